This design comes from an exercise in tuning for small area, a short achievable clock period and few clock cycles per item on the open sky130 flow, not from production work.
Where RTL was checked, it was by simulation tests only, not by an equivalence proof against the original.
The runs stand in the order in which they began. Some may have run side by side, so a run need not build on the results above it, and the first need not be the original design.
Some runs may be left out. An edit can pass the tests and still lose a function that they never use.
Function not checked in runs 2 to 4 and 11: the RTL went through the layout flow alone.
Power and IR drop assume default switching activity.

## flow/config.mk

```make
export PLATFORM = sky130hd
export DESIGN_NAME = integer_to_radix_text
export DESIGN_NICKNAME = integer_to_radix_text
export VERILOG_FILES = /design/flow/design.v
export SDC_FILE = /design/flow/constraint.sdc
export NUM_CORES = 4
export LEC_CHECK = 0
export CAP_MARGIN = 20
export CORE_MARGIN = 2
export CORE_UTILIZATION = 40
export SLEW_MARGIN = 20
```

## flow/constraint.sdc

```tcl
create_clock -name core_clock -period 5.0 [get_ports {clk}]
set_input_delay 1.0000 -clock core_clock [delete_from_list [all_inputs] [get_ports {clk}]]
set_output_delay 1.0000 -clock core_clock [all_outputs]
set_load 0.01 [all_outputs]
```

## flow/design.v

```verilog
`default_nettype none
package irt_pkg;
  localparam int NCELL = 65;
  function automatic int cell_w(input int i);
    if (i < 20)      cell_w = 6;
    else if (i < 23) cell_w = 5;
    else if (i < 28) cell_w = 4;
    else if (i < 35) cell_w = 3;
    else if (i < 48) cell_w = 2;
    else             cell_w = 1;
  endfunction
  localparam int NODD = 48;
  function automatic logic [12:0] digits_per_bit(input logic [5:0] r);
    logic [12:0] k;
    case (r)
      6'd2:  k = 13'd4096;  6'd3:  k = 13'd2583;  6'd4:  k = 13'd2048;
      6'd5:  k = 13'd1756;  6'd6:  k = 13'd1583;  6'd7:  k = 13'd1458;
      6'd8:  k = 13'd1365;  6'd9:  k = 13'd1290;  6'd10: k = 13'd1229;
      6'd11: k = 13'd1184;  6'd12: k = 13'd1142;  6'd13: k = 13'd1106;
      6'd14: k = 13'd1075;  6'd15: k = 13'd1048;  6'd16: k = 13'd1024;
      6'd17: k = 13'd1002;  6'd18: k = 13'd980;   6'd19: k = 13'd964;
      6'd20: k = 13'd946;   6'd21: k = 13'd931;   6'd22: k = 13'd919;
      6'd23: k = 13'd903;   6'd24: k = 13'd891;   6'd25: k = 13'd878;
      6'd26: k = 13'd869;   6'd27: k = 13'd859;   6'd28: k = 13'd851;
      6'd29: k = 13'd841;   6'd30: k = 13'd835;   6'd31: k = 13'd820;
      6'd32: k = 13'd806;   6'd33: k = 13'd806;   6'd34: k = 13'd805;
      6'd35: k = 13'd797;   default: k = 13'd791;
    endcase
    digits_per_bit = k;
  endfunction
  function automatic logic [7:0] digit_char(input logic [5:0] d);
    logic [7:0] c;
    if (d < 6'd10) begin
      c = 8'h30 + {2'b00, d};
    end else begin
      c = 8'h57 + {2'b00, d};
    end
    digit_char = c;
  endfunction
  function automatic logic [6:0] bit_length(input logic [63:0] x);
    logic [7:0] nz;
    logic [2:0] hi, lo;
    logic [7:0] blk;
    for (int b = 0; b < 8; b++) nz[b] = |x[b*8 +: 8];
    hi = 3'd0;
    for (int b = 1; b < 8; b++) if (nz[b]) hi = 3'(b);
    blk = x[hi*8 +: 8];
    lo = 3'd0;
    for (int b = 1; b < 8; b++) if (blk[b]) lo = 3'(b);
    bit_length = (|nz) ? ({1'b0, hi, lo} + 7'd1) : 7'd0;
  endfunction
  function automatic logic [5:0] low_bit(input logic [63:0] x);
    logic [7:0] nz;
    logic [2:0] hi, lo;
    logic [7:0] blk;
    for (int b = 0; b < 8; b++) nz[b] = |x[b*8 +: 8];
    hi = 3'd7;
    for (int b = 6; b >= 0; b--) if (nz[b]) hi = 3'(b);
    blk = x[hi*8 +: 8];
    lo = 3'd7;
    for (int b = 6; b >= 0; b--) if (blk[b]) lo = 3'(b);
    low_bit = {hi, lo};
  endfunction
endpackage
`default_nettype wire
`default_nettype none
module integer_to_radix_text (
  input  wire logic        clk,
  input  wire logic        rst,
  input  wire logic        in_valid,
  output logic             in_ready,
  input  wire logic [63:0] value,
  input  wire logic [7:0]  radix,
  input  wire logic        signed_mode,
  input  wire logic [7:0]  min_digits,
  output logic             out_valid,
  input  wire logic        out_ready,
  output logic [63:0]      text_chunk,
  output logic [3:0]       chunk_bytes,
  output logic             last_chunk
);
  localparam int NC = irt_pkg::NCELL;
  localparam int NO = irt_pkg::NODD;
  localparam logic [2:0] C_IDLE = 3'd0;
  localparam logic [2:0] C_S1   = 3'd1;
  localparam logic [2:0] C_S2   = 3'd2;
  localparam logic [2:0] C_S3   = 3'd3;
  localparam logic [2:0] C_WAIT = 3'd4;
  localparam logic [2:0] C_DD   = 3'd5;
  logic [2:0]  cst;
  logic [63:0] v;           
  logic        negc;        
  logic [5:0]  rad;         
  logic [4:0]  hh;          
  logic [4:0]  hu;          
  logic        odd;         
  logic [12:0] kr;          
  logic [6:0]  mdig;        
  logic [6:0]  blen;        
  logic [5:0]  lowb;        
  logic [6:0]  np;          
  logic [2:0]  pp;          
  logic [3:0]  q8;          
  logic [6:0]  ecell;       
  logic [6:0]  ptr;         
  logic        nbit;        
  logic [6:0]  act;         
  logic        msnz;        
  logic [5:0]  dcell [NC];
  logic        creg  [NO];
  logic        busy_e;      
  logic        neg_e;
  logic        first_e;
  logic [3:0]  q8_e;
  logic [6:0]  cnt_e;       
  logic        sk_e;        
  logic [3:0]  drain;       
  logic        dd_done;
  logic        accept;
  logic [5:0]  rad_in;
  logic [6:0]  mdig_in;
  assign in_ready = (cst == C_IDLE) || ((cst == C_DD) && dd_done);
  assign accept   = in_valid && in_ready;
  always_comb begin
    if (radix < 8'd2)       rad_in = 6'd2;
    else if (radix > 8'd36) rad_in = 6'd36;
    else                    rad_in = radix[5:0];
    if (min_digits < 8'd1)       mdig_in = 7'd1;
    else if (min_digits > 8'd64) mdig_in = 7'd64;
    else                         mdig_in = min_digits[6:0];
  end
  logic [6:0]  blen_c;
  logic [5:0]  lowb_c;
  logic [19:0] prod;
  logic [6:0]  pad_c;
  logic [6:0]  pre_c;
  always_comb begin
    logic [6:0] lz;
    lowb_c = irt_pkg::low_bit(v);
    lz     = irt_pkg::bit_length(negc ? ~v : v);
    if (negc && ({1'b0, lowb_c} >= lz)) blen_c = {1'b0, lowb_c} + 7'd1;
    else                                blen_c = lz;
    prod  = 20'(blen) * 20'(kr) + 20'd4095;
    pad_c = (mdig > np) ? (mdig - np) : 7'd0;
    pre_c = pad_c + {6'd0, negc};
  end
  logic        load_o;      
  logic        last_ld;     
  logic        pop;
  logic        cells_free;
  logic [4:0]  sumh  [NC];
  logic        cin   [NC];
  logic        cout  [NC];
  logic        stepc [NC];
  logic        inj   [NC];
  logic [5:0]  dnext [NC];
  logic [8:0]  e_hi;
  logic [7:0]  e_lo;
  logic [8:0]  a_hi;        
  logic [8:0]  a_eq;
  logic [7:0]  a_lo;        
  assign cells_free = (drain == 4'd0) && !busy_e;
  assign dd_done    = (ptr <= 7'd1) && (!odd || (act == {4'd0, pp}));
  logic [5:0]  aw [7];
  always_comb begin
    for (int w = 2; w <= 6; w++) begin
      aw[w] = ({1'b0, hu} <= 6'(1 << (w - 1))) ? 6'(6'(1 << (w - 1)) - {1'b0, hu}) : 6'd0;
    end
    aw[0] = 6'd0;
    aw[1] = 6'd0;
    for (int b = 0; b < 9; b++) begin
      e_hi[b] = (ecell[6:3] == 4'(b));
      a_eq[b] = (act[6:3] == 4'(b));
      a_hi[b] = (act[6:3] > 4'(b));
    end
    for (int b = 0; b < 8; b++) begin
      e_lo[b] = (ecell[2:0] == 3'(b));
      a_lo[b] = (act[2:0] >= 3'(b));
    end
    for (int i = 0; i < NC; i++) begin
      inj[i] = e_hi[i/8] && e_lo[i%8] && (ptr != 7'd0);
    end
  end
  for (genvar i = 0; i < NC; i++) begin : g_cell
    localparam int W = irt_pkg::cell_w(i);
    if (W == 1) begin : g_bin
      assign cout[i] = dcell[i][0];
      assign sumh[i] = 5'd0;
    end else begin : g_gen
      logic [6:0] sum;
      logic       ci;
      always_comb begin
        if (inj[i])           ci = odd && nbit;
        else if (i + 1 < NO)  ci = odd && creg[(i+1) % NO];
        else                  ci = 1'b0;
        sum = 7'(dcell[i] & 6'((1 << W) - 1)) + 7'(aw[W]) + 7'(ci);
      end
      assign cout[i] = sum[W-1];
      assign sumh[i] = 5'(sum);
    end
  end
  always_comb begin
    for (int i = 0; i < NC; i++) begin
      if (inj[i])                   cin[i] = nbit;
      else if (odd && (i + 1 < NO)) cin[i] = creg[(i+1) % NO];
      else if (i + 1 < NC)          cin[i] = cout[(i+1) % NC];
      else                          cin[i] = 1'b0;
      if (irt_pkg::cell_w(i) == 1) begin
        dnext[i] = {5'd0, cin[i]};
      end else begin
        dnext[i] = cout[i] ? {sumh[i], cin[i] ^ odd} : {dcell[i][4:0], cin[i]};
      end
      if (i < NO) stepc[i] = !odd || a_hi[i/8] || (a_eq[i/8] && a_lo[i%8]);
      else        stepc[i] = 1'b1;
    end
  end
  always_ff @(posedge clk) begin
    for (int i = 0; i < NC; i++) begin
      if ((cst == C_DD) && stepc[i]) begin
        dcell[i] <= dnext[i] & 6'((1 << irt_pkg::cell_w(i)) - 1);
      end else if (pop) begin
        dcell[i] <= ((i + 8 < NC) && !((i == 0) && last_ld)) ?
                    (dcell[(i+8) % NC] & 6'((1 << irt_pkg::cell_w(i)) - 1)) : 6'd0;
      end
    end
    for (int i = 1; i < NO; i++) begin
      creg[i] <= (cst == C_DD) && odd && stepc[i] && cout[i];
    end
    creg[0] <= 1'b0;
  end
  logic [6:0] ptr_n;
  logic       cin_pp;
  logic       sk_c;
  always_comb begin
    ptr_n = ptr;
    if (cst == C_S3) ptr_n = blen;
    else if ((cst == C_DD) && (ptr != 7'd0)) ptr_n = ptr - 7'd1;
    cin_pp = 1'b0;
    for (int i = 0; i < 8; i++) if (pp == 3'(i)) cin_pp = cin[i];
    sk_c = !(msnz || cin_pp) && (np > mdig);
  end
  always_ff @(posedge clk) begin
    if (rst) begin
      cst <= C_IDLE;
    end else begin
      case (cst)
        C_IDLE: if (accept) cst <= C_S1;
        C_S1:   cst <= C_S2;
        C_S2:   cst <= C_S3;
        C_S3, C_WAIT: cst <= cells_free ? C_DD : C_WAIT;
        C_DD:   if (dd_done) cst <= accept ? C_S1 : C_IDLE;
        default: cst <= C_IDLE;
      endcase
    end
  end
  always_ff @(posedge clk) begin
    if (accept) begin
      v    <= value;
      negc <= signed_mode & value[63];
      rad  <= rad_in;
      mdig <= mdig_in;
    end
    case (cst)
      C_S1: begin
        hh   <= rad[5:1];
        hu   <= 5'((7'(rad) + 7'd1) >> 1);
        odd  <= rad[0];
        kr   <= irt_pkg::digits_per_bit(rad);
        blen <= blen_c;
        lowb <= lowb_c;
      end
      C_S2: begin
        np <= (blen == 7'd0) ? 7'd1 : prod[18:12];
      end
      C_S3: begin
        pp    <= pre_c[2:0];
        q8    <= pre_c[6:3];
        ecell <= 7'(pre_c[2:0]) + np - 7'd1;
        act   <= 7'(pre_c[2:0]) + np - 7'd1;
        msnz  <= 1'b0;
      end
      C_DD: begin
        if (ptr <= 7'd1) act <= act - 7'd1;
        if (stepc[pp]) msnz <= msnz || cin_pp;
      end
      default: begin
      end
    endcase
    ptr  <= ptr_n;
    nbit <= (ptr_n != 7'd0) &&
            (v[6'(ptr_n - 7'd1)] ^ (negc && (6'(ptr_n - 7'd1) > lowb)));
  end
  logic [63:0] chunk_c;
  logic [3:0]  bytes_c;
  assign load_o  = busy_e && (!out_valid || out_ready);
  assign last_ld = (q8_e == 4'd0) && (cnt_e <= 7'd8);
  assign pop     = (load_o && (q8_e == 4'd0)) || (!busy_e && (cst != C_DD));
  always_comb begin
    bytes_c = (q8_e != 4'd0) ? 4'd8 : ((cnt_e >= 7'd8) ? 4'd8 : cnt_e[3:0]);
    for (int b = 0; b < 8; b++) begin
      logic [5:0] d;
      logic [7:0] ch;
      d = sk_e ? dcell[b+1] : dcell[b];
      if (q8_e != 4'd0) begin
        ch = 8'h30;
      end else if (7'(b) < cnt_e) begin
        ch = irt_pkg::digit_char(d);
      end else begin
        ch = 8'h00;
      end
      if ((b == 0) && first_e && neg_e) ch = 8'h2d;
      chunk_c[b*8 +: 8] = ch;
    end
  end
  always_ff @(posedge clk) begin
    if (rst) begin
      busy_e    <= 1'b0;
      out_valid <= 1'b0;
      drain     <= 4'd9;
    end else begin
      if (pop && (drain != 4'd0)) drain <= drain - 4'd1;
      if (load_o) begin
        out_valid <= 1'b1;
      end else if (out_ready) begin
        out_valid <= 1'b0;
      end
      if ((cst == C_DD) && dd_done) begin
        busy_e  <= 1'b1;
        neg_e   <= negc;
        first_e <= 1'b1;
        q8_e    <= q8;
        cnt_e   <= 7'(pp) + np - 7'(sk_c);
        sk_e    <= sk_c;
      end else if (load_o) begin
        first_e <= 1'b0;
        if (q8_e != 4'd0) begin
          q8_e <= q8_e - 4'd1;
        end else begin
          cnt_e <= cnt_e - 7'd8;
          if (cnt_e <= 7'd8) busy_e <= 1'b0;
        end
      end
    end
  end
  always_ff @(posedge clk) begin
    if (load_o) begin
      text_chunk  <= chunk_c;
      chunk_bytes <= bytes_c;
      last_chunk  <= last_ld;
    end
  end
endmodule
`default_nettype wire
```

## flow/run.sh

```bash
#!/bin/bash
# synth_recipe.tcl (not shown) runs the flow's synth.tcl, then flattens the netlist and writes it again
# the make line also repeats each setting of config.mk as NAME=value (left out here)
make -C /OpenROAD-flow-scripts/flow DESIGN_CONFIG=/design/flow/config.mk WORK_HOME=/design/flow/orfs CLKGATE_MAP_FILE= SYNTH_SCRIPT=/design/flow/synth_recipe.tcl finish
```

==> results of run 1 <==
## cells in the mapped netlist, drive strengths merged (6+ instances only)
library cell,number,area [µm²]
nor4,13,81.3
or3,13,86.3
nand3b,11,82.6
nor2b,21,131
inv,243,912
and3,20,125
a21oi,326,1630
nor3b,9,67.6
nand3,78,390
o21bai,9,71.3
nand2,471,1780
a211oi,34,255
a2111oi,12,175
or4,16,124
xor2,152,1340
mux4,19,432
nand2b,24,150
fa,144,2880
or2,29,181
o22ai,12,81.3
o21ai,372,1880
nand4,17,106
ha,240,3000
buf,34,184
o21a,18,144
a31oi,21,131
nor2,414,1570
and2,78,488
a21o,102,766
a22oi,6,45.0
mux2i,171,1720
o31ai,11,92.6
xnor2,179,1570
mux2,34,387
clkbuf,115,432
dfxtp,64,1280
o211ai,20,150
nor3,48,278
edfxtp,441,13200
a21boi,8,63.8
## worst register-to-register path: cells and delay by family (launching register included)
kind	cells	cell delay, ns
AOI/OAI and AO/OA	2	0.28
buffers and inverters	32	3.99
DFF	1	0.42
muxes	1	0.29
and+or+nand+nor	5	0.48
## metrics by stage
step | area (µm²) | utilization
after global routing | 48400 | 0.500
after detailed placement | 45000 | 0.465
after global placement | 45000 | 0.465
after CTS | 48000 | 0.496
after floorplan | 39300 | -
final | 48400 | 0.500
## worst min-delay path by stage
| stage | start | to | slack (ns) | cells past startpoint |
|---|---|---|---|---|
| floorplan | busy_e$_SDFFE_PP0P_ | busy_e$_SDFFE_PP0P_ | 0.45 | 2 |
| global placement | busy_e$_SDFFE_PP0P_ | busy_e$_SDFFE_PP0P_ | 0.46 | 2 |
| detailed placement | busy_e$_SDFFE_PP0P_ | busy_e$_SDFFE_PP0P_ | 0.49 | 2 |
| CTS | busy_e$_SDFFE_PP0P_ | busy_e$_SDFFE_PP0P_ | 0.50 | 2 |
| global route | busy_e$_SDFFE_PP0P_ | busy_e$_SDFFE_PP0P_ | 0.53 | 2 |
| finish | busy_e$_SDFFE_PP0P_ | busy_e$_SDFFE_PP0P_ | 0.50 | 2 |
## routing by layer
layer,up-vias,track usage,wire length (µm)
li1,15700,-,-
met1,15700,0.303,50200
met2,1044,0.400,57300
met3,256,0.0337,6750
met4,0,0.0934,5240
met5,-,0,0
## layout make-up
class	count	area (µm²)	share of cell area
flip-flops and latches	505	14500	0.300
clock inverters	29	307	0.00633
inverters	243	920	0.0190
repair buffers	632	5340	0.110
clock buffers	92	1940	0.0400
multi-input cells	3213	23800	0.491
well taps	1276	1600	0.0330
## registers in the layout, summed over array words and instances (netlist names), 13 cells and up
signal / flops
dcell: 219
text_chunk: 64
v: 64
creg: 47
kr: 13
## cell families after synthesis
group / share of synthesized area
compound gates: 0.153
xor+xnor: 0.0743
fa+ha+maj: 0.151
buf+inv: 0.0391
flops: 0.371
mux: 0.0648
simple gates: 0.147
## power by group
part | total (µW) | internal (µW) | switching, µW
Combinational | 11200 | 4950 | 6290
Clock | 4930 | 2940 | 1990
Sequential | 5970 | 5420 | 549
## cell usage in the layout (no fill, tap or decap), types with 155 or more instances in the layout
| cell type | Yosys | layout |
|---|---|---|
| mux2i_1 | 170 | 169 |
| nor2_1 | 411 | 402 |
| buf_4 | 1 | 443 |
| a21oi_1 | 326 | 300 |
| o21ai_0 | 355 | 332 |
| xnor2_1 | 179 | 168 |
| nand2_1 | 470 | 461 |
| inv_1 | 242 | 231 |
| clkdlybuf4s50_1 | 0 | 155 |
| edfxtp_1 | 441 | 441 |
| ha_1 | 240 | 233 |
## repair_timing
action                     CTS  global route
pin swaps                   67            59
setup endpoints to repair   14            19
setup buffers               53            20
resized for setup          105            71
gates cloned                 1             0
hold buffers                 0             0
==> impl_metrics.py, run 1 <==
metrics = {
    "status": {
        "outcome": "failed layout checks",
        "so.violations": "setup timing",
    },
    "critical_path": {
        "crit_fanout": 6,
        "reg2regPathDepth": 40,
        "path_depth": 40,
        "crit_path_start": "ecell[0]$_DFFE_PP_",
        "cp-endpoint": "sk_e$_DFFE_PP_",
        "crit_family": "buffers and inverters",
        "path_buf_inv": 32,
        "critPathArrivalTime_ns": 6.15,
        "slowest_stage": "edfxtp_1",
        "worst_r2r_endpoint": "sk_e$_DFFE_PP_",
        "r2r_start": "ecell[0]$_DFFE_PP_",
        "start_kind": "register",
        "max_stage_delay_ns": 0.42,
        "cp.required_ns": 5.40,
        "critPathKind": "reg2reg",
        "crit_path_end_kind": "register",
        "cp_common_cell": "buf_4",
        "rrSetupSlack_ns": -0.74,
    },
    "global_route": {
        "grt.overflow.total": 0,
        "antenna_found_initial": 1,
        "grt_max_degree": 72,
        "grt_pass1_vias": 32100,
        "grt_use_total": 0.236,
        "grt_pass1_wl_mm": 183,
    },
    "die": {
        "die_w_um": 317,
        "core_um2": 96900,
        "boundaryPins": 156,
        "die_h_um": 317,
        "dieArea_um2": 100000,
        "start_util": 0.404,
        "rows": 114,
    },
    "timing": {
        "post-route-period-util": 1.15,
        "hold_viol_final": 0,
        "slew_headroom": 0.272,
        "fin_crit_ns": 5.74,
        "finalClockSkew_ns": 0.0304,
        "clock.fmax_mhz": 174,
        "fin_hold_ws_ns": 0.498,
        "setup_viol": 13,
        "setup_ws_ns": -0.742,
        "rsz0062_at_grt": "true",
        "slew_viol_final": 0,
        "worst_pin_slew_ns": 1.08,
        "tns_ns": -4.52,
    },
    "clocking": {
        "cts_root_buffer": "clkbuf_16",
        "clockBufferDepth": 3,
        "insertion_delay_ns": 0.64,
        "path_clk_slew_ns": 0.06,
        "cts_sinks": 505,
        "htree_levels": 3,
        "cts_buffers": 66,
        "cts_tree": "done",
    },
    "yosys": {
        "avgSynthCellArea_um2": 9.51,
        "synth_enable_flop_cells": 441,
        "synthCells": 4110,
        "syn_area_um2": 39100,
        "ys_warn_count": 10,
        "ys_seq_area_frac": 0.371,
        "ys.flop_type": "edfxtp_1",
        "yosys_register_bits": 505,
        "async_reset_ff_frac": 0,
        "synth_cell_types": 102,
    },
    "layout": {
        "final.fill_count": 8848,
        "area_delta_synth_final_pct": 23.8,
        "layout-drive-gt1-share": 0.176,
        "fin_nets": 5130,
        "antennaDiodeCount": 0,
        "layout.cells.non_filler": 5990,
    },
    "pwr": {
        "ir_drop_mv": 0.429,
        "finalPower_uw": 22100,
        "power.leakage_uw": 0.0203,
        "power_density_nw_per_um2": 457,
    },
    "routing": {
        "drt_first_pass_iters": 6,
        "viasPerCell": 5.46,
        "wl_per_cell_um": 20.0,
        "drc_errors": 0,
        "ant_nets": 0,
        "drt_iter0_markers": 2595,
        "routed_wl_mm": 120,
        "via_count": 32700,
    },
    "job": {
        "cap_viol_max_count": 0,
    },
    "placement": {
        "place.gp.congestion": 0.911,
        "portBuffers": 155,
        "post-place-ws_ns": -1.10,
        "dp_hpwl_mm": 91.0,
        "dp.cells": 5799,
    },
    "worst_hold_path": {
        "hp-class": "reg2reg",
    },
}
Testbench counts, summed over its fixed seeds: cycles 8,633, items 384.
==> inputs of run 2 (changes only) <==
--- a/flow/design.v
+++ b/flow/design.v
@@ -11,30 +11,45 @@
   endfunction
   localparam int NODD = 48;
-  function automatic logic [12:0] digits_per_bit(input logic [5:0] r);
-    logic [12:0] k;
+  function automatic logic [6:0] max_digits(input logic [5:0] r);
+    logic [6:0] k;
     case (r)
-      6'd2:  k = 13'd4096;  6'd3:  k = 13'd2583;  6'd4:  k = 13'd2048;
-      6'd5:  k = 13'd1756;  6'd6:  k = 13'd1583;  6'd7:  k = 13'd1458;
-      6'd8:  k = 13'd1365;  6'd9:  k = 13'd1290;  6'd10: k = 13'd1229;
-      6'd11: k = 13'd1184;  6'd12: k = 13'd1142;  6'd13: k = 13'd1106;
-      6'd14: k = 13'd1075;  6'd15: k = 13'd1048;  6'd16: k = 13'd1024;
-      6'd17: k = 13'd1002;  6'd18: k = 13'd980;   6'd19: k = 13'd964;
-      6'd20: k = 13'd946;   6'd21: k = 13'd931;   6'd22: k = 13'd919;
-      6'd23: k = 13'd903;   6'd24: k = 13'd891;   6'd25: k = 13'd878;
-      6'd26: k = 13'd869;   6'd27: k = 13'd859;   6'd28: k = 13'd851;
-      6'd29: k = 13'd841;   6'd30: k = 13'd835;   6'd31: k = 13'd820;
-      6'd32: k = 13'd806;   6'd33: k = 13'd806;   6'd34: k = 13'd805;
-      6'd35: k = 13'd797;   default: k = 13'd791;
+      6'd2:  k = 7'd64;  6'd3:  k = 7'd41;  6'd4:  k = 7'd32;  6'd5:  k = 7'd28;
+      6'd6:  k = 7'd25;  6'd7:  k = 7'd23;  6'd8:  k = 7'd22;  6'd9:  k = 7'd21;
+      6'd10: k = 7'd20;  6'd11: k = 7'd19;  6'd12: k = 7'd18;  6'd13: k = 7'd18;
+      6'd14: k = 7'd17;  6'd15: k = 7'd17;  6'd16: k = 7'd16;  6'd17: k = 7'd16;
+      6'd18: k = 7'd16;  6'd19: k = 7'd16;  6'd20: k = 7'd15;  6'd21: k = 7'd15;
+      6'd22: k = 7'd15;  6'd23: k = 7'd15;  6'd24: k = 7'd14;  6'd25: k = 7'd14;
+      6'd26: k = 7'd14;  6'd27: k = 7'd14;  6'd28: k = 7'd14;  6'd29: k = 7'd14;
+      6'd30: k = 7'd14;  default: k = 7'd13;
     endcase
-    digits_per_bit = k;
+    max_digits = k;
   endfunction
   function automatic logic [7:0] digit_char(input logic [5:0] d);
-    logic [7:0] c;
-    if (d < 6'd10) begin
-      c = 8'h30 + {2'b00, d};
-    end else begin
-      c = 8'h57 + {2'b00, d};
-    end
-    digit_char = c;
+    logic ge10, ge25;
+    logic [3:0] lo;
+    ge10 = d[5] | d[4] | (d[3] & (d[2] | d[1]));
+    ge25 = d[5] | (d[4] & d[3] & (d[2] | d[1] | d[0]));
+    lo   = d[3:0] + (ge10 ? 4'd7 : 4'd0);
+    digit_char = {1'b0, ge10, 1'b1, !ge10 | ge25, lo};
+  endfunction
+  function automatic logic [5:0] la_add(input logic [5:0] a, input logic [5:0] b,
+                                        input logic ci, input int w);
+    logic [5:0] g, p, c, s;
+    logic       t, term;
+    g = a & b;
+    p = a | b;
+    for (int k = 0; k < 6; k++) begin
+      t = ci;
+      for (int j = 0; j < k; j++) t = t & p[j];
+      for (int j = 0; j < k; j++) begin
+        term = g[j];
+        for (int i = j + 1; i < k; i++) term = term & p[i];
+        t = t | term;
+      end
+      c[k] = t;
+    end
+    s = a ^ b ^ c;
+    for (int k = 0; k < 6; k++) if (k >= w) s[k] = 1'b0;
+    la_add = s;
   endfunction
   function automatic logic [6:0] bit_length(input logic [63:0] x);
@@ -92,19 +107,23 @@
   logic        negc;        
   logic [5:0]  rad;         
-  logic [4:0]  hh;          
-  logic [4:0]  hu;          
   logic        odd;         
-  logic [12:0] kr;          
+  logic [5:0]  aw [7];      
+  logic [6:0]  kr;          
   logic [6:0]  mdig;        
+  logic [5:0]  m1;          
+  logic [6:0]  c1;          
   logic [6:0]  blen;        
   logic [5:0]  lowb;        
-  logic [6:0]  np;          
+  logic [6:0]  np1;         
   logic [2:0]  pp;          
   logic [3:0]  q8;          
   logic [6:0]  ecell;       
+  logic [8:0]  e_hi;        
+  logic [7:0]  e_lo;        
   logic [6:0]  ptr;         
   logic        nbit;        
   logic [6:0]  act;         
-  logic        msnz;        
+  logic        msnz0;       
+  logic        msnz1;       
   logic [5:0]  dcell [NC];
   logic        creg  [NO];
@@ -113,6 +132,6 @@
   logic        first_e;
   logic [3:0]  q8_e;
-  logic [6:0]  cnt_e;       
-  logic        sk_e;        
+  logic [6:0]  last_e;      
+  logic [1:0]  sk_e;        
   logic [3:0]  drain;       
   logic        dd_done;
@@ -132,7 +151,9 @@
   logic [6:0]  blen_c;
   logic [5:0]  lowb_c;
-  logic [19:0] prod;
-  logic [6:0]  pad_c;
-  logic [6:0]  pre_c;
+  logic [13:0] prod;
+  logic [5:0]  hu_c;
+  logic        padded;
+  logic        lo_wrap;
+  logic [6:0]  e_c;
   always_comb begin
     logic [6:0] lz;
@@ -141,7 +162,10 @@
     if (negc && ({1'b0, lowb_c} >= lz)) blen_c = {1'b0, lowb_c} + 7'd1;
     else                                blen_c = lz;
-    prod  = 20'(blen) * 20'(kr) + 20'd4095;
-    pad_c = (mdig > np) ? (mdig - np) : 7'd0;
-    pre_c = pad_c + {6'd0, negc};
+    hu_c = 6'((7'(rad) + 7'd1) >> 1);
+    prod = 14'(blen) * 14'(kr);
+    padded  = ({1'b0, m1} > np1);
+    lo_wrap = (c1[2:0] < np1[2:0]);
+    if (padded) e_c = {np1[6:3] + {3'd0, lo_wrap}, c1[2:0]};
+    else        e_c = np1 + {6'd0, negc};
   end
   logic        load_o;      
@@ -149,4 +173,5 @@
   logic        pop;
   logic        cells_free;
+  logic        ptr_nz;
   logic [4:0]  sumh  [NC];
   logic        cin   [NC];
@@ -155,6 +180,4 @@
   logic        inj   [NC];
   logic [5:0]  dnext [NC];
-  logic [8:0]  e_hi;
-  logic [7:0]  e_lo;
   logic [8:0]  a_hi;        
   logic [8:0]  a_eq;
@@ -162,22 +185,15 @@
   assign cells_free = (drain == 4'd0) && !busy_e;
   assign dd_done    = (ptr <= 7'd1) && (!odd || (act == {4'd0, pp}));
-  logic [5:0]  aw [7];
+  assign ptr_nz     = (ptr != 7'd0);
   always_comb begin
-    for (int w = 2; w <= 6; w++) begin
-      aw[w] = ({1'b0, hu} <= 6'(1 << (w - 1))) ? 6'(6'(1 << (w - 1)) - {1'b0, hu}) : 6'd0;
-    end
-    aw[0] = 6'd0;
-    aw[1] = 6'd0;
     for (int b = 0; b < 9; b++) begin
-      e_hi[b] = (ecell[6:3] == 4'(b));
       a_eq[b] = (act[6:3] == 4'(b));
       a_hi[b] = (act[6:3] > 4'(b));
     end
     for (int b = 0; b < 8; b++) begin
-      e_lo[b] = (ecell[2:0] == 3'(b));
       a_lo[b] = (act[2:0] >= 3'(b));
     end
     for (int i = 0; i < NC; i++) begin
-      inj[i] = e_hi[i/8] && e_lo[i%8] && (ptr != 7'd0);
+      inj[i] = e_hi[i/8] && e_lo[i%8] && ptr_nz;
     end
   end
@@ -188,5 +204,5 @@
       assign sumh[i] = 5'd0;
     end else begin : g_gen
-      logic [6:0] sum;
+      logic [5:0] sum;
       logic       ci;
       always_comb begin
@@ -194,5 +210,5 @@
         else if (i + 1 < NO)  ci = odd && creg[(i+1) % NO];
         else                  ci = 1'b0;
-        sum = 7'(dcell[i] & 6'((1 << W) - 1)) + 7'(aw[W]) + 7'(ci);
+        sum = irt_pkg::la_add(dcell[i] & 6'((1 << W) - 1), aw[W], ci, W);
       end
       assign cout[i] = sum[W-1];
@@ -220,5 +236,5 @@
         dcell[i] <= dnext[i] & 6'((1 << irt_pkg::cell_w(i)) - 1);
       end else if (pop) begin
-        dcell[i] <= ((i + 8 < NC) && !((i == 0) && last_ld)) ?
+        dcell[i] <= ((i + 8 < NC) && !((i < 2) && last_ld)) ?
                     (dcell[(i+8) % NC] & 6'((1 << irt_pkg::cell_w(i)) - 1)) : 6'd0;
       end
@@ -231,12 +247,24 @@
   logic [6:0] ptr_n;
   logic       cin_pp;
-  logic       sk_c;
+  logic       cin_pp1;
+  logic       z0, z1;
+  logic [1:0] sk_c;
   always_comb begin
     ptr_n = ptr;
     if (cst == C_S3) ptr_n = blen;
-    else if ((cst == C_DD) && (ptr != 7'd0)) ptr_n = ptr - 7'd1;
-    cin_pp = 1'b0;
-    for (int i = 0; i < 8; i++) if (pp == 3'(i)) cin_pp = cin[i];
-    sk_c = !(msnz || cin_pp) && (np > mdig);
+    else if ((cst == C_DD) && ptr_nz) ptr_n = ptr - 7'd1;
+    cin_pp  = 1'b0;
+    cin_pp1 = 1'b0;
+    for (int i = 0; i < 8; i++) begin
+      if (pp == 3'(i)) begin
+        cin_pp  = cin[i];
+        cin_pp1 = cin[i+1];
+      end
+    end
+    z0 = !(msnz0 || cin_pp);
+    z1 = z0 && !(msnz1 || cin_pp1);
+    if (z1 && (np1 > 7'(m1) + 7'd1))  sk_c = 2'd2;
+    else if (z0 && (np1 > 7'(m1)))    sk_c = 2'd1;
+    else                              sk_c = 2'd0;
   end
   always_ff @(posedge clk) begin
@@ -263,28 +291,37 @@
     case (cst)
       C_S1: begin
-        hh   <= rad[5:1];
-        hu   <= 5'((7'(rad) + 7'd1) >> 1);
         odd  <= rad[0];
-        kr   <= irt_pkg::digits_per_bit(rad);
+        for (int w = 2; w <= 6; w++) begin
+          aw[w] <= (hu_c <= 6'(1 << (w - 1))) ? 6'(6'(1 << (w - 1)) - hu_c) : 6'd0;
+        end
+        kr   <= irt_pkg::max_digits(rad);
         blen <= blen_c;
         lowb <= lowb_c;
+        m1   <= 6'(mdig - 7'd1);
+        c1   <= mdig - 7'd1 + {6'd0, negc};
       end
       C_S2: begin
-        np <= (blen == 7'd0) ? 7'd1 : prod[18:12];
+        np1 <= (blen == 7'd0) ? 7'd0 : 7'((prod - 14'd1) >> 6);
       end
       C_S3: begin
-        pp    <= pre_c[2:0];
-        q8    <= pre_c[6:3];
-        ecell <= 7'(pre_c[2:0]) + np - 7'd1;
-        act   <= 7'(pre_c[2:0]) + np - 7'd1;
-        msnz  <= 1'b0;
+        ecell <= e_c;
+        act   <= e_c;
+        pp    <= padded ? 3'(c1[2:0] - np1[2:0]) : {2'd0, negc};
+        q8    <= padded ? (c1[6:3] - e_c[6:3]) : 4'd0;
+        for (int b = 0; b < 9; b++) e_hi[b] <= (e_c[6:3] == 4'(b));
+        for (int b = 0; b < 8; b++) e_lo[b] <= (e_c[2:0] == 3'(b));
+        msnz0 <= 1'b0;
+        msnz1 <= 1'b0;
       end
       C_DD: begin
         if (ptr <= 7'd1) act <= act - 7'd1;
-        if (stepc[pp]) msnz <= msnz || cin_pp;
+        msnz0 <= msnz0 || cin_pp;
+        msnz1 <= msnz1 || cin_pp1;
       end
       default: begin
       end
     endcase
+    aw[0] <= 6'd0;
+    aw[1] <= 6'd0;
     ptr  <= ptr_n;
     nbit <= (ptr_n != 7'd0) &&
@@ -293,16 +330,22 @@
   logic [63:0] chunk_c;
   logic [3:0]  bytes_c;
+  logic [6:0]  rem_c;       
   assign load_o  = busy_e && (!out_valid || out_ready);
-  assign last_ld = (q8_e == 4'd0) && (cnt_e <= 7'd8);
+  assign rem_c   = last_e - 7'(sk_e);
+  assign last_ld = (q8_e == 4'd0) && (rem_c <= 7'd7);
   assign pop     = (load_o && (q8_e == 4'd0)) || (!busy_e && (cst != C_DD));
   always_comb begin
-    bytes_c = (q8_e != 4'd0) ? 4'd8 : ((cnt_e >= 7'd8) ? 4'd8 : cnt_e[3:0]);
+    bytes_c = (q8_e != 4'd0) ? 4'd8 : ((rem_c >= 7'd7) ? 4'd8 : (rem_c[3:0] + 4'd1));
     for (int b = 0; b < 8; b++) begin
       logic [5:0] d;
       logic [7:0] ch;
-      d = sk_e ? dcell[b+1] : dcell[b];
+      case (sk_e)
+        2'd1:    d = dcell[b+1];
+        2'd2:    d = dcell[b+2];
+        default: d = dcell[b];
+      endcase
       if (q8_e != 4'd0) begin
         ch = 8'h30;
-      end else if (7'(b) < cnt_e) begin
+      end else if (7'(b) <= rem_c) begin
         ch = irt_pkg::digit_char(d);
       end else begin
@@ -330,5 +373,5 @@
         first_e <= 1'b1;
         q8_e    <= q8;
-        cnt_e   <= 7'(pp) + np - 7'(sk_c);
+        last_e  <= ecell;
         sk_e    <= sk_c;
       end else if (load_o) begin
@@ -337,6 +380,6 @@
           q8_e <= q8_e - 4'd1;
         end else begin
-          cnt_e <= cnt_e - 7'd8;
-          if (cnt_e <= 7'd8) busy_e <= 1'b0;
+          last_e <= last_e - 7'd8;
+          if (last_ld) busy_e <= 1'b0;
         end
       end
==> impl_metrics.py, run 2 <==
metrics = {
    "pwr": {
        "pwr-share-seq": 0.301,
        "finalPower_uw": 22400,
        "combPwrFrac": 0.475,
        "clkPwrFrac": 0.224,
        "power_density_nw_per_um2": 446,
        "p_switching_uw": 9190,
        "intPower_uw": 13200,
        "switching_share": 0.411,
        "power.leakage_uw": 0.0203,
        "ir_drop_mv": 0.442,
    },
    "timing": {
        "slew_headroom": 0.255,
        "slew_viol_final": 0,
        "worst_pin_slew_ns": 1.11,
        "setup_ws_ns": -0.253,
        "fin_hold_ws_ns": 0.519,
        "fin_crit_ns": 5.25,
        "finalClockSkew_ns": 0.0414,
        "post-route-period-util": 1.05,
        "clock.fmax_mhz": 190,
        "rsz0062_at_grt": "true",
        "setup_viol": 7,
        "hold_viol_final": 0,
    },
    "status": {
        "outcome": "failed layout checks",
        "so.violations": "setup timing",
    },
    "routing": {
        "wl_per_cell_um": 20.7,
        "drt_iter0_markers": 3070,
        "via_count": 35300,
        "routed_wl_mm": 133,
        "drc_errors": 0,
        "ant_nets": 0,
        "drt_first_pass_iters": 5,
        "viasPerCell": 5.49,
    },
    "yosys": {
        "synthTopCellsByCount": "nor2_1, edfxtp_1, nand2_1, ha_1, inv_1",
        "yosys_register_bits": 538,
        "syn_area_um2": 43000,
        "ys_seq_area_frac": 0.361,
        "async_reset_ff_frac": 0,
        "synthCells": 4653,
        "netlist.area_leader.share": 0.331,
        "synth_area_leaders": "edfxtp_1, ha_1, nor2_1, xnor2_1, fa_1",
        "avgSynthCellArea_um2": 9.25,
        "synth_enable_flop_cells": 474,
        "ys.flop_type": "edfxtp_1",
        "yosysMostFrequentCell": "nor2_1",
        "synth_cell_types": 114,
        "ys_warn_count": 10,
        "yosysTopAreaCell": "edfxtp_1",
    },
    "layout": {
        "top_regs": "dcell: 219 flops, v: 64 flops, text_chunk: 56 flops",
        "fin_nets": 5548,
        "area_delta_synth_final_pct": 16.7,
        "layout_commonest_cell": "nor2_1",
        "multi_input_area_um2": 25300,
        "largest_register_ffs": 219,
        "layout.cells.non_filler": 6428,
        "antennaDiodeCount": 0,
        "top_register": "dcell",
        "register_area_um2": 15500,
        "layout-drive-gt1-share": 0.112,
        "final_cell_mix": "nor2_1, edfxtp_1, nand2_1",
        "final.fill_count": 10300,
    },
    "global_route": {
        "grt_use_total": 0.237,
        "grt_pass1_vias": 34500,
        "grt_max_degree": 64,
        "gr-usage-met3": 0.0387,
        "grt_pass1_wl_mm": 203,
        "globalRouteMet2Util": 0.399,
        "busiest_layer": "met2",
        "grt_use_met1": 0.304,
        "antenna_found_initial": 0,
        "grt.overflow.total": 0,
    },
    "die": {
        "start_util": 0.402,
        "die_w_um": 332,
        "core_um2": 107000,
        "boundaryPins": 156,
        "rows": 120,
        "dieArea_um2": 110000,
        "die_h_um": 332,
    },
    "critical_path": {
        "critPathKind": "reg2reg",
        "cp.required_ns": 5.39,
        "crit_fanout": 6,
        "start_kind": "register",
        "max_stage_delay_ns": 0.57,
        "r2r_start": "v[33]$_DFFE_PP_",
        "slowest_stage": "or4_4",
        "critPathArrivalTime_ns": 5.64,
        "crit_path_start": "v[33]$_DFFE_PP_",
        "crit_path_end_kind": "register",
    },
    "job": {
        "cap_viol_max_count": 0,
    },
    "placement": {
        "dp_hpwl_mm": 99.3,
        "dp.cells": 6289,
        "place.gp.congestion": 0.924,
        "portBuffers": 147,
    },
    "clocking": {
        "cts_buffers": 68,
        "clockBufferDepth": 3,
        "cts_hold_buf": 0,
        "htree_levels": 3,
        "path_clk_slew_ns": 0.06,
        "cts_sinks": 538,
        "insertion_delay_ns": 0.65,
        "cts_tree": "done",
        "cts_root_buffer": "clkbuf_16",
    },
    "worst_hold_path": {
        "hp-class": "reg2reg",
        "min_from": "drain[1]$_SDFFE_PP0P_",
    },
}
run 2: metal layers:
layer / up-vias / share of wire
met2: 1133 / 0.47
met1: 17000 / 0.42
met4: 0 / 0.039
met5: - / 0
met3: 259 / 0.066
li1: 16900 / -
run 2: stage by stage:
step / util / setup TNS [ns] / area [µm²] / worst slack (ns)
after floorplan: - / -1.38 / 43100 / -0.257
after global placement: 0.447 / -2.92 / 47800 / -0.484
after detailed placement: 0.447 / -2.82 / 47800 / -0.459
after CTS: 0.469 / -1.68 / 50100 / -0.269
after global routing: 0.470 / -3.76 / 50200 / -0.578
final: 0.470 / -1.55 / 50200 / -0.253
run 2: kinds of logic after synthesis:
family | synth area share
other | 0.0000872
buffers and inverters | 0.0571
muxes | 0.0469
adders and majority gates | 0.158
and+or+nand+nor | 0.152
xor gates and xnor gates | 0.0683
AOI/OAI and AO/OA | 0.157
DFF | 0.361
run 2: layout make-up:
type / instances / area share
Multi-Input combinational cell: 3500 / 0.503
Sequential cell: 538 / 0.309
Timing Repair Buffer: 457 / 0.0780
Clock buffer: 89 / 0.0371
Tap cell: 1403 / 0.0350
Inverter: 406 / 0.0304
Clock inverter: 35 / 0.00718
run 2: path summary, 6_finish.rpt:
kind	cells past startpoint	to	slack, ns
setup / recovery	25	blen[0]$_DFFE_PP_	-0.25
hold / removal	2	drain[1]$_SDFFE_PP0P_	0.52
setup reg to reg	25	blen[0]$_DFFE_PP_	-0.25
hold reg to reg	2	drain[1]$_SDFFE_PP0P_	0.52
run 2: worst max-delay path: cells and delay by family, from the launching register on:
family,cells,cell delay (ns)
AO/OA/AOI/OAI,14,2.34
AND/OR/NAND/NOR,7,1.60
adder cells (fa/ha/maj),2,0.43
flip-flops,1,0.38
buffers and inverters,2,0.27
run 2: power by group through the flow:
stage          Sequential (µW)  Clock (µW)  Combinational [µW]
3_5_place_dp              6830           0               10500
2_1_floorplan             6430           0                7450
6_report                  6740        5010               10600
5_1_grt                   6820        5270               11800
3_3_place_gp              6810           0               10300
4_1_cts                   6730        5120               10600
run 2: repair_timing:
action                     in CTS  in global routing
resized for setup              20                  7
setup buffers                  10                  4
pin swaps                      22                  1
setup endpoints to repair       7                  8
==> inputs of run 3 (changes only) <==
--- a/flow/design.v
+++ b/flow/design.v
@@ -77,4 +77,168 @@
     low_bit = {hi, lo};
   endfunction
+  function automatic logic [14:0] csa_np(input logic [6:0] a, input logic [6:0] k,
+                                         input logic cr);
+    logic t1, t2, t3, t4, t5, t6, t7, t8, t9, t10, t11, t12, t13, t14, t15, t16, t17, t18, t19, t20, t21, t22, t23, t24, t25, t26, t27, t28, t29, t30, t31, t32, t33, t34, t35, t36, t37, t38, t39, t40, t41, t42, t43, t44, t45, t46, t47, t48, t49, t50, t51, t52, t53, t54, t55, t56, t57, t58, t59, t60, t61, t62, t63, t64, t65, t66, t67, t68, t69, t70, t71, t72, t73, t74, t75, t76, t77, t78, t79, t80, t81, t82, t83, t84, t85, t86, t87, t88, t89, t90, t91, t92, t93, t94, t95, t96, t97, t98, t99, t100, t101, t102, t103, t104, t105, t106, t107, t108, t109, t110, t111, t112, t113, t114, t115, t116, t117, t118, t119, t120, t121, t122, t123, t124, t125, t126, t127, t128, t129, t130, t131, t132, t133, t134, t135, t136, t137, t138, t139, t140, t141, t142, t143, t144, t145, t146, t147, t148, t149, t150, t151, t152, t153, t154;
+    logic [6:0] x, y;
+    logic       c6;
+    t1 = a[0] & k[0];
+    t2 = a[0] & k[1];
+    t3 = a[0] & k[2];
+    t4 = a[0] & k[3];
+    t5 = a[0] & k[4];
+    t6 = a[0] & k[5];
+    t7 = a[0] & k[6];
+    t8 = a[1] & k[0];
+    t9 = a[1] & k[1];
+    t10 = a[1] & k[2];
+    t11 = a[1] & k[3];
+    t12 = a[1] & k[4];
+    t13 = a[1] & k[5];
+    t14 = a[1] & k[6];
+    t15 = a[2] & k[0];
+    t16 = a[2] & k[1];
+    t17 = a[2] & k[2];
+    t18 = a[2] & k[3];
+    t19 = a[2] & k[4];
+    t20 = a[2] & k[5];
+    t21 = a[2] & k[6];
+    t22 = a[3] & k[0];
+    t23 = a[3] & k[1];
+    t24 = a[3] & k[2];
+    t25 = a[3] & k[3];
+    t26 = a[3] & k[4];
+    t27 = a[3] & k[5];
+    t28 = a[3] & k[6];
+    t29 = a[4] & k[0];
+    t30 = a[4] & k[1];
+    t31 = a[4] & k[2];
+    t32 = a[4] & k[3];
+    t33 = a[4] & k[4];
+    t34 = a[4] & k[5];
+    t35 = a[4] & k[6];
+    t36 = a[5] & k[0];
+    t37 = a[5] & k[1];
+    t38 = a[5] & k[2];
+    t39 = a[5] & k[3];
+    t40 = a[5] & k[4];
+    t41 = a[5] & k[5];
+    t42 = a[5] & k[6];
+    t43 = a[6] & k[0];
+    t44 = a[6] & k[1];
+    t45 = a[6] & k[2];
+    t46 = a[6] & k[3];
+    t47 = a[6] & k[4];
+    t48 = a[6] & k[5];
+    t49 = a[6] & k[6];
+    t50 = cr & k[0];
+    t51 = cr & k[1];
+    t52 = cr & k[2];
+    t53 = cr & k[3];
+    t54 = cr & k[4];
+    t55 = cr & k[5];
+    t56 = cr & k[6];
+    t57 = t1 ^ t50 ^ 1'b1;
+    t58 = (t1 & t50) | (t1 & 1'b1) | (t50 & 1'b1);
+    t59 = t2 ^ t8 ^ t51;
+    t60 = (t2 & t8) | (t2 & t51) | (t8 & t51);
+    t61 = t3 ^ t9 ^ t15;
+    t62 = (t3 & t9) | (t3 & t15) | (t9 & t15);
+    t63 = t4 ^ t10 ^ t16;
+    t64 = (t4 & t10) | (t4 & t16) | (t10 & t16);
+    t65 = t22 ^ t53 ^ 1'b1;
+    t66 = (t22 & t53) | (t22 & 1'b1) | (t53 & 1'b1);
+    t67 = t5 ^ t11 ^ t17;
+    t68 = (t5 & t11) | (t5 & t17) | (t11 & t17);
+    t69 = t23 ^ t29 ^ t54;
+    t70 = (t23 & t29) | (t23 & t54) | (t29 & t54);
+    t71 = t6 ^ t12 ^ t18;
+    t72 = (t6 & t12) | (t6 & t18) | (t12 & t18);
+    t73 = t24 ^ t30 ^ t36;
+    t74 = (t24 & t30) | (t24 & t36) | (t30 & t36);
+    t75 = t7 ^ t13 ^ t19;
+    t76 = (t7 & t13) | (t7 & t19) | (t13 & t19);
+    t77 = t25 ^ t31 ^ t37;
+    t78 = (t25 & t31) | (t25 & t37) | (t31 & t37);
+    t79 = t43 ^ t56 ^ 1'b1;
+    t80 = (t43 & t56) | (t43 & 1'b1) | (t56 & 1'b1);
+    t81 = t14 ^ t20 ^ t26;
+    t82 = (t14 & t20) | (t14 & t26) | (t20 & t26);
+    t83 = t32 ^ t38 ^ t44;
+    t84 = (t32 & t38) | (t32 & t44) | (t38 & t44);
+    t85 = t21 ^ t27 ^ t33;
+    t86 = (t21 & t27) | (t21 & t33) | (t27 & t33);
+    t87 = t39 ^ t45 ^ 1'b1;
+    t88 = (t39 & t45) | (t39 & 1'b1) | (t45 & 1'b1);
+    t89 = t28 ^ t34 ^ t40;
+    t90 = (t28 & t34) | (t28 & t40) | (t34 & t40);
+    t91 = t35 ^ t41 ^ t47;
+    t92 = (t35 & t41) | (t35 & t47) | (t41 & t47);
+    t93 = t42 ^ t48 ^ 1'b1;
+    t94 = (t42 & t48) | (t42 & 1'b1) | (t48 & 1'b1);
+    t95 = t58 ^ t59 ^ 1'b1;
+    t96 = (t58 & t59) | (t58 & 1'b1) | (t59 & 1'b1);
+    t97 = t60 ^ t61 ^ t52;
+    t98 = (t60 & t61) | (t60 & t52) | (t61 & t52);
+    t99 = t62 ^ t63 ^ t65;
+    t100 = (t62 & t63) | (t62 & t65) | (t63 & t65);
+    t101 = t64 ^ t66 ^ t67;
+    t102 = (t64 & t66) | (t64 & t67) | (t66 & t67);
+    t103 = t68 ^ t70 ^ t71;
+    t104 = (t68 & t70) | (t68 & t71) | (t70 & t71);
+    t105 = t73 ^ t55 ^ 1'b1;
+    t106 = (t73 & t55) | (t73 & 1'b1) | (t55 & 1'b1);
+    t107 = t72 ^ t74 ^ t75;
+    t108 = (t72 & t74) | (t72 & t75) | (t74 & t75);
+    t109 = t76 ^ t78 ^ t80;
+    t110 = (t76 & t78) | (t76 & t80) | (t78 & t80);
+    t111 = t81 ^ t83 ^ 1'b1;
+    t112 = (t81 & t83) | (t81 & 1'b1) | (t83 & 1'b1);
+    t113 = t82 ^ t84 ^ t85;
+    t114 = (t82 & t84) | (t82 & t85) | (t84 & t85);
+    t115 = t86 ^ t88 ^ t89;
+    t116 = (t86 & t88) | (t86 & t89) | (t88 & t89);
+    t117 = t90 ^ t91 ^ 1'b1;
+    t118 = (t90 & t91) | (t90 & 1'b1) | (t91 & 1'b1);
+    t119 = t94 ^ t49 ^ 1'b1;
+    t120 = (t94 & t49) | (t94 & 1'b1) | (t49 & 1'b1);
+    t121 = t96 ^ t97 ^ 1'b1;
+    t122 = (t96 & t97) | (t96 & 1'b1) | (t97 & 1'b1);
+    t123 = t100 ^ t101 ^ t69;
+    t124 = (t100 & t101) | (t100 & t69) | (t101 & t69);
+    t125 = t102 ^ t103 ^ t105;
+    t126 = (t102 & t103) | (t102 & t105) | (t103 & t105);
+    t127 = t104 ^ t106 ^ t107;
+    t128 = (t104 & t106) | (t104 & t107) | (t106 & t107);
+    t129 = t108 ^ t109 ^ t111;
+    t130 = (t108 & t109) | (t108 & t111) | (t109 & t111);
+    t131 = t110 ^ t112 ^ t113;
+    t132 = (t110 & t112) | (t110 & t113) | (t112 & t113);
+    t133 = t114 ^ t115 ^ t46;
+    t134 = (t114 & t115) | (t114 & t46) | (t115 & t46);
+    t135 = t118 ^ t92 ^ t93;
+    t136 = (t118 & t92) | (t118 & t93) | (t92 & t93);
+    t137 = t122 ^ t98 ^ t99;
+    t138 = (t122 & t98) | (t122 & t99) | (t98 & t99);
+    t139 = t126 ^ t127 ^ t77;
+    t140 = (t126 & t127) | (t126 & t77) | (t127 & t77);
+    t141 = t130 ^ t131 ^ t87;
+    t142 = (t130 & t131) | (t130 & t87) | (t131 & t87);
+    t143 = t132 ^ t133 ^ 1'b1;
+    t144 = (t132 & t133) | (t132 & 1'b1) | (t133 & 1'b1);
+    t145 = t134 ^ t116 ^ t117;
+    t146 = (t134 & t116) | (t134 & t117) | (t116 & t117);
+    t147 = t138 ^ t123 ^ 1'b1;
+    t148 = (t138 & t123) | (t138 & 1'b1) | (t123 & 1'b1);
+    t149 = t140 ^ t128 ^ t129;
+    t150 = (t140 & t128) | (t140 & t129) | (t128 & t129);
+    t151 = t148 ^ t124 ^ t125;
+    t152 = (t148 & t124) | (t148 & t125) | (t124 & t125);
+    t153 = t152 ^ t139 ^ t79;
+    t154 = (t152 & t139) | (t152 & t79) | (t139 & t79);
+    c6 = (t57 & 1'b0) & (t95 | 1'b0) & (t121 | 1'b0) & (t137 | 1'b0) & (t147 | 1'b0) & (t151 | 1'b0) | (t95 & 1'b0) & (t121 | 1'b0) & (t137 | 1'b0) & (t147 | 1'b0) & (t151 | 1'b0) | (t121 & 1'b0) & (t137 | 1'b0) & (t147 | 1'b0) & (t151 | 1'b0) | (t137 & 1'b0) & (t147 | 1'b0) & (t151 | 1'b0) | (t147 & 1'b0) & (t151 | 1'b0) | (t151 & 1'b0);
+    x = {t136, t146, t144, t142, t150, t154, t153};
+    y = {t119, t135, t145, t143, t141, t149, 1'b0};
+    csa_np = {x, y, c6};
+  endfunction
 endpackage
 `default_nettype wire
@@ -101,6 +265,7 @@
   localparam logic [2:0] C_S2   = 3'd2;
   localparam logic [2:0] C_S3   = 3'd3;
-  localparam logic [2:0] C_WAIT = 3'd4;
-  localparam logic [2:0] C_DD   = 3'd5;
+  localparam logic [2:0] C_S4   = 3'd4;
+  localparam logic [2:0] C_WAIT = 3'd5;
+  localparam logic [2:0] C_DD   = 3'd6;
   logic [2:0]  cst;
   logic [63:0] v;           
@@ -113,5 +278,10 @@
   logic [5:0]  m1;          
   logic [6:0]  c1;          
+  logic [6:0]  blen0;       
+  logic        onesz;       
+  logic        isz;         
   logic [6:0]  blen;        
+  logic [6:0]  mx, my;      
+  logic        mc6;         
   logic [5:0]  lowb;        
   logic [6:0]  np1;         
@@ -122,4 +292,6 @@
   logic [7:0]  e_lo;        
   logic [6:0]  ptr;         
+  logic        ptr_nz;      
+  logic        dd_done_q;   
   logic        nbit;        
   logic [6:0]  act;         
@@ -139,5 +311,5 @@
   logic [5:0]  rad_in;
   logic [6:0]  mdig_in;
-  assign in_ready = (cst == C_IDLE) || ((cst == C_DD) && dd_done);
+  assign in_ready = dd_done_q;
   assign accept   = in_valid && in_ready;
   always_comb begin
@@ -149,23 +321,22 @@
     else                         mdig_in = min_digits[6:0];
   end
-  logic [6:0]  blen_c;
+  logic [6:0]  blen0_c;
   logic [5:0]  lowb_c;
-  logic [13:0] prod;
+  logic        onesz_c;
   logic [5:0]  hu_c;
   logic        padded;
   logic        lo_wrap;
   logic [6:0]  e_c;
+  logic [2:0]  pp_c;
   always_comb begin
-    logic [6:0] lz;
-    lowb_c = irt_pkg::low_bit(v);
-    lz     = irt_pkg::bit_length(negc ? ~v : v);
-    if (negc && ({1'b0, lowb_c} >= lz)) blen_c = {1'b0, lowb_c} + 7'd1;
-    else                                blen_c = lz;
-    hu_c = 6'((7'(rad) + 7'd1) >> 1);
-    prod = 14'(blen) * 14'(kr);
+    lowb_c  = irt_pkg::low_bit(v);
+    blen0_c = irt_pkg::bit_length(negc ? ~v : v);
+    onesz_c = negc && !(|(~v[63:1] & v[62:0]));
+    hu_c    = 6'((7'(rad) + 7'd1) >> 1);
     padded  = ({1'b0, m1} > np1);
     lo_wrap = (c1[2:0] < np1[2:0]);
     if (padded) e_c = {np1[6:3] + {3'd0, lo_wrap}, c1[2:0]};
     else        e_c = np1 + {6'd0, negc};
+    pp_c = padded ? 3'(c1[2:0] - np1[2:0]) : {2'd0, negc};
   end
   logic        load_o;      
@@ -173,5 +344,4 @@
   logic        pop;
   logic        cells_free;
-  logic        ptr_nz;
   logic [4:0]  sumh  [NC];
   logic        cin   [NC];
@@ -185,5 +355,4 @@
   assign cells_free = (drain == 4'd0) && !busy_e;
   assign dd_done    = (ptr <= 7'd1) && (!odd || (act == {4'd0, pp}));
-  assign ptr_nz     = (ptr != 7'd0);
   always_comb begin
     for (int b = 0; b < 9; b++) begin
@@ -252,5 +421,5 @@
   always_comb begin
     ptr_n = ptr;
-    if (cst == C_S3) ptr_n = blen;
+    if (cst == C_S4) ptr_n = blen;
     else if ((cst == C_DD) && ptr_nz) ptr_n = ptr - 7'd1;
     cin_pp  = 1'b0;
@@ -268,17 +437,29 @@
     else                              sk_c = 2'd0;
   end
+  logic [2:0] cst_n;
+  logic [6:0] act_n;
+  logic [2:0] pp_n;
+  logic       odd_n;
+  always_comb begin
+    case (cst)
+      C_IDLE:       cst_n = accept ? C_S1 : C_IDLE;
+      C_S1:         cst_n = C_S2;
+      C_S2:         cst_n = C_S3;
+      C_S3:         cst_n = C_S4;
+      C_S4, C_WAIT: cst_n = cells_free ? C_DD : C_WAIT;
+      C_DD:         cst_n = dd_done ? (accept ? C_S1 : C_IDLE) : C_DD;
+      default:      cst_n = C_IDLE;
+    endcase
+    if (rst) cst_n = C_IDLE;
+    act_n = act;
+    if (cst == C_S4) act_n = e_c;
+    else if ((cst == C_DD) && (ptr <= 7'd1)) act_n = act - 7'd1;
+    pp_n  = (cst == C_S4) ? pp_c : pp;
+    odd_n = (cst == C_S1) ? rad[0] : odd;
+  end
   always_ff @(posedge clk) begin
-    if (rst) begin
-      cst <= C_IDLE;
-    end else begin
-      case (cst)
-        C_IDLE: if (accept) cst <= C_S1;
-        C_S1:   cst <= C_S2;
-        C_S2:   cst <= C_S3;
-        C_S3, C_WAIT: cst <= cells_free ? C_DD : C_WAIT;
-        C_DD:   if (dd_done) cst <= accept ? C_S1 : C_IDLE;
-        default: cst <= C_IDLE;
-      endcase
-    end
+    cst       <= cst_n;
+    dd_done_q <= (cst_n == C_IDLE) ||
+                 ((cst_n == C_DD) && (ptr_n <= 7'd1) && (!odd_n || (act_n == {4'd0, pp_n})));
   end
   always_ff @(posedge clk) begin
@@ -296,5 +477,6 @@
         end
         kr   <= irt_pkg::max_digits(rad);
-        blen <= blen_c;
+        blen0 <= blen0_c;
+        onesz <= onesz_c;
         lowb <= lowb_c;
         m1   <= 6'(mdig - 7'd1);
@@ -302,10 +484,14 @@
       end
       C_S2: begin
-        np1 <= (blen == 7'd0) ? 7'd0 : 7'((prod - 14'd1) >> 6);
+        blen         <= blen0 + {6'd0, onesz};
+        isz          <= (blen0 == 7'd0) && !onesz;
+        {mx, my, mc6} <= irt_pkg::csa_np(blen0, kr, onesz);
       end
       C_S3: begin
+        np1 <= isz ? 7'd0 : (mx + my + {6'd0, mc6});
+      end
+      C_S4: begin
         ecell <= e_c;
-        act   <= e_c;
-        pp    <= padded ? 3'(c1[2:0] - np1[2:0]) : {2'd0, negc};
+        pp    <= pp_c;
         q8    <= padded ? (c1[6:3] - e_c[6:3]) : 4'd0;
         for (int b = 0; b < 9; b++) e_hi[b] <= (e_c[6:3] == 4'(b));
@@ -315,5 +501,4 @@
       end
       C_DD: begin
-        if (ptr <= 7'd1) act <= act - 7'd1;
         msnz0 <= msnz0 || cin_pp;
         msnz1 <= msnz1 || cin_pp1;
@@ -322,7 +507,9 @@
       end
     endcase
+    act   <= act_n;
     aw[0] <= 6'd0;
     aw[1] <= 6'd0;
-    ptr  <= ptr_n;
+    ptr    <= ptr_n;
+    ptr_nz <= (ptr_n != 7'd0);
     nbit <= (ptr_n != 7'd0) &&
             (v[6'(ptr_n - 7'd1)] ^ (negc && (6'(ptr_n - 7'd1) > lowb)));
==> impl_metrics.py, run 3 <==
metrics = {
    "status": {
        "outcome": "finished clean",
    },
    "die": {
        "core_um2": 107000,
        "die_h_um": 332,
        "die_w_um": 332,
        "dieArea_um2": 110000,
        "start_util": 0.403,
        "rows": 120,
        "boundaryPins": 156,
    },
    "clocking": {
        "post_cts_resized": 0,
        "cts_tree": "done",
        "cts_buffers": 71,
        "cts_sinks": 562,
        "cts_root_buffer": "clkbuf_16",
        "htree_levels": 3,
        "insertion_delay_ns": 0.65,
        "clockBufferDepth": 3,
        "cts_hold_buf": 0,
        "path_clk_slew_ns": 0.06,
        "post_cts_buffers": 0,
    },
    "critical_path": {
        "start_kind": "register",
        "critPathKind": "reg2reg",
        "r2r_start": "negc$_DFFE_PP_",
        "critPathArrivalTime_ns": 4.99,
        "cp.required_ns": 5.38,
        "crit_fanout": 18,
        "max_stage_delay_ns": 0.84,
        "crit_path_start": "negc$_DFFE_PP_",
        "cp_common_cell": "buf_4",
        "slowest_stage": "edfxtp_1",
        "worstPathCellList": "buf_4 -> nand4_1 -> o22a_1 -> nand4b_1 -> a211oi_1 -> buf_4 -> mux4_2 -> mux2i_1 -> xnor2_1 -> a311o_1 -> a21o_1 -> ha_1 -> a21boi_0 -> and2_1",
        "crit_path_end_kind": "register",
    },
    "layout": {
        "area_delta_synth_final_pct": 13.5,
        "final_util": 0.457,
        "fin_nets": 5349,
        "layout_commonest_cell": "nand2_1",
        "top_regs": "dcell: 219 flops, v: 64 flops, text_chunk: 56 flops",
        "multi_input_area_um2": 24600,
        "layout-drive-gt1-share": 0.0710,
        "final.fill_count": 10200,
        "top_register": "dcell",
        "register_area_um2": 16100,
        "final_cell_mix": "nand2_1, edfxtp_1, nor2_1",
        "largest_register_ffs": 219,
    },
    "worst_hold_path": {
        "hp-class": "reg2reg",
        "min_from": "drain[1]$_SDFFE_PP0P_",
    },
    "timing": {
        "slew_viol_final": 0,
        "tns_ns": 0,
        "worst_pin_slew_ns": 1.05,
        "clock.fmax_mhz": 217,
        "slew_headroom": 0.299,
        "hold_viol_final": 0,
        "rsz0062_at_grt": "false",
        "fin_crit_ns": 4.61,
        "setup_viol": 0,
        "finalClockSkew_ns": 0.0202,
        "post-route-period-util": 0.921,
    },
    "yosys": {
        "synthMuxAreaShare": 0.0527,
        "async_reset_ff_frac": 0,
        "yosys.area_share.adder": 0.155,
        "synth_comb_area_leader": "adder cells",
        "yosysMostFrequentCell": "nand2_1",
        "avgSynthCellArea_um2": 9.27,
        "synthXorXnorAreaFrac": 0.0680,
        "syn_area_um2": 43000,
        "ys.flop_type": "edfxtp_1",
        "synth_compound_area_frac": 0.146,
        "yosysTopAreaCell": "edfxtp_1",
        "synthTopCellsByCount": "nand2_1, edfxtp_1, nor2_1, inv_1, ha_1",
        "synthCells": 4635,
        "netlist.area_leader.share": 0.339,
        "synth_cell_types": 85,
        "synth_enable_flop_cells": 485,
        "ys_seq_area_frac": 0.375,
        "yosys_register_bits": 562,
        "ys_warn_count": 10,
        "synth_area_leaders": "edfxtp_1, ha_1, nand2_1, xnor2_1, fa_1",
        "synth-simple-area-share": 0.147,
    },
    "placement": {
        "portBuffers": 147,
        "dp_hpwl_mm": 96.0,
        "place.gp.congestion": 0.940,
    },
    "global_route": {
        "grt_pass1_vias": 33500,
        "grt.overflow.total": 0,
        "grt_use_total": 0.230,
        "antenna_found_initial": 0,
        "grt_max_degree": 63,
        "grt_pass1_wl_mm": 199,
    },
    "routing": {
        "via_count": 34500,
        "wl_per_cell_um": 20.6,
        "drt_iter0_markers": 2847,
        "routed_wl_mm": 129,
        "drc_errors": 0,
        "viasPerCell": 5.52,
        "drt_first_pass_iters": 5,
        "ant_nets": 0,
    },
    "job": {
        "cap_viol_max_count": 0,
    },
    "pwr": {
        "power.leakage_uw": 0.0192,
        "ir_drop_mv": 0.283,
        "finalPower_uw": 19600,
        "power_density_nw_per_um2": 403,
    },
}
[run 3: kinds of logic after synthesis]
family          after synthesis
simple gates               1422
flops                       562
compound gates             1035
mux                         187
fa+ha+maj                   478
buf+inv                     617
other cells                   1
xor+xnor                    333
[run 3: power by group]
group | internal (µW) | leakage (µW) | total [µW] | switching [µW]
clock | 3020 | 0.00111 | 5150 | 2130
combinational | 3120 | 0.0123 | 7770 | 4650
sequential | 5790 | 0.00575 | 6730 | 943
total | 11900 | 0.0192 | 19600 | 7720
[run 3: worst paths after layout]
path / endpoint / slack [ns] / depth (start not counted)
hold reg to reg: drain[1]$_SDFFE_PP0P_ / 0.53 / 2
hold / removal: drain[1]$_SDFFE_PP0P_ / 0.53 / 2
setup reg to reg: blen0[6]$_SDFFCE_PN0P_ / 0.39 / 14
setup / recovery: blen0[6]$_SDFFCE_PN0P_ / 0.39 / 14
[run 3: critical path: cells and delay by family (launching register included)]
| family | cells | cell delay (ns) |
|---|---|---|
| and+or+nand+nor | 3 | 0.68 |
| xor gates and xnor gates | 1 | 0.13 |
| AOI/OAI and AO/OA | 5 | 1.22 |
| buffers and inverters | 2 | 0.51 |
| muxes | 2 | 0.74 |
| adders and majority gates | 1 | 0.21 |
| DFF | 1 | 0.84 |
[run 3: area by class of cell]
type | instances | area share
repair buffers | 280 | 0.0511
well taps | 1403 | 0.0360
flip-flops and latches | 562 | 0.330
multi-input cells | 3463 | 0.504
inverters | 409 | 0.0315
diodes | 1 | 0.0000513
clock buffers | 88 | 0.0390
clock inverters | 41 | 0.00798
[run 3: metrics by stage]
stage / hold slack [ns] / instances / area, µm² / setup slack (ns)
after detailed placement: 0.522 / 6117 / 46500 / 0.490
after global placement: 0.505 / 6117 / 46500 / 0.497
after floorplan: 0.451 / 4642 / 43000 / 0.269
after global routing: 0.562 / 6246 / 48800 / 0.104
after CTS: 0.528 / 6246 / 48800 / 0.465
final: 0.526 / 6247 / 48800 / 0.394
[run 3: layer usage]
layer | GRT usage | wire (µm)
met2 | 0.398 | 62900
met3 | 0.0340 | 7390
met4 | 0.0745 | 4080
met1 | 0.294 | 54600
met5 | 0 | 0
==> inputs of run 4 (changes only) <==
--- a/flow/design.v
+++ b/flow/design.v
@@ -379,5 +379,5 @@
         else if (i + 1 < NO)  ci = odd && creg[(i+1) % NO];
         else                  ci = 1'b0;
-        sum = irt_pkg::la_add(dcell[i] & 6'((1 << W) - 1), aw[W], ci, W);
+        sum = 6'(dcell[i] & 6'((1 << W) - 1)) + aw[W] + {5'd0, ci};
       end
       assign cout[i] = sum[W-1];
==> impl_metrics.py, run 4 <==
metrics = {
    "timing": {
        "worst_pin_slew_ns": 1.11,
        "setup_viol": 0,
        "fin_crit_ns": 4.41,
        "setup_ws_ns": 0.589,
        "slew_viol_final": 0,
        "post-route-period-util": 0.882,
        "rsz0062_at_grt": "false",
        "fin_hold_ws_ns": 0.518,
        "slew_headroom": 0.257,
        "finalClockSkew_ns": 0.0183,
        "hold_viol_final": 0,
        "tns_ns": 0,
        "clock.fmax_mhz": 227,
    },
    "pwr": {
        "combPwrFrac": 0.475,
        "clkPwrFrac": 0.201,
        "pwr-share-seq": 0.324,
        "power.leakage_uw": 0.0177,
        "p_switching_uw": 10800,
        "power_density_nw_per_um2": 570,
        "ir_drop_mv": 0.286,
        "switching_share": 0.421,
        "finalPower_uw": 25600,
        "intPower_uw": 14800,
    },
    "critical_path": {
        "crit_path_end_kind": "register",
        "r2r_start": "ptr_nz$_DFF_P_",
        "reg2regPathDepth": 15,
        "start_kind": "register",
        "cp.required_ns": 5.45,
        "worst_r2r_endpoint": "sk_e[0]$_SDFFCE_PP0P_",
        "rrSetupSlack_ns": 0.59,
        "critPathArrivalTime_ns": 4.86,
        "critPathKind": "reg2reg",
        "crit_fanout": 14,
    },
    "clocking": {
        "cts_sinks": 562,
        "cts_root_buffer": "clkbuf_16",
        "cts_buffers": 70,
        "post_cts_buffers": 0,
        "path_clk_slew_ns": 0.06,
        "cts_tree": "done",
        "cts_hold_buf": 0,
        "insertion_delay_ns": 0.64,
        "clockBufferDepth": 3,
        "htree_levels": 3,
        "post_cts_resized": 0,
    },
    "die": {
        "die_w_um": 318,
        "start_util": 0.402,
        "boundaryPins": 156,
        "die_h_um": 318,
        "dieArea_um2": 101000,
        "core_um2": 98100,
        "rows": 115,
    },
    "yosys": {
        "synth_enable_flop_cells": 485,
        "ys_seq_area_frac": 0.408,
        "ys.flop_type": "edfxtp_1",
        "synth_cell_types": 95,
        "synthCells": 4063,
        "yosys_register_bits": 562,
        "yosysTopAreaCell": "edfxtp_1",
        "yosysMostFrequentCell": "nand2_1",
        "ys_warn_count": 10,
        "synth_area_leaders": "edfxtp_1, fa_1, ha_1, nand2_1, xnor2_1",
        "async_reset_ff_frac": 0,
        "avgSynthCellArea_um2": 9.71,
        "netlist.area_leader.share": 0.369,
        "synthTopCellsByCount": "nand2_1, edfxtp_1, nor2_1, o21ai_0, a21oi_1",
        "syn_area_um2": 39500,
    },
    "global_route": {
        "grt_pass1_vias": 30000,
        "grt_use_total": 0.224,
        "antenna_found_initial": 0,
        "grt.overflow.total": 0,
        "grt_max_degree": 63,
        "grt_pass1_wl_mm": 177,
    },
    "layout": {
        "final_cell_mix": "nand2_1, edfxtp_1, nor2_1",
        "top_regs": "dcell: 219 flops, v: 64 flops, text_chunk: 56 flops",
        "layout_commonest_cell": "nand2_1",
        "layout-drive-gt1-share": 0.0696,
        "top_register": "dcell",
        "area_delta_synth_final_pct": 13.8,
        "fin_nets": 4612,
        "antennaDiodeCount": 0,
        "largest_register_ffs": 219,
        "layout.cells.non_filler": 5542,
    },
    "routing": {
        "viasPerCell": 5.53,
        "wl_per_cell_um": 20.6,
        "routed_wl_mm": 114,
        "drt_first_pass_iters": 7,
        "via_count": 30600,
        "drt_iter0_markers": 2468,
        "drc_errors": 0,
        "ant_nets": 0,
    },
    "job": {
        "cap_viol_max_count": 0,
    },
    "placement": {
        "dp.cells": 5413,
        "place.gp.congestion": 0.904,
        "post-place-ws_ns": 0.668,
        "portBuffers": 147,
        "dp_hpwl_mm": 85.8,
    },
    "worst_hold_path": {
        "hp-class": "reg2reg",
        "min_to": "drain[1]$_SDFFE_PP0P_",
        "hold_depth": 2,
        "min_from": "drain[1]$_SDFFE_PP0P_",
    },
    "status": {
        "outcome": "finished clean",
    },
}
[run 4: metrics by stage]
stage                     utilization  area (µm²)
after floorplan                     -       39500
after global placement          0.434       42600
after detailed placement        0.434       42600
after CTS                       0.458       44900
after global routing            0.458       44900
final                           0.458       44900
[run 4: worst max-delay path by stage]
stage / cells past startpoint / end / startpoint
2_1_floorplan: 18 / nbit$_DFF_P_ / cst[1]$_DFF_P_
3_3_place_gp: 15 / blen0[4]$_SDFFCE_PN0P_ / negc$_DFFE_PP_
3_5_place_dp: 15 / blen0[4]$_SDFFCE_PN0P_ / negc$_DFFE_PP_
4_1_cts: 15 / sk_e[0]$_SDFFCE_PP0P_ / ptr_nz$_DFF_P_
5_1_grt: 15 / sk_e[0]$_SDFFCE_PP0P_ / ptr_nz$_DFF_P_
6_report: 15 / sk_e[0]$_SDFFCE_PP0P_ / ptr_nz$_DFF_P_
[run 4: cell families (layout without fill, tap and decap cells)]
kind of cell | after synthesis | in the layout | share of synthesized area
compound gates | 945 | 945 | 0.147
other cells | 1 | 8 | 0.0000950
flops | 562 | 562 | 0.408
buf+inv | 392 | 577 | 0.0388
fa+ha+maj | 330 | 330 | 0.129
simple gates | 1309 | 1309 | 0.145
mux | 215 | 215 | 0.0628
xor+xnor | 309 | 309 | 0.0686
[run 4: final cells by class]
class | instances | area [µm²]
Clock buffer | 98 | 1970
Clock inverter | 31 | 304
Fill cell | 9358 | 53200
Inverter | 202 | 758
Multi-Input combinational cell | 3116 | 21900
Sequential cell | 562 | 16100
Tap cell | 1287 | 1610
Timing Repair Buffer | 246 | 2280
[run 4: power groups by stage]
| stage | Sequential, µW | Combinational, µW | Clock [µW] |
|---|---|---|---|
| finish | 8300 | 12200 | 5130 |
| detailed placement | 8390 | 12100 | 0 |
| global placement | 8370 | 11900 | 0 |
| global route | 8450 | 13700 | 5380 |
| floorplan | 7500 | 9180 | 0 |
| CTS | 8300 | 12200 | 5240 |
[run 4: per-layer routing]
layer / share of wire / routed length (µm) / GRT usage / vias up
li1: - / - / - / 14700
met1: 0.42 / 48400 / 0.288 / 14900
met2: 0.49 / 55900 / 0.384 / 872
met3: 0.052 / 5890 / 0.0291 / 201
met4: 0.036 / 4090 / 0.0810 / 0
met5: 0 / 0 / 0 / -
[run 4: critical path, stage by stage, from the launching register on]
cell	delay [ns]
dfxtp_1	0.60
and2_1	0.61
nand2_1	0.19
a21oi_1	0.18
nor2_1	0.07
fa_1	0.41
a21o_1	0.17
a21oi_1	0.22
o21bai_1	0.09
a21oi_1	0.17
xnor2_1	0.39
a31oi_1	0.27
o21bai_1	0.18
a21oi_1	0.11
o31ai_1	0.31
nor4b_1	0.25
==> inputs of run 5 (changes only) <==
--- a/flow/design.v
+++ b/flow/design.v
@@ -53,5 +53,5 @@
     la_add = s;
   endfunction
-  function automatic logic [6:0] bit_length(input logic [63:0] x);
+  function automatic logic [6:0] msb_index(input logic [63:0] x);
     logic [7:0] nz;
     logic [2:0] hi, lo;
@@ -63,5 +63,5 @@
     lo = 3'd0;
     for (int b = 1; b < 8; b++) if (blk[b]) lo = 3'(b);
-    bit_length = (|nz) ? ({1'b0, hi, lo} + 7'd1) : 7'd0;
+    msb_index = {|nz, hi, lo};
   endfunction
   function automatic logic [5:0] low_bit(input logic [63:0] x);
@@ -78,6 +78,6 @@
   endfunction
   function automatic logic [14:0] csa_np(input logic [6:0] a, input logic [6:0] k,
-                                         input logic cr);
-    logic t1, t2, t3, t4, t5, t6, t7, t8, t9, t10, t11, t12, t13, t14, t15, t16, t17, t18, t19, t20, t21, t22, t23, t24, t25, t26, t27, t28, t29, t30, t31, t32, t33, t34, t35, t36, t37, t38, t39, t40, t41, t42, t43, t44, t45, t46, t47, t48, t49, t50, t51, t52, t53, t54, t55, t56, t57, t58, t59, t60, t61, t62, t63, t64, t65, t66, t67, t68, t69, t70, t71, t72, t73, t74, t75, t76, t77, t78, t79, t80, t81, t82, t83, t84, t85, t86, t87, t88, t89, t90, t91, t92, t93, t94, t95, t96, t97, t98, t99, t100, t101, t102, t103, t104, t105, t106, t107, t108, t109, t110, t111, t112, t113, t114, t115, t116, t117, t118, t119, t120, t121, t122, t123, t124, t125, t126, t127, t128, t129, t130, t131, t132, t133, t134, t135, t136, t137, t138, t139, t140, t141, t142, t143, t144, t145, t146, t147, t148, t149, t150, t151, t152, t153, t154;
+                                         input logic nz, input logic cr);
+    logic t1, t2, t3, t4, t5, t6, t7, t8, t9, t10, t11, t12, t13, t14, t15, t16, t17, t18, t19, t20, t21, t22, t23, t24, t25, t26, t27, t28, t29, t30, t31, t32, t33, t34, t35, t36, t37, t38, t39, t40, t41, t42, t43, t44, t45, t46, t47, t48, t49, t50, t51, t52, t53, t54, t55, t56, t57, t58, t59, t60, t61, t62, t63, t64, t65, t66, t67, t68, t69, t70, t71, t72, t73, t74, t75, t76, t77, t78, t79, t80, t81, t82, t83, t84, t85, t86, t87, t88, t89, t90, t91, t92, t93, t94, t95, t96, t97, t98, t99, t100, t101, t102, t103, t104, t105, t106, t107, t108, t109, t110, t111, t112, t113, t114, t115, t116, t117, t118, t119, t120, t121, t122, t123, t124, t125, t126, t127, t128, t129, t130, t131, t132, t133, t134, t135, t136, t137, t138, t139, t140, t141, t142, t143, t144, t145, t146, t147, t148, t149, t150, t151, t152, t153, t154, t155, t156, t157, t158, t159, t160, t161, t162, t163, t164, t165, t166, t167;
     logic [6:0] x, y;
     logic       c6;
@@ -131,112 +131,125 @@
     t48 = a[6] & k[5];
     t49 = a[6] & k[6];
-    t50 = cr & k[0];
-    t51 = cr & k[1];
-    t52 = cr & k[2];
-    t53 = cr & k[3];
-    t54 = cr & k[4];
-    t55 = cr & k[5];
-    t56 = cr & k[6];
-    t57 = t1 ^ t50 ^ 1'b1;
-    t58 = (t1 & t50) | (t1 & 1'b1) | (t50 & 1'b1);
-    t59 = t2 ^ t8 ^ t51;
-    t60 = (t2 & t8) | (t2 & t51) | (t8 & t51);
-    t61 = t3 ^ t9 ^ t15;
-    t62 = (t3 & t9) | (t3 & t15) | (t9 & t15);
-    t63 = t4 ^ t10 ^ t16;
-    t64 = (t4 & t10) | (t4 & t16) | (t10 & t16);
-    t65 = t22 ^ t53 ^ 1'b1;
-    t66 = (t22 & t53) | (t22 & 1'b1) | (t53 & 1'b1);
-    t67 = t5 ^ t11 ^ t17;
-    t68 = (t5 & t11) | (t5 & t17) | (t11 & t17);
-    t69 = t23 ^ t29 ^ t54;
-    t70 = (t23 & t29) | (t23 & t54) | (t29 & t54);
-    t71 = t6 ^ t12 ^ t18;
-    t72 = (t6 & t12) | (t6 & t18) | (t12 & t18);
-    t73 = t24 ^ t30 ^ t36;
-    t74 = (t24 & t30) | (t24 & t36) | (t30 & t36);
-    t75 = t7 ^ t13 ^ t19;
-    t76 = (t7 & t13) | (t7 & t19) | (t13 & t19);
-    t77 = t25 ^ t31 ^ t37;
-    t78 = (t25 & t31) | (t25 & t37) | (t31 & t37);
-    t79 = t43 ^ t56 ^ 1'b1;
-    t80 = (t43 & t56) | (t43 & 1'b1) | (t56 & 1'b1);
-    t81 = t14 ^ t20 ^ t26;
-    t82 = (t14 & t20) | (t14 & t26) | (t20 & t26);
-    t83 = t32 ^ t38 ^ t44;
-    t84 = (t32 & t38) | (t32 & t44) | (t38 & t44);
-    t85 = t21 ^ t27 ^ t33;
-    t86 = (t21 & t27) | (t21 & t33) | (t27 & t33);
-    t87 = t39 ^ t45 ^ 1'b1;
-    t88 = (t39 & t45) | (t39 & 1'b1) | (t45 & 1'b1);
-    t89 = t28 ^ t34 ^ t40;
-    t90 = (t28 & t34) | (t28 & t40) | (t34 & t40);
-    t91 = t35 ^ t41 ^ t47;
-    t92 = (t35 & t41) | (t35 & t47) | (t41 & t47);
-    t93 = t42 ^ t48 ^ 1'b1;
-    t94 = (t42 & t48) | (t42 & 1'b1) | (t48 & 1'b1);
-    t95 = t58 ^ t59 ^ 1'b1;
-    t96 = (t58 & t59) | (t58 & 1'b1) | (t59 & 1'b1);
-    t97 = t60 ^ t61 ^ t52;
-    t98 = (t60 & t61) | (t60 & t52) | (t61 & t52);
-    t99 = t62 ^ t63 ^ t65;
-    t100 = (t62 & t63) | (t62 & t65) | (t63 & t65);
-    t101 = t64 ^ t66 ^ t67;
-    t102 = (t64 & t66) | (t64 & t67) | (t66 & t67);
-    t103 = t68 ^ t70 ^ t71;
-    t104 = (t68 & t70) | (t68 & t71) | (t70 & t71);
-    t105 = t73 ^ t55 ^ 1'b1;
-    t106 = (t73 & t55) | (t73 & 1'b1) | (t55 & 1'b1);
-    t107 = t72 ^ t74 ^ t75;
-    t108 = (t72 & t74) | (t72 & t75) | (t74 & t75);
-    t109 = t76 ^ t78 ^ t80;
-    t110 = (t76 & t78) | (t76 & t80) | (t78 & t80);
-    t111 = t81 ^ t83 ^ 1'b1;
-    t112 = (t81 & t83) | (t81 & 1'b1) | (t83 & 1'b1);
-    t113 = t82 ^ t84 ^ t85;
-    t114 = (t82 & t84) | (t82 & t85) | (t84 & t85);
-    t115 = t86 ^ t88 ^ t89;
-    t116 = (t86 & t88) | (t86 & t89) | (t88 & t89);
-    t117 = t90 ^ t91 ^ 1'b1;
-    t118 = (t90 & t91) | (t90 & 1'b1) | (t91 & 1'b1);
-    t119 = t94 ^ t49 ^ 1'b1;
-    t120 = (t94 & t49) | (t94 & 1'b1) | (t49 & 1'b1);
-    t121 = t96 ^ t97 ^ 1'b1;
-    t122 = (t96 & t97) | (t96 & 1'b1) | (t97 & 1'b1);
-    t123 = t100 ^ t101 ^ t69;
-    t124 = (t100 & t101) | (t100 & t69) | (t101 & t69);
-    t125 = t102 ^ t103 ^ t105;
-    t126 = (t102 & t103) | (t102 & t105) | (t103 & t105);
-    t127 = t104 ^ t106 ^ t107;
-    t128 = (t104 & t106) | (t104 & t107) | (t106 & t107);
-    t129 = t108 ^ t109 ^ t111;
-    t130 = (t108 & t109) | (t108 & t111) | (t109 & t111);
-    t131 = t110 ^ t112 ^ t113;
-    t132 = (t110 & t112) | (t110 & t113) | (t112 & t113);
-    t133 = t114 ^ t115 ^ t46;
-    t134 = (t114 & t115) | (t114 & t46) | (t115 & t46);
-    t135 = t118 ^ t92 ^ t93;
-    t136 = (t118 & t92) | (t118 & t93) | (t92 & t93);
-    t137 = t122 ^ t98 ^ t99;
-    t138 = (t122 & t98) | (t122 & t99) | (t98 & t99);
-    t139 = t126 ^ t127 ^ t77;
-    t140 = (t126 & t127) | (t126 & t77) | (t127 & t77);
-    t141 = t130 ^ t131 ^ t87;
-    t142 = (t130 & t131) | (t130 & t87) | (t131 & t87);
-    t143 = t132 ^ t133 ^ 1'b1;
-    t144 = (t132 & t133) | (t132 & 1'b1) | (t133 & 1'b1);
-    t145 = t134 ^ t116 ^ t117;
-    t146 = (t134 & t116) | (t134 & t117) | (t116 & t117);
-    t147 = t138 ^ t123 ^ 1'b1;
-    t148 = (t138 & t123) | (t138 & 1'b1) | (t123 & 1'b1);
-    t149 = t140 ^ t128 ^ t129;
-    t150 = (t140 & t128) | (t140 & t129) | (t128 & t129);
-    t151 = t148 ^ t124 ^ t125;
-    t152 = (t148 & t124) | (t148 & t125) | (t124 & t125);
-    t153 = t152 ^ t139 ^ t79;
-    t154 = (t152 & t139) | (t152 & t79) | (t139 & t79);
-    c6 = (t57 & 1'b0) & (t95 | 1'b0) & (t121 | 1'b0) & (t137 | 1'b0) & (t147 | 1'b0) & (t151 | 1'b0) | (t95 & 1'b0) & (t121 | 1'b0) & (t137 | 1'b0) & (t147 | 1'b0) & (t151 | 1'b0) | (t121 & 1'b0) & (t137 | 1'b0) & (t147 | 1'b0) & (t151 | 1'b0) | (t137 & 1'b0) & (t147 | 1'b0) & (t151 | 1'b0) | (t147 & 1'b0) & (t151 | 1'b0) | (t151 & 1'b0);
-    x = {t136, t146, t144, t142, t150, t154, t153};
-    y = {t119, t135, t145, t143, t141, t149, 1'b0};
+    t50 = (nz & cr) ? 1'b0 : ((nz | cr) ? k[0] : 1'b0);
+    t51 = (nz & cr) ? k[0] : ((nz | cr) ? k[1] : 1'b0);
+    t52 = (nz & cr) ? k[1] : ((nz | cr) ? k[2] : 1'b0);
+    t53 = (nz & cr) ? k[2] : ((nz | cr) ? k[3] : 1'b0);
+    t54 = (nz & cr) ? k[3] : ((nz | cr) ? k[4] : 1'b0);
+    t55 = (nz & cr) ? k[4] : ((nz | cr) ? k[5] : 1'b0);
+    t56 = (nz & cr) ? k[5] : ((nz | cr) ? k[6] : 1'b0);
+    t57 = (nz & cr) ? k[6] : ((nz | cr) ? 1'b0 : 1'b0);
+    t58 = t1 ^ t50 ^ 1'b1;
+    t59 = (t1 & t50) | (t1 & 1'b1) | (t50 & 1'b1);
+    t60 = t2 ^ t8 ^ t51;
+    t61 = (t2 & t8) | (t2 & t51) | (t8 & t51);
+    t62 = t3 ^ t9 ^ t15;
+    t63 = (t3 & t9) | (t3 & t15) | (t9 & t15);
+    t64 = t4 ^ t10 ^ t16;
+    t65 = (t4 & t10) | (t4 & t16) | (t10 & t16);
+    t66 = t22 ^ t53 ^ 1'b1;
+    t67 = (t22 & t53) | (t22 & 1'b1) | (t53 & 1'b1);
+    t68 = t5 ^ t11 ^ t17;
+    t69 = (t5 & t11) | (t5 & t17) | (t11 & t17);
+    t70 = t23 ^ t29 ^ t54;
+    t71 = (t23 & t29) | (t23 & t54) | (t29 & t54);
+    t72 = t6 ^ t12 ^ t18;
+    t73 = (t6 & t12) | (t6 & t18) | (t12 & t18);
+    t74 = t24 ^ t30 ^ t36;
+    t75 = (t24 & t30) | (t24 & t36) | (t30 & t36);
+    t76 = t7 ^ t13 ^ t19;
+    t77 = (t7 & t13) | (t7 & t19) | (t13 & t19);
+    t78 = t25 ^ t31 ^ t37;
+    t79 = (t25 & t31) | (t25 & t37) | (t31 & t37);
+    t80 = t43 ^ t56 ^ 1'b1;
+    t81 = (t43 & t56) | (t43 & 1'b1) | (t56 & 1'b1);
+    t82 = t14 ^ t20 ^ t26;
+    t83 = (t14 & t20) | (t14 & t26) | (t20 & t26);
+    t84 = t32 ^ t38 ^ t44;
+    t85 = (t32 & t38) | (t32 & t44) | (t38 & t44);
+    t86 = t21 ^ t27 ^ t33;
+    t87 = (t21 & t27) | (t21 & t33) | (t27 & t33);
+    t88 = t39 ^ t45 ^ 1'b1;
+    t89 = (t39 & t45) | (t39 & 1'b1) | (t45 & 1'b1);
+    t90 = t28 ^ t34 ^ t40;
+    t91 = (t28 & t34) | (t28 & t40) | (t34 & t40);
+    t92 = t35 ^ t41 ^ t47;
+    t93 = (t35 & t41) | (t35 & t47) | (t41 & t47);
+    t94 = t42 ^ t48 ^ 1'b1;
+    t95 = (t42 & t48) | (t42 & 1'b1) | (t48 & 1'b1);
+    t96 = t59 ^ t60 ^ 1'b1;
+    t97 = (t59 & t60) | (t59 & 1'b1) | (t60 & 1'b1);
+    t98 = t61 ^ t62 ^ t52;
+    t99 = (t61 & t62) | (t61 & t52) | (t62 & t52);
+    t100 = t63 ^ t64 ^ t66;
+    t101 = (t63 & t64) | (t63 & t66) | (t64 & t66);
+    t102 = t65 ^ t67 ^ t68;
+    t103 = (t65 & t67) | (t65 & t68) | (t67 & t68);
+    t104 = t69 ^ t71 ^ t72;
+    t105 = (t69 & t71) | (t69 & t72) | (t71 & t72);
+    t106 = t74 ^ t55 ^ 1'b1;
+    t107 = (t74 & t55) | (t74 & 1'b1) | (t55 & 1'b1);
+    t108 = t73 ^ t75 ^ t76;
+    t109 = (t73 & t75) | (t73 & t76) | (t75 & t76);
+    t110 = t77 ^ t79 ^ t81;
+    t111 = (t77 & t79) | (t77 & t81) | (t79 & t81);
+    t112 = t82 ^ t84 ^ t57;
+    t113 = (t82 & t84) | (t82 & t57) | (t84 & t57);
+    t114 = t83 ^ t85 ^ t86;
+    t115 = (t83 & t85) | (t83 & t86) | (t85 & t86);
+    t116 = t87 ^ t89 ^ t90;
+    t117 = (t87 & t89) | (t87 & t90) | (t89 & t90);
+    t118 = t91 ^ t92 ^ 1'b1;
+    t119 = (t91 & t92) | (t91 & 1'b1) | (t92 & 1'b1);
+    t120 = t95 ^ t49 ^ 1'b1;
+    t121 = (t95 & t49) | (t95 & 1'b1) | (t49 & 1'b1);
+    t122 = t97 ^ t98 ^ 1'b1;
+    t123 = (t97 & t98) | (t97 & 1'b1) | (t98 & 1'b1);
+    t124 = t101 ^ t102 ^ t70;
+    t125 = (t101 & t102) | (t101 & t70) | (t102 & t70);
+    t126 = t103 ^ t104 ^ t106;
+    t127 = (t103 & t104) | (t103 & t106) | (t104 & t106);
+    t128 = t105 ^ t107 ^ t108;
+    t129 = (t105 & t107) | (t105 & t108) | (t107 & t108);
+    t130 = t109 ^ t110 ^ t112;
+    t131 = (t109 & t110) | (t109 & t112) | (t110 & t112);
+    t132 = t111 ^ t113 ^ t114;
+    t133 = (t111 & t113) | (t111 & t114) | (t113 & t114);
+    t134 = t115 ^ t116 ^ t46;
+    t135 = (t115 & t116) | (t115 & t46) | (t116 & t46);
+    t136 = t119 ^ t93 ^ t94;
+    t137 = (t119 & t93) | (t119 & t94) | (t93 & t94);
+    t138 = t123 ^ t99 ^ t100;
+    t139 = (t123 & t99) | (t123 & t100) | (t99 & t100);
+    t140 = t127 ^ t128 ^ t78;
+    t141 = (t127 & t128) | (t127 & t78) | (t128 & t78);
+    t142 = t129 ^ t130 ^ 1'b1;
+    t143 = (t129 & t130) | (t129 & 1'b1) | (t130 & 1'b1);
+    t144 = t131 ^ t132 ^ t88;
+    t145 = (t131 & t132) | (t131 & t88) | (t132 & t88);
+    t146 = t133 ^ t134 ^ 1'b1;
+    t147 = (t133 & t134) | (t133 & 1'b1) | (t134 & 1'b1);
+    t148 = t135 ^ t117 ^ t118;
+    t149 = (t135 & t117) | (t135 & t118) | (t117 & t118);
+    t150 = t139 ^ t124 ^ 1'b1;
+    t151 = (t139 & t124) | (t139 & 1'b1) | (t124 & 1'b1);
+    t152 = t151 ^ t125 ^ t126;
+    t153 = (t151 & t125) | (t151 & t126) | (t125 & t126);
+    t154 = t153 ^ t140 ^ t80;
+    t155 = (t153 & t140) | (t153 & t80) | (t140 & t80);
+    t156 = t155 ^ t141 ^ t142;
+    t157 = (t155 & t141) | (t155 & t142) | (t141 & t142);
+    t158 = t157 ^ t143 ^ t144;
+    t159 = (t157 & t143) | (t157 & t144) | (t143 & t144);
+    t160 = t159 ^ t145 ^ t146;
+    t161 = (t159 & t145) | (t159 & t146) | (t145 & t146);
+    t162 = t161 ^ t147 ^ t148;
+    t163 = (t161 & t147) | (t161 & t148) | (t147 & t148);
+    t164 = t163 ^ t149 ^ t136;
+    t165 = (t163 & t149) | (t163 & t136) | (t149 & t136);
+    t166 = t165 ^ t137 ^ t120;
+    t167 = (t165 & t137) | (t165 & t120) | (t137 & t120);
+    c6 = (t58 & 1'b0) & (t96 | 1'b0) & (t122 | 1'b0) & (t138 | 1'b0) & (t150 | 1'b0) & (t152 | 1'b0) | (t96 & 1'b0) & (t122 | 1'b0) & (t138 | 1'b0) & (t150 | 1'b0) & (t152 | 1'b0) | (t122 & 1'b0) & (t138 | 1'b0) & (t150 | 1'b0) & (t152 | 1'b0) | (t138 & 1'b0) & (t150 | 1'b0) & (t152 | 1'b0) | (t150 & 1'b0) & (t152 | 1'b0) | (t152 & 1'b0);
+    x = {t166, t164, t162, t160, t158, t156, t154};
+    y = {1'b0, 1'b0, 1'b0, 1'b0, 1'b0, 1'b0, 1'b0};
     csa_np = {x, y, c6};
   endfunction
@@ -278,8 +291,12 @@
   logic [5:0]  m1;          
   logic [6:0]  c1;          
-  logic [6:0]  blen0;       
+  logic [5:0]  msb0;        
+  logic        nz0;         
   logic        onesz;       
   logic        isz;         
-  logic [6:0]  blen;        
+  logic [1:0]  jcap;        
+  logic [2:0]  acc;         
+  logic [1:0]  pn;          
+  logic        first_dd;    
   logic [6:0]  mx, my;      
   logic        mc6;         
@@ -290,4 +307,5 @@
   logic [6:0]  ecell;       
   logic [8:0]  e_hi;        
+  logic [8:0]  e_hin;       
   logic [7:0]  e_lo;        
   logic [6:0]  ptr;         
@@ -321,5 +339,5 @@
     else                         mdig_in = min_digits[6:0];
   end
-  logic [6:0]  blen0_c;
+  logic [6:0]  msb0_c;
   logic [5:0]  lowb_c;
   logic        onesz_c;
@@ -330,7 +348,7 @@
   logic [2:0]  pp_c;
   always_comb begin
-    lowb_c  = irt_pkg::low_bit(v);
-    blen0_c = irt_pkg::bit_length(negc ? ~v : v);
-    onesz_c = negc && !(|(~v[63:1] & v[62:0]));
+    lowb_c  = irt_pkg::low_bit(~v);
+    msb0_c  = irt_pkg::msb_index(v);
+    onesz_c = negc && !(|(v[63:1] & ~v[62:0]));
     hu_c    = 6'((7'(rad) + 7'd1) >> 1);
     padded  = ({1'b0, m1} > np1);
@@ -364,5 +382,12 @@
     end
     for (int i = 0; i < NC; i++) begin
-      inj[i] = e_hi[i/8] && e_lo[i%8] && ptr_nz;
+      inj[i] = e_hin[i/8] && e_lo[i%8];
+    end
+  end
+  logic [5:0]  deff  [NC];   
+  always_comb begin
+    for (int i = 0; i < NC; i++) begin
+      deff[i] = dcell[i] | ((first_dd && inj[i]) ? {3'd0, acc} : 6'd0);
+      deff[i] = deff[i] & 6'((1 << irt_pkg::cell_w(i)) - 1);
     end
   end
@@ -370,5 +395,5 @@
     localparam int W = irt_pkg::cell_w(i);
     if (W == 1) begin : g_bin
-      assign cout[i] = dcell[i][0];
+      assign cout[i] = deff[i][0];
       assign sumh[i] = 5'd0;
     end else begin : g_gen
@@ -379,5 +404,5 @@
         else if (i + 1 < NO)  ci = odd && creg[(i+1) % NO];
         else                  ci = 1'b0;
-        sum = 6'(dcell[i] & 6'((1 << W) - 1)) + aw[W] + {5'd0, ci};
+        sum = deff[i] + aw[W] + {5'd0, ci};
       end
       assign cout[i] = sum[W-1];
@@ -394,5 +419,5 @@
         dnext[i] = {5'd0, cin[i]};
       end else begin
-        dnext[i] = cout[i] ? {sumh[i], cin[i] ^ odd} : {dcell[i][4:0], cin[i]};
+        dnext[i] = cout[i] ? {sumh[i], cin[i] ^ odd} : {deff[i][4:0], cin[i]};
       end
       if (i < NO) stepc[i] = !odd || a_hi[i/8] || (a_eq[i/8] && a_lo[i%8]);
@@ -415,4 +440,6 @@
   end
   logic [6:0] ptr_n;
+  logic [6:0] blen_c;
+  logic [1:0] p_c;
   logic       cin_pp;
   logic       cin_pp1;
@@ -420,6 +447,11 @@
   logic [1:0] sk_c;
   always_comb begin
+    blen_c = nz0 ? (7'(msb0) + 7'd1 + {6'd0, onesz}) : {6'd0, onesz};
+    if (blen_c >= 7'd4)      p_c = jcap;
+    else if (blen_c == 7'd0) p_c = 2'd0;
+    else                     p_c = (2'(blen_c - 7'd1) < jcap) ? 2'(blen_c - 7'd1) : jcap;
     ptr_n = ptr;
-    if (cst == C_S4) ptr_n = blen;
+    if (cst == C_S2) ptr_n = blen_c - ((p_c != 2'd0) ? 7'd1 : 7'd0);
+    else if (((cst == C_S3) || (cst == C_S4)) && (pn != 2'd0)) ptr_n = ptr - 7'd1;
     else if ((cst == C_DD) && ptr_nz) ptr_n = ptr - 7'd1;
     cin_pp  = 1'b0;
@@ -427,6 +459,6 @@
     for (int i = 0; i < 8; i++) begin
       if (pp == 3'(i)) begin
-        cin_pp  = cin[i];
-        cin_pp1 = cin[i+1];
+        cin_pp  = cin[i] || (first_dd && inj[i] && (acc != 3'd0));
+        cin_pp1 = cin[i+1] || (first_dd && inj[i+1] && (acc != 3'd0));
       end
     end
@@ -465,5 +497,5 @@
   always_ff @(posedge clk) begin
     if (accept) begin
-      v    <= value;
+      v    <= value ^ {64{signed_mode & value[63]}};
       negc <= signed_mode & value[63];
       rad  <= rad_in;
@@ -477,5 +509,7 @@
         end
         kr   <= irt_pkg::max_digits(rad);
-        blen0 <= blen0_c;
+        jcap  <= (rad >= 6'd8) ? 2'd3 : ((rad >= 6'd4) ? 2'd2 : 2'd1);
+        msb0  <= msb0_c[5:0];
+        nz0   <= msb0_c[6];
         onesz <= onesz_c;
         lowb <= lowb_c;
@@ -484,7 +518,6 @@
       end
       C_S2: begin
-        blen         <= blen0 + {6'd0, onesz};
-        isz          <= (blen0 == 7'd0) && !onesz;
-        {mx, my, mc6} <= irt_pkg::csa_np(blen0, kr, onesz);
+        isz          <= !nz0 && !onesz;
+        {mx, my, mc6} <= irt_pkg::csa_np({1'b0, msb0}, kr, nz0, onesz);
       end
       C_S3: begin
@@ -511,7 +544,18 @@
     aw[1] <= 6'd0;
     ptr    <= ptr_n;
+    if (cst == C_S2) begin
+      acc <= (p_c != 2'd0) ? 3'd1 : 3'd0;
+      pn  <= (p_c != 2'd0) ? (p_c - 2'd1) : 2'd0;
+    end else if (((cst == C_S3) || (cst == C_S4)) && (pn != 2'd0)) begin
+      acc <= {acc[1:0], nbit};
+      pn  <= pn - 2'd1;
+    end
+    first_dd <= (cst_n == C_DD) && (cst != C_DD);
     ptr_nz <= (ptr_n != 7'd0);
     nbit <= (ptr_n != 7'd0) &&
-            (v[6'(ptr_n - 7'd1)] ^ (negc && (6'(ptr_n - 7'd1) > lowb)));
+            (v[6'(ptr_n - 7'd1)] ^ (negc && (6'(ptr_n - 7'd1) <= lowb)));
+    for (int b = 0; b < 9; b++) begin
+      e_hin[b] <= ((cst == C_S4) ? (e_c[6:3] == 4'(b)) : e_hi[b]) && (ptr_n != 7'd0);
+    end
   end
   logic [63:0] chunk_c;
--- a/flow/config.mk
+++ b/flow/config.mk
@@ -6,6 +6,7 @@
 export NUM_CORES = 4
 export LEC_CHECK = 0
-export CAP_MARGIN = 20
+export CAP_MARGIN = 0
 export CORE_MARGIN = 2
-export CORE_UTILIZATION = 40
-export SLEW_MARGIN = 20
+export CORE_UTILIZATION = 55
+export CTS_BUF_LIST = sky130_fd_sc_hd__clkbuf_4 sky130_fd_sc_hd__clkbuf_8
+export SLEW_MARGIN = 0
==> impl_metrics.py, run 5 <==
metrics = {
    "status": {
        "outcome": "failed layout checks",
        "so.violations": "setup timing",
    },
    "layout": {
        "largest_register_ffs": 219,
        "final.fill_count": 6530,
        "register_area_um2": 16000,
        "multi_input_area_um2": 24200,
        "final_cell_mix": "edfxtp_1, nand2_1, nor2_1",
        "layout.cells.non_filler": 5614,
        "top_register": "dcell",
        "layout-drive-gt1-share": 0.117,
        "fin_nets": 4961,
        "layout_commonest_cell": "edfxtp_1",
        "area_delta_synth_final_pct": 13.5,
        "top_regs": "dcell: 219 flops, v: 64 flops, text_chunk: 56 flops",
    },
    "yosys": {
        "syn_area_um2": 41800,
        "synthCells": 4344,
        "ys_warn_count": 11,
        "yosysMostFrequentCell": "edfxtp_1",
        "ys.flop_type": "edfxtp_1",
        "synth_enable_flop_cells": 470,
        "yosysTopAreaCell": "edfxtp_1",
        "async_reset_ff_frac": 0,
        "netlist.area_leader.share": 0.337,
        "synth_area_leaders": "edfxtp_1, fa_1, ha_1, xnor2_1, dfxtp_1",
        "yosys_register_bits": 566,
        "ys_seq_area_frac": 0.383,
        "synthTopCellsByCount": "edfxtp_1, nand2_1, nor2_1, a21oi_1, inv_1",
        "avgSynthCellArea_um2": 9.63,
        "synth_cell_types": 86,
    },
    "placement": {
        "dp_hpwl_mm": 92.7,
        "place.gp.congestion": 0.991,
        "portBuffers": 147,
        "post-place-ws_ns": -0.226,
        "dp.cells": 5411,
    },
    "critical_path": {
        "start_kind": "register",
        "r2r_start": "msb0[0]$_SDFFCE_PP1P_",
        "crit_family": "adder cells",
        "crit_path_end_kind": "register",
        "worstPathCellList": "buf_6 -> and2_4 -> fa_1 -> fa_1 -> fa_1 -> inv_2 -> fa_1 -> fa_2 -> fa_2 -> inv_2 -> fa_2 -> inv_2 -> fa_2 -> inv_2 -> fa_2 -> fa_2 -> xnor2_2 -> xnor2_1",
        "rrSetupSlack_ns": -0.16,
        "worst_r2r_endpoint": "mx[6]$_DFFE_PP_",
        "max_stage_delay_ns": 0.56,
        "path_buf_inv": 5,
        "critPathArrivalTime_ns": 5.61,
        "reg2regPathDepth": 18,
        "cp_common_cell": "fa_2",
        "cp.required_ns": 5.46,
        "crit_fanout": 3,
        "slowest_stage": "fa_1",
        "critPathKind": "reg2reg",
    },
    "pwr": {
        "switching_share": 0.389,
        "clkPwrFrac": 0.241,
        "intPower_uw": 12300,
        "combPwrFrac": 0.416,
        "p_switching_uw": 7820,
        "pwr-share-seq": 0.343,
        "ir_drop_mv": 0.354,
        "power_density_nw_per_um2": 423,
        "power.leakage_uw": 0.0197,
    },
    "routing": {
        "routed-wl-met2_mm": 58.6,
        "routed.top_layer": "met4",
        "routed_wl_mm": 125,
        "via_count": 33800,
        "drt_iter0_markers": 3244,
        "drc_errors": 0,
        "wl_met1_mm": 53.0,
        "routed-wl-met3_mm": 9.26,
        "drt_first_pass_iters": 7,
        "wl_per_cell_um": 22.3,
        "ant_nets": 0,
        "viasPerCell": 6.02,
    },
    "job": {
        "cap_viol_max_count": 0,
    },
    "die": {
        "start_util": 0.554,
        "dieArea_um2": 78300,
        "die_w_um": 280,
        "boundaryPins": 156,
        "die_h_um": 280,
        "core_um2": 75600,
        "rows": 101,
    },
    "global_route": {
        "grt_max_degree": 119,
        "grt_pass1_wl_mm": 193,
        "antenna_found_initial": 3,
        "grt_pass1_vias": 32700,
        "grt_use_total": 0.318,
        "grt.overflow.total": 0,
    },
    "timing": {
        "post-route-period-util": 1.03,
        "finalClockSkew_ns": 0.0455,
        "hold_viol_final": 0,
        "fin_crit_ns": 5.16,
        "worst_pin_slew_ns": 1.24,
        "clock.fmax_mhz": 194,
        "slew_headroom": 0.173,
        "setup_viol": 2,
        "rsz0062_at_grt": "true",
        "setup_ws_ns": -0.156,
        "slew_viol_final": 0,
        "fin_hold_ws_ns": 0.475,
    },
    "clocking": {
        "cts_root_buffer": "clkbuf_8",
        "cts_hold_buf": 0,
        "path_clk_slew_ns": 0.06,
        "cts_buffers": 102,
        "insertion_delay_ns": 0.73,
        "htree_levels": 3,
        "clockBufferDepth": 3,
        "cts_tree": "done",
        "cts_sinks": 566,
    },
    "worst_hold_path": {
        "hold_depth": 1,
        "min_to": "e_hi[0]$_DFF_P_",
        "hp-class": "reg2reg",
        "min_from": "e_hi[0]$_DFF_P_",
    },
}
run 5: cell count changes in the layout (fill, tap and decap cells not counted), sizes merged, moves of 31 or more:
cell and change:
nand2 -139, mux2 +92, a31oi +83, buf +67, inv +62, xor2 +56, a21oi +52, clkbuf +51
nand3 -48, nor2b +42, o21ai -39, a21o +37, nor2 -33, and2 +31
run 5: metrics by stage:
stage | total power [µW] | TNS, ns | instance area, µm² | util
2_1_floorplan | 12400 | -0.451 | 41900 | -
3_3_place_gp | 14800 | -0.238 | 45000 | 0.595
3_5_place_dp | 15000 | -0.491 | 45000 | 0.595
4_1_cts | 20000 | -0.176 | 47300 | 0.626
5_1_grt | 21300 | -0.786 | 47500 | 0.628
6_report | 20100 | -0.226 | 47500 | 0.628
run 5: cell type report:
type / count / area share
Multi-Input combinational cell: 3296 / 0.509
Sequential cell: 566 / 0.338
Timing Repair Buffer: 313 / 0.0585
Clock buffer: 149 / 0.0395
Tap cell: 978 / 0.0258
Inverter: 267 / 0.0212
Clock inverter: 42 / 0.00801
Antenna cell: 3 / 0.000158
run 5: per-layer routing:
layer	vias up	GRT usage
met1	16200	0.431
met5	-	0
met4	0	0.108
met3	293	0.0517
met2	1383	0.521
li1	16000	-
run 5: worst max path at each step:
stage | start | endpoint | slack (ns) | cells after the start
2_1_floorplan | onesz$_DFFE_PP_ | nbit$_DFF_P_ | -0.42 | 26
3_3_place_gp | msb0[0]$_SDFFCE_PP1P_ | nbit$_DFF_P_ | -0.12 | 27
3_5_place_dp | msb0[0]$_SDFFCE_PP1P_ | nbit$_DFF_P_ | -0.23 | 27
4_1_cts | msb0[0]$_SDFFCE_PP1P_ | mx[5]$_DFFE_PP_ | -0.07 | 17
5_1_grt | msb0[0]$_SDFFCE_PP1P_ | mx[6]$_DFFE_PP_ | -0.30 | 18
6_report | msb0[0]$_SDFFCE_PP1P_ | mx[6]$_DFFE_PP_ | -0.16 | 18
run 5: power by group through the flow:
stage          Sequential (µW)  Clock (µW)  Combinational (µW)
4_1_cts                   6850        4920                8190
6_report                  6890        4840                8360
3_5_place_dp              6950           0                8060
5_1_grt                   6920        5130                9270
3_3_place_gp              6950           0                7880
2_1_floorplan             6320           0                6060
run 5: what timing repair did:
| item | in CTS | in global routing |
|---|---|---|
| pin swaps | 9 | 26 |
| setup buffers | 4 | 5 |
| endpoints found under the setup margin | 3 | 4 |
| resized for setup | 15 | 26 |
run 5: logic make-up after synthesis:
group           after synthesis  share of synthesized area
compound gates             1099                      0.161
xor+xnor                    354                     0.0743
fa+ha+maj                   332                      0.122
buf+inv                     489                     0.0455
flops                       566                      0.383
mux                         286                     0.0800
other cells                   1                  0.0000896
simple gates               1217                      0.134
==> inputs of run 6 (changes only) <==
--- a/flow/design.v
+++ b/flow/design.v
@@ -278,15 +278,12 @@
   localparam logic [2:0] C_S2   = 3'd2;
   localparam logic [2:0] C_S3   = 3'd3;
-  localparam logic [2:0] C_S4   = 3'd4;
-  localparam logic [2:0] C_WAIT = 3'd5;
-  localparam logic [2:0] C_DD   = 3'd6;
+  localparam logic [2:0] C_WAIT = 3'd4;
+  localparam logic [2:0] C_DD   = 3'd5;
   logic [2:0]  cst;
   logic [63:0] v;           
   logic        negc;        
-  logic [5:0]  rad;         
   logic        odd;         
   logic [5:0]  aw [7];      
   logic [6:0]  kr;          
-  logic [6:0]  mdig;        
   logic [5:0]  m1;          
   logic [6:0]  c1;          
@@ -310,10 +307,11 @@
   logic [7:0]  e_lo;        
   logic [6:0]  ptr;         
+  logic [6:0]  lr;          
+  logic [1:0]  pr;          
+  logic [6:0]  fidx;        
   logic        ptr_nz;      
   logic        dd_done_q;   
   logic        nbit;        
   logic [6:0]  act;         
-  logic        msnz0;       
-  logic        msnz1;       
   logic [5:0]  dcell [NC];
   logic        creg  [NO];
@@ -324,4 +322,8 @@
   logic [6:0]  last_e;      
   logic [1:0]  sk_e;        
+  logic        fix_e;       
+  logic [2:0]  pp_e;
+  logic        al1_e;       
+  logic        al2_e;       
   logic [3:0]  drain;       
   logic        dd_done;
@@ -331,4 +333,5 @@
   assign in_ready = dd_done_q;
   assign accept   = in_valid && in_ready;
+  assign neg_in   = signed_mode & value[63];
   always_comb begin
     if (radix < 8'd2)       rad_in = 6'd2;
@@ -340,4 +343,6 @@
   end
   logic [6:0]  msb0_c;
+  logic [63:0] vin;
+  logic        neg_in;
   logic [5:0]  lowb_c;
   logic        onesz_c;
@@ -348,8 +353,9 @@
   logic [2:0]  pp_c;
   always_comb begin
-    lowb_c  = irt_pkg::low_bit(~v);
-    msb0_c  = irt_pkg::msb_index(v);
-    onesz_c = negc && !(|(v[63:1] & ~v[62:0]));
-    hu_c    = 6'((7'(rad) + 7'd1) >> 1);
+    vin     = value ^ {64{neg_in}};
+    lowb_c  = irt_pkg::low_bit(value);
+    msb0_c  = irt_pkg::msb_index(vin);
+    onesz_c = neg_in && !(|(vin[63:1] & ~vin[62:0]));
+    hu_c    = 6'((7'(rad_in) + 7'd1) >> 1);
     padded  = ({1'b0, m1} > np1);
     lo_wrap = (c1[2:0] < np1[2:0]);
@@ -442,6 +448,7 @@
   logic [6:0] blen_c;
   logic [1:0] p_c;
-  logic       cin_pp;
-  logic       cin_pp1;
+  logic       fbit;
+  logic       sbit;
+  logic       take;
   logic       z0, z1;
   logic [1:0] sk_c;
@@ -452,20 +459,21 @@
     else                     p_c = (2'(blen_c - 7'd1) < jcap) ? 2'(blen_c - 7'd1) : jcap;
     ptr_n = ptr;
-    if (cst == C_S2) ptr_n = blen_c - ((p_c != 2'd0) ? 7'd1 : 7'd0);
-    else if (((cst == C_S3) || (cst == C_S4)) && (pn != 2'd0)) ptr_n = ptr - 7'd1;
+    if (cst == C_S3) ptr_n = lr - 7'(pr);
     else if ((cst == C_DD) && ptr_nz) ptr_n = ptr - 7'd1;
-    cin_pp  = 1'b0;
-    cin_pp1 = 1'b0;
+    fbit = !fidx[6] && (v[fidx[5:0]] ^ (negc && (fidx[5:0] <= lowb)));
+    sbit = !onesz && nz0 && (msb0 != 6'd0) &&
+           (v[msb0 - 6'd1] ^ (negc && ({1'b0, msb0} <= {1'b0, lowb} + 7'd1)));
+    take = ((cst == C_S2) || (cst == C_S3)) && (pn != 2'd0);
+    z0 = 1'b0;
+    z1 = 1'b0;
     for (int i = 0; i < 8; i++) begin
-      if (pp == 3'(i)) begin
-        cin_pp  = cin[i] || (first_dd && inj[i] && (acc != 3'd0));
-        cin_pp1 = cin[i+1] || (first_dd && inj[i+1] && (acc != 3'd0));
+      if (pp_e == 3'(i)) begin
+        z0 = (dcell[i] == 6'd0);
+        z1 = (dcell[i+1] == 6'd0);
       end
     end
-    z0 = !(msnz0 || cin_pp);
-    z1 = z0 && !(msnz1 || cin_pp1);
-    if (z1 && (np1 > 7'(m1) + 7'd1))  sk_c = 2'd2;
-    else if (z0 && (np1 > 7'(m1)))    sk_c = 2'd1;
-    else                              sk_c = 2'd0;
+    if (z0 && z1 && al2_e) sk_c = 2'd2;
+    else if (z0 && al1_e)  sk_c = 2'd1;
+    else                   sk_c = 2'd0;
   end
   logic [2:0] cst_n;
@@ -478,6 +486,5 @@
       C_S1:         cst_n = C_S2;
       C_S2:         cst_n = C_S3;
-      C_S3:         cst_n = C_S4;
-      C_S4, C_WAIT: cst_n = cells_free ? C_DD : C_WAIT;
+      C_S3, C_WAIT: cst_n = cells_free ? C_DD : C_WAIT;
       C_DD:         cst_n = dd_done ? (accept ? C_S1 : C_IDLE) : C_DD;
       default:      cst_n = C_IDLE;
@@ -485,8 +492,8 @@
     if (rst) cst_n = C_IDLE;
     act_n = act;
-    if (cst == C_S4) act_n = e_c;
+    if (cst == C_S3) act_n = e_c;
     else if ((cst == C_DD) && (ptr <= 7'd1)) act_n = act - 7'd1;
-    pp_n  = (cst == C_S4) ? pp_c : pp;
-    odd_n = (cst == C_S1) ? rad[0] : odd;
+    pp_n  = (cst == C_S3) ? pp_c : pp;
+    odd_n = odd;
   end
   always_ff @(posedge clk) begin
@@ -497,32 +504,30 @@
   always_ff @(posedge clk) begin
     if (accept) begin
-      v    <= value ^ {64{signed_mode & value[63]}};
-      negc <= signed_mode & value[63];
-      rad  <= rad_in;
-      mdig <= mdig_in;
+      v     <= vin;
+      negc  <= neg_in;
+      odd   <= rad_in[0];
+      for (int w = 2; w <= 6; w++) begin
+        aw[w] <= (hu_c <= 6'(1 << (w - 1))) ? 6'(6'(1 << (w - 1)) - hu_c) : 6'd0;
+      end
+      kr    <= irt_pkg::max_digits(rad_in);
+      jcap  <= (rad_in >= 6'd8) ? 2'd3 : ((rad_in >= 6'd4) ? 2'd2 : 2'd1);
+      msb0  <= msb0_c[5:0];
+      nz0   <= msb0_c[6];
+      onesz <= onesz_c;
+      lowb  <= lowb_c;
+      m1    <= 6'(mdig_in - 7'd1);
+      c1    <= mdig_in - 7'd1 + {6'd0, neg_in};
     end
     case (cst)
       C_S1: begin
-        odd  <= rad[0];
-        for (int w = 2; w <= 6; w++) begin
-          aw[w] <= (hu_c <= 6'(1 << (w - 1))) ? 6'(6'(1 << (w - 1)) - hu_c) : 6'd0;
-        end
-        kr   <= irt_pkg::max_digits(rad);
-        jcap  <= (rad >= 6'd8) ? 2'd3 : ((rad >= 6'd4) ? 2'd2 : 2'd1);
-        msb0  <= msb0_c[5:0];
-        nz0   <= msb0_c[6];
-        onesz <= onesz_c;
-        lowb <= lowb_c;
-        m1   <= 6'(mdig - 7'd1);
-        c1   <= mdig - 7'd1 + {6'd0, negc};
-      end
-      C_S2: begin
-        isz          <= !nz0 && !onesz;
+        isz           <= !nz0 && !onesz;
+        lr            <= blen_c;
+        pr            <= p_c;
         {mx, my, mc6} <= irt_pkg::csa_np({1'b0, msb0}, kr, nz0, onesz);
       end
-      C_S3: begin
+      C_S2: begin
         np1 <= isz ? 7'd0 : (mx + my + {6'd0, mc6});
       end
-      C_S4: begin
+      C_S3: begin
         ecell <= e_c;
         pp    <= pp_c;
@@ -530,10 +535,6 @@
         for (int b = 0; b < 9; b++) e_hi[b] <= (e_c[6:3] == 4'(b));
         for (int b = 0; b < 8; b++) e_lo[b] <= (e_c[2:0] == 3'(b));
-        msnz0 <= 1'b0;
-        msnz1 <= 1'b0;
       end
       C_DD: begin
-        msnz0 <= msnz0 || cin_pp;
-        msnz1 <= msnz1 || cin_pp1;
       end
       default: begin
@@ -544,8 +545,14 @@
     aw[1] <= 6'd0;
     ptr    <= ptr_n;
-    if (cst == C_S2) begin
-      acc <= (p_c != 2'd0) ? 3'd1 : 3'd0;
-      pn  <= (p_c != 2'd0) ? (p_c - 2'd1) : 2'd0;
-    end else if (((cst == C_S3) || (cst == C_S4)) && (pn != 2'd0)) begin
+    if (cst == C_S1) begin
+      acc  <= (p_c != 2'd0) ? 3'd1 : 3'd0;
+      pn   <= (p_c != 2'd0) ? (p_c - 2'd1) : 2'd0;
+      nbit <= (p_c != 2'd0) ? sbit : (blen_c == 7'd1);
+      fidx <= {1'b0, msb0} - 7'd2;
+    end else if (take || ((cst == C_DD) && ptr_nz)) begin
+      nbit <= fbit;
+      fidx <= fidx - 7'd1;
+    end
+    if (take) begin
       acc <= {acc[1:0], nbit};
       pn  <= pn - 2'd1;
@@ -553,8 +560,6 @@
     first_dd <= (cst_n == C_DD) && (cst != C_DD);
     ptr_nz <= (ptr_n != 7'd0);
-    nbit <= (ptr_n != 7'd0) &&
-            (v[6'(ptr_n - 7'd1)] ^ (negc && (6'(ptr_n - 7'd1) <= lowb)));
     for (int b = 0; b < 9; b++) begin
-      e_hin[b] <= ((cst == C_S4) ? (e_c[6:3] == 4'(b)) : e_hi[b]) && (ptr_n != 7'd0);
+      e_hin[b] <= ((cst == C_S3) ? (e_c[6:3] == 4'(b)) : e_hi[b]) && (ptr_n != 7'd0);
     end
   end
@@ -562,5 +567,5 @@
   logic [3:0]  bytes_c;
   logic [6:0]  rem_c;       
-  assign load_o  = busy_e && (!out_valid || out_ready);
+  assign load_o  = busy_e && !fix_e && (!out_valid || out_ready);
   assign rem_c   = last_e - 7'(sk_e);
   assign last_ld = (q8_e == 4'd0) && (rem_c <= 7'd7);
@@ -590,4 +595,5 @@
     if (rst) begin
       busy_e    <= 1'b0;
+      fix_e     <= 1'b0;
       out_valid <= 1'b0;
       drain     <= 4'd9;
@@ -605,4 +611,10 @@
         q8_e    <= q8;
         last_e  <= ecell;
+        fix_e   <= 1'b1;
+        pp_e    <= pp;
+        al1_e   <= (np1 > 7'(m1));
+        al2_e   <= (np1 > 7'(m1) + 7'd1);
+      end else if (fix_e) begin
+        fix_e   <= 1'b0;
         sk_e    <= sk_c;
       end else if (load_o) begin
==> flow/config.mk (replaced) <==
export PLATFORM = sky130hd
export DESIGN_NAME = integer_to_radix_text
export DESIGN_NICKNAME = integer_to_radix_text
export VERILOG_FILES = /design/flow/design.v
export SDC_FILE = /design/flow/constraint.sdc
export NUM_CORES = 4
export LEC_CHECK = 0
export CAP_MARGIN = 20
export CORE_MARGIN = 2
export CORE_UTILIZATION = 40
export SLEW_MARGIN = 20
==> impl_metrics.py, run 6 <==
metrics = {
    "timing": {
        "hold_viol_final": 0,
        "finalClockSkew_ns": 0.0258,
        "setup_ws_ns": 0.0539,
        "rsz0062_at_grt": "true",
        "setup_viol": 0,
        "slew_viol_final": 0,
        "slew_headroom": 0.245,
        "worst_pin_slew_ns": 1.13,
        "clock.fmax_mhz": 202,
        "post-route-period-util": 0.989,
        "fin_crit_ns": 4.95,
        "tns_ns": 0,
    },
    "status": {
        "outcome": "finished clean",
    },
    "pwr": {
        "power_density_nw_per_um2": 400,
        "ir_drop_mv": 0.318,
        "power.leakage_uw": 0.0198,
        "finalPower_uw": 19700,
    },
    "layout": {
        "area_delta_synth_final_pct": 14.2,
        "layout_commonest_cell": "edfxtp_1",
        "antennaDiodeCount": 0,
        "postLayoutCellArea_um2": 49200,
        "fin_nets": 5051,
        "final_cell_mix": "edfxtp_1, nand2_1, nor2_1",
        "final.fill_count": 10200,
        "layout.cells.non_filler": 6084,
        "largest_register_ffs": 219,
        "top_register": "dcell",
        "layout-drive-gt1-share": 0.105,
        "top_regs": "dcell: 219 flops, v: 64 flops, text_chunk: 56 flops",
    },
    "routing": {
        "drt_first_pass_iters": 6,
        "viasPerCell": 5.65,
        "wl_per_cell_um": 21.5,
        "routed_wl_mm": 131,
        "via_count": 34300,
        "drc_errors": 0,
        "ant_nets": 0,
        "drt_iter0_markers": 2694,
    },
    "yosys": {
        "avgSynthCellArea_um2": 9.66,
        "syn_area_um2": 43100,
        "yosysTopAreaCell": "edfxtp_1",
        "synth_enable_flop_cells": 478,
        "synth_cell_types": 89,
        "yosysMostFrequentCell": "edfxtp_1",
        "yosys_register_bits": 573,
        "async_reset_ff_frac": 0,
        "synthTopCellsByCount": "edfxtp_1, nand2_1, nor2_1, inv_1, a21oi_1",
        "synth_area_leaders": "edfxtp_1, ha_1, fa_1, xnor2_1, dfxtp_1",
        "ys_warn_count": 11,
        "synthCells": 4459,
        "ys.flop_type": "edfxtp_1",
        "netlist.area_leader.share": 0.333,
        "ys_seq_area_frac": 0.377,
    },
    "job": {
        "cap_viol_max_count": 0,
    },
    "critical_path": {
        "path_depth": 17,
        "max_stage_delay_ns": 0.56,
        "start_kind": "register",
        "crit_fanout": 3,
        "worstPathCellList": "and2_4 -> fa_1 -> fa_1 -> fa_1 -> inv_2 -> fa_1 -> fa_2 -> fa_2 -> inv_2 -> fa_2 -> inv_2 -> fa_2 -> inv_2 -> fa_2 -> fa_2 -> xnor2_2 -> xnor2_1",
        "critPathKind": "reg2reg",
        "cp.required_ns": 5.39,
        "reg2regPathDepth": 17,
        "path_buf_inv": 4,
        "cp_common_cell": "fa_2",
        "slowest_stage": "fa_1",
        "crit_family": "adder cells",
        "critPathArrivalTime_ns": 5.34,
        "crit_path_end_kind": "register",
    },
    "clocking": {
        "cts_sinks": 573,
        "clockBufferDepth": 3,
        "cts_hold_buf": 0,
        "insertion_delay_ns": 0.65,
        "cts_tree": "done",
        "htree_levels": 3,
        "cts_root_buffer": "clkbuf_16",
        "cts_buffers": 71,
        "path_clk_slew_ns": 0.06,
    },
    "die": {
        "boundaryPins": 156,
        "rows": 120,
        "die_h_um": 332,
        "core_um2": 107000,
        "die_w_um": 332,
        "start_util": 0.403,
        "dieArea_um2": 110000,
    },
    "global_route": {
        "antenna_found_initial": 2,
        "grt_max_degree": 68,
        "grt_use_total": 0.233,
        "grt_pass1_vias": 34000,
        "grt_pass1_wl_mm": 202,
        "grt.overflow.total": 0,
    },
    "placement": {
        "place.gp.congestion": 0.944,
        "dp_hpwl_mm": 98.3,
        "portBuffers": 147,
        "post-place-ws_ns": -0.0624,
        "placed_area_um2": 46800,
        "dp.cells": 5949,
    },
    "worst_hold_path": {
        "hp-class": "reg2reg",
        "hold_depth": 2,
    },
}
run 6: cell count changes after synthesis, moves of 18 or more:
cell,delta
inv_1,+53
mux4_2,+32
nand2_1,-30
xnor2_1,+29
a21oi_1,-28
a31oi_1,+27
and2_1,-24
nor2_1,+23
xor2_1,-23
a21o_1,-21
o22ai_1,-18
run 6: through the flow:
step / hold slack (ns) / util
2_1_floorplan: 0.415 / -
5_1_grt: 0.478 / 0.460
3_3_place_gp: 0.435 / 0.438
3_5_place_dp: 0.440 / 0.438
4_1_cts: 0.460 / 0.460
6_report: 0.459 / 0.460
run 6: cells by family after synthesis:
logic type | synth area share
simple gates | 0.133
mux | 0.0850
buf+inv | 0.0495
compound gates | 0.159
fa+ha+maj | 0.123
xor+xnor | 0.0730
flops | 0.377
other cells | 0.0000870
run 6: cell type report:
cell class | count | area [µm²] | area share
multi-input cells | 3345 | 24800 | 0.504
clock inverters | 39 | 409 | 0.00832
inverters | 315 | 1180 | 0.0241
clock buffers | 92 | 1940 | 0.0394
repair buffers | 317 | 2840 | 0.0576
flip-flops and latches | 573 | 16300 | 0.330
well taps | 1403 | 1760 | 0.0357
run 6: metal layers:
layer	wire length, µm	share of wire	GRT usage
met5	14	0.00011	0
met1	54600	0.42	0.298
met4	4990	0.038	0.0915
met3	7570	0.058	0.0292
met2	63400	0.49	0.402
run 6: worst register-to-register path, stage by stage, from the launching register on:
cell      delay [ns]
edfxtp_1        0.41
and2_4          0.18
fa_1            0.56
fa_1            0.44
fa_1            0.55
inv_2           0.05
fa_1            0.50
fa_2            0.21
fa_2            0.19
inv_2           0.04
fa_2            0.33
inv_2           0.06
fa_2            0.19
inv_2           0.04
fa_2            0.34
fa_2            0.36
xnor2_2         0.14
xnor2_1         0.12
run 6: what timing repair did:
item,CTS,global route
gates cloned,0,0
endpoints found under the hold margin,0,0
pin swaps,1,0
resized for setup,0,7
setup buffers,1,3
endpoints found under the setup margin,1,2
run 6: worst paths after layout:
path / startpoint / endpoint / slack [ns]
min: e_hi[2]$_DFF_P_ / e_hi[2]$_DFF_P_ / 0.46
min reg2reg: e_hi[2]$_DFF_P_ / e_hi[2]$_DFF_P_ / 0.46
max reg2reg: kr[5]$_SDFFCE_PP0P_ / mx[6]$_DFFE_PP_ / 0.05
max: kr[5]$_SDFFCE_PP0P_ / mx[6]$_DFFE_PP_ / 0.05
run 6: report_power, final:
part           leakage, µW  switching [µW]  internal (µW)
clock              0.00113            2220           3040
sequential         0.00588             800           6020
combinational       0.0128            4330           3300
Testbench counts for the RTL of run 6, summed over its fixed seeds: cycles 7,796, items 384.
==> inputs of run 7 (changes only) <==
--- a/flow/design.v
+++ b/flow/design.v
@@ -77,9 +77,8 @@
     low_bit = {hi, lo};
   endfunction
-  function automatic logic [14:0] csa_np(input logic [6:0] a, input logic [6:0] k,
+  function automatic logic [25:0] csa_np(input logic [6:0] a, input logic [6:0] k,
                                          input logic nz, input logic cr);
     logic t1, t2, t3, t4, t5, t6, t7, t8, t9, t10, t11, t12, t13, t14, t15, t16, t17, t18, t19, t20, t21, t22, t23, t24, t25, t26, t27, t28, t29, t30, t31, t32, t33, t34, t35, t36, t37, t38, t39, t40, t41, t42, t43, t44, t45, t46, t47, t48, t49, t50, t51, t52, t53, t54, t55, t56, t57, t58, t59, t60, t61, t62, t63, t64, t65, t66, t67, t68, t69, t70, t71, t72, t73, t74, t75, t76, t77, t78, t79, t80, t81, t82, t83, t84, t85, t86, t87, t88, t89, t90, t91, t92, t93, t94, t95, t96, t97, t98, t99, t100, t101, t102, t103, t104, t105, t106, t107, t108, t109, t110, t111, t112, t113, t114, t115, t116, t117, t118, t119, t120, t121, t122, t123, t124, t125, t126, t127, t128, t129, t130, t131, t132, t133, t134, t135, t136, t137, t138, t139, t140, t141, t142, t143, t144, t145, t146, t147, t148, t149, t150, t151, t152, t153, t154, t155, t156, t157, t158, t159, t160, t161, t162, t163, t164, t165, t166, t167;
-    logic [6:0] x, y;
-    logic       c6;
+    logic [12:0] x, y;
     t1 = a[0] & k[0];
     t2 = a[0] & k[1];
@@ -249,8 +248,27 @@
     t166 = t165 ^ t137 ^ t120;
     t167 = (t165 & t137) | (t165 & t120) | (t137 & t120);
-    c6 = (t58 & 1'b0) & (t96 | 1'b0) & (t122 | 1'b0) & (t138 | 1'b0) & (t150 | 1'b0) & (t152 | 1'b0) | (t96 & 1'b0) & (t122 | 1'b0) & (t138 | 1'b0) & (t150 | 1'b0) & (t152 | 1'b0) | (t122 & 1'b0) & (t138 | 1'b0) & (t150 | 1'b0) & (t152 | 1'b0) | (t138 & 1'b0) & (t150 | 1'b0) & (t152 | 1'b0) | (t150 & 1'b0) & (t152 | 1'b0) | (t152 & 1'b0);
-    x = {t166, t164, t162, t160, t158, t156, t154};
-    y = {1'b0, 1'b0, 1'b0, 1'b0, 1'b0, 1'b0, 1'b0};
-    csa_np = {x, y, c6};
+    x = {t166, t164, t162, t160, t158, t156, t154, t152, t150, t138, t122, t96, t58};
+    y = {1'b0, 1'b0, 1'b0, 1'b0, 1'b0, 1'b0, 1'b0, 1'b0, 1'b0, 1'b0, 1'b0, 1'b0, 1'b0};
+    csa_np = {x, y};
+  endfunction
+  function automatic logic [6:0] add_hi(input logic [12:0] x, input logic [12:0] y);
+    logic [12:0] g, p, gg, pp, g2, p2, s;
+    g = x & y;
+    p = x ^ y;
+    gg = g;
+    pp = p;
+    for (int d = 1; d < 13; d = d * 2) begin
+      g2 = gg;
+      p2 = pp;
+      for (int i = d; i < 13; i++) begin
+        g2[i] = gg[i] | (pp[i] & gg[i-d]);
+        p2[i] = pp[i] & pp[i-d];
+      end
+      gg = g2;
+      pp = p2;
+    end
+    s[0] = p[0];
+    for (int i = 1; i < 13; i++) s[i] = p[i] ^ gg[i-1];
+    add_hi = s[12:6];
   endfunction
 endpackage
@@ -296,6 +314,5 @@
   logic [1:0]  pn;          
   logic        first_dd;    
-  logic [6:0]  mx, my;      
-  logic        mc6;         
+  logic [12:0] mx, my;      
   logic [5:0]  lowb;        
   logic [6:0]  np1;         
@@ -524,8 +541,8 @@
         lr            <= blen_c;
         pr            <= p_c;
-        {mx, my, mc6} <= irt_pkg::csa_np({1'b0, msb0}, kr, nz0, onesz);
+        {mx, my}      <= irt_pkg::csa_np({1'b0, msb0}, kr, nz0, onesz);
       end
       C_S2: begin
-        np1 <= isz ? 7'd0 : (mx + my + {6'd0, mc6});
+        np1 <= isz ? 7'd0 : irt_pkg::add_hi(mx, my);
       end
       C_S3: begin
==> impl_metrics.py, run 7 <==
metrics = {
    "clocking": {
        "clockBufferDepth": 3,
        "path_clk_slew_ns": 0.07,
        "cts_sinks": 573,
        "cts_tree": "done",
        "cts_hold_buf": 0,
        "htree_levels": 3,
        "cts_root_buffer": "clkbuf_16",
        "insertion_delay_ns": 0.63,
        "cts_buffers": 68,
    },
    "layout": {
        "fin_nets": 5046,
        "top_regs": "dcell: 219 flops, v: 64 flops, text_chunk: 56 flops",
        "layout_commonest_cell": "edfxtp_1",
        "layout-drive-gt1-share": 0.103,
        "final_util": 0.459,
        "top_register": "dcell",
        "antennaDiodeCount": 0,
        "area_delta_synth_final_pct": 14.1,
        "final_cell_mix": "edfxtp_1, nand2_1, nor2_1",
        "largest_register_ffs": 219,
        "layout.cells.non_filler": 6072,
        "final.fill_count": 10200,
    },
    "routing": {
        "ant_nets": 0,
        "drt_iter0_markers": 2871,
        "routed_wl_mm": 133,
        "drc_errors": 0,
        "viasPerCell": 5.72,
        "wl_per_cell_um": 21.9,
        "via_count": 34800,
        "drt_first_pass_iters": 9,
    },
    "timing": {
        "slew_headroom": 0.192,
        "setup_ws_ns": -0.0509,
        "fin_crit_ns": 5.05,
        "hold_viol_final": 0,
        "finalClockSkew_ns": 0.0321,
        "tns_ns": -0.0603,
        "post-route-period-util": 1.01,
        "rsz0062_at_grt": "true",
        "fin_hold_ws_ns": 0.478,
        "clock.fmax_mhz": 198,
        "setup_viol": 2,
        "slew_viol_final": 0,
        "worst_pin_slew_ns": 1.21,
    },
    "yosys": {
        "ys_warn_count": 11,
        "synth_comb_area_leader": "compound AO/OA/AOI/OAI gates",
        "synth_area_leaders": "edfxtp_1, ha_1, fa_1, xnor2_1, dfxtp_1",
        "async_reset_ff_frac": 0,
        "ys.flop_type": "edfxtp_1",
        "yosysTopAreaCell": "edfxtp_1",
        "yosys.area_share.adder": 0.123,
        "syn_area_um2": 43000,
        "synth_cell_types": 87,
        "synthCells": 4444,
        "synthXorXnorAreaFrac": 0.0768,
        "synthTopCellsByCount": "edfxtp_1, nand2_1, nor2_1, a21oi_1, inv_1",
        "avgSynthCellArea_um2": 9.68,
        "synth_compound_area_frac": 0.158,
        "netlist.area_leader.share": 0.334,
        "ys_seq_area_frac": 0.378,
        "yosys_register_bits": 573,
        "yosysMostFrequentCell": "edfxtp_1",
        "synth_enable_flop_cells": 478,
        "synthMuxAreaShare": 0.0855,
        "synth-simple-area-share": 0.131,
    },
    "critical_path": {
        "critPathArrivalTime_ns": 5.43,
        "r2r_start": "msb0[0]$_SDFFCE_PP1P_",
        "crit_fanout": 4,
        "rrSetupSlack_ns": -0.05,
        "crit_path_end_kind": "register",
        "cp-endpoint": "mx[12]$_DFFE_PP_",
        "critPathKind": "reg2reg",
        "crit_path_start": "msb0[0]$_SDFFCE_PP1P_",
        "cp.required_ns": 5.38,
        "start_kind": "register",
        "worst_r2r_endpoint": "mx[12]$_DFFE_PP_",
        "reg2regPathDepth": 17,
    },
    "pwr": {
        "finalPower_uw": 20200,
        "power_density_nw_per_um2": 412,
        "ir_drop_mv": 0.273,
        "power.leakage_uw": 0.0201,
    },
    "global_route": {
        "antenna_found_initial": 1,
        "grt_use_total": 0.237,
        "grt.overflow.total": 0,
        "grt_max_degree": 68,
        "grt_pass1_vias": 34200,
        "grt_pass1_wl_mm": 205,
    },
    "placement": {
        "dp.cells": 5945,
        "portBuffers": 147,
        "place.gp.congestion": 0.933,
        "dp_hpwl_mm": 100,
    },
    "worst_hold_path": {
        "hp-class": "reg2reg",
    },
    "die": {
        "core_um2": 107000,
        "start_util": 0.402,
        "rows": 120,
        "dieArea_um2": 110000,
        "die_w_um": 332,
        "die_h_um": 332,
        "boundaryPins": 156,
    },
    "job": {
        "cap_viol_max_count": 0,
    },
    "status": {
        "outcome": "failed layout checks",
        "so.violations": "setup timing",
    },
}
run 7: cell count changes in the layout (fill, tap and decap cells not counted), moves of 10 or more:
cell      change
a21oi_1      +46
xor2_1       +27
a21o_1       +19
inv_1        -19
a31oi_1      -18
o21ai_0      -17
a21boi_0     -15
and3_1       -13
nor3_1       +13
o32a_1       -11
a22o_1       +10
run 7: metal layers:
layer  GRT usage  up-vias  part of all wire
met2       0.416     1264              0.49
met3      0.0290      290             0.059
met5           0        -          0.000083
met4      0.0853        2             0.037
li1            -    16300                 -
met1       0.300    16900              0.41
run 7: power by group:
| group | switching (µW) | internal [µW] |
|---|---|---|
| logic | 4600 | 3410 |
| clock network | 2130 | 3020 |
| registers | 968 | 6090 |
run 7: worst max-delay path, stage by stage, from the launching register on:
cell and delay (ns):
edfxtp_1 0.44, and2_4 0.17, fa_1 0.58, fa_1 0.46, fa_1 0.51, inv_2 0.04
fa_1 0.50, fa_2 0.20, fa_2 0.19, inv_2 0.04, fa_2 0.35, inv_2 0.07
fa_2 0.19, inv_2 0.04, fa_2 0.34, fa_2 0.38, xnor2_2 0.15, xnor2_1 0.12
run 7: cell families after synthesis:
group / Yosys count
buf+inv: 524
flops: 573
mux: 299
fa+ha+maj: 346
compound gates: 1106
xor+xnor: 377
other cells: 1
simple gates: 1218
run 7: worst min path at each step:
stage,startpoint,to,slack (ns),cells after the start
final,e_hi[5]$_DFF_P_,e_hi[5]$_DFF_P_,0.48,1
after global routing,e_hi[1]$_DFF_P_,e_hi[1]$_DFF_P_,0.49,1
after CTS,e_hi[1]$_DFF_P_,e_hi[1]$_DFF_P_,0.48,1
after detailed placement,e_hi[5]$_DFF_P_,e_hi[5]$_DFF_P_,0.46,1
after global placement,e_hi[8]$_DFF_P_,e_hi[8]$_DFF_P_,0.45,1
after floorplan,e_hi[8]$_DFF_P_,e_hi[8]$_DFF_P_,0.44,1
run 7: through the flow:
stage / cell area [µm²] / worst slack [ns]
after floorplan: 43100 / 0.0112
after global placement: 46700 / 0.00274
after detailed placement: 46700 / -0.110
after CTS: 49000 / -0.0766
after global routing: 49100 / -0.210
final: 49100 / -0.0509
run 7: what timing repair did:
item,in CTS,in global routing
gates resized for setup,3,5
endpoints found under the setup margin,2,2
setup buffers,2,1
pin swaps,1,4
run 7: final cells by class:
cell class,instances,area (µm²),area share
multi-input cells,3354,24800,0.506
flip-flops and latches,573,16300,0.331
repair buffers,322,2830,0.0577
clock buffers,89,1870,0.0382
well taps,1403,1760,0.0358
inverters,297,1110,0.0227
clock inverters,34,390,0.00796
Testbench counts for the RTL of run 7, summed over its fixed seeds: cycles 7,796, items 384.
==> inputs of run 8 (changes only) <==
--- a/flow/config.mk
+++ b/flow/config.mk
@@ -9,3 +9,4 @@
 export CORE_MARGIN = 2
 export CORE_UTILIZATION = 40
+export SETUP_SLACK_MARGIN = 0.8
 export SLEW_MARGIN = 20
==> impl_metrics.py, run 8 <==
metrics = {
    "clocking": {
        "cts_sinks": 573,
        "cts_tree": "done",
        "path_clk_slew_ns": 0.06,
        "htree_levels": 3,
        "cts_buffers": 66,
        "insertion_delay_ns": 0.63,
        "clockBufferDepth": 3,
        "cts_root_buffer": "clkbuf_16",
    },
    "layout": {
        "layout-drive-gt1-share": 0.107,
        "top_regs": "dcell: 219 flops, v: 64 flops, text_chunk: 56 flops",
        "final.fill_count": 10200,
        "register_area_um2": 16300,
        "fin_nets": 5060,
        "final_cell_mix": "edfxtp_1, nand2_1, nor2_1",
        "area_delta_synth_final_pct": 14.2,
        "multi_input_area_um2": 24900,
        "layout_commonest_cell": "edfxtp_1",
        "antennaDiodeCount": 0,
        "top_register": "dcell",
        "largest_register_ffs": 219,
    },
    "pwr": {
        "power_density_nw_per_um2": 408,
        "power.leakage_uw": 0.0202,
        "pwr-share-seq": 0.349,
        "intPower_uw": 12400,
        "combPwrFrac": 0.408,
        "switching_share": 0.381,
        "clkPwrFrac": 0.242,
        "finalPower_uw": 20100,
        "ir_drop_mv": 0.283,
        "p_switching_uw": 7650,
    },
    "timing": {
        "slew_viol_final": 0,
        "slew_headroom": 0.238,
        "finalClockSkew_ns": 0.0298,
        "clock.fmax_mhz": 202,
        "worst_pin_slew_ns": 1.13,
        "tns_ns": 0,
        "rsz0062_at_grt": "true",
        "setup_viol": 0,
        "hold_viol_final": 0,
        "post-route-period-util": 0.988,
        "fin_crit_ns": 4.94,
    },
    "die": {
        "die_w_um": 332,
        "rows": 120,
        "start_util": 0.402,
        "core_um2": 107000,
        "dieArea_um2": 110000,
        "boundaryPins": 156,
        "die_h_um": 332,
    },
    "routing": {
        "via_count": 34800,
        "ant_nets": 0,
        "drt_iter0_markers": 2958,
        "wl_per_cell_um": 21.8,
        "viasPerCell": 5.72,
        "routed_wl_mm": 132,
        "drc_errors": 0,
        "drt_first_pass_iters": 8,
    },
    "yosys": {
        "synthTopCellsByCount": "edfxtp_1, nand2_1, nor2_1, a21oi_1, inv_1",
        "yosysMostFrequentCell": "edfxtp_1",
        "ys.flop_type": "edfxtp_1",
        "netlist.area_leader.share": 0.334,
        "synthCells": 4444,
        "synth_area_leaders": "edfxtp_1, ha_1, fa_1, xnor2_1, dfxtp_1",
        "ys_warn_count": 11,
        "yosysTopAreaCell": "edfxtp_1",
        "async_reset_ff_frac": 0,
        "yosys_register_bits": 573,
        "synth_enable_flop_cells": 478,
        "synth_cell_types": 87,
        "ys_seq_area_frac": 0.378,
        "syn_area_um2": 43000,
        "avgSynthCellArea_um2": 9.68,
    },
    "worst_hold_path": {
        "hp-class": "reg2reg",
    },
    "placement": {
        "portBuffers": 147,
        "place.gp.congestion": 0.935,
        "dp_hpwl_mm": 100,
    },
    "critical_path": {
        "crit_fanout": 3,
        "start_kind": "register",
        "crit_path_end_kind": "register",
        "cp.required_ns": 5.36,
        "critPathArrivalTime_ns": 5.30,
        "critPathKind": "reg2reg",
    },
    "global_route": {
        "grt_pass1_vias": 33900,
        "antenna_found_initial": 0,
        "grt_max_degree": 88,
        "grt_use_total": 0.236,
        "grt.overflow.total": 0,
        "grt_pass1_wl_mm": 203,
    },
    "status": {
        "outcome": "finished clean",
    },
    "job": {
        "cap_viol_max_count": 0,
    },
}
## run 8: cell counts after synthesis
Identical to the previous run, type by type.
## run 8: cell families after synthesis
| kind of cell | Yosys count | share of synthesized area |
|---|---|---|
| xor gates and xnor gates | 377 | 0.0768 |
| buffers and inverters | 524 | 0.0470 |
| AOI/OAI and AO/OA | 1106 | 0.158 |
| other | 1 | 0.0000872 |
| and+or+nand+nor | 1218 | 0.131 |
| muxes | 299 | 0.0855 |
| adders and majority gates | 346 | 0.123 |
| DFF | 573 | 0.378 |
## run 8: power groups by stage
stage / Sequential, µW / Combinational (µW) / Clock, µW
global placement: 7110 / 7860 / 0
detailed placement: 7120 / 8000 / 0
floorplan: 6510 / 5890 / 0
global route: 7070 / 9070 / 5120
finish: 7010 / 8190 / 4860
CTS: 7020 / 8110 / 4940
## run 8: timing repair
item | CTS | global route
hold buffers | 0 | 0
resized for setup | 10 | 14
setup buffers | 7 | 1
cloned | 0 | 0
endpoints found under the setup margin | 5 | 19
pin swaps | 3 | 2
## run 8: worst max-delay path, cell delays in order, from the launching register on
cell      delay [ns]
edfxtp_1        0.43
and2_4          0.17
fa_1            0.55
fa_1            0.44
fa_1            0.55
inv_2           0.04
fa_1            0.49
fa_2            0.20
fa_2            0.19
inv_2           0.04
fa_2            0.33
inv_2           0.06
fa_2            0.20
inv_2           0.04
fa_2            0.33
fa_2            0.36
xnor2_2         0.15
xnor2_1         0.12
## run 8: path summary, 6_finish.rpt
path	slack, ns	to	cells past startpoint	from
max reg2reg	0.06	mx[12]$_DFFE_PP_	17	msb0[1]$_SDFFCE_PP1P_
min	0.48	e_hi[1]$_DFF_P_	1	e_hi[1]$_DFF_P_
min reg2reg	0.48	e_hi[1]$_DFF_P_	1	e_hi[1]$_DFF_P_
max	0.06	mx[12]$_DFFE_PP_	17	msb0[1]$_SDFFCE_PP1P_
## run 8: area by class of cell
type                            count  share of cell area
Clock buffer                       97              0.0394
Clock inverter                     22             0.00387
Inverter                          297              0.0227
Multi-Input combinational cell   3354               0.507
Sequential cell                   573               0.331
Tap cell                         1403              0.0357
Timing Repair Buffer              338              0.0606
## run 8: metal layers
layer | track usage | vias up | part of all wire
li1 | - | 16300 | -
met1 | 0.298 | 16800 | 0.41
met2 | 0.403 | 1322 | 0.48
met3 | 0.0287 | 342 | 0.058
met4 | 0.110 | 0 | 0.051
met5 | 0 | - | 0
## run 8: metrics by stage
stage | instance area [µm²] | util | hold WS, ns | setup slack [ns] | instances
finish | 49100 | 0.460 | 0.477 | 0.0586 | 6084
floorplan | 43100 | - | 0.436 | 0.0319 | 4451
CTS | 49000 | 0.459 | 0.480 | 0.0294 | 6081
global route | 49100 | 0.460 | 0.494 | -0.104 | 6084
global placement | 46800 | 0.438 | 0.461 | 0.00121 | 5955
detailed placement | 46800 | 0.438 | 0.460 | -0.0409 | 5955
==> inputs of run 9 (changes only) <==
--- a/flow/design.v
+++ b/flow/design.v
@@ -138,116 +138,116 @@
     t56 = (nz & cr) ? k[5] : ((nz | cr) ? k[6] : 1'b0);
     t57 = (nz & cr) ? k[6] : ((nz | cr) ? 1'b0 : 1'b0);
-    t58 = t1 ^ t50 ^ 1'b1;
-    t59 = (t1 & t50) | (t1 & 1'b1) | (t50 & 1'b1);
-    t60 = t2 ^ t8 ^ t51;
-    t61 = (t2 & t8) | (t2 & t51) | (t8 & t51);
-    t62 = t3 ^ t9 ^ t15;
-    t63 = (t3 & t9) | (t3 & t15) | (t9 & t15);
-    t64 = t4 ^ t10 ^ t16;
-    t65 = (t4 & t10) | (t4 & t16) | (t10 & t16);
-    t66 = t22 ^ t53 ^ 1'b1;
-    t67 = (t22 & t53) | (t22 & 1'b1) | (t53 & 1'b1);
-    t68 = t5 ^ t11 ^ t17;
-    t69 = (t5 & t11) | (t5 & t17) | (t11 & t17);
-    t70 = t23 ^ t29 ^ t54;
-    t71 = (t23 & t29) | (t23 & t54) | (t29 & t54);
-    t72 = t6 ^ t12 ^ t18;
-    t73 = (t6 & t12) | (t6 & t18) | (t12 & t18);
-    t74 = t24 ^ t30 ^ t36;
-    t75 = (t24 & t30) | (t24 & t36) | (t30 & t36);
-    t76 = t7 ^ t13 ^ t19;
-    t77 = (t7 & t13) | (t7 & t19) | (t13 & t19);
-    t78 = t25 ^ t31 ^ t37;
-    t79 = (t25 & t31) | (t25 & t37) | (t31 & t37);
-    t80 = t43 ^ t56 ^ 1'b1;
-    t81 = (t43 & t56) | (t43 & 1'b1) | (t56 & 1'b1);
-    t82 = t14 ^ t20 ^ t26;
-    t83 = (t14 & t20) | (t14 & t26) | (t20 & t26);
-    t84 = t32 ^ t38 ^ t44;
-    t85 = (t32 & t38) | (t32 & t44) | (t38 & t44);
-    t86 = t21 ^ t27 ^ t33;
-    t87 = (t21 & t27) | (t21 & t33) | (t27 & t33);
-    t88 = t39 ^ t45 ^ 1'b1;
-    t89 = (t39 & t45) | (t39 & 1'b1) | (t45 & 1'b1);
-    t90 = t28 ^ t34 ^ t40;
-    t91 = (t28 & t34) | (t28 & t40) | (t34 & t40);
-    t92 = t35 ^ t41 ^ t47;
-    t93 = (t35 & t41) | (t35 & t47) | (t41 & t47);
-    t94 = t42 ^ t48 ^ 1'b1;
-    t95 = (t42 & t48) | (t42 & 1'b1) | (t48 & 1'b1);
-    t96 = t59 ^ t60 ^ 1'b1;
-    t97 = (t59 & t60) | (t59 & 1'b1) | (t60 & 1'b1);
-    t98 = t61 ^ t62 ^ t52;
-    t99 = (t61 & t62) | (t61 & t52) | (t62 & t52);
-    t100 = t63 ^ t64 ^ t66;
-    t101 = (t63 & t64) | (t63 & t66) | (t64 & t66);
-    t102 = t65 ^ t67 ^ t68;
-    t103 = (t65 & t67) | (t65 & t68) | (t67 & t68);
-    t104 = t69 ^ t71 ^ t72;
-    t105 = (t69 & t71) | (t69 & t72) | (t71 & t72);
-    t106 = t74 ^ t55 ^ 1'b1;
-    t107 = (t74 & t55) | (t74 & 1'b1) | (t55 & 1'b1);
-    t108 = t73 ^ t75 ^ t76;
-    t109 = (t73 & t75) | (t73 & t76) | (t75 & t76);
-    t110 = t77 ^ t79 ^ t81;
-    t111 = (t77 & t79) | (t77 & t81) | (t79 & t81);
-    t112 = t82 ^ t84 ^ t57;
-    t113 = (t82 & t84) | (t82 & t57) | (t84 & t57);
-    t114 = t83 ^ t85 ^ t86;
-    t115 = (t83 & t85) | (t83 & t86) | (t85 & t86);
-    t116 = t87 ^ t89 ^ t90;
-    t117 = (t87 & t89) | (t87 & t90) | (t89 & t90);
-    t118 = t91 ^ t92 ^ 1'b1;
-    t119 = (t91 & t92) | (t91 & 1'b1) | (t92 & 1'b1);
-    t120 = t95 ^ t49 ^ 1'b1;
-    t121 = (t95 & t49) | (t95 & 1'b1) | (t49 & 1'b1);
-    t122 = t97 ^ t98 ^ 1'b1;
-    t123 = (t97 & t98) | (t97 & 1'b1) | (t98 & 1'b1);
-    t124 = t101 ^ t102 ^ t70;
-    t125 = (t101 & t102) | (t101 & t70) | (t102 & t70);
-    t126 = t103 ^ t104 ^ t106;
-    t127 = (t103 & t104) | (t103 & t106) | (t104 & t106);
-    t128 = t105 ^ t107 ^ t108;
-    t129 = (t105 & t107) | (t105 & t108) | (t107 & t108);
-    t130 = t109 ^ t110 ^ t112;
-    t131 = (t109 & t110) | (t109 & t112) | (t110 & t112);
-    t132 = t111 ^ t113 ^ t114;
-    t133 = (t111 & t113) | (t111 & t114) | (t113 & t114);
-    t134 = t115 ^ t116 ^ t46;
-    t135 = (t115 & t116) | (t115 & t46) | (t116 & t46);
-    t136 = t119 ^ t93 ^ t94;
-    t137 = (t119 & t93) | (t119 & t94) | (t93 & t94);
-    t138 = t123 ^ t99 ^ t100;
-    t139 = (t123 & t99) | (t123 & t100) | (t99 & t100);
-    t140 = t127 ^ t128 ^ t78;
-    t141 = (t127 & t128) | (t127 & t78) | (t128 & t78);
-    t142 = t129 ^ t130 ^ 1'b1;
-    t143 = (t129 & t130) | (t129 & 1'b1) | (t130 & 1'b1);
-    t144 = t131 ^ t132 ^ t88;
-    t145 = (t131 & t132) | (t131 & t88) | (t132 & t88);
-    t146 = t133 ^ t134 ^ 1'b1;
-    t147 = (t133 & t134) | (t133 & 1'b1) | (t134 & 1'b1);
-    t148 = t135 ^ t117 ^ t118;
-    t149 = (t135 & t117) | (t135 & t118) | (t117 & t118);
-    t150 = t139 ^ t124 ^ 1'b1;
-    t151 = (t139 & t124) | (t139 & 1'b1) | (t124 & 1'b1);
-    t152 = t151 ^ t125 ^ t126;
-    t153 = (t151 & t125) | (t151 & t126) | (t125 & t126);
-    t154 = t153 ^ t140 ^ t80;
-    t155 = (t153 & t140) | (t153 & t80) | (t140 & t80);
-    t156 = t155 ^ t141 ^ t142;
-    t157 = (t155 & t141) | (t155 & t142) | (t141 & t142);
-    t158 = t157 ^ t143 ^ t144;
-    t159 = (t157 & t143) | (t157 & t144) | (t143 & t144);
-    t160 = t159 ^ t145 ^ t146;
-    t161 = (t159 & t145) | (t159 & t146) | (t145 & t146);
-    t162 = t161 ^ t147 ^ t148;
-    t163 = (t161 & t147) | (t161 & t148) | (t147 & t148);
-    t164 = t163 ^ t149 ^ t136;
-    t165 = (t163 & t149) | (t163 & t136) | (t149 & t136);
-    t166 = t165 ^ t137 ^ t120;
-    t167 = (t165 & t137) | (t165 & t120) | (t137 & t120);
-    x = {t166, t164, t162, t160, t158, t156, t154, t152, t150, t138, t122, t96, t58};
-    y = {1'b0, 1'b0, 1'b0, 1'b0, 1'b0, 1'b0, 1'b0, 1'b0, 1'b0, 1'b0, 1'b0, 1'b0, 1'b0};
+    t58 = t5 ^ t11;
+    t59 = t5 & t11;
+    t60 = t6 ^ t12 ^ t18;
+    t61 = (t6 & t12) | (t6 & t18) | (t12 & t18);
+    t62 = t24 ^ t30;
+    t63 = t24 & t30;
+    t64 = t7 ^ t13 ^ t19;
+    t65 = (t7 & t13) | (t7 & t19) | (t13 & t19);
+    t66 = t25 ^ t31 ^ t37;
+    t67 = (t25 & t31) | (t25 & t37) | (t31 & t37);
+    t68 = t43 ^ t56;
+    t69 = t43 & t56;
+    t70 = t14 ^ t20 ^ t26;
+    t71 = (t14 & t20) | (t14 & t26) | (t20 & t26);
+    t72 = t32 ^ t38 ^ t44;
+    t73 = (t32 & t38) | (t32 & t44) | (t38 & t44);
+    t74 = t57 ^ 1'b1;
+    t75 = t57 & 1'b1;
+    t76 = t21 ^ t27 ^ t33;
+    t77 = (t21 & t27) | (t21 & t33) | (t27 & t33);
+    t78 = t39 ^ t45;
+    t79 = t39 & t45;
+    t80 = t28 ^ t34;
+    t81 = t28 & t34;
+    t82 = t3 ^ t9;
+    t83 = t3 & t9;
+    t84 = t4 ^ t10 ^ t16;
+    t85 = (t4 & t10) | (t4 & t16) | (t10 & t16);
+    t86 = t22 ^ t53;
+    t87 = t22 & t53;
+    t88 = t58 ^ t17 ^ t23;
+    t89 = (t58 & t17) | (t58 & t23) | (t17 & t23);
+    t90 = t29 ^ t54 ^ 1'b1;
+    t91 = (t29 & t54) | (t29 & 1'b1) | (t54 & 1'b1);
+    t92 = t60 ^ t62 ^ t36;
+    t93 = (t60 & t62) | (t60 & t36) | (t62 & t36);
+    t94 = t55 ^ 1'b1 ^ t59;
+    t95 = (t55 & 1'b1) | (t55 & t59) | (1'b1 & t59);
+    t96 = t64 ^ t66 ^ t68;
+    t97 = (t64 & t66) | (t64 & t68) | (t66 & t68);
+    t98 = 1'b1 ^ t61 ^ t63;
+    t99 = (1'b1 & t61) | (1'b1 & t63) | (t61 & t63);
+    t100 = t70 ^ t72 ^ t74;
+    t101 = (t70 & t72) | (t70 & t74) | (t72 & t74);
+    t102 = t65 ^ t67 ^ t69;
+    t103 = (t65 & t67) | (t65 & t69) | (t67 & t69);
+    t104 = t76 ^ t78 ^ 1'b1;
+    t105 = (t76 & t78) | (t76 & 1'b1) | (t78 & 1'b1);
+    t106 = t71 ^ t73 ^ t75;
+    t107 = (t71 & t73) | (t71 & t75) | (t73 & t75);
+    t108 = t80 ^ t40 ^ t46;
+    t109 = (t80 & t40) | (t80 & t46) | (t40 & t46);
+    t110 = 1'b1 ^ t77 ^ t79;
+    t111 = (1'b1 & t77) | (1'b1 & t79) | (t77 & t79);
+    t112 = t35 ^ t41 ^ t47;
+    t113 = (t35 & t41) | (t35 & t47) | (t41 & t47);
+    t114 = 1'b1 ^ t81;
+    t115 = 1'b1 & t81;
+    t116 = t42 ^ t48;
+    t117 = t42 & t48;
+    t118 = t2 ^ t8;
+    t119 = t2 & t8;
+    t120 = t82 ^ t15 ^ t52;
+    t121 = (t82 & t15) | (t82 & t52) | (t15 & t52);
+    t122 = t84 ^ t86 ^ 1'b1;
+    t123 = (t84 & t86) | (t84 & 1'b1) | (t86 & 1'b1);
+    t124 = t88 ^ t90 ^ t85;
+    t125 = (t88 & t90) | (t88 & t85) | (t90 & t85);
+    t126 = t92 ^ t94 ^ t89;
+    t127 = (t92 & t94) | (t92 & t89) | (t94 & t89);
+    t128 = t96 ^ t98 ^ t93;
+    t129 = (t96 & t98) | (t96 & t93) | (t98 & t93);
+    t130 = t100 ^ t102 ^ t97;
+    t131 = (t100 & t102) | (t100 & t97) | (t102 & t97);
+    t132 = t104 ^ t106 ^ t101;
+    t133 = (t104 & t106) | (t104 & t101) | (t106 & t101);
+    t134 = t108 ^ t110 ^ t105;
+    t135 = (t108 & t110) | (t108 & t105) | (t110 & t105);
+    t136 = t112 ^ t114 ^ t109;
+    t137 = (t112 & t114) | (t112 & t109) | (t114 & t109);
+    t138 = t116 ^ 1'b1 ^ t113;
+    t139 = (t116 & 1'b1) | (t116 & t113) | (1'b1 & t113);
+    t140 = t49 ^ 1'b1;
+    t141 = t49 & 1'b1;
+    t142 = t1 ^ t50;
+    t143 = t1 & t50;
+    t144 = t118 ^ t51 ^ 1'b1;
+    t145 = (t118 & t51) | (t118 & 1'b1) | (t51 & 1'b1);
+    t146 = t120 ^ 1'b1 ^ t119;
+    t147 = (t120 & 1'b1) | (t120 & t119) | (1'b1 & t119);
+    t148 = t122 ^ t83 ^ t121;
+    t149 = (t122 & t83) | (t122 & t121) | (t83 & t121);
+    t150 = t124 ^ t87 ^ t123;
+    t151 = (t124 & t87) | (t124 & t123) | (t87 & t123);
+    t152 = t126 ^ t91 ^ t125;
+    t153 = (t126 & t91) | (t126 & t125) | (t91 & t125);
+    t154 = t128 ^ t95 ^ t127;
+    t155 = (t128 & t95) | (t128 & t127) | (t95 & t127);
+    t156 = t130 ^ t99 ^ t129;
+    t157 = (t130 & t99) | (t130 & t129) | (t99 & t129);
+    t158 = t132 ^ t103 ^ t131;
+    t159 = (t132 & t103) | (t132 & t131) | (t103 & t131);
+    t160 = t134 ^ t107 ^ t133;
+    t161 = (t134 & t107) | (t134 & t133) | (t107 & t133);
+    t162 = t136 ^ t111 ^ t135;
+    t163 = (t136 & t111) | (t136 & t135) | (t111 & t135);
+    t164 = t138 ^ t115 ^ t137;
+    t165 = (t138 & t115) | (t138 & t137) | (t115 & t137);
+    t166 = t140 ^ t117 ^ t139;
+    t167 = (t140 & t117) | (t140 & t139) | (t117 & t139);
+    x = {t166, t164, t162, t160, t158, t156, t154, t152, t150, t148, t146, t144, t142};
+    y = {t165, t163, t161, t159, t157, t155, t153, t151, t149, t147, t145, t143, 1'b1};
     csa_np = {x, y};
   endfunction
--- a/flow/config.mk
+++ b/flow/config.mk
@@ -9,4 +9,3 @@
 export CORE_MARGIN = 2
 export CORE_UTILIZATION = 40
-export SETUP_SLACK_MARGIN = 0.8
 export SLEW_MARGIN = 20
==> impl_metrics.py, run 9 <==
metrics = {
    "critical_path": {
        "worst_r2r_endpoint": "dcell[20][0]$_DFFE_PP_",
        "crit_family": "flip-flops",
        "crit_fanout": 23,
        "max_stage_delay_ns": 1.07,
        "worstPathCellList": "nand2_1 -> mux2_2 -> nand2_1 -> fa_1 -> fa_1 -> inv_1 -> a21o_1 -> a21oi_1 -> xnor2_1 -> buf_4 -> mux2i_1 -> o22ai_1 -> a31oi_1 -> o21ai_0",
        "critPathArrivalTime_ns": 4.53,
        "r2r_start": "e_lo[4]$_DFFE_PP_",
        "rrSetupSlack_ns": 0.83,
        "cp.required_ns": 5.36,
        "slowest_stage": "edfxtp_1",
        "crit_path_end_kind": "register",
        "start_kind": "register",
        "reg2regPathDepth": 14,
        "path_buf_inv": 2,
        "critPathKind": "reg2reg",
    },
    "yosys": {
        "ys_warn_count": 11,
        "synth_cell_types": 93,
        "ys_seq_area_frac": 0.383,
        "synthTopCellsByCount": "edfxtp_1, nand2_1, nor2_1, inv_1, a21oi_1",
        "yosysMostFrequentCell": "edfxtp_1",
        "synthCells": 4527,
        "ys.flop_type": "edfxtp_1",
        "synth_enable_flop_cells": 496,
        "avgSynthCellArea_um2": 9.70,
        "yosys_register_bits": 591,
        "async_reset_ff_frac": 0,
        "netlist.area_leader.share": 0.339,
        "yosysTopAreaCell": "edfxtp_1",
        "synth_area_leaders": "edfxtp_1, ha_1, fa_1, xnor2_1, dfxtp_1",
        "syn_area_um2": 43900,
    },
    "clocking": {
        "cts_hold_buf": 0,
        "htree_levels": 3,
        "path_clk_slew_ns": 0.06,
        "cts_sinks": 591,
        "post_cts_buffers": 0,
        "cts_tree": "done",
        "insertion_delay_ns": 0.63,
        "clockBufferDepth": 3,
        "post_cts_resized": 0,
        "cts_buffers": 70,
        "cts_root_buffer": "clkbuf_16",
    },
    "global_route": {
        "grt_max_degree": 123,
        "grt.overflow.total": 0,
        "grt_pass1_vias": 34600,
        "antenna_found_initial": 1,
        "grt_pass1_wl_mm": 205,
        "grt_use_total": 0.234,
    },
    "placement": {
        "place.gp.congestion": 0.938,
        "placed_area_um2": 47600,
        "dp_hpwl_mm": 101,
        "portBuffers": 147,
    },
    "timing": {
        "rsz0062_at_grt": "false",
        "fin_crit_ns": 4.17,
        "finalClockSkew_ns": 0.0244,
        "slew_headroom": 0.264,
        "clock.fmax_mhz": 240,
        "slew_viol_final": 0,
        "setup_viol": 0,
        "hold_viol_final": 0,
        "post-route-period-util": 0.834,
        "tns_ns": 0,
        "worst_pin_slew_ns": 1.10,
    },
    "routing": {
        "via_count": 34900,
        "viasPerCell": 5.68,
        "routed_wl_mm": 133,
        "ant_nets": 0,
        "wl_per_cell_um": 21.5,
        "drt_first_pass_iters": 6,
        "drt_iter0_markers": 2834,
        "drc_errors": 0,
    },
    "die": {
        "start_util": 0.403,
        "die_h_um": 335,
        "dieArea_um2": 112000,
        "boundaryPins": 156,
        "rows": 121,
        "die_w_um": 335,
        "core_um2": 109000,
    },
    "job": {
        "cap_viol_max_count": 0,
    },
    "layout": {
        "top_register": "dcell",
        "antennaDiodeCount": 0,
        "fin_nets": 5130,
        "layout-drive-gt1-share": 0.0977,
        "final_cell_mix": "edfxtp_1, nand2_1, nor2_1",
        "layout_commonest_cell": "edfxtp_1",
        "top_regs": "dcell: 219 flops, v: 64 flops, text_chunk: 56 flops",
        "largest_register_ffs": 219,
        "area_delta_synth_final_pct": 13.7,
        "postLayoutCellArea_um2": 49900,
    },
    "status": {
        "outcome": "finished clean",
    },
    "worst_hold_path": {
        "hold_depth": 2,
        "min_from": "e_hi[3]$_DFF_P_",
        "hp-class": "reg2reg",
        "min_to": "e_hi[3]$_DFF_P_",
    },
    "pwr": {
        "finalPower_uw": 19600,
        "power_density_nw_per_um2": 393,
        "ir_drop_mv": 0.222,
        "power.leakage_uw": 0.0200,
    },
}
run 9: changes by cell type after synthesis, sizes merged, moves of 20 or more:
cell   delta
nor2     +28
o21ai    +20
inv      +25
ha       +20
xor2     -48
a21oi    -53
run 9: how the worst max path moves through the flow:
stage / start / endpoint / cells after the start
after floorplan: in_valid / dd_done_q$_DFF_P_ / 7
after global placement: value[36] / lowb[1]$_SDFFCE_PP0P_ / 10
after detailed placement: value[48] / lowb[1]$_SDFFCE_PP0P_ / 10
after CTS: e_lo[1]$_DFFE_PP_ / dcell[17][0]$_DFFE_PP_ / 12
after global routing: e_lo[4]$_DFFE_PP_ / dcell[20][0]$_DFFE_PP_ / 14
final: e_lo[4]$_DFFE_PP_ / dcell[20][0]$_DFFE_PP_ / 14
run 9: report_power, final:
group          internal (µW)  switching (µW)
Combinational           3130            4150
Sequential              6230             865
Clock                   3090            2150
Total                  12400            7170
run 9: per-stage QoR:
| step | instances | hold slack, ns | setup slack [ns] | utilization |
|---|---|---|---|---|
| 2_1_floorplan | 4534 | 0.422 | 0.276 | - |
| 3_3_place_gp | 6030 | 0.436 | 0.321 | 0.437 |
| 3_5_place_dp | 6030 | 0.445 | 0.347 | 0.437 |
| 4_1_cts | 6155 | 0.454 | 0.877 | 0.459 |
| 5_1_grt | 6155 | 0.484 | 0.629 | 0.459 |
| 6_report | 6155 | 0.446 | 0.832 | 0.459 |
run 9: area by class of cell:
cell class | instances | area [µm²]
Fill cell | 10200 | 58900
Clock buffer | 94 | 1970
Sequential cell | 591 | 16800
Inverter | 321 | 1200
Clock inverter | 31 | 337
Tap cell | 1414 | 1770
Timing Repair Buffer | 314 | 2810
Multi-Input combinational cell | 3390 | 25000
run 9: worst min-delay path: stages (launching register included):
cell	delay, ns
dfxtp_1	0.30
nand2_1	0.04
o21ai_1	0.06
run 9: metal layers:
| layer | part of all wire | vias to the layer above | track usage |
|---|---|---|---|
| met5 | 0 | - | 0 |
| met4 | 0.043 | 0 | 0.100 |
| met3 | 0.045 | 275 | 0.0231 |
| met2 | 0.50 | 1068 | 0.411 |
| met1 | 0.41 | 17000 | 0.292 |
| li1 | - | 16600 | - |
run 9: cell families (layout without fill, tap and decap cells):
family	Yosys count	after routing	share of synthesized area
AND/OR/NAND/NOR	1276	1276	0.135
AO/OA/AOI/OAI	1093	1093	0.155
flip-flops	591	591	0.383
buffers and inverters	553	760	0.0488
adder cells (fa/ha/maj)	357	357	0.123
XOR/XNOR	347	347	0.0692
multiplexers	309	309	0.0867
other	1	8	0.0000854
Testbench counts for the RTL of run 9, summed over its fixed seeds: cycles 7,796, items 384.
==> inputs of run 10 (changes only) <==
--- a/flow/config.mk
+++ b/flow/config.mk
@@ -9,3 +9,4 @@
 export CORE_MARGIN = 2
 export CORE_UTILIZATION = 40
+export SETUP_SLACK_MARGIN = 1.0
 export SLEW_MARGIN = 20
==> impl_metrics.py, run 10 <==
metrics = {
    "critical_path": {
        "crit_path_end_kind": "register",
        "cp.required_ns": 5.36,
        "start_kind": "input port",
        "crit_path_start": "value[29]",
        "slowest_stage": "clkdlybuf4s50_1",
        "worstPathCellList": "clkdlybuf4s50_1 -> or4_1 -> or3_1 -> a22oi_2 -> o21a_1 -> mux2_2 -> o21ai_0 -> a211o_1 -> o221ai_1",
        "crit_family": "compound AO/OA/AOI/OAI gates",
        "max_stage_delay_ns": 0.57,
        "r2r_start": "acc[1]$_SDFFCE_PN0P_",
        "critPathArrivalTime_ns": 4.28,
        "path_buf_inv": 1,
        "critPathKind": "in2reg",
        "crit_fanout": 10,
    },
    "pwr": {
        "power_density_nw_per_um2": 398,
        "power.leakage_uw": 0.0200,
        "clkPwrFrac": 0.275,
        "switching_share": 0.365,
        "combPwrFrac": 0.373,
        "ir_drop_mv": 0.244,
        "p_switching_uw": 7280,
        "intPower_uw": 12700,
        "pwr-share-seq": 0.352,
    },
    "timing": {
        "tns_ns": 0,
        "hold_viol_final": 0,
        "post-route-period-util": 0.784,
        "slew_headroom": 0.257,
        "clock.fmax_mhz": 255,
        "setup_viol": 0,
        "fin_crit_ns": 3.92,
        "rsz0062_at_grt": "true",
        "slew_viol_final": 0,
        "worst_pin_slew_ns": 1.12,
        "fin_hold_ws_ns": 0.449,
        "finalClockSkew_ns": 0.0259,
    },
    "clocking": {
        "cts_tree": "done",
        "cts_hold_buf": 0,
        "cts_sinks": 591,
        "clockBufferDepth": 3,
        "cts_buffers": 74,
        "cts_root_buffer": "clkbuf_16",
        "htree_levels": 3,
        "insertion_delay_ns": 0.65,
        "path_clk_slew_ns": 0.05,
    },
    "global_route": {
        "grt.overflow.total": 0,
        "grt_pass1_vias": 34400,
        "gr-usage-met3": 0.0295,
        "antenna_found_initial": 2,
        "grt_use_total": 0.233,
        "grt_pass1_wl_mm": 204,
        "grt_max_degree": 123,
        "grt_use_met1": 0.288,
        "globalRouteMet2Util": 0.406,
        "busiest_layer": "met2",
    },
    "yosys": {
        "avgSynthCellArea_um2": 9.70,
        "synthCells": 4527,
        "yosysTopAreaCell": "edfxtp_1",
        "synth_enable_flop_cells": 496,
        "ys_warn_count": 11,
        "async_reset_ff_frac": 0,
        "ys.flop_type": "edfxtp_1",
        "synth_cell_types": 93,
        "synthTopCellsByCount": "edfxtp_1, nand2_1, nor2_1, inv_1, a21oi_1",
        "synth_area_leaders": "edfxtp_1, ha_1, fa_1, xnor2_1, dfxtp_1",
        "ys_seq_area_frac": 0.383,
        "yosys_register_bits": 591,
        "yosysMostFrequentCell": "edfxtp_1",
        "syn_area_um2": 43900,
        "netlist.area_leader.share": 0.339,
    },
    "routing": {
        "drt_iter0_markers": 2890,
        "drc_errors": 0,
        "via_count": 34900,
        "drt_first_pass_iters": 6,
        "routed_wl_mm": 132,
        "viasPerCell": 5.67,
        "wl_per_cell_um": 21.5,
        "ant_nets": 0,
    },
    "job": {
        "cap_viol_max_count": 0,
    },
    "status": {
        "outcome": "finished clean",
    },
    "placement": {
        "dp.cells": 6008,
        "portBuffers": 147,
        "dp_hpwl_mm": 99.8,
        "place.gp.congestion": 0.927,
    },
    "worst_hold_path": {
        "hp-class": "reg2reg",
        "min_from": "e_hi[2]$_DFF_P_",
    },
    "layout": {
        "fin_nets": 5120,
        "largest_register_ffs": 219,
        "final_cell_mix": "edfxtp_1, nand2_1, nor2_1",
        "layout_commonest_cell": "edfxtp_1",
        "antennaDiodeCount": 0,
        "top_regs": "dcell: 219 flops, v: 64 flops, text_chunk: 56 flops",
        "top_register": "dcell",
        "final.fill_count": 10200,
        "area_delta_synth_final_pct": 14.2,
        "layout-drive-gt1-share": 0.0975,
        "layout.cells.non_filler": 6151,
    },
    "die": {
        "start_util": 0.403,
        "dieArea_um2": 112000,
        "die_h_um": 335,
        "core_um2": 109000,
        "die_w_um": 335,
        "rows": 121,
        "boundaryPins": 156,
    },
}
run 10: cell types whose count changed in the layout (fill, tap and decap cells not counted), moves of 4 or more:
| cell | before | now |
|---|---|---|
| clkbuf_8 | 9 | 4 |
| xnor2_2 | 2 | 13 |
| buf_12 | 7 | 11 |
| buf_4 | 160 | 141 |
| clkbuf_1 | 13 | 18 |
| xnor2_1 | 257 | 244 |
| clkinv_1 | 8 | 14 |
run 10: worst paths after layout:
kind | endpoint | slack (ns) | cells past startpoint
worst max-delay path | msb0[0]$_SDFFCE_PP1P_ | 1.08 | 9
worst min-delay path | e_hi[2]$_DFF_P_ | 0.45 | 2
worst max register to register | dcell[18][0]$_DFFE_PP_ | 1.23 | 15
worst min register to register | e_hi[2]$_DFF_P_ | 0.45 | 2
run 10: area by class of cell:
cell class / instances / area [µm²] / area share
multi-input cells: 3390 / 25200 / 0.502
flip-flops and latches: 591 / 16800 / 0.335
repair buffers: 300 / 2760 / 0.0550
clock buffers: 96 / 1970 / 0.0394
well taps: 1414 / 1770 / 0.0353
inverters: 321 / 1200 / 0.0240
clock inverters: 39 / 460 / 0.00918
run 10: routing by layer:
layer | wire length, µm | vias up | part of all wire
li1 | - | 16600 | -
met1 | 54400 | 16800 | 0.41
met2 | 65100 | 1160 | 0.49
met3 | 6720 | 307 | 0.051
met4 | 6160 | 0 | 0.047
met5 | 0 | - | 0
run 10: metrics by stage:
step,cell area (µm²),util,total power [µW],worst slack [ns]
after CTS,49900,0.459,20000,1.03
after detailed placement,47500,0.436,14400,0.473
after global placement,47500,0.436,14300,0.547
final,50100,0.461,20000,1.08
after global routing,50100,0.461,21100,0.887
after floorplan,43900,-,12000,1.05
run 10: repair_timing:
action / in CTS / in global routing
gates resized for setup: 4 / 16
endpoints found under the setup margin: 7 / 60
setup buffers: 0 / 8
run 10: cell families (layout without fill, tap and decap cells):
logic type,after synthesis,in the layout,synth area share
adder cells (fa/ha/maj),357,357,0.123
other,1,8,0.0000854
buffers and inverters,553,756,0.0488
AND/OR/NAND/NOR,1276,1276,0.135
multiplexers,309,309,0.0867
XOR/XNOR,347,347,0.0692
AO/OA/AOI/OAI,1093,1093,0.155
flip-flops,591,591,0.383
run 10: worst register-to-register path, cell delays in order, from the launching register on:
cell and delay, ns:
edfxtp_1 0.38, and2_2 0.35, buf_12 0.23, a31oi_1 0.31, inv_1 0.10, ha_1 0.28, nor2b_1 0.12, o21ai_0 0.22
a21boi_1 0.12, o21ai_0 0.17, nand2b_1 0.11, xnor2_2 0.31, buf_4 0.22, xnor2_1 0.06, and3_1 0.17, o41ai_1 0.38
run 10: power by group through the flow:
stage | sequential [µW] | clock, µW | combinational, µW
after floorplan | 6650 | 0 | 5370
after global placement | 7140 | 0 | 7140
after detailed placement | 7150 | 0 | 7270
after CTS | 7060 | 5590 | 7330
after global routing | 7090 | 5760 | 8270
final | 7030 | 5490 | 7450
==> inputs of run 11 (changes only) <==
--- a/flow/design.v
+++ b/flow/design.v
@@ -313,5 +313,4 @@
   logic [2:0]  acc;         
   logic [1:0]  pn;          
-  logic        first_dd;    
   logic [12:0] mx, my;      
   logic [5:0]  lowb;        
@@ -320,5 +319,4 @@
   logic [3:0]  q8;          
   logic [6:0]  ecell;       
-  logic [8:0]  e_hi;        
   logic [8:0]  e_hin;       
   logic [7:0]  e_lo;        
@@ -332,5 +330,5 @@
   logic [6:0]  act;         
   logic [5:0]  dcell [NC];
-  logic        creg  [NO];
+  logic        creg  [NO + 1];
   logic        busy_e;      
   logic        neg_e;
@@ -408,15 +406,8 @@
     end
   end
-  logic [5:0]  deff  [NC];   
-  always_comb begin
-    for (int i = 0; i < NC; i++) begin
-      deff[i] = dcell[i] | ((first_dd && inj[i]) ? {3'd0, acc} : 6'd0);
-      deff[i] = deff[i] & 6'((1 << irt_pkg::cell_w(i)) - 1);
-    end
-  end
   for (genvar i = 0; i < NC; i++) begin : g_cell
     localparam int W = irt_pkg::cell_w(i);
     if (W == 1) begin : g_bin
-      assign cout[i] = deff[i][0];
+      assign cout[i] = dcell[i][0];
       assign sumh[i] = 5'd0;
     end else begin : g_gen
@@ -424,8 +415,6 @@
       logic       ci;
       always_comb begin
-        if (inj[i])           ci = odd && nbit;
-        else if (i + 1 < NO)  ci = odd && creg[(i+1) % NO];
-        else                  ci = 1'b0;
-        sum = deff[i] + aw[W] + {5'd0, ci};
+        ci  = (i + 1 <= NO) ? (odd && creg[(i+1) % (NO + 1)]) : 1'b0;
+        sum = (dcell[i] & 6'((1 << W) - 1)) + aw[W] + {5'd0, ci};
       end
       assign cout[i] = sum[W-1];
@@ -435,6 +424,6 @@
   always_comb begin
     for (int i = 0; i < NC; i++) begin
-      if (inj[i])                   cin[i] = nbit;
-      else if (odd && (i + 1 < NO)) cin[i] = creg[(i+1) % NO];
+      if (odd && (i + 1 <= NO))     cin[i] = creg[(i+1) % (NO + 1)];
+      else if (inj[i])              cin[i] = nbit;
       else if (i + 1 < NC)          cin[i] = cout[(i+1) % NC];
       else                          cin[i] = 1'b0;
@@ -442,5 +431,5 @@
         dnext[i] = {5'd0, cin[i]};
       end else begin
-        dnext[i] = cout[i] ? {sumh[i], cin[i] ^ odd} : {deff[i][4:0], cin[i]};
+        dnext[i] = cout[i] ? {sumh[i], cin[i] ^ odd} : {dcell[i][4:0], cin[i]};
       end
       if (i < NO) stepc[i] = !odd || a_hi[i/8] || (a_eq[i/8] && a_lo[i%8]);
@@ -448,8 +437,30 @@
     end
   end
+  logic        dd_start;
+  logic [8:0]  eh_n;
+  logic [7:0]  el_n;
+  logic        inj_n [NC];
+  logic        prew  [NC];
+  logic [2:0]  acc_n;
+  logic        nbit_n;
+  always_comb begin
+    dd_start = (cst_n == C_DD) && (cst != C_DD);
+    for (int b = 0; b < 9; b++) eh_n[b] = (cst == C_S3) ? (e_c[6:3] == 4'(b)) : e_hin[b];
+    for (int b = 0; b < 8; b++) el_n[b] = (cst == C_S3) ? (e_c[2:0] == 3'(b)) : e_lo[b];
+    for (int i = 0; i < NC; i++) begin
+      inj_n[i] = eh_n[i/8] && el_n[i%8] && (ptr_n != 7'd0) && (cst_n == C_DD);
+      prew[i]  = eh_n[i/8] && el_n[i%8] && dd_start;
+    end
+    acc_n = take ? {acc[1:0], nbit} : acc;
+    if (cst == C_S1)                          nbit_n = (p_c != 2'd0) ? sbit : lone;
+    else if (take || ((cst == C_DD) && ptr_nz)) nbit_n = fbit;
+    else                                      nbit_n = nbit;
+  end
   always_ff @(posedge clk) begin
     for (int i = 0; i < NC; i++) begin
       if ((cst == C_DD) && stepc[i]) begin
         dcell[i] <= dnext[i] & 6'((1 << irt_pkg::cell_w(i)) - 1);
+      end else if (prew[i]) begin
+        dcell[i] <= {3'd0, acc_n} & 6'((1 << irt_pkg::cell_w(i)) - 1);
       end else if (pop) begin
         dcell[i] <= ((i + 8 < NC) && !((i < 2) && last_ld)) ?
@@ -457,6 +468,6 @@
       end
     end
-    for (int i = 1; i < NO; i++) begin
-      creg[i] <= (cst == C_DD) && odd && stepc[i] && cout[i];
+    for (int i = 1; i <= NO; i++) begin
+      creg[i] <= odd && (((cst == C_DD) && stepc[i] && cout[i]) || (inj_n[i-1] && nbit_n));
     end
     creg[0] <= 1'b0;
@@ -464,4 +475,6 @@
   logic [6:0] ptr_n;
   logic [6:0] blen_c;
+  logic       lbig, lone;
+  logic [1:0] lsm1;
   logic [1:0] p_c;
   logic       fbit;
@@ -472,7 +485,10 @@
   always_comb begin
     blen_c = nz0 ? (7'(msb0) + 7'd1 + {6'd0, onesz}) : {6'd0, onesz};
-    if (blen_c >= 7'd4)      p_c = jcap;
-    else if (blen_c == 7'd0) p_c = 2'd0;
-    else                     p_c = (2'(blen_c - 7'd1) < jcap) ? 2'(blen_c - 7'd1) : jcap;
+    lbig   = nz0 && ((msb0 >= 6'd3) || ((msb0 == 6'd2) && onesz));
+    lsm1   = msb0[1:0] + {1'b0, onesz};
+    if (!nz0)               p_c = 2'd0;
+    else if (lbig)          p_c = jcap;
+    else                    p_c = (lsm1 < jcap) ? lsm1 : jcap;
+    lone   = (nz0 && (msb0 == 6'd0) && !onesz) || (!nz0 && onesz);
     ptr_n = ptr;
     if (cst == C_S3) ptr_n = lr - 7'(pr);
@@ -550,5 +566,4 @@
         pp    <= pp_c;
         q8    <= padded ? (c1[6:3] - e_c[6:3]) : 4'd0;
-        for (int b = 0; b < 9; b++) e_hi[b] <= (e_c[6:3] == 4'(b));
         for (int b = 0; b < 8; b++) e_lo[b] <= (e_c[2:0] == 3'(b));
       end
@@ -562,21 +577,19 @@
     aw[1] <= 6'd0;
     ptr    <= ptr_n;
+    nbit <= nbit_n;
     if (cst == C_S1) begin
       acc  <= (p_c != 2'd0) ? 3'd1 : 3'd0;
       pn   <= (p_c != 2'd0) ? (p_c - 2'd1) : 2'd0;
-      nbit <= (p_c != 2'd0) ? sbit : (blen_c == 7'd1);
       fidx <= {1'b0, msb0} - 7'd2;
     end else if (take || ((cst == C_DD) && ptr_nz)) begin
-      nbit <= fbit;
       fidx <= fidx - 7'd1;
     end
     if (take) begin
-      acc <= {acc[1:0], nbit};
+      acc <= acc_n;
       pn  <= pn - 2'd1;
     end
-    first_dd <= (cst_n == C_DD) && (cst != C_DD);
     ptr_nz <= (ptr_n != 7'd0);
     for (int b = 0; b < 9; b++) begin
-      e_hin[b] <= ((cst == C_S3) ? (e_c[6:3] == 4'(b)) : e_hi[b]) && (ptr_n != 7'd0);
+      e_hin[b] <= ((cst == C_S3) ? (e_c[6:3] == 4'(b)) : e_hin[b]) && (ptr_n != 7'd0);
     end
   end
--- a/flow/config.mk
+++ b/flow/config.mk
@@ -9,4 +9,4 @@
 export CORE_MARGIN = 2
 export CORE_UTILIZATION = 40
-export SETUP_SLACK_MARGIN = 1.0
+export SETUP_SLACK_MARGIN = 1.4
 export SLEW_MARGIN = 20
==> impl_metrics.py, run 11 <==
metrics = {
    "status": {
        "outcome": "finished clean",
    },
    "critical_path": {
        "slowest_stage": "o41a_4",
        "critPathKind": "reg2reg",
        "critPathArrivalTime_ns": 3.92,
        "rrSetupSlack_ns": 1.44,
        "start_kind": "register",
        "crit_path_end_kind": "register",
        "crit_family": "compound AO/OA/AOI/OAI gates",
        "r2r_start": "np1[1]$_SDFFCE_PP0P_",
        "max_stage_delay_ns": 0.57,
        "cp.required_ns": 5.36,
        "crit_path_start": "np1[1]$_SDFFCE_PP0P_",
        "worstPathCellList": "buf_6 -> inv_4 -> ha_4 -> a21o_1 -> a21oi_2 -> ha_2 -> ha_4 -> nor4_4 -> o21ai_1 -> buf_4 -> o41a_4 -> nor2_4 -> mux2i_1 -> mux2i_1",
        "crit_fanout": 8,
        "path_buf_inv": 3,
    },
    "layout": {
        "final.fill_count": 10500,
        "antennaDiodeCount": 0,
        "area_delta_synth_final_pct": 17.3,
        "multi_input_area_um2": 26600,
        "register_area_um2": 16500,
        "fin_nets": 5261,
        "largest_register_ffs": 219,
        "top_regs": "dcell: 219 flops, v: 64 flops, text_chunk: 56 flops",
        "layout-drive-gt1-share": 0.121,
        "final_cell_mix": "edfxtp_1, nand2_1, nor2_1",
        "layout_commonest_cell": "edfxtp_1",
        "top_register": "dcell",
        "layout.cells.non_filler": 6363,
    },
    "worst_hold_path": {
        "hp-class": "reg2reg",
        "min_from": "pp[2]$_DFF_P_",
    },
    "placement": {
        "dp.cells": 6145,
        "portBuffers": 147,
        "dp_hpwl_mm": 108,
        "place.gp.congestion": 0.947,
        "post-place-ws_ns": 0.414,
    },
    "timing": {
        "clock.fmax_mhz": 281,
        "finalClockSkew_ns": 0.0281,
        "hold_viol_final": 0,
        "setup_ws_ns": 1.44,
        "fin_hold_ws_ns": 0.498,
        "rsz0062_at_grt": "true",
        "tns_ns": 0,
        "fin_crit_ns": 3.56,
        "post-route-period-util": 0.713,
        "worst_pin_slew_ns": 1.17,
        "slew_viol_final": 0,
        "slew_headroom": 0.219,
        "setup_viol": 0,
    },
    "pwr": {
        "p_switching_uw": 10200,
        "clkPwrFrac": 0.219,
        "intPower_uw": 14100,
        "power.leakage_uw": 0.0207,
        "pwr-share-seq": 0.330,
        "ir_drop_mv": 0.310,
        "finalPower_uw": 24200,
        "switching_share": 0.420,
        "combPwrFrac": 0.451,
        "power_density_nw_per_um2": 466,
    },
    "die": {
        "start_util": 0.402,
        "boundaryPins": 156,
        "dieArea_um2": 113000,
        "die_h_um": 337,
        "die_w_um": 337,
        "core_um2": 110000,
        "rows": 122,
    },
    "global_route": {
        "grt_use_total": 0.252,
        "grt_pass1_vias": 35800,
        "grt_max_degree": 73,
        "antenna_found_initial": 0,
        "grt_pass1_wl_mm": 220,
        "grt.overflow.total": 0,
    },
    "clocking": {
        "htree_levels": 3,
        "insertion_delay_ns": 0.65,
        "clockBufferDepth": 3,
        "path_clk_slew_ns": 0.06,
        "cts_root_buffer": "clkbuf_16",
        "cts_buffers": 70,
        "cts_sinks": 582,
        "cts_tree": "done",
    },
    "routing": {
        "via_count": 37200,
        "ant_nets": 0,
        "drt_iter0_markers": 3403,
        "viasPerCell": 5.85,
        "drc_errors": 0,
        "wl_per_cell_um": 23.0,
        "drt_first_pass_iters": 5,
        "routed_wl_mm": 146,
    },
    "yosys": {
        "ys_warn_count": 12,
        "avgSynthCellArea_um2": 9.55,
        "ys.flop_type": "edfxtp_1",
        "synth_enable_flop_cells": 487,
        "netlist.area_leader.share": 0.330,
        "syn_area_um2": 44300,
        "async_reset_ff_frac": 0,
        "yosys_register_bits": 582,
        "synthTopCellsByCount": "nand2_1, edfxtp_1, nor2_1, inv_1, a21oi_1",
        "synthCells": 4637,
        "yosysMostFrequentCell": "nand2_1",
        "synth_area_leaders": "edfxtp_1, ha_1, fa_1, xnor2_1, dfxtp_1",
        "synth_cell_types": 105,
        "ys_seq_area_frac": 0.373,
        "yosysTopAreaCell": "edfxtp_1",
    },
    "job": {
        "cap_viol_max_count": 0,
    },
}
==> run 11: changes by cell type in the layout (fill, tap and decap cells not counted), moves of 30 or more <==
cell      change
o22ai_1      +35
a21o_1       +33
o31ai_1      +39
nor2_1       -47
a21oi_1      -30
xor2_1       +36
o211ai_1     +66
o21ai_0     -108
nand2_1      +63
nand3_1      +59
and3_1       -47
mux2_2       -79
a31oi_1      -87
==> run 11: timing repair <==
action,CTS,global route
hold buffers,0,0
gates cloned,0,5
endpoints found under the setup margin,272,252
gates resized for setup,91,158
hold endpoints to repair,0,0
pin swaps,11,25
setup buffers,44,41
==> run 11: per-stage QoR <==
stage / utilization / area [µm²]
after floorplan: - / 44400
after global placement: 0.433 / 47700
after detailed placement: 0.433 / 47700
after CTS: 0.461 / 50800
after global routing: 0.471 / 52000
final: 0.471 / 52000
==> run 11: worst paths after layout <==
| kind | end | cells after the start |
|---|---|---|
| max | dcell[7][2]$_DFFE_PP_ | 14 |
| min | pp_e[2]$_DFFE_PP_ | 0 |
| max reg2reg | dcell[7][2]$_DFFE_PP_ | 14 |
| min reg2reg | pp_e[2]$_DFFE_PP_ | 0 |
==> run 11: kinds of logic after synthesis <==
group                    Yosys count  synth area share
other                              1         0.0000847
XOR/XNOR                         372            0.0741
buffers and inverters            575            0.0513
adder cells (fa/ha/maj)          357             0.122
AO/OA/AOI/OAI                   1164             0.177
multiplexers                     209            0.0583
flip-flops                       582             0.373
AND/OR/NAND/NOR                 1377             0.144
==> run 11: layer usage <==
metal	global-route usage	share of wire
met4	0.120	0.050
met3	0.0327	0.065
met5	0	0
met2	0.418	0.47
met1	0.326	0.41
==> run 11: final cells by class <==
cell class | instances | share of cell area
Multi-Input combinational cell | 3487 | 0.512
Sequential cell | 582 | 0.318
Clock buffer | 94 | 0.0378
Timing Repair Buffer | 354 | 0.0650
Tap cell | 1488 | 0.0358
Inverter | 324 | 0.0237
Clock inverter | 34 | 0.00734
==> run 11: power by group through the flow <==
stage / logic [µW] / clock network, µW / registers (µW)
finish: 10900 / 5300 / 7980
global route: 12000 / 5550 / 8070
CTS: 10400 / 5380 / 7940
detailed placement: 9880 / 0 / 8110
global placement: 9740 / 0 / 8090
floorplan: 7490 / 0 / 7200
==> run 11: worst register-to-register path, cell delays in order, from the launching register on <==
cell,delay (ns)
edfxtp_1,0.39
buf_6,0.14
inv_4,0.05
ha_4,0.18
a21o_1,0.16
a21oi_2,0.14
ha_2,0.23
ha_4,0.22
nor4_4,0.27
o21ai_1,0.10
buf_4,0.17
o41a_4,0.57
nor2_4,0.27
mux2i_1,0.28
mux2i_1,0.11
==> inputs of run 12 (changes only) <==
--- a/flow/design.v
+++ b/flow/design.v
@@ -317,5 +317,6 @@
   logic [6:0]  np1;         
   logic [2:0]  pp;          
-  logic [3:0]  q8;          
+  logic        padr;        
+  logic [5:0]  hu;          
   logic [6:0]  ecell;       
   logic [8:0]  e_hin;       
@@ -533,5 +534,6 @@
     cst       <= cst_n;
     dd_done_q <= (cst_n == C_IDLE) ||
-                 ((cst_n == C_DD) && (ptr_n <= 7'd1) && (!odd_n || (act_n == {4'd0, pp_n})));
+                 ((cst_n == C_DD) && (ptr_n <= 7'd1) &&
+                  (!odd_n || ((cst == C_S3) ? (np1 == 7'd0) : (act_n == {4'd0, pp}))));
   end
   always_ff @(posedge clk) begin
@@ -540,7 +542,5 @@
       negc  <= neg_in;
       odd   <= rad_in[0];
-      for (int w = 2; w <= 6; w++) begin
-        aw[w] <= (hu_c <= 6'(1 << (w - 1))) ? 6'(6'(1 << (w - 1)) - hu_c) : 6'd0;
-      end
+      hu    <= hu_c;
       kr    <= irt_pkg::max_digits(rad_in);
       jcap  <= (rad_in >= 6'd8) ? 2'd3 : ((rad_in >= 6'd4) ? 2'd2 : 2'd1);
@@ -554,4 +554,7 @@
     case (cst)
       C_S1: begin
+        for (int w = 2; w <= 6; w++) begin
+          aw[w] <= (hu <= 6'(1 << (w - 1))) ? 6'(6'(1 << (w - 1)) - hu) : 6'd0;
+        end
         isz           <= !nz0 && !onesz;
         lr            <= blen_c;
@@ -565,5 +568,5 @@
         ecell <= e_c;
         pp    <= pp_c;
-        q8    <= padded ? (c1[6:3] - e_c[6:3]) : 4'd0;
+        padr  <= padded;
         for (int b = 0; b < 8; b++) e_lo[b] <= (e_c[2:0] == 3'(b));
       end
@@ -639,5 +642,5 @@
         neg_e   <= negc;
         first_e <= 1'b1;
-        q8_e    <= q8;
+        q8_e    <= padr ? (c1[6:3] - ecell[6:3]) : 4'd0;
         last_e  <= ecell;
         fix_e   <= 1'b1;
==> impl_metrics.py, run 12 <==
metrics = {
    "routing": {
        "wl_per_cell_um": 22.3,
        "drt_first_pass_iters": 6,
        "routed_wl_mm": 142,
        "viasPerCell": 5.68,
        "drc_errors": 0,
        "drt_iter0_markers": 3316,
        "ant_nets": 0,
        "via_count": 36100,
    },
    "timing": {
        "hold_viol_final": 0,
        "slew_viol_final": 0,
        "clock.fmax_mhz": 275,
        "rsz0062_at_grt": "true",
        "fin_crit_ns": 3.64,
        "post-route-period-util": 0.727,
        "slew_headroom": 0.193,
        "finalClockSkew_ns": 0.0305,
        "setup_viol": 0,
        "worst_pin_slew_ns": 1.21,
        "tns_ns": 0,
    },
    "pwr": {
        "intPower_uw": 12400,
        "power.leakage_uw": 0.0222,
        "switching_share": 0.375,
        "p_switching_uw": 7470,
        "power_density_nw_per_um2": 380,
        "combPwrFrac": 0.363,
        "clkPwrFrac": 0.285,
        "pwr-share-seq": 0.351,
        "ir_drop_mv": 0.292,
    },
    "clocking": {
        "insertion_delay_ns": 0.65,
        "htree_levels": 3,
        "cts_root_buffer": "clkbuf_16",
        "cts_sinks": 585,
        "cts_hold_buf": 0,
        "clockBufferDepth": 3,
        "cts_buffers": 73,
        "path_clk_slew_ns": 0.06,
        "cts_tree": "done",
    },
    "layout": {
        "final_util": 0.474,
        "layout_commonest_cell": "nand2_1",
        "area_delta_synth_final_pct": 17.8,
        "final_cell_mix": "nand2_1, edfxtp_1, nor2_1",
        "fin_nets": 5254,
        "layout-drive-gt1-share": 0.129,
        "top_register": "dcell",
        "top_regs": "dcell: 219 flops, v: 64 flops, text_chunk: 56 flops",
        "largest_register_ffs": 219,
    },
    "yosys": {
        "synthCells": 4598,
        "netlist.area_leader.share": 0.333,
        "synth_area_leaders": "edfxtp_1, ha_1, mux2i_1, fa_1, xnor2_1",
        "synth_enable_flop_cells": 493,
        "yosysTopAreaCell": "edfxtp_1",
        "yosysMostFrequentCell": "nand2_1",
        "ys_warn_count": 12,
        "ys_seq_area_frac": 0.374,
        "avgSynthCellArea_um2": 9.67,
        "yosys_register_bits": 585,
        "async_reset_ff_frac": 0,
        "syn_area_um2": 44500,
        "ys.flop_type": "edfxtp_1",
        "synthTopCellsByCount": "nand2_1, edfxtp_1, nor2_1, inv_1, a21oi_1",
        "synth_cell_types": 97,
    },
    "critical_path": {
        "start_kind": "register",
        "critPathKind": "reg2reg",
        "cp.required_ns": 5.39,
        "crit_fanout": 7,
        "crit_path_end_kind": "register",
        "critPathArrivalTime_ns": 4.03,
    },
    "die": {
        "boundaryPins": 156,
        "die_h_um": 337,
        "start_util": 0.402,
        "rows": 122,
        "dieArea_um2": 114000,
        "die_w_um": 337,
        "core_um2": 111000,
    },
    "global_route": {
        "grt.overflow.total": 0,
        "antenna_found_initial": 5,
        "grt_max_degree": 92,
        "grt_pass1_wl_mm": 214,
        "grt_use_total": 0.245,
        "grt_pass1_vias": 35100,
    },
    "job": {
        "cap_viol_max_count": 0,
    },
    "status": {
        "outcome": "finished clean",
    },
    "placement": {
        "dp_hpwl_mm": 104,
        "place.gp.congestion": 0.935,
        "portBuffers": 147,
    },
    "worst_hold_path": {
        "hp-class": "reg2reg",
    },
}
==> run 12: metrics by stage <==
step / hold slack (ns) / worst slack (ns) / cells / area (µm²) / total power (µW)
2_1_floorplan: 0.448 / 1.41 / 4606 / 44500 / 11300
6_report: 0.482 / 1.36 / 6360 / 52400 / 19900
3_5_place_dp: 0.479 / 0.393 / 6126 / 48000 / 13600
3_3_place_gp: 0.473 / 0.355 / 6126 / 48000 / 13600
5_1_grt: 0.503 / 1.25 / 6359 / 52400 / 20900
4_1_cts: 0.488 / 1.34 / 6304 / 51200 / 19600
==> run 12: cell families (layout without fill, tap and decap cells) <==
group / after synthesis / count (layout) / share of synthesized area
AOI/OAI and AO/OA: 1056 / 1057 / 0.154
xor gates and xnor gates: 373 / 373 / 0.0735
adders and majority gates: 359 / 359 / 0.122
buffers and inverters: 549 / 810 / 0.0481
DFF: 585 / 585 / 0.374
muxes: 342 / 342 / 0.0907
other: 1 / 11 / 0.0000844
and+or+nand+nor: 1333 / 1335 / 0.137
==> run 12: metal layers <==
metal | routed length (µm) | track usage | vias to the layer above
li1 | - | - | 17000
met1 | 59300 | 0.318 | 17400
met2 | 66900 | 0.409 | 1385
met3 | 8780 | 0.0295 | 327
met4 | 6660 | 0.110 | 8
met5 | 46 | 0 | -
==> run 12: worst max-delay path, cell delays in order (launching register included) <==
cell and delay (ns):
edfxtp_1 0.46, inv_2 0.11, ha_4 0.19, a21o_1 0.18, a21oi_2 0.15, ha_2 0.23
ha_4 0.14, nor2b_1 0.04, o211ai_1 0.20, and2_4 0.19, clkinvlp_4 0.13, buf_12 0.17
o41ai_4 0.36, buf_6 0.25, and2_4 0.21, nor3_4 0.05, a221o_1 0.33
==> run 12: layout make-up <==
class                           instances  area [µm²]
Multi-Input combinational cell       3475       26700
Inverter                              305        1160
Clock buffer                          100        2110
Timing Repair Buffer                  370        3430
Sequential cell                       585       16600
Fill cell                           10500       58100
Tap cell                             1488        1860
Clock inverter                         35         439
Antenna cell                            2        5.00
==> run 12: worst paths after layout <==
kind              cells after the start            startpoint  slack, ns                    end
setup / recovery                     16  np1[1]$_SDFFCE_PP0P_       1.36  dcell[0][2]$_DFFE_PP_
hold / removal                        0   pp[2]$_SDFFCE_PN0P_       0.48      pp_e[2]$_DFFE_PP_
setup reg to reg                     16  np1[1]$_SDFFCE_PP0P_       1.36  dcell[0][2]$_DFFE_PP_
hold reg to reg                       0   pp[2]$_SDFFCE_PN0P_       0.48      pp_e[2]$_DFFE_PP_
==> run 12: power by group through the flow <==
stage / logic (µW) / registers (µW) / clock network, µW
floorplan: 4720 / 6540 / 0
global route: 7890 / 7050 / 5940
global placement: 6510 / 7050 / 0
detailed placement: 6580 / 7070 / 0
finish: 7230 / 6990 / 5680
CTS: 6890 / 6950 / 5770
==> run 12: what timing repair did <==
action                                  CTS  global route
gates cloned                              6             2
resized for setup                        87           175
endpoints found under the setup margin  265           223
setup buffers                            37            52
pin swaps                                21            49
Testbench counts for the RTL of run 12, summed over its fixed seeds: cycles 7,796, items 384.
==> inputs of run 13 (changes only) <==
--- a/flow/design.v
+++ b/flow/design.v
@@ -368,4 +368,7 @@
   logic [6:0]  e_c;
   logic [2:0]  pp_c;
+  logic [7:0]  nlo_oh, clo_oh, eoh_lo;
+  logic [8:0]  nhi_oh, eoh_hi;
+  logic        hi_up;
   always_comb begin
     vin     = value ^ {64{neg_in}};
@@ -379,4 +382,16 @@
     else        e_c = np1 + {6'd0, negc};
     pp_c = padded ? 3'(c1[2:0] - np1[2:0]) : {2'd0, negc};
+    for (int b = 0; b < 8; b++) begin
+      nlo_oh[b] = (np1[2:0] == 3'(b));
+      clo_oh[b] = (c1[2:0] == 3'(b));
+    end
+    for (int b = 0; b < 9; b++) nhi_oh[b] = (np1[6:3] == 4'(b));
+    for (int b = 0; b < 8; b++) begin
+      eoh_lo[b] = padded ? clo_oh[b] : (negc ? nlo_oh[(b+7) % 8] : nlo_oh[b]);
+    end
+    hi_up = padded ? lo_wrap : (negc && nlo_oh[7]);
+    for (int b = 0; b < 9; b++) begin
+      eoh_hi[b] = hi_up ? ((b == 0) ? 1'b0 : nhi_oh[(b+8) % 9]) : nhi_oh[b];
+    end
   end
   logic        load_o;      
@@ -447,6 +462,6 @@
   always_comb begin
     dd_start = (cst_n == C_DD) && (cst != C_DD);
-    for (int b = 0; b < 9; b++) eh_n[b] = (cst == C_S3) ? (e_c[6:3] == 4'(b)) : e_hin[b];
-    for (int b = 0; b < 8; b++) el_n[b] = (cst == C_S3) ? (e_c[2:0] == 3'(b)) : e_lo[b];
+    for (int b = 0; b < 9; b++) eh_n[b] = (cst == C_S3) ? eoh_hi[b] : e_hin[b];
+    for (int b = 0; b < 8; b++) el_n[b] = (cst == C_S3) ? eoh_lo[b] : e_lo[b];
     for (int i = 0; i < NC; i++) begin
       inj_n[i] = eh_n[i/8] && el_n[i%8] && (ptr_n != 7'd0) && (cst_n == C_DD);
@@ -569,5 +584,5 @@
         pp    <= pp_c;
         padr  <= padded;
-        for (int b = 0; b < 8; b++) e_lo[b] <= (e_c[2:0] == 3'(b));
+        e_lo  <= eoh_lo;
       end
       C_DD: begin
@@ -594,5 +609,5 @@
     ptr_nz <= (ptr_n != 7'd0);
     for (int b = 0; b < 9; b++) begin
-      e_hin[b] <= ((cst == C_S3) ? (e_c[6:3] == 4'(b)) : e_hin[b]) && (ptr_n != 7'd0);
+      e_hin[b] <= eh_n[b] && (ptr_n != 7'd0);
     end
   end
--- a/flow/config.mk
+++ b/flow/config.mk
@@ -9,4 +9,4 @@
 export CORE_MARGIN = 2
 export CORE_UTILIZATION = 40
-export SETUP_SLACK_MARGIN = 1.4
+export SETUP_SLACK_MARGIN = 1.6
 export SLEW_MARGIN = 20
==> impl_metrics.py, run 13 <==
metrics = {
    "status": {
        "outcome": "finished clean",
    },
    "yosys": {
        "syn_area_um2": 44500,
        "ys_warn_count": 12,
        "synth_enable_flop_cells": 501,
        "netlist.area_leader.share": 0.338,
        "ys_seq_area_frac": 0.376,
        "yosys_register_bits": 585,
        "yosysMostFrequentCell": "nand2_1",
        "synth_cell_types": 88,
        "yosysTopAreaCell": "edfxtp_1",
        "synthTopCellsByCount": "nand2_1, edfxtp_1, nor2_1, inv_1, a21oi_1",
        "synth_area_leaders": "edfxtp_1, ha_1, mux2i_1, fa_1, xnor2_1",
        "avgSynthCellArea_um2": 9.66,
        "async_reset_ff_frac": 0,
        "ys.flop_type": "edfxtp_1",
        "synthCells": 4604,
    },
    "die": {
        "start_util": 0.403,
        "boundaryPins": 156,
        "rows": 122,
        "core_um2": 111000,
        "dieArea_um2": 114000,
        "die_h_um": 338,
        "die_w_um": 338,
    },
    "layout": {
        "final_cell_mix": "edfxtp_1, nand2_1, nor2_1",
        "top_regs": "dcell: 219 flops, v: 64 flops, text_chunk: 56 flops",
        "fin_nets": 5234,
        "top_register": "dcell",
        "postLayoutCellArea_um2": 52800,
        "multi_input_area_um2": 27400,
        "largest_register_ffs": 219,
        "register_area_um2": 16700,
        "antennaDiodeCount": 0,
        "final.fill_count": 10400,
        "layout-drive-gt1-share": 0.144,
        "area_delta_synth_final_pct": 18.7,
        "layout_commonest_cell": "edfxtp_1",
    },
    "timing": {
        "hold_viol_final": 0,
        "slew_viol_final": 0,
        "post-route-period-util": 0.732,
        "rsz0062_at_grt": "true",
        "fin_hold_ws_ns": 0.507,
        "slew_headroom": 0.219,
        "tns_ns": 0,
        "fin_crit_ns": 3.66,
        "finalClockSkew_ns": 0.0252,
        "setup_viol": 0,
        "worst_pin_slew_ns": 1.17,
        "clock.fmax_mhz": 273,
    },
    "critical_path": {
        "crit_path_start": "msb0[1]$_SDFFCE_PP1P_",
        "cp.required_ns": 5.55,
        "rrSetupSlack_ns": 1.34,
        "critPathArrivalTime_ns": 4.21,
        "start_kind": "register",
        "r2r_start": "msb0[1]$_SDFFCE_PP1P_",
        "reg2regPathDepth": 13,
        "crit_path_end_kind": "register",
        "critPathKind": "reg2reg",
        "worst_r2r_endpoint": "creg[24]$_DFF_P_",
        "crit_fanout": 12,
    },
    "worst_hold_path": {
        "min_from": "out_valid$_SDFFE_PP0P_",
        "min_to": "out_valid$_SDFFE_PP0P_",
        "hold_depth": 2,
        "hp-class": "reg2reg",
    },
    "clocking": {
        "cts_buffers": 72,
        "htree_levels": 3,
        "cts_root_buffer": "clkbuf_16",
        "insertion_delay_ns": 0.65,
        "cts_sinks": 585,
        "clockBufferDepth": 3,
        "cts_tree": "done",
        "path_clk_slew_ns": 0.06,
    },
    "pwr": {
        "ir_drop_mv": 0.261,
        "combPwrFrac": 0.360,
        "power_density_nw_per_um2": 351,
        "intPower_uw": 11600,
        "power.leakage_uw": 0.0214,
        "p_switching_uw": 6990,
        "pwr-share-seq": 0.362,
        "switching_share": 0.377,
        "clkPwrFrac": 0.278,
    },
    "global_route": {
        "grt_pass1_vias": 35500,
        "antenna_found_initial": 1,
        "grt.overflow.total": 0,
        "grt_pass1_wl_mm": 218,
        "grt_use_total": 0.249,
        "grt_max_degree": 91,
    },
    "placement": {
        "portBuffers": 147,
        "placed_area_um2": 48400,
        "place.gp.congestion": 0.949,
        "dp_hpwl_mm": 105,
    },
    "job": {
        "cap_viol_max_count": 0,
    },
    "routing": {
        "routed_wl_mm": 145,
        "ant_nets": 0,
        "wl_met1_mm": 59.9,
        "routed.top_layer": "met5",
        "wl_per_cell_um": 22.8,
        "viasPerCell": 5.75,
        "drt_first_pass_iters": 7,
        "drt_iter0_markers": 2932,
        "via_count": 36500,
        "drc_errors": 0,
        "routed-wl-met2_mm": 70.3,
        "routed-wl-met3_mm": 8.55,
    },
}
[run 13: cell types whose count changed after synthesis, moves of 10 or more]
| cell | change |
|---|---|
| and2_1 | -19 |
| o31ai_1 | -19 |
| o21ai_0 | +19 |
| nand2b_1 | +10 |
| nor2_1 | +45 |
| o31ai_2 | +20 |
| nand3_1 | -68 |
| inv_1 | +10 |
| o32ai_1 | +11 |
| o22ai_1 | +39 |
| o21ai_1 | -14 |
[run 13: cell type report]
cell class	count	area share
Multi-Input combinational cell	3472	0.519
Tap cell	1488	0.0352
Inverter	314	0.0226
Timing Repair Buffer	346	0.0629
Clock inverter	43	0.00680
Sequential cell	585	0.317
Clock buffer	89	0.0363
[run 13: power by group through the flow]
stage          Combinational, µW  Clock [µW]  Sequential [µW]
2_1_floorplan               4350           0             6420
3_3_place_gp                5890           0             6830
3_5_place_dp                5970           0             6840
4_1_cts                     6440        5250             6710
5_1_grt                     7290        5430             6770
6_report                    6670        5170             6720
[run 13: logic make-up (layout without fill, tap and decap cells)]
| logic type | Yosys count | count (layout) | synth area share |
|---|---|---|---|
| and+or+nand+nor | 1299 | 1300 | 0.132 |
| AOI/OAI and AO/OA | 1085 | 1085 | 0.158 |
| DFF | 585 | 585 | 0.376 |
| buffers and inverters | 556 | 792 | 0.0488 |
| xor gates and xnor gates | 378 | 378 | 0.0744 |
| adders and majority gates | 358 | 358 | 0.121 |
| muxes | 342 | 342 | 0.0894 |
| other | 1 | 9 | 0.0000843 |
[run 13: worst max-delay path by stage]
stage | endpoint | slack (ns) | cells past startpoint
3_5_place_dp | lowb[1]$_SDFFCE_PP0P_ | 0.11 | 10
5_1_grt | creg[47]$_DFF_P_ | 1.27 | 13
4_1_cts | creg[10]$_DFF_P_ | 1.37 | 13
6_report | creg[24]$_DFF_P_ | 1.34 | 13
2_1_floorplan | dcell[1][1]$_DFFE_PP_ | 1.10 | 10
3_3_place_gp | lowb[1]$_SDFFCE_PP0P_ | 0.06 | 10
[run 13: critical path, cell delays in order, from the launching register on]
cell and delay (ns):
edfxtp_1 0.44, clkinvlp_4 0.20, ha_4 0.33, buf_12 0.13
mux4_2 0.30, mux4_2 0.54, or3_4 0.37, a2111oi_4 0.29
a31oi_1 0.10, nand3_2 0.14, a32oi_4 0.13, buf_12 0.20
buf_16 0.19, o31ai_1 0.22
[run 13: timing repair]
item	CTS	global route
setup buffers	38	41
gates resized for setup	164	149
cloned	6	4
hold buffers	0	0
endpoints found under the setup margin	267	272
pin swaps	27	63
[run 13: metal layers]
layer  up-vias  global-route usage
met5         -                   0
met3       311              0.0348
met1     17900               0.320
met4         2              0.0997
met2      1327               0.423
li1      17000                   -
[run 13: stage by stage]
stage	util	instances	setup WS, ns	power [µW]
floorplan	-	4612	1.10	10800
global placement	0.438	6116	0.0636	12700
finish	0.478	6337	1.34	18600
CTS	0.470	6292	1.37	18400
global route	0.478	6337	1.27	19500
detailed placement	0.438	6116	0.112	12800
Testbench counts for the RTL of run 13, summed over its fixed seeds: cycles 7,796, items 384.
==> inputs of run 14 (changes only) <==
--- a/flow/config.mk
+++ b/flow/config.mk
@@ -8,5 +8,6 @@
 export CAP_MARGIN = 20
 export CORE_MARGIN = 2
-export CORE_UTILIZATION = 40
+export CORE_UTILIZATION = 60
+export PLACE_DENSITY = 0.72
 export SETUP_SLACK_MARGIN = 1.6
 export SLEW_MARGIN = 20
==> impl_metrics.py, run 14 <==
metrics = {
    "clocking": {
        "insertion_delay_ns": 0.62,
        "path_clk_slew_ns": 0.06,
        "htree_levels": 3,
        "cts_root_buffer": "clkbuf_16",
        "cts_buffers": 68,
        "cts_hold_buf": 0,
        "cts_sinks": 585,
        "clockBufferDepth": 3,
        "cts_tree": "done",
    },
    "timing": {
        "worst_pin_slew_ns": 1.21,
        "fin_crit_ns": 3.54,
        "post-route-period-util": 0.709,
        "slew_viol_final": 0,
        "finalClockSkew_ns": 0.0291,
        "fin_hold_ws_ns": 0.505,
        "rsz0062_at_grt": "true",
        "hold_viol_final": 0,
        "setup_viol": 0,
        "clock.fmax_mhz": 282,
        "tns_ns": 0,
        "slew_headroom": 0.190,
    },
    "pwr": {
        "power_density_nw_per_um2": 354,
        "ir_drop_mv": 0.279,
        "power.leakage_uw": 0.0213,
    },
    "yosys": {
        "async_reset_ff_frac": 0,
        "ys.flop_type": "edfxtp_1",
        "synthTopCellsByCount": "nand2_1, edfxtp_1, nor2_1, inv_1, a21oi_1",
        "ys_seq_area_frac": 0.376,
        "synth_cell_types": 88,
        "yosysMostFrequentCell": "nand2_1",
        "avgSynthCellArea_um2": 9.66,
        "ys_warn_count": 12,
        "yosys_register_bits": 585,
        "synthCells": 4604,
        "syn_area_um2": 44500,
        "synth_area_leaders": "edfxtp_1, ha_1, mux2i_1, fa_1, xnor2_1",
        "synth_enable_flop_cells": 501,
        "yosysTopAreaCell": "edfxtp_1",
        "netlist.area_leader.share": 0.338,
    },
    "routing": {
        "drt_iter0_markers": 4072,
        "routed_wl_mm": 142,
        "viasPerCell": 6.40,
        "wl_per_cell_um": 24.5,
        "via_count": 37200,
        "drt_first_pass_iters": 8,
        "ant_nets": 0,
        "drc_errors": 0,
    },
    "die": {
        "boundaryPins": 156,
        "die_h_um": 276,
        "core_um2": 73200,
        "rows": 99,
        "dieArea_um2": 76300,
        "die_w_um": 276,
        "start_util": 0.608,
    },
    "layout": {
        "layout_commonest_cell": "edfxtp_1",
        "multi_input_area_um2": 27600,
        "final_cell_mix": "edfxtp_1, nand2_1, nor2_1",
        "layout-drive-gt1-share": 0.149,
        "register_area_um2": 16700,
        "fin_nets": 5238,
        "largest_register_ffs": 219,
        "final.fill_count": 5451,
        "top_regs": "dcell: 219 flops, v: 64 flops, text_chunk: 56 flops",
        "top_register": "dcell",
        "postLayoutCellArea_um2": 52400,
        "area_delta_synth_final_pct": 17.7,
    },
    "global_route": {
        "grt_pass1_wl_mm": 213,
        "grt.overflow.total": 0,
        "antenna_found_initial": 0,
        "grt_use_total": 0.362,
        "grt_max_degree": 97,
        "grt_pass1_vias": 36300,
    },
    "critical_path": {
        "rrSetupSlack_ns": 1.46,
        "critPathKind": "reg2reg",
        "crit_path_end_kind": "register",
        "start_kind": "register",
        "cp.required_ns": 5.53,
        "critPathArrivalTime_ns": 4.07,
        "crit_fanout": 6,
    },
    "job": {
        "cap_viol_max_count": 0,
    },
    "placement": {
        "portBuffers": 147,
        "dp_hpwl_mm": 101,
        "placed_area_um2": 47700,
        "place.gp.congestion": 0.985,
    },
    "worst_hold_path": {
        "hp-class": "reg2reg",
    },
    "status": {
        "outcome": "finished clean",
    },
}
[run 14: cell count changes in the layout (fill, tap and decap cells not counted), sizes merged, moves of 2 or more]
cell           before  now
buf               196  203
diode               0    3
dlygate4sd2         5    7
clkdlybuf4s50     102  104
clkbuf            102  107
inv               313  311
clkinv             36   22
dlymetal6s2s       28   23
[run 14: repair_timing]
| action | in CTS | in global routing |
|---|---|---|
| gates cloned | 7 | 2 |
| setup endpoints to repair | 279 | 238 |
| setup buffers | 59 | 39 |
| pin swaps | 36 | 48 |
| gates resized for setup | 157 | 183 |
[run 14: critical path: stages, from the launching register on]
cell and delay [ns]:
edfxtp_1 0.34, buf_6 0.16, inv_8 0.04, ha_4 0.27, buf_12 0.13, mux4_2 0.30, mux4_2 0.56, or3_4 0.38
a2111oi_4 0.29, a31oi_1 0.10, nand3_2 0.16, a32oi_4 0.15, buf_12 0.19, clkbuf_16 0.18, o32ai_2 0.20
[run 14: routing by layer]
metal | GRT usage | part of all wire | vias up
met5 | 0 | 0 | -
li1 | - | - | 16900
met3 | 0.0652 | 0.083 | 481
met4 | 0.201 | 0.061 | 0
met1 | 0.443 | 0.37 | 18000
met2 | 0.606 | 0.48 | 1751
[run 14: worst paths after layout]
path,from,endpoint,cells past startpoint
setup / recovery,msb0[0]$_SDFFCE_PP1P_,creg[30]$_DFF_P_,14
hold / removal,pp[2]$_SDFFCE_PN0P_,pp_e[2]$_DFFE_PP_,0
setup reg to reg,msb0[0]$_SDFFCE_PP1P_,creg[30]$_DFF_P_,14
hold reg to reg,pp[2]$_SDFFCE_PN0P_,pp_e[2]$_DFFE_PP_,0
[run 14: kinds of logic (layout without fill, tap and decap cells)]
family | after synthesis | count (layout) | synth area share
xor gates and xnor gates | 378 | 378 | 0.0744
muxes | 342 | 342 | 0.0894
adders and majority gates | 358 | 358 | 0.121
buffers and inverters | 556 | 788 | 0.0488
other | 1 | 12 | 0.0000843
DFF | 585 | 585 | 0.376
AOI/OAI and AO/OA | 1085 | 1085 | 0.158
and+or+nand+nor | 1299 | 1301 | 0.132
[run 14: final cells by class]
type                            count  area share
Timing Repair Buffer              353      0.0655
Sequential cell                   585       0.320
Clock buffer                       92      0.0366
Multi-Input combinational cell   3473       0.527
Antenna cell                        3    0.000143
Tap cell                          959      0.0229
Inverter                          314      0.0231
Clock inverter                     29     0.00528
[run 14: report_power, final]
part,internal (µW),switching [µW]
Combinational,2670,4130
Clock,2950,2120
Sequential,6010,685
Total,11600,6940
[run 14: metrics by stage]
| stage | util | setup WS (ns) | std cells | total power [µW] |
|---|---|---|---|---|
| after floorplan | - | 1.10 | 4612 | 10800 |
| after detailed placement | 0.652 | 0.121 | 5577 | 12700 |
| after global routing | 0.715 | 1.36 | 5805 | 19400 |
| final | 0.715 | 1.46 | 5808 | 18600 |
| after CTS | 0.699 | 1.46 | 5764 | 18200 |
| after global placement | 0.652 | 0.172 | 5577 | 12500 |
==> inputs of run 15 (changes only) <==
--- a/flow/design.v
+++ b/flow/design.v
@@ -33,47 +33,29 @@
     digit_char = {1'b0, ge10, 1'b1, !ge10 | ge25, lo};
   endfunction
-  function automatic logic [5:0] la_add(input logic [5:0] a, input logic [5:0] b,
-                                        input logic ci, input int w);
-    logic [5:0] g, p, c, s;
-    logic       t, term;
-    g = a & b;
-    p = a | b;
-    for (int k = 0; k < 6; k++) begin
-      t = ci;
-      for (int j = 0; j < k; j++) t = t & p[j];
-      for (int j = 0; j < k; j++) begin
-        term = g[j];
-        for (int i = j + 1; i < k; i++) term = term & p[i];
-        t = t | term;
-      end
-      c[k] = t;
-    end
-    s = a ^ b ^ c;
-    for (int k = 0; k < 6; k++) if (k >= w) s[k] = 1'b0;
-    la_add = s;
-  endfunction
   function automatic logic [6:0] msb_index(input logic [63:0] x);
     logic [7:0] nz;
-    logic [2:0] hi, lo;
-    logic [7:0] blk;
-    for (int b = 0; b < 8; b++) nz[b] = |x[b*8 +: 8];
+    logic [2:0] lo [8];
+    logic [2:0] hi;
+    for (int b = 0; b < 8; b++) begin
+      nz[b] = |x[b*8 +: 8];
+      lo[b] = 3'd0;
+      for (int i = 1; i < 8; i++) if (x[b*8 + i]) lo[b] = 3'(i);
+    end
     hi = 3'd0;
     for (int b = 1; b < 8; b++) if (nz[b]) hi = 3'(b);
-    blk = x[hi*8 +: 8];
-    lo = 3'd0;
-    for (int b = 1; b < 8; b++) if (blk[b]) lo = 3'(b);
-    msb_index = {|nz, hi, lo};
+    msb_index = {|nz, hi, lo[hi]};
   endfunction
   function automatic logic [5:0] low_bit(input logic [63:0] x);
     logic [7:0] nz;
-    logic [2:0] hi, lo;
-    logic [7:0] blk;
-    for (int b = 0; b < 8; b++) nz[b] = |x[b*8 +: 8];
+    logic [2:0] lo [8];
+    logic [2:0] hi;
+    for (int b = 0; b < 8; b++) begin
+      nz[b] = |x[b*8 +: 8];
+      lo[b] = 3'd7;
+      for (int i = 6; i >= 0; i--) if (x[b*8 + i]) lo[b] = 3'(i);
+    end
     hi = 3'd7;
     for (int b = 6; b >= 0; b--) if (nz[b]) hi = 3'(b);
-    blk = x[hi*8 +: 8];
-    lo = 3'd7;
-    for (int b = 6; b >= 0; b--) if (blk[b]) lo = 3'(b);
-    low_bit = {hi, lo};
+    low_bit = {hi, lo[hi]};
   endfunction
   function automatic logic [25:0] csa_np(input logic [6:0] a, input logic [6:0] k,
@@ -460,4 +442,5 @@
   logic [2:0]  acc_n;
   logic        nbit_n;
+  logic        nbit_c;
   always_comb begin
     dd_start = (cst_n == C_DD) && (cst != C_DD);
@@ -469,7 +452,6 @@
     end
     acc_n = take ? {acc[1:0], nbit} : acc;
-    if (cst == C_S1)                          nbit_n = (p_c != 2'd0) ? sbit : lone;
-    else if (take || ((cst == C_DD) && ptr_nz)) nbit_n = fbit;
-    else                                      nbit_n = nbit;
+    nbit_c = (take || ((cst == C_DD) && ptr_nz)) ? fbit : nbit;
+    nbit_n = (cst == C_S1) ? ((p_c != 2'd0) ? sbit : lone) : nbit_c;
   end
   always_ff @(posedge clk) begin
@@ -485,5 +467,5 @@
     end
     for (int i = 1; i <= NO; i++) begin
-      creg[i] <= odd && (((cst == C_DD) && stepc[i] && cout[i]) || (inj_n[i-1] && nbit_n));
+      creg[i] <= odd && (((cst == C_DD) && stepc[i] && cout[i]) || (inj_n[i-1] && nbit_c));
     end
     creg[0] <= 1'b0;
--- a/flow/config.mk
+++ b/flow/config.mk
@@ -8,6 +8,5 @@
 export CAP_MARGIN = 20
 export CORE_MARGIN = 2
-export CORE_UTILIZATION = 60
-export PLACE_DENSITY = 0.72
+export CORE_UTILIZATION = 40
 export SETUP_SLACK_MARGIN = 1.6
 export SLEW_MARGIN = 20
==> impl_metrics.py, run 15 <==
metrics = {
    "yosys": {
        "ys.flop_type": "edfxtp_1",
        "yosysMostFrequentCell": "nand2_1",
        "synthMuxAreaShare": 0.0740,
        "ys_seq_area_frac": 0.362,
        "synthCells": 4927,
        "synth_cell_types": 110,
        "avgSynthCellArea_um2": 9.38,
        "synthXorXnorAreaFrac": 0.0652,
        "synth_comb_area_leader": "compound AO/OA/AOI/OAI gates",
        "synth_compound_area_frac": 0.170,
        "ys_warn_count": 14,
        "synthTopCellsByCount": "nand2_1, edfxtp_1, nor2_1, inv_1, a21oi_1",
        "synth_area_leaders": "edfxtp_1, ha_1, fa_1, mux2i_1, nand2_1",
        "yosysTopAreaCell": "edfxtp_1",
        "syn_area_um2": 46200,
        "synth_enable_flop_cells": 501,
        "yosys_register_bits": 585,
        "netlist.area_leader.share": 0.326,
        "yosys.area_share.adder": 0.117,
        "async_reset_ff_frac": 0,
        "synth-simple-area-share": 0.160,
    },
    "timing": {
        "clock.fmax_mhz": 295,
        "hold_viol_final": 0,
        "finalClockSkew_ns": 0.0424,
        "fin_hold_ws_ns": 0.507,
        "tns_ns": 0,
        "slew_headroom": 0.236,
        "fin_crit_ns": 3.39,
        "worst_pin_slew_ns": 1.15,
        "post-route-period-util": 0.678,
        "slew_viol_final": 0,
        "setup_viol": 0,
        "rsz0062_at_grt": "true",
    },
    "clocking": {
        "cts_sinks": 585,
        "htree_levels": 3,
        "insertion_delay_ns": 0.66,
        "clockBufferDepth": 3,
        "cts_root_buffer": "clkbuf_16",
        "cts_tree": "done",
        "path_clk_slew_ns": 0.06,
        "cts_buffers": 74,
    },
    "worst_hold_path": {
        "hp-class": "reg2reg",
        "hold_depth": 2,
        "min_from": "e_hin[8]$_DFF_P_",
        "min_to": "e_hin[8]$_DFF_P_",
    },
    "global_route": {
        "grt_max_degree": 109,
        "grt_use_total": 0.257,
        "grt.overflow.total": 0,
        "grt_pass1_wl_mm": 233,
        "grt_pass1_vias": 38100,
        "antenna_found_initial": 4,
    },
    "die": {
        "rows": 124,
        "core_um2": 115000,
        "start_util": 0.404,
        "boundaryPins": 156,
        "dieArea_um2": 118000,
        "die_h_um": 344,
        "die_w_um": 344,
    },
    "pwr": {
        "ir_drop_mv": 0.235,
        "power_density_nw_per_um2": 365,
        "power.leakage_uw": 0.0210,
    },
    "job": {
        "cap_viol_max_count": 0,
    },
    "routing": {
        "via_count": 39300,
        "routed_wl_mm": 155,
        "viasPerCell": 5.89,
        "drt_iter0_markers": 3432,
        "drc_errors": 0,
        "wl_per_cell_um": 23.2,
        "drt_first_pass_iters": 7,
        "ant_nets": 0,
    },
    "critical_path": {
        "crit_path_end_kind": "register",
        "critPathArrivalTime_ns": 3.87,
        "critPathKind": "in2reg",
        "reg2regPathDepth": 11,
        "crit_fanout": 13,
        "worst_r2r_endpoint": "dcell[12][0]$_DFFE_PP_",
        "r2r_start": "m1[4]$_DFFE_PP_",
        "start_kind": "input port",
        "cp.required_ns": 5.48,
        "rrSetupSlack_ns": 1.62,
    },
    "layout": {
        "postLayoutCellArea_um2": 53400,
        "final_cell_mix": "nand2_1, edfxtp_1, nor2_1",
        "largest_register_ffs": 219,
        "layout_commonest_cell": "nand2_1",
        "layout-drive-gt1-share": 0.109,
        "top_regs": "dcell: 219 flops, v: 64 flops, text_chunk: 56 flops",
        "area_delta_synth_final_pct": 15.5,
        "fin_nets": 5545,
        "top_register": "dcell",
        "antennaDiodeCount": 0,
    },
    "status": {
        "outcome": "finished clean",
    },
    "placement": {
        "place.gp.congestion": 0.977,
        "dp_hpwl_mm": 115,
        "portBuffers": 147,
        "placed_area_um2": 49500,
    },
}
run 15: changes by cell type in the layout (fill, tap and decap cells not counted), moves of 24 or more:
cell / before / now
nand3_1: 64 / 146
nand2_1: 491 / 571
a21o_1: 130 / 52
o21ai_0: 204 / 268
nor2_1: 312 / 366
clkdlybuf4s50_1: 104 / 143
o31ai_1: 8 / 40
nor3_1: 57 / 87
o221ai_1: 3 / 30
o41ai_1: 0 / 27
nor2_4: 26 / 2
run 15: cell type report:
cell class / instances / area [µm²]
clock buffer: 94 / 1990
clock inverter: 42 / 477
fill: 10900 / 61100
inverter: 330 / 1260
multi-input combinational: 3762 / 27800
sequential: 585 / 16700
tap: 1512 / 1890
timing repair buffer: 350 / 3210
run 15: worst max-delay path, cell delays in order:
cell	delay (ns)
clkdlybuf4s50_1	0.52
buf_4	0.25
a211o_1	0.30
o32a_1	0.40
a211oi_1	0.30
a311oi_2	0.09
nor2_2	0.21
inv_2	0.11
a311oi_1	0.33
a211oi_1	0.10
a211oi_1	0.26
run 15: where the power goes:
part	internal (µW)	leakage (µW)	switching, µW
clock network	3250	0.00120	2280
registers	6060	0.00605	826
logic	2690	0.0138	4370
total	12000	0.0210	7470
run 15: cell families after synthesis:
family                     Yosys count
muxes                              295
and+or+nand+nor                   1578
adders and majority gates          357
AOI/OAI and AO/OA                 1176
xor gates and xnor gates           343
other                                1
buffers and inverters              592
DFF                                585
run 15: what timing repair did:
item / in CTS / in global routing
endpoints found under the setup margin: 281 / 216
hold buffers: 0 / 0
gates cloned: 0 / 4
setup buffers: 46 / 37
gates resized for setup: 45 / 80
pin swaps: 17 / 23
run 15: worst max path at each step:
stage / start / end / depth (start not counted)
4_1_cts: m1[4]$_DFFE_PP_ / dcell[21][2]$_DFFE_PP_ / 10
2_1_floorplan: aw[6][1]$_SDFFCE_PN0P_ / dcell[1][2]$_DFFE_PP_ / 9
3_3_place_gp: radix[4] / kr[1]$_SDFFCE_PP0P_ / 11
6_report: value[63] / msb0[0]$_DFFE_PP_ / 11
5_1_grt: value[59] / msb0[0]$_DFFE_PP_ / 9
3_5_place_dp: radix[4] / kr[1]$_SDFFCE_PP0P_ / 11
run 15: layer usage:
metal	track usage	part of all wire
met5	0	0.00028
met4	0.117	0.051
met3	0.0374	0.066
met2	0.430	0.47
met1	0.327	0.41
run 15: per-stage QoR:
step / util / setup slack, ns / std cells / power (µW)
after floorplan: - / 1.49 / 4935 / 11400
after global placement: 0.433 / 0.661 / 6452 / 13500
after detailed placement: 0.433 / 0.561 / 6452 / 13700
after CTS: 0.460 / 1.50 / 6634 / 19300
after global routing: 0.466 / 1.48 / 6675 / 20500
final: 0.466 / 1.61 / 6675 / 19500
Testbench counts for the RTL of run 15, summed over its fixed seeds: cycles 7,796, items 384.
==> inputs of run 16 (changes only) <==
--- a/flow/config.mk
+++ b/flow/config.mk
@@ -8,5 +8,6 @@
 export CAP_MARGIN = 20
 export CORE_MARGIN = 2
-export CORE_UTILIZATION = 40
+export CORE_UTILIZATION = 60
+export PLACE_DENSITY = 0.72
 export SETUP_SLACK_MARGIN = 1.6
 export SLEW_MARGIN = 20
==> impl_metrics.py, run 16 <==
metrics = {
    "layout": {
        "top_regs": "dcell: 219 flops, v: 64 flops, text_chunk: 56 flops",
        "final_cell_mix": "nand2_1, edfxtp_1, nor2_1",
        "area_delta_synth_final_pct": 14.3,
        "top_register": "dcell",
        "register_area_um2": 16700,
        "fin_nets": 5544,
        "largest_register_ffs": 219,
        "multi_input_area_um2": 27900,
        "final.fill_count": 5993,
        "final_util": 0.694,
        "layout-drive-gt1-share": 0.107,
        "layout_commonest_cell": "nand2_1",
    },
    "global_route": {
        "grt_max_degree": 119,
        "grt_pass1_wl_mm": 227,
        "grt_use_total": 0.375,
        "grt_pass1_vias": 37900,
        "grt.overflow.total": 0,
        "antenna_found_initial": 4,
    },
    "pwr": {
        "power.leakage_uw": 0.0211,
        "ir_drop_mv": 0.357,
        "power_density_nw_per_um2": 374,
    },
    "routing": {
        "wl_per_cell_um": 24.7,
        "drc_errors": 0,
        "viasPerCell": 6.58,
        "routed_wl_mm": 153,
        "ant_nets": 0,
        "via_count": 40700,
        "drt_iter0_markers": 4857,
        "drt_first_pass_iters": 8,
    },
    "die": {
        "core_um2": 76100,
        "die_h_um": 282,
        "dieArea_um2": 79300,
        "boundaryPins": 156,
        "die_w_um": 282,
        "start_util": 0.607,
        "rows": 101,
    },
    "placement": {
        "portBuffers": 147,
        "place.gp.congestion": 0.989,
        "dp_hpwl_mm": 110,
    },
    "job": {
        "cap_viol_max_count": 0,
    },
    "clocking": {
        "cts_tree": "done",
        "path_clk_slew_ns": 0.06,
        "cts_hold_buf": 0,
        "clockBufferDepth": 3,
        "cts_buffers": 69,
        "htree_levels": 3,
        "insertion_delay_ns": 0.65,
        "cts_root_buffer": "clkbuf_16",
        "cts_sinks": 585,
    },
    "critical_path": {
        "cp.required_ns": 5.48,
        "crit_fanout": 19,
        "critPathArrivalTime_ns": 3.88,
        "start_kind": "register",
        "crit_path_end_kind": "register",
        "critPathKind": "reg2reg",
    },
    "yosys": {
        "yosysTopAreaCell": "edfxtp_1",
        "yosys_register_bits": 585,
        "synthCells": 4927,
        "ys.flop_type": "edfxtp_1",
        "ys_seq_area_frac": 0.362,
        "avgSynthCellArea_um2": 9.38,
        "synth_enable_flop_cells": 501,
        "netlist.area_leader.share": 0.326,
        "ys_warn_count": 14,
        "yosysMostFrequentCell": "nand2_1",
        "synth_area_leaders": "edfxtp_1, ha_1, fa_1, mux2i_1, nand2_1",
        "synth_cell_types": 110,
        "synthTopCellsByCount": "nand2_1, edfxtp_1, nor2_1, inv_1, a21oi_1",
        "syn_area_um2": 46200,
        "async_reset_ff_frac": 0,
    },
    "timing": {
        "hold_viol_final": 0,
        "setup_viol": 0,
        "post-route-period-util": 0.680,
        "clock.fmax_mhz": 294,
        "fin_hold_ws_ns": 0.501,
        "worst_pin_slew_ns": 1.24,
        "rsz0062_at_grt": "true",
        "slew_headroom": 0.175,
        "tns_ns": 0,
        "finalClockSkew_ns": 0.0433,
        "slew_viol_final": 0,
        "fin_crit_ns": 3.40,
    },
    "status": {
        "outcome": "finished clean",
    },
    "worst_hold_path": {
        "hp-class": "reg2reg",
    },
}
==> run 16: cell counts after synthesis <==
No cell type changed its count.
==> run 16: final timing paths <==
kind	from	end	slack, ns	cells past startpoint
hold reg to reg	out_valid$_SDFFE_PP0P_	out_valid$_SDFFE_PP0P_	0.50	2
hold / removal	out_valid$_SDFFE_PP0P_	out_valid$_SDFFE_PP0P_	0.50	2
setup reg to reg	fidx[0]$_DFFE_PP_	creg[1]$_DFF_P_	1.60	8
setup / recovery	fidx[0]$_DFFE_PP_	creg[1]$_DFF_P_	1.60	8
==> run 16: per-layer routing <==
| metal | share of wire | up-vias | GRT usage |
|---|---|---|---|
| li1 | - | 18300 | - |
| met1 | 0.37 | 19200 | 0.484 |
| met2 | 0.44 | 2592 | 0.588 |
| met3 | 0.12 | 635 | 0.0856 |
| met4 | 0.067 | 2 | 0.202 |
| met5 | 0.00015 | - | 0 |
==> run 16: critical path, stage by stage, from the launching register on <==
cell and delay [ns]:
edfxtp_1 0.32, buf_4 0.31, mux4_2 0.55, o22ai_1 0.27, nor4_1 0.14, xor2_1 0.17, mux2i_2 0.52, o31a_2 0.75
o31ai_1 0.22
==> run 16: where the power goes <==
| group | total, µW | internal [µW] | switching (µW) | leakage (µW) |
|---|---|---|---|---|
| logic | 7540 | 2770 | 4770 | 0.0139 |
| clock network | 5400 | 3240 | 2150 | 0.00117 |
| registers | 6790 | 6060 | 731 | 0.00605 |
==> run 16: cell families (layout without fill, tap and decap cells) <==
group,Yosys count,after routing,synth area share
and+or+nand+nor,1578,1579,0.160
DFF,585,585,0.362
buffers and inverters,592,808,0.0517
AOI/OAI and AO/OA,1176,1180,0.170
muxes,295,295,0.0740
adders and majority gates,357,357,0.117
other,1,11,0.0000812
xor gates and xnor gates,343,343,0.0652
==> run 16: layout make-up <==
type,count,share of cell area
multi-input combinational,3763,0.527
sequential,585,0.317
timing repair buffer,353,0.0625
clock buffer,83,0.0355
tap,1030,0.0244
inverter,330,0.0237
clock inverter,42,0.00967
antenna,2,0.0000948
==> run 16: what timing repair did <==
action,CTS,global route
cloned,0,6
pin swaps,11,28
setup buffers,29,64
hold endpoints to repair,0,0
endpoints found under the setup margin,248,226
gates resized for setup,43,90
==> run 16: per-stage QoR <==
step	cells	worst slack [ns]	total power, µW	area [µm²]
6_report	6188	1.60	19700	52800
4_1_cts	6116	1.60	19100	51900
3_3_place_gp	5962	0.890	13500	48900
3_5_place_dp	5962	0.828	13700	48900
5_1_grt	6187	1.48	20500	52800
2_1_floorplan	4935	1.49	11400	46400
==> inputs of run 17 (changes only) <==
--- a/flow/config.mk
+++ b/flow/config.mk
@@ -9,4 +9,6 @@
 export CORE_MARGIN = 2
 export CORE_UTILIZATION = 60
+export CTS_CLUSTER_DIAMETER = 60
+export CTS_CLUSTER_SIZE = 30
 export PLACE_DENSITY = 0.72
 export SETUP_SLACK_MARGIN = 1.6
==> impl_metrics.py, run 17 <==
metrics = {
    "yosys": {
        "synth_cell_types": 110,
        "ys_warn_count": 14,
        "synthTopCellsByCount": "nand2_1, edfxtp_1, nor2_1, inv_1, a21oi_1",
        "netlist.area_leader.share": 0.326,
        "ys.flop_type": "edfxtp_1",
        "syn_area_um2": 46200,
        "yosysMostFrequentCell": "nand2_1",
        "yosysTopAreaCell": "edfxtp_1",
        "avgSynthCellArea_um2": 9.38,
        "synth_enable_flop_cells": 501,
        "async_reset_ff_frac": 0,
        "ys_seq_area_frac": 0.362,
        "yosys_register_bits": 585,
        "synthCells": 4927,
        "synth_area_leaders": "edfxtp_1, ha_1, fa_1, mux2i_1, nand2_1",
    },
    "critical_path": {
        "crit_fanout": 9,
        "rrSetupSlack_ns": 1.59,
        "worstPathCellList": "buf_4 -> inv_1 -> ha_1 -> nor2b_1 -> o21ai_0 -> nor3b_4 -> and2_4 -> o21ai_4 -> a31oi_2 -> mux2i_1 -> o21ai_1",
        "max_stage_delay_ns": 0.54,
        "path_buf_inv": 2,
        "start_kind": "register",
        "critPathKind": "reg2reg",
        "slowest_stage": "edfxtp_1",
        "crit_path_end_kind": "register",
        "cp.required_ns": 5.40,
        "critPathArrivalTime_ns": 3.80,
        "crit_family": "compound AO/OA/AOI/OAI gates",
    },
    "clocking": {
        "cts_sinks": 585,
        "cts_tree": "done",
        "cts_buffers": 54,
        "insertion_delay_ns": 0.66,
        "cts_root_buffer": "clkbuf_16",
        "cts_hold_buf": 0,
        "clockBufferDepth": 3,
        "path_clk_slew_ns": 0.08,
        "htree_levels": 2,
    },
    "global_route": {
        "grt.overflow.total": 0,
        "busiest_layer": "met2",
        "globalRouteMet2Util": 0.584,
        "grt_use_total": 0.372,
        "gr-usage-met3": 0.0807,
        "grt_pass1_wl_mm": 225,
        "antenna_found_initial": 3,
        "grt_max_degree": 119,
        "grt_use_met1": 0.483,
        "grt_pass1_vias": 37700,
    },
    "layout": {
        "top_register": "dcell",
        "layout_commonest_cell": "nand2_1",
        "fin_nets": 5505,
        "layout-drive-gt1-share": 0.101,
        "layout.cells.non_filler": 6142,
        "final_util": 0.685,
        "largest_register_ffs": 219,
        "area_delta_synth_final_pct": 12.9,
        "top_regs": "dcell: 219 flops, v: 64 flops, text_chunk: 56 flops",
        "final_cell_mix": "nand2_1, edfxtp_1, nor2_1",
    },
    "placement": {
        "portBuffers": 147,
        "place.gp.congestion": 0.989,
        "dp.cells": 5962,
        "dp_hpwl_mm": 110,
    },
    "die": {
        "rows": 101,
        "boundaryPins": 156,
        "die_h_um": 282,
        "dieArea_um2": 79300,
        "start_util": 0.607,
        "die_w_um": 282,
        "core_um2": 76100,
    },
    "timing": {
        "post-route-period-util": 0.681,
        "finalClockSkew_ns": 0.0436,
        "worst_pin_slew_ns": 1.22,
        "hold_viol_final": 0,
        "rsz0062_at_grt": "true",
        "clock.fmax_mhz": 293,
        "slew_viol_final": 0,
        "setup_viol": 0,
        "fin_crit_ns": 3.41,
        "slew_headroom": 0.184,
        "tns_ns": 0,
    },
    "routing": {
        "wl_per_cell_um": 24.7,
        "viasPerCell": 6.57,
        "ant_nets": 0,
        "via_count": 40400,
        "drt_first_pass_iters": 8,
        "drc_errors": 0,
        "routed_wl_mm": 151,
        "drt_iter0_markers": 4721,
    },
    "status": {
        "outcome": "finished clean",
    },
    "job": {
        "cap_viol_max_count": 0,
    },
    "pwr": {
        "power.leakage_uw": 0.0207,
        "ir_drop_mv": 0.326,
        "power_density_nw_per_um2": 361,
        "finalPower_uw": 18800,
    },
    "worst_hold_path": {
        "hp-class": "reg2reg",
    },
}
## run 17: metrics by stage
step	area [µm²]	hold WS (ns)	worst slack (ns)
5_1_grt	52100	0.557	1.48
4_1_cts	51400	0.512	1.53
3_5_place_dp	48900	0.495	0.828
6_report	52100	0.510	1.59
3_3_place_gp	48900	0.482	0.890
2_1_floorplan	46400	0.455	1.49
## run 17: worst paths after layout
kind                              from                endpoint  depth (start not counted)
hold / removal        e_hin[8]$_DFF_P_        e_hin[8]$_DFF_P_                          2
hold reg to reg       e_hin[8]$_DFF_P_        e_hin[8]$_DFF_P_                          2
setup reg to reg  np1[1]$_SDFFCE_PP0P_  dcell[12][1]$_DFFE_PP_                         11
setup / recovery  np1[1]$_SDFFCE_PP0P_  dcell[12][1]$_DFFE_PP_                         11
## run 17: cells by family after synthesis
group           count (synthesis)  synth area share
simple gates                 1578             0.160
compound gates               1176             0.170
buf+inv                       592            0.0517
flops                         585             0.362
fa+ha+maj                     357             0.117
xor+xnor                      343            0.0652
mux                           295            0.0740
other cells                     1         0.0000812
## run 17: area by class of cell
cell class | instances | area (µm²)
sequential | 585 | 16700
fill | 6048 | 23900
multi-input combinational | 3761 | 27800
timing repair buffer | 331 | 3110
inverter | 330 | 1250
tap | 1030 | 1290
clock inverter | 44 | 539
clock buffer | 57 | 1380
antenna | 4 | 10.0
## run 17: power by group
group | internal (µW) | switching, µW | total, µW
combinational | 2760 | 4740 | 7500
sequential | 6050 | 726 | 6770
clock | 2300 | 2250 | 4550
total | 11100 | 7720 | 18800
## run 17: worst reg2reg max path: stages (launching register included)
cell      delay, ns
edfxtp_1       0.54
buf_4          0.21
inv_1          0.12
ha_1           0.25
nor2b_1        0.12
o21ai_0        0.22
nor3b_4        0.30
and2_4         0.30
o21ai_4        0.20
a31oi_2        0.48
mux2i_1        0.36
o21ai_1        0.09
## run 17: repair_timing
item / CTS / global route
gates cloned: 0 / 4
setup buffers: 32 / 39
resized for setup: 46 / 84
hold endpoints to repair: 0 / 0
setup endpoints to repair: 250 / 179
pin swaps: 11 / 26
## run 17: metal layers
metal,part of all wire,up-vias
li1,-,18200
met1,0.38,19200
met2,0.45,2382
met3,0.11,588
met4,0.061,4
met5,0.00028,-

==> separate check: timing with driven ports <==
The flow's constraints put no driver on any port. The routed layouts listed below were extracted and timed again, unchanged, in two steps. Step 1 assumes that a clkbuf_16 drives the clock port and a buf_2 every other input. Step 2 also shifts input and output timing later by t, the mid clock arrival at the registers, as if the neighbouring blocks saw the same clock. Three values: no drivers, after step 1, after step 2; two values: the first two.
| run | t, ns | slack for setup (ns) | latest minus earliest clock arrival (ns) | worst register clock-pin slew, ns | cell pins on the clock port's net |
|---|---|---|---|---|---|
| run 1 | 0.698 | -0.742 / -0.742 / -0.742 | 0.035 / 0.035 | 0.07 / 0.07 | 1 |
| run 2 | 0.693 | -0.253 / -0.253 / -0.253 | 0.046 / 0.046 | 0.06 / 0.06 | 1 |
| run 3 | 0.702 | 0.394 / 0.394 / 0.394 | 0.022 / 0.022 | 0.07 / 0.07 | 1 |
| run 4 | 0.692 | 0.589 / 0.589 / 0.589 | 0.020 / 0.021 | 0.06 / 0.06 | 1 |
| run 5 | 0.778 | -0.156 / -0.156 / -0.156 | 0.046 / 0.045 | 0.07 / 0.07 | 1 |
| run 6 | 0.709 | 0.054 / 0.054 / 0.054 | 0.027 / 0.026 | 0.06 / 0.06 | 1 |
| run 7 | 0.688 | -0.051 / -0.051 / -0.051 | 0.032 / 0.033 | 0.07 / 0.07 | 1 |
| run 8 | 0.682 | 0.059 / 0.059 / 0.059 | 0.032 / 0.032 | 0.07 / 0.07 | 1 |
| run 9 | 0.699 | 0.832 / 0.832 / 0.351 | 0.031 / 0.031 | 0.06 / 0.06 | 1 |
| run 10 | 0.710 | 1.082 / 1.131 / 0.421 | 0.027 / 0.027 | 0.06 / 0.06 | 1 |
| run 11 | 0.703 | 1.437 / 1.437 / 0.834 | 0.030 / 0.030 | 0.06 / 0.06 | 1 |
| run 12 | 0.712 | 1.365 / 1.365 / 0.815 | 0.030 / 0.031 | 0.06 / 0.06 | 1 |
| run 13 | 0.710 | 1.342 / 1.342 / 0.930 | 0.025 / 0.025 | 0.06 / 0.06 | 1 |
| run 14 | 0.681 | 1.456 / 1.456 / 0.968 | 0.029 / 0.030 | 0.06 / 0.06 | 1 |
| run 15 | 0.718 | 1.612 / 1.615 / 0.947 | 0.042 / 0.043 | 0.06 / 0.06 | 1 |
| run 16 | 0.694 | 1.600 / 1.600 / 0.961 | 0.044 / 0.044 | 0.07 / 0.07 | 1 |
| run 17 | 0.708 | 1.593 / 1.593 / 0.953 | 0.045 / 0.044 | 0.09 / 0.09 | 1 |
The setup slack of run 15, which loses most, moves by +0.003 ns with the drivers and by -0.665 ns with both steps.
